What follows belongs to an exercise in optimizing a design on an open flow for small area, a short achievable clock period and few clock cycles per item; a production flow would make more cautious choices. Only simulation tests tie the RTL to the original design; equivalence was not proved. Runs are listed by start time; runs that overlapped did not see each other's results, and the first one shown may already differ from the original design. The series may have gaps, and a smaller design here may also do less where the tests do not look.

===== flow/run.sh =====
#!/bin/bash
# synth_recipe.tcl (not shown) runs the flow's synth.tcl, then flattens the netlist and writes it again
# the make line also repeats each setting of config.mk as NAME=value (left out here)
make -C /OpenROAD-flow-scripts/flow DESIGN_CONFIG=/design/flow/config.mk WORK_HOME=/design/flow/orfs CLKGATE_MAP_FILE= SYNTH_SCRIPT=/design/flow/synth_recipe.tcl finish

===== flow/config.mk =====
export PLATFORM = sky130hd
export DESIGN_NAME = muldiv_iter
export DESIGN_NICKNAME = muldiv_iter
export VERILOG_FILES = /design/flow/design.v
export SDC_FILE = /design/flow/constraint.sdc
export NUM_CORES = 4
export LEC_CHECK = 0
export CAP_MARGIN = 20
export CORE_MARGIN = 2
export CORE_UTILIZATION = 40
export SLEW_MARGIN = 20

===== flow/constraint.sdc =====
create_clock -name core_clock -period 10.0 [get_ports {clk}]
set_input_delay 2.0000 -clock core_clock [delete_from_list [all_inputs] [get_ports {clk}]]
set_output_delay 2.0000 -clock core_clock [all_outputs]
set_load 0.01 [all_outputs]

===== flow/design.v =====
package muldiv_pkg;
    function automatic logic is_word(input logic [3:0] op);
        is_word = (op >= 4'd8) && (op <= 4'd12);
    endfunction
    function automatic logic is_illegal(input logic [3:0] op);
        is_illegal = op > 4'd12;
    endfunction
    function automatic logic is_mul(input logic [3:0] op);
        is_mul = (op <= 4'd3) || (op == 4'd8);
    endfunction
    function automatic logic is_rem(input logic [3:0] op);
        is_rem = (op == 4'd6) || (op == 4'd7) || (op == 4'd11) || (op == 4'd12);
    endfunction
    function automatic logic is_signed_a(input logic [3:0] op);
        is_signed_a = (op == 4'd1) || (op == 4'd2) || (op == 4'd4) || (op == 4'd6)
            || (op == 4'd9) || (op == 4'd11);
    endfunction
    function automatic logic is_signed_b(input logic [3:0] op);
        is_signed_b = (op == 4'd1) || (op == 4'd4) || (op == 4'd6)
            || (op == 4'd9) || (op == 4'd11);
    endfunction
endpackage
module muldiv_prep (
    input  logic [3:0]  op,
    input  logic [63:0] rs1,
    input  logic [63:0] rs2,
    output logic [66:0] x,
    output logic [63:0] y,
    output logic [65:0] m,
    output logic        a_neg,
    output logic        b_neg
);
    logic        word;
    logic        mul;
    logic        sa;
    logic        sb;
    logic [63:0] a_ext;
    logic [63:0] b_ext;
    always_comb begin
        word  = muldiv_pkg::is_word(op);
        mul   = muldiv_pkg::is_mul(op);
        sa    = muldiv_pkg::is_signed_a(op);
        sb    = muldiv_pkg::is_signed_b(op);
        a_ext = word ? {{32{sa & rs1[31]}}, rs1[31:0]} : rs1;
        b_ext = word ? {{32{sb & rs2[31]}}, rs2[31:0]} : rs2;
        a_neg = sa & a_ext[63];
        b_neg = sb & b_ext[63];
        x     = mul ? 67'd0 : {3'b000, a_ext ^ {64{a_neg}}};
        y     = mul ? rs1 : 64'd0;
        m     = {{2{b_neg}}, b_ext};
    end
endmodule
module muldiv_iter
#(
    parameter int XLEN     = 64,
    parameter bit WORD_OPS = 1
) (
    input  logic            clk,
    input  logic            rst,
    input  logic            flush,
    input  logic            in_valid,
    output logic            in_ready,
    input  logic [3:0]      op,
    input  logic [XLEN-1:0] rs1,
    input  logic [XLEN-1:0] rs2,
    output logic            out_valid,
    input  logic            out_ready,
    output logic [XLEN-1:0] result,
    output logic            busy
);
    localparam logic [2:0] S_IDLE  = 3'd0;
    localparam logic [2:0] S_MUL   = 3'd1;
    localparam logic [2:0] S_INC   = 3'd2;
    localparam logic [2:0] S_ALIGN = 3'd3;
    localparam logic [2:0] S_DIV   = 3'd4;
    localparam logic [2:0] S_FIX   = 3'd5;
    localparam logic [2:0] S_CAP   = 3'd6;
    logic [2:0]  st;
    logic [5:0]  cnt;
    logic [66:0] x;       
    logic [63:0] y;       
    logic [65:0] m;       
    logic        yb;      
    logic        c_word;
    logic        c_mul;
    logic        c_hi;    
    logic        c_mulhu;
    logic        c_rem;
    logic        c_ill;
    logic        c_dn;    
    logic        c_neg;   
    logic        c_dz;    
    logic [66:0] p_x;
    logic [63:0] p_y;
    logic [65:0] p_m;
    logic        p_aneg;
    logic        p_bneg;
    muldiv_prep u_prep (
        .op   (op),
        .rs1  (rs1),
        .rs2  (rs2),
        .x    (p_x),
        .y    (p_y),
        .m    (p_m),
        .a_neg(p_aneg),
        .b_neg(p_bneg)
    );
    logic        take;
    logic        cap_ok;
    logic        s1, s2, inv, cin;
    logic [66:0] qop;
    logic [66:0] sum;
    logic        ge;
    logic        m_zero;
    logic        last;
    logic [63:0] rv;
    logic [63:0] rn;
    logic [63:0] res_n;
    assign in_ready = (st == S_IDLE) || ((st == S_CAP) && !out_valid);
    assign busy     = (st != S_IDLE) || out_valid;
    assign take     = in_ready && in_valid && !flush && !rst;
    assign cap_ok   = (st == S_CAP) && (!out_valid || out_ready);
    always_comb begin
        s1 = 1'b0; s2 = 1'b0; inv = 1'b0; cin = 1'b0;
        case (st)
            S_MUL: begin
                s1  = y[0] ^ yb;
                s2  = (y[1] & ~y[0] & ~yb) | (~y[1] & y[0] & yb);
                inv = y[1] & ~(y[0] & yb);
                cin = inv;
            end
            S_INC:   cin = 1'b1;
            S_ALIGN: begin s2 = 1'b1; inv = ~c_dn; cin = ~c_dn; end
            S_DIV:   begin s1 = 1'b1; inv = ~c_dn; cin = ~c_dn; end
            S_FIX:   s1 = 1'b1;
            default: ;
        endcase
        qop = ((s1 ? {m[65], m} : 67'd0) | (s2 ? {m, 1'b0} : 67'd0)) ^ {67{inv}};
        sum = x + qop + {66'd0, cin};
        ge  = ~sum[66];
        m_zero = (m == 66'd0);
        last = c_word ? (cnt == 6'd15) : (cnt == 6'd31);
    end
    always_comb begin
        rv = c_rem ? x[63:0] : y;
        rn = c_neg ? (64'd0 - rv) : rv;
        if (c_ill)                   res_n = 64'd0;
        else if (c_mul && c_hi)      res_n = x[63:0];
        else if (c_mul && c_word)    res_n = {{32{y[63]}}, y[63:32]};
        else if (c_mul)              res_n = y;
        else if (c_dz && !c_rem)     res_n = {64{1'b1}};
        else if (c_word)             res_n = {{32{rn[31]}}, rn[31:0]};
        else                         res_n = rn;
    end
    always_ff @(posedge clk) begin
        if (take) begin
            x       <= p_x;
            y       <= p_y;
            m       <= p_m;
            yb      <= 1'b0;
            cnt     <= 6'd0;
            c_word  <= muldiv_pkg::is_word(op);
            c_mul   <= muldiv_pkg::is_mul(op);
            c_hi    <= (op == 4'd1) || (op == 4'd2) || (op == 4'd3);
            c_mulhu <= (op == 4'd3);
            c_rem   <= muldiv_pkg::is_rem(op);
            c_ill   <= muldiv_pkg::is_illegal(op);
            c_dn    <= p_bneg;
            c_neg   <= muldiv_pkg::is_rem(op) ? p_aneg : (p_aneg ^ p_bneg);
            c_dz    <= 1'b0;
        end else begin
            case (st)
                S_MUL: begin
                    x   <= {sum[66], sum[66], sum[66:2]};
                    y   <= {sum[1:0], y[63:2]};
                    yb  <= y[1];
                    cnt <= cnt + 6'd1;
                end
                S_INC: x <= sum;
                S_FIX: x <= sum;
                S_ALIGN: begin
                    if (m_zero) c_dz <= 1'b1;
                    else if (ge) begin
                        m   <= {m[64:0], 1'b0};
                        cnt <= cnt + 6'd1;
                    end
                end
                S_DIV: begin
                    if (ge) x <= sum;
                    y   <= {y[62:0], ge};
                    m   <= {m[65], m[65:1]};
                    cnt <= cnt - 6'd1;
                end
                default: ;
            endcase
        end
    end
    always_ff @(posedge clk) begin
        if (rst) begin
            st        <= S_IDLE;
            out_valid <= 1'b0;
        end else if (flush) begin
            st        <= S_IDLE;
            out_valid <= 1'b0;
        end else begin
            if (out_valid && out_ready) out_valid <= 1'b0;
            if (cap_ok) begin
                result    <= res_n;
                out_valid <= 1'b1;
            end
            if (take) begin
                if (muldiv_pkg::is_illegal(op))   st <= S_CAP;
                else if (muldiv_pkg::is_mul(op))  st <= S_MUL;
                else if (p_aneg)                  st <= S_INC;
                else                              st <= S_ALIGN;
            end else begin
                case (st)
                    S_MUL:   if (last) st <= (c_mulhu && y[1]) ? S_FIX : S_CAP;
                    S_INC:   st <= S_ALIGN;
                    S_FIX:   st <= S_CAP;
                    S_ALIGN: if (m_zero) st <= S_CAP;
                             else if (!ge) st <= S_DIV;
                    S_DIV:   if (cnt == 6'd0) st <= S_CAP;
                    S_CAP:   if (cap_ok) st <= S_IDLE;
                    default: ;
                endcase
            end
        end
    end
endmodule

==> results of run 1 <==
==> routing by layer <==
| layer | up-vias | global-route usage |
|---|---|---|
| met4 | 0 | 0.0907 |
| met3 | 103 | 0.0333 |
| met2 | 1051 | 0.430 |
| li1 | 10200 | - |
| met1 | 10800 | 0.432 |
| met5 | - | 0 |
==> worst reg2reg max path, stage by stage, from the launching register on <==
cell,delay [ps]
edfxtp_1,560
or3b_2,550
a31oi_4,170
buf_4,520
a22oi_1,190
xnor2_1,290
ha_1,370
a21oi_1,240
o21ai_0,170
a211oi_1,330
o21ai_0,130
a31oi_1,570
o311ai_1,300
a41oi_1,310
xnor2_1,140
buf_4,240
o31ai_1,130
a221oi_4,250
buf_4,740
==> per-stage QoR <==
step / setup slack (ps) / utilization / hold WS [ps] / instances / instance area, µm²
3_3_place_gp: 3210 / 0.452 / 471 / 3454 / 25600
2_1_floorplan: 129 / - / 446 / 2650 / 23000
4_1_cts: 2970 / 0.472 / 488 / 3517 / 26700
5_1_grt: 2770 / 0.472 / 527 / 3518 / 26800
3_5_place_dp: 2990 / 0.452 / 478 / 3454 / 25600
6_report: 3340 / 0.472 / 479 / 3519 / 26800
==> placed cells by master, fill, tap and decap left out, drive strengths merged, types with 27 or more instances in the layout <==
master,n
nand2,345
edfxtp,269
o21ai,220
a22oi,207
a21oi,207
clkdlybuf4s50,203
nor2,170
xnor2,163
mux2i,101
xor2,95
nor3,77
ha,71
inv,50
clkbuf,43
a21o,37
buf,37
o22ai,36
nand4,30
a221oi,27
==> cells by family (layout without fill, tap and decap cells) <==
family | after synthesis | in the layout | share of synthesized area
xor gates and xnor gates | 258 | 258 | 0.0981
adders and majority gates | 74 | 74 | 0.0412
buffers and inverters | 238 | 350 | 0.0409
AOI/OAI and AO/OA | 916 | 916 | 0.257
DFF | 281 | 281 | 0.361
muxes | 109 | 109 | 0.0481
and+or+nand+nor | 774 | 774 | 0.154
other | 0 | 1 | 0
==> worst paths after layout <==
path,endpoint,slack [ps],cells after the start
max,x[61],3340,18
min,cnt[5],480,1
max reg2reg,x[61],3340,18
min reg2reg,cnt[5],480,1
==> sequential cells by signal, summed over array words and instances (netlist names) <==
signal	cells
result	64
c_hi	1
st	3
out_valid	1
m	66
c_neg	1
c_rem	1
c_mulhu	1
c_dn	1
y	64
c_word	1
cnt	6
yb	1
c_mul	1
c_dz	1
x	67
c_ill	1
==> final cells by class <==
class / instances / area (µm²)
fillers: 5438 / 29900
repair buffers: 240 / 2330
multi-input cells: 2131 / 13900
diodes: 1 / 2.50
clock inverters: 20 / 196
well taps: 756 / 946
clock buffers: 43 / 906
flip-flops and latches: 281 / 8320
inverters: 47 / 179
==> flow_summary.toml, run 1 <==
[clock_tree]
cts_tree = "done"
clk_pin_slew_ps = 60
clock_sinks = 281
ctsResizeCount = 0
postCtsSetupBuffers = 0
cts_root_buf = "clkbuf_16"
cts_made_buffers = 35
ctsHoldBuffers = 0
clock_path_buffers = 3
htree_levels = 2
insertion_delay_ps = 570

[timing]
skew_ps = 25.1
finalSetupTns_ps = 0
worst_slew_pin_slew_ps = 1070
rsz0062_at_grt = "false"
drv_slew = 0
fin_crit_ps = 6660
hold_viol = 0
setup_viol = 0
fmax_mhz = 150
relSlewSlack = 0.285
finalCritPeriodShare = 0.666

[min_path]
min_from = "cnt[5]"
hp-class = "flip-flop to flip-flop"

[synthesis]
synth_warnings = 2
synthDistinctLibCells = 89
yosys-top-cells-count = "nand2_1 (345), edfxtp_1 (269), a21oi_1 (207), a22oi_1 (207), o21ai_0 (185)"
yosys.area.top_type_share = 0.351
yosysMostFrequentCell = "nand2_1"
synth_edf_count = 269
synth.net_count = 2861
avgSynthCellArea_um2 = 8.69
synth-main-ff-cell = "edfxtp_1"
ys_ff_latch = 281
synth_area_leaders = "edfxtp_1 (35%), a22oi_1 (6.7%), xnor2_1 (6.2%)"
netlist_instances = 2650
yosysSeqAreaShare = 0.361
syn_area_um2 = 23000
async_reset_ff_frac = 0
yosysTopAreaCell = "edfxtp_1"

[setup_path]
arrival_ps = 6850
start_kind = "flip-flop"
slowest_delay_ps = 740
required_ps = 10190
path_cells = "or3b_2, a31oi_4, buf_4, a22oi_1, xnor2_1, ha_1, a21oi_1, o21ai_0, a211oi_1, o21ai_0, a31oi_1, o311ai_1, a41oi_1, xnor2_1, buf_4, o31ai_1, a221oi_4, buf_4"
critical_path_buf_inv_count = 3
critPathKind = "flip-flop to flip-flop"
path_max_fanout = 67
r2r_start = "y[0]"
critPathLaunch = "y[0]"
cpMostUsedCell = "buf_4"
path_delay_family = "compound AO/OA/AOI/OAI gates"
endpoint_kind = "flip-flop"
worst_path_max_delay_cell = "buf_4"

[drt]
wire_per_inst_um = 25.1
ant_nets = 0
vias = 22100
met3_length_um = 7210
drc_errors = 0
viasPerCell = 6.27
met2WireLength_um = 38100
highest_layer = "met4"
wl_um = 88500
dr.first_iter.drc_count = 2591
first_pass_iters = 6
m1WireLength_um = 40300

[final_layout]
drive_above_1_share = 0.0485
nets = 2947
area_growth_pct = 16.2

[placement]
gp_congestion = 0.938
place_hpwl_um = 66800
portBuffers = 203

[grt]
grt-ovfl-total = 0
grt_max_degree = 77
grt_pass1_vias = 20300
antenna_found_initial = 0
grt_usage = 0.288
grt_first_pass_wirelength_um = 131000

[floorplan]
floorplan.initialDensity = 0.406
die-area_um2 = 59500
io_pins = 204
row_count = 87
fp.dieW_um = 244
coreArea_um2 = 56700
die_h_um = 244

[outcome]
outcome = "finished clean"

[flow_run]
drv_cap = 0
Testbench counts, summed over its fixed seeds: cycles 48,622, items 2,400.
Power of run 1 is not shown: the default activity estimate is doubtful for this run.
==> run 2: changes to the inputs <==
==> flow/design.v (replaced) <==
package muldiv_pkg;
    function automatic logic is_word(input logic [3:0] op);
        is_word = (op >= 4'd8) && (op <= 4'd12);
    endfunction
    function automatic logic is_illegal(input logic [3:0] op);
        is_illegal = op > 4'd12;
    endfunction
    function automatic logic is_mul(input logic [3:0] op);
        is_mul = (op <= 4'd3) || (op == 4'd8);
    endfunction
    function automatic logic is_rem(input logic [3:0] op);
        is_rem = (op == 4'd6) || (op == 4'd7) || (op == 4'd11) || (op == 4'd12);
    endfunction
    function automatic logic is_signed_a(input logic [3:0] op);
        is_signed_a = (op == 4'd1) || (op == 4'd2) || (op == 4'd4) || (op == 4'd6)
            || (op == 4'd9) || (op == 4'd11);
    endfunction
    function automatic logic is_signed_b(input logic [3:0] op);
        is_signed_b = (op == 4'd1) || (op == 4'd4) || (op == 4'd6)
            || (op == 4'd9) || (op == 4'd11);
    endfunction
endpackage
module muldiv_prep (
    input  logic [3:0]  op,
    input  logic [63:0] rs1,
    input  logic [63:0] rs2,
    output logic [66:0] x,
    output logic [63:0] y,
    output logic [65:0] m,
    output logic        a_neg,
    output logic        b_neg
);
    logic        word;
    logic        mul;
    logic        sa;
    logic        sb;
    logic [63:0] a_ext;
    logic [63:0] b_ext;
    always_comb begin
        word  = muldiv_pkg::is_word(op);
        mul   = muldiv_pkg::is_mul(op);
        sa    = muldiv_pkg::is_signed_a(op);
        sb    = muldiv_pkg::is_signed_b(op);
        a_ext = word ? {{32{sa & rs1[31]}}, rs1[31:0]} : rs1;
        b_ext = word ? {{32{sb & rs2[31]}}, rs2[31:0]} : rs2;
        a_neg = sa & a_ext[63];
        b_neg = sb & b_ext[63];
        x     = mul ? 67'd0 : {3'b000, a_ext ^ {64{a_neg}}};
        y     = mul ? rs1 : 64'd0;
        m     = {{2{b_neg}}, b_ext};
    end
endmodule
module muldiv_add #(
    parameter int W  = 67,
    parameter bit KS = 1
) (
    input  logic [W-1:0] a,
    input  logic [W-1:0] b,
    input  logic         cin,
    output logic [W-1:0] s
);
    localparam int N = W + 1;
    localparam int L = $clog2(N);
    logic [N-1:0] g [0:L];
    logic [N-1:0] p [0:L];
    assign g[0] = {a & b, cin};
    assign p[0] = {a ^ b, 1'b0};
    for (genvar l = 0; l < L; l++) begin : g_lvl
        for (genvar i = 0; i < N; i++) begin : g_bit
            if (KS) begin : g_ks
                if (i >= (1 << l)) begin : g_op
                    assign g[l+1][i] = g[l][i] | (p[l][i] & g[l][i - (1 << l)]);
                    assign p[l+1][i] = p[l][i] & p[l][i - (1 << l)];
                end else begin : g_pass
                    assign g[l+1][i] = g[l][i];
                    assign p[l+1][i] = p[l][i];
                end
            end else begin : g_sk
                if ((i >> l) & 1) begin : g_op
                    assign g[l+1][i] = g[l][i] | (p[l][i] & g[l][((i >> l) << l) - 1]);
                    assign p[l+1][i] = p[l][i] & p[l][((i >> l) << l) - 1];
                end else begin : g_pass
                    assign g[l+1][i] = g[l][i];
                    assign p[l+1][i] = p[l][i];
                end
            end
        end
    end
    assign s = (a ^ b) ^ g[L][N-2:0];
endmodule
module muldiv_iter
#(
    parameter int XLEN     = 64,
    parameter bit WORD_OPS = 1
) (
    input  logic            clk,
    input  logic            rst,
    input  logic            flush,
    input  logic            in_valid,
    output logic            in_ready,
    input  logic [3:0]      op,
    input  logic [XLEN-1:0] rs1,
    input  logic [XLEN-1:0] rs2,
    output logic            out_valid,
    input  logic            out_ready,
    output logic [XLEN-1:0] result,
    output logic            busy
);
    localparam int I_IDLE  = 0;
    localparam int I_MUL   = 1;
    localparam int I_INC   = 2;    
    localparam int I_DCHK  = 3;    
    localparam int I_ALIGN = 4;    
    localparam int I_DIV   = 5;
    localparam int I_FIX   = 6;    
    localparam int I_CAP   = 7;    
    logic [7:0]  st;
    logic [7:0]  st_n;
    logic [5:0]  cnt;
    logic [66:0] x;       
    logic [63:0] y;       
    logic [65:0] m;       
    logic        yb;      
    logic        c_word;
    logic        c_mul;
    logic        c_hi;    
    logic        c_fix;   
    logic        c_rem;
    logic        c_ill;
    logic        c_dn;    
    logic        c_neg;   
    logic        c_dz;    
    logic        b_s1, b_s2, b_s4, b_inv, b_cin, b_skip;
    logic        n_s1, n_s2, n_s4, n_inv, n_cin, n_skip;
    logic [66:0] p_x;
    logic [63:0] p_y;
    logic [65:0] p_m;
    logic        p_aneg;
    logic        p_bneg;
    muldiv_prep u_prep (
        .op   (op),
        .rs1  (rs1),
        .rs2  (rs2),
        .x    (p_x),
        .y    (p_y),
        .m    (p_m),
        .a_neg(p_aneg),
        .b_neg(p_bneg)
    );
    logic        take;
    logic        cap_ok;
    logic        ov_n;
    logic [66:0] qop;
    logic [66:0] sum;
    logic        ge;
    logic        m_zero;
    logic        last;
    logic        dn_n;
    logic [63:0] rv;
    logic [63:0] rn;
    logic [63:0] res_n;
    function automatic logic [2:0] booth(input logic b1, input logic b0, input logic bm);
        booth = {b0 ^ bm, (b1 & ~b0 & ~bm) | (~b1 & b0 & bm), b1 & ~(b0 & bm)};
    endfunction
    assign take   = in_ready && in_valid && !flush && !rst;
    assign cap_ok = st[I_CAP] && (!out_valid || out_ready);
    always_comb begin
        qop = ((b_s1 ? {m[65], m} : 67'd0)
             | (b_s2 ? {m, 1'b0} : 67'd0)
             | (b_s4 ? {m[64:0], 2'b00} : 67'd0)) ^ {67{b_inv}};
        ge     = ~sum[66];
        m_zero = (m == 66'd0);
        last   = b_skip ? (cnt == 6'd4) : (cnt == 6'd1);
    end
    muldiv_add #(.W(67), .KS(1)) u_add (.a(x), .b(qop), .cin(b_cin), .s(sum));
    always_comb begin
        st_n = 8'd0;
        if (take) begin
            if (muldiv_pkg::is_illegal(op))  st_n[I_CAP]  = 1'b1;
            else if (muldiv_pkg::is_mul(op)) st_n[I_MUL]  = 1'b1;
            else if (p_aneg)                 st_n[I_INC]  = 1'b1;
            else                             st_n[I_DCHK] = 1'b1;
        end else begin
            if (st[I_IDLE]) st_n[I_IDLE] = 1'b1;
            if (st[I_MUL]) begin
                if (!last)      st_n[I_MUL] = 1'b1;
                else if (c_fix) st_n[I_FIX] = 1'b1;
                else            st_n[I_CAP] = 1'b1;
            end
            if (st[I_INC]) st_n[I_DCHK] = 1'b1;
            if (st[I_DCHK]) begin
                if (m_zero)  st_n[I_CAP]   = 1'b1;
                else if (ge) st_n[I_ALIGN] = 1'b1;
                else         st_n[I_DIV]   = 1'b1;
            end
            if (st[I_ALIGN]) begin
                if (ge) st_n[I_ALIGN] = 1'b1;
                else    st_n[I_DIV]   = 1'b1;
            end
            if (st[I_DIV]) begin
                if (cnt != 6'd0)            st_n[I_DIV] = 1'b1;
                else if (c_rem && sum[66])  st_n[I_FIX] = 1'b1;
                else                        st_n[I_CAP] = 1'b1;
            end
            if (st[I_FIX]) st_n[I_CAP] = 1'b1;
            if (st[I_CAP]) begin
                if (cap_ok) st_n[I_IDLE] = 1'b1;
                else        st_n[I_CAP]  = 1'b1;
            end
        end
    end
    always_comb begin
        n_s1 = 1'b0; n_s2 = 1'b0; n_s4 = 1'b0; n_inv = 1'b0; n_cin = 1'b0; n_skip = 1'b0;
        dn_n = take ? p_bneg : c_dn;
        if (st_n[I_MUL]) begin
            if (take) begin
                {n_s1, n_s2, n_inv} = booth(rs1[1], rs1[0], 1'b0);
                n_skip = (rs1[7:0] == 8'h00);
            end else if (b_skip) begin
                {n_s1, n_s2, n_inv} = booth(y[9], y[8], y[7]);
                n_skip = ((y[15:7] == 9'h000) || (y[15:7] == 9'h1FF)) && (cnt[5:3] != 3'd0);
            end else begin
                {n_s1, n_s2, n_inv} = booth(y[3], y[2], y[1]);
                n_skip = ((y[9:1] == 9'h000) || (y[9:1] == 9'h1FF)) && (cnt > 6'd4);
            end
            n_cin = n_inv;
        end
        if (st_n[I_INC]) n_cin = 1'b1;
        if (st_n[I_DCHK]) begin n_s2 = 1'b1; n_inv = ~dn_n; n_cin = ~dn_n; end
        if (st_n[I_ALIGN]) begin n_s4 = 1'b1; n_inv = ~dn_n; n_cin = ~dn_n; end
        if (st_n[I_DIV]) begin
            n_s1  = 1'b1;
            n_inv = ~(dn_n ^ (st[I_DIV] & sum[66]));
            n_cin = n_inv;
        end
        if (st_n[I_FIX]) begin n_s1 = 1'b1; n_inv = dn_n; n_cin = dn_n; end
    end
    always_comb begin
        rv = c_rem ? x[63:0] : y;
        rn = c_neg ? (64'd0 - rv) : rv;
        if (c_ill)                   res_n = 64'd0;
        else if (c_mul && c_hi)      res_n = x[63:0];
        else if (c_mul && c_word)    res_n = {{32{y[63]}}, y[63:32]};
        else if (c_mul)              res_n = y;
        else if (c_dz && !c_rem)     res_n = {64{1'b1}};
        else if (c_word)             res_n = {{32{rn[31]}}, rn[31:0]};
        else                         res_n = rn;
    end
    always_ff @(posedge clk) begin
        b_s1   <= n_s1;
        b_s2   <= n_s2;
        b_s4   <= n_s4;
        b_inv  <= n_inv;
        b_cin  <= n_cin;
        b_skip <= n_skip;
        if (in_ready) begin
            x       <= p_x;
            y       <= p_y;
            m       <= p_m;
            yb      <= 1'b0;
            cnt     <= muldiv_pkg::is_mul(op) ? (muldiv_pkg::is_word(op) ? 6'd16 : 6'd32) : 6'd0;
            c_word  <= muldiv_pkg::is_word(op);
            c_mul   <= muldiv_pkg::is_mul(op);
            c_hi    <= (op == 4'd1) || (op == 4'd2) || (op == 4'd3);
            c_fix   <= (op == 4'd3) && rs1[63];
            c_rem   <= muldiv_pkg::is_rem(op);
            c_ill   <= muldiv_pkg::is_illegal(op);
            c_dn    <= p_bneg;
            c_neg   <= muldiv_pkg::is_rem(op) ? p_aneg : (p_aneg ^ p_bneg);
            c_dz    <= 1'b0;
        end else begin
            if (st[I_MUL]) begin
                if (b_skip) begin
                    x   <= {{8{x[66]}}, x[66:8]};
                    y   <= {x[7:0], y[63:8]};
                    yb  <= y[7];
                    cnt <= cnt - 6'd4;
                end else begin
                    x   <= {sum[66], sum[66], sum[66:2]};
                    y   <= {sum[1:0], y[63:2]};
                    yb  <= y[1];
                    cnt <= cnt - 6'd1;
                end
            end
            if (st[I_INC] || st[I_FIX]) x <= sum;
            if (st[I_DCHK] && m_zero) c_dz <= 1'b1;
            if (st[I_ALIGN]) begin
                m   <= {m[64:0], 1'b0};
                cnt <= cnt + 6'd1;
            end
            if (st[I_DIV]) begin
                x <= sum;
                y <= {y[62:0], ge};
                if (cnt != 6'd0) begin
                    m   <= {m[65], m[65:1]};
                    cnt <= cnt - 6'd1;
                end
            end
        end
    end
    always_comb begin
        ov_n = out_valid && !out_ready;
        if (cap_ok) ov_n = 1'b1;
    end
    always_ff @(posedge clk) begin
        if (cap_ok) result <= res_n;
        if (rst || flush) begin
            st        <= 8'd1;
            out_valid <= 1'b0;
            in_ready  <= 1'b1;
            busy      <= 1'b0;
        end else begin
            st        <= st_n;
            out_valid <= ov_n;
            in_ready  <= st_n[I_IDLE] || (st_n[I_CAP] && !ov_n);
            busy      <= !st_n[I_IDLE] || ov_n;
        end
    end
endmodule
==> flow/flow/run.sh (new file) <==
#!/bin/bash
# The standard layout (standard.sh, standard synthesis unchanged), with
# timing repair asked to leave 6.5 ns of setup slack at the 10 ns clock.
set -euo pipefail
bash standard.sh SETUP_SLACK_MARGIN=6.5 finish > standard_flow.log 2>&1
==> flow/standard.sh (new file) <==
#!/bin/bash
# synth_recipe.tcl (not shown) runs the flow's synth.tcl, then flattens the netlist and writes it again
# the make line also repeats each setting of config.mk as NAME=value (left out here)
make -C /OpenROAD-flow-scripts/flow DESIGN_CONFIG=/design/flow/config.mk WORK_HOME=/design/flow/orfs CLKGATE_MAP_FILE= SYNTH_SCRIPT=/design/flow/synth_recipe.tcl "${@:-finish}"
removed: flow/run.sh
==> run 2 against run 1 <==
- cell count rose by 21%
- highest routed layer unchanged
- sequential share of layout area down 6.6 points
- maximum frequency is 62% higher
- count of clock-buffer cells in the layout is 12 higher
- synthesized area up 11%
==> flow_summary.toml, run 2 <==
[final_layout]
nets = 3589
regMostFlops = "x"
largest_registers = "x x67, m x66"
diodes = 0
layout_common_cells = "nor2_1 (352), a21oi_1 (336), o21ai_0 (251)"
area_growth_pct = 26.3
drive_above_1_share = 0.164
final_common_cell = "nor2_1"
fillCellCount = 5990
largest_reg_flops = 67

[drt]
drc_errors = 0
first_pass_iters = 7
ant_nets = 0
wl_um = 110000
wire_per_inst_um = 25.9
viasPerCell = 6.33
dr.first_iter.drc_count = 3630
vias = 26900

[timing]
rsz0062_at_grt = "true"
finalCritPeriodShare = 0.412
relSlewSlack = 0.193
skew_ps = 33.2
hold_viol = 0
setup_viol = 0
worst_slew_pin_slew_ps = 1210
fin_crit_ps = 4120
fmax_mhz = 243
setup_ws_ps = 5880
drv_slew = 0
finalSetupTns_ps = 0

[synthesis]
yosysTopAreaCell = "edfxtp_1"
yosys.area.top_type_share = 0.239
synth-main-ff-cell = "edfxtp_1"
yosysSeqAreaShare = 0.308
yosys-top-cells-count = "a21oi_1 (382), nor2_1 (362), o21ai_0 (314)"
synth_warnings = 5
synth_edf_count = 204
ys_ff_latch = 293
synthDistinctLibCells = 91
synth_area_leaders = "edfxtp_1 (24%), a21oi_1 (7.5%), dfxtp_1 (6.9%)"
synth.net_count = 3430
yosysMostFrequentCell = "a21oi_1"
netlist_instances = 3215
syn_area_um2 = 25700
avgSynthCellArea_um2 = 7.98
async_reset_ff_frac = 0

[setup_path]
path_max_fanout = 16
r2r_start = "b_s2"
reg2reg_to = "x[61]"
reg2reg_depth = 13
reg2reg_slack_ps = 5880
critPathLaunch = "b_s2"
critPathKind = "flip-flop to flip-flop"
arrival_ps = 4510
required_ps = 10390
crit_path_end = "x[61]"
start_kind = "flip-flop"
endpoint_kind = "flip-flop"

[clock_tree]
clock_path_buffers = 3
insertion_delay_ps = 590
cts_tree = "done"
htree_levels = 2
clock_sinks = 293
ctsHoldBuffers = 0
cts_root_buf = "clkbuf_16"
cts_made_buffers = 37
clk_pin_slew_ps = 60

[floorplan]
fp.dieW_um = 257
floorplan.initialDensity = 0.406
die-area_um2 = 66200
coreArea_um2 = 63200
io_pins = 204
row_count = 92
die_h_um = 257

[grt]
grt_max_degree = 110
grt_usage = 0.315
grt_first_pass_wirelength_um = 160000
antenna_found_initial = 0
grt-ovfl-total = 0
grt_pass1_vias = 24900

[outcome]
outcome = "finished clean"

[placement]
gp_congestion = 0.949
portBuffers = 203
place_hpwl_um = 77000
dp_slack_ps = 4690

[flow_run]
drv_cap = 0

[min_path]
hp-class = "flip-flop to flip-flop"
[run 2: worst min-delay path by stage]
stage | start | to | cells past startpoint
after global routing | c_dz | c_dz | 2
after global placement | c_dz | c_dz | 2
after CTS | c_dz | c_dz | 2
after floorplan | c_dz | c_dz | 2
after detailed placement | c_dz | c_dz | 2
final | c_dz | c_dz | 2
[run 2: cell families (layout without fill, tap and decap cells)]
kind of cell / Yosys count / after routing / share of synthesized area
xor gates and xnor gates: 259 / 259 / 0.0884
AOI/OAI and AO/OA: 1129 / 1129 / 0.271
DFF: 293 / 293 / 0.308
and+or+nand+nor: 933 / 933 / 0.168
adders and majority gates: 78 / 78 / 0.0383
buffers and inverters: 332 / 516 / 0.0504
muxes: 191 / 191 / 0.0757
[run 2: per-stage QoR]
stage	util	cell area [µm²]	instances	hold WS, ps
floorplan	-	26000	3215	441
global placement	0.446	28200	4021	468
detailed placement	0.446	28200	4021	478
CTS	0.493	31100	4195	486
global route	0.513	32400	4245	522
finish	0.513	32400	4245	494
[run 2: critical path, stage by stage, from the launching register on]
cell and delay [ps]:
dfxtp_4 400, buf_4 160, clkbuf_16 170, a222oi_1 430, xnor2_1 210, ha_2 500, nand4_1 280, nor3_4 360
nand2_1 90, o32a_1 460, a31o_2 310, xnor2_2 250, nor2_1 70, o31ai_1 250
[run 2: timing repair]
| action | in CTS | in global routing |
|---|---|---|
| setup endpoints to repair | 223 | 102 |
| gates resized for setup | 215 | 186 |
| cloned | 6 | 4 |
| pin swaps | 111 | 110 |
| setup buffers | 104 | 46 |
[run 2: final cells by class]
cell class,count,area (µm²),share of cell area
multi-input cells,2590,18100,0.558
repair inverters,1,7.51,0.000232
well taps,846,1060,0.0327
inverters,52,204,0.00630
clock inverters,9,92.6,0.00286
flip-flops and latches,293,7940,0.245
clock buffers,55,1030,0.0319
repair buffers,399,3970,0.122
[run 2: metal layers]
metal	global-route usage	vias to the layer above	part of all wire	routed length [µm]
met5	0	-	0	0
met4	0.138	0	0.049	5400
met3	0.0529	243	0.091	10100
met2	0.487	1401	0.44	48600
met1	0.433	13000	0.42	45900
li1	-	12300	-	-
Testbench counts for the RTL of run 2, summed over its fixed seeds: cycles 44,892, items 2,400.
Power of run 2 is not shown: the default activity estimate is doubtful for this run.
==> run 3: changes to the inputs <==
==> flow/run.sh (new file) <==
#!/bin/bash
# synth_recipe.tcl (not shown) runs the flow's synth.tcl, then flattens the netlist and writes it again
# the make line also repeats each setting of config.mk as NAME=value (left out here)
make -C /OpenROAD-flow-scripts/flow DESIGN_CONFIG=/design/flow/config.mk WORK_HOME=/design/flow/orfs CLKGATE_MAP_FILE= SYNTH_SCRIPT=/design/flow/synth_recipe.tcl finish
--- a/flow/config.mk
+++ b/flow/config.mk
@@ -8,4 +8,5 @@
 export CAP_MARGIN = 20
 export CORE_MARGIN = 2
 export CORE_UTILIZATION = 40
+export SETUP_SLACK_MARGIN = 5
 export SLEW_MARGIN = 20
removed: flow/flow/run.sh
removed: flow/standard.sh
==> run 3 against run 2 <==
- still clean
- count of clock-buffer cells in the layout unchanged
- critical path depth increased by 2
- flip-flop and latch count unchanged
- maximum frequency decreased by 14%
- utilization decreased by 4.9 points
- clock skew increased by 11 ps
- via count decreased by 4.3%
- register-to-register slack got worse by 660 ps
- worst setup slack got worse by 660 ps
==> flow_summary.toml, run 3 <==
[outcome]
outcome = "finished clean"

[synthesis]
synth_area_leaders = "edfxtp_1 (24%), a21oi_1 (7.5%), dfxtp_1 (6.9%)"
yosysMostFrequentCell = "a21oi_1"
synth-simple-area-share = 0.168
avgSynthCellArea_um2 = 7.98
yosysTopAreaCell = "edfxtp_1"
synth_warnings = 5
yosys.area.top_type_share = 0.239
yosys-top-cells-count = "a21oi_1 (382), nor2_1 (362), o21ai_0 (314)"
synth_comb_area_leader = "compound AO/OA/AOI/OAI gates"
synth-adder-area-share = 0.0383
netlist_instances = 3215
yosysSeqAreaShare = 0.308
synthDistinctLibCells = 91
synth_edf_count = 204
muxShareOfSynthArea = 0.0757
synth_compound_area_frac = 0.271
synth-main-ff-cell = "edfxtp_1"
synth.net_count = 3430
syn_area_um2 = 25700
ys_ff_latch = 293
async_reset_ff_frac = 0
synthXorXnorAreaFrac = 0.0884

[grt]
antenna_found_initial = 0
grt_first_pass_wirelength_um = 154000
grt_usage = 0.302
grt-ovfl-total = 0
grt_pass1_vias = 23900
grt_max_degree = 104

[setup_path]
arrival_ps = 5200
path_max_fanout = 66
endpoint_kind = "flip-flop"
reg2reg_slack_ps = 5220
start_kind = "flip-flop"
critPathKind = "flip-flop to flip-flop"
required_ps = 10420

[drt]
wl_um = 104000
vias = 25700
wire_per_inst_um = 25.5
first_pass_iters = 10
drc_errors = 0
dr.first_iter.drc_count = 3499
ant_nets = 0
viasPerCell = 6.29

[clock_tree]
cts_root_buf = "clkbuf_16"
htree_levels = 2
ctsHoldBuffers = 0
cts_tree = "done"
clk_pin_slew_ps = 70
insertion_delay_ps = 600
clock_path_buffers = 3
clock_sinks = 293
cts_made_buffers = 37

[timing]
finalCritPeriodShare = 0.478
drv_slew = 0
rsz0062_at_grt = "true"
fmax_mhz = 209
skew_ps = 44.3
hold_viol = 0
setup_viol = 0
fin_crit_ps = 4780
finalSetupTns_ps = 0
relSlewSlack = 0.271
worst_slew_pin_slew_ps = 1090

[final_layout]
area_growth_pct = 14.1
nets = 3432
largest_registers = "x x67, m x66"
diodes = 0
fillCellCount = 6192
layout_common_cells = "a21oi_1 (382), nor2_1 (361), o21ai_0 (312)"
drive_above_1_share = 0.0493
final_common_cell = "a21oi_1"
largest_reg_flops = 67
regMostFlops = "x"

[floorplan]
row_count = 92
io_pins = 204
die_h_um = 257
fp.dieW_um = 257
floorplan.initialDensity = 0.406
die-area_um2 = 66200
coreArea_um2 = 63200

[placement]
portBuffers = 203
place_hpwl_um = 77200
gp_congestion = 0.991

[flow_run]
drv_cap = 0

[min_path]
hp-class = "flip-flop to flip-flop"
-- run 3: metal layers --
metal | track usage | share of wire
met3 | 0.0387 | 0.086
met5 | 0 | 0
met4 | 0.106 | 0.037
met2 | 0.460 | 0.43
met1 | 0.437 | 0.44
-- run 3: layout make-up --
class | count | area [µm²] | area share
clock buffers | 55 | 1050 | 0.0360
clock inverters | 12 | 140 | 0.00479
inverters | 52 | 195 | 0.00667
multi-input cells | 2590 | 16500 | 0.565
flip-flops and latches | 293 | 7930 | 0.271
well taps | 846 | 1060 | 0.0362
repair buffers | 243 | 2360 | 0.0806
-- run 3: worst max-delay path: stages (launching register included) --
cell and delay, ps:
dfxtp_2 310, buf_4 500, a222oi_1 210, xnor2_1 180, ha_1 450, nand4_1 230, nor4_1 560, nand2_1 100
o32ai_1 270, buf_4 200, o21ai_0 90, nand3b_1 390, o31a_1 340, mux2_2 460, o221ai_1 200, a22oi_1 120
-- run 3: worst paths after layout --
check / start / to / cells after the start
setup / recovery: b_s2 / b_inv / 15
hold / removal: c_dz / c_dz / 2
setup reg to reg: b_s2 / b_inv / 15
hold reg to reg: c_dz / c_dz / 2
-- run 3: what timing repair did --
item,in CTS,in global routing
setup endpoints to repair,3,18
setup buffers,0,1
gates resized for setup,1,4
pin swaps,0,0
-- run 3: stage by stage --
stage | utilization | std cells | cell area [µm²] | hold slack [ps] | setup WS, ps
floorplan | - | 3215 | 25700 | 441 | 5630
global placement | 0.443 | 4023 | 28000 | 469 | 4700
detailed placement | 0.443 | 4023 | 28000 | 481 | 4610
CTS | 0.462 | 4090 | 29200 | 491 | 5030
global route | 0.463 | 4091 | 29300 | 514 | 4950
finish | 0.463 | 4091 | 29300 | 495 | 5220
-- run 3: kinds of logic after synthesis --
group,count (synthesis)
flops,293
fa+ha+maj,78
compound gates,1129
mux,191
buf+inv,332
simple gates,933
xor+xnor,259
Power of run 3 is not shown: the default activity estimate is doubtful for this run.
==> run 4: changes to the inputs <==
==> flow/design.v (replaced) <==
package muldiv_pkg;
    function automatic logic is_word(input logic [3:0] op);
        is_word = (op >= 4'd8) && (op <= 4'd12);
    endfunction
    function automatic logic is_illegal(input logic [3:0] op);
        is_illegal = op > 4'd12;
    endfunction
    function automatic logic is_mul(input logic [3:0] op);
        is_mul = (op <= 4'd3) || (op == 4'd8);
    endfunction
    function automatic logic is_rem(input logic [3:0] op);
        is_rem = (op == 4'd6) || (op == 4'd7) || (op == 4'd11) || (op == 4'd12);
    endfunction
    function automatic logic is_signed_a(input logic [3:0] op);
        is_signed_a = (op == 4'd1) || (op == 4'd2) || (op == 4'd4) || (op == 4'd6)
            || (op == 4'd9) || (op == 4'd11);
    endfunction
    function automatic logic is_signed_b(input logic [3:0] op);
        is_signed_b = (op == 4'd1) || (op == 4'd4) || (op == 4'd6)
            || (op == 4'd9) || (op == 4'd11);
    endfunction
endpackage
module muldiv_prep (
    input  logic [3:0]  op,
    input  logic [63:0] rs1,
    input  logic [63:0] rs2,
    output logic [68:0] x,
    output logic [63:0] y,
    output logic [67:0] m,
    output logic        a_neg,
    output logic        b_neg
);
    logic        word;
    logic        mul;
    logic        sa;
    logic        sb;
    logic [63:0] a_ext;
    logic [63:0] b_ext;
    always_comb begin
        word  = muldiv_pkg::is_word(op);
        mul   = muldiv_pkg::is_mul(op);
        sa    = muldiv_pkg::is_signed_a(op);
        sb    = muldiv_pkg::is_signed_b(op);
        a_ext = word ? {{32{sa & rs1[31]}}, rs1[31:0]} : rs1;
        b_ext = word ? {{32{sb & rs2[31]}}, rs2[31:0]} : rs2;
        a_neg = sa & a_ext[63];
        b_neg = sb & b_ext[63];
        x     = mul ? 69'd0 : {5'b00000, a_ext ^ {64{a_neg}}};
        y     = mul ? rs1 : 64'd0;
        m     = {{4{b_neg}}, b_ext};
    end
endmodule
module muldiv_add #(
    parameter int W  = 67,
    parameter bit KS = 1
) (
    input  logic [W-1:0] a,
    input  logic [W-1:0] b,
    input  logic         cin,
    output logic [W-1:0] s
);
    localparam int N = W + 1;
    localparam int L = $clog2(N);
    logic [N-1:0] g [0:L];
    logic [N-1:0] p [0:L];
    assign g[0] = {a & b, cin};
    assign p[0] = {a ^ b, 1'b0};
    for (genvar l = 0; l < L; l++) begin : g_lvl
        for (genvar i = 0; i < N; i++) begin : g_bit
            if (KS) begin : g_ks
                if (i >= (1 << l)) begin : g_op
                    assign g[l+1][i] = g[l][i] | (p[l][i] & g[l][i - (1 << l)]);
                    assign p[l+1][i] = p[l][i] & p[l][i - (1 << l)];
                end else begin : g_pass
                    assign g[l+1][i] = g[l][i];
                    assign p[l+1][i] = p[l][i];
                end
            end else begin : g_sk
                if ((i >> l) & 1) begin : g_op
                    assign g[l+1][i] = g[l][i] | (p[l][i] & g[l][((i >> l) << l) - 1]);
                    assign p[l+1][i] = p[l][i] & p[l][((i >> l) << l) - 1];
                end else begin : g_pass
                    assign g[l+1][i] = g[l][i];
                    assign p[l+1][i] = p[l][i];
                end
            end
        end
    end
    assign s = (a ^ b) ^ g[L][N-2:0];
endmodule
module muldiv_iter
#(
    parameter int XLEN     = 64,
    parameter bit WORD_OPS = 1
) (
    input  logic            clk,
    input  logic            rst,
    input  logic            flush,
    input  logic            in_valid,
    output logic            in_ready,
    input  logic [3:0]      op,
    input  logic [XLEN-1:0] rs1,
    input  logic [XLEN-1:0] rs2,
    output logic            out_valid,
    input  logic            out_ready,
    output logic [XLEN-1:0] result,
    output logic            busy
);
    localparam int W = 69;         
    localparam int I_IDLE  = 0;
    localparam int I_MUL   = 1;
    localparam int I_INC   = 2;    
    localparam int I_DCHK  = 3;    
    localparam int I_ALIGN = 4;    
    localparam int I_DIV   = 5;
    localparam int I_FIX   = 6;    
    localparam int I_CAP   = 7;    
    localparam int I_NEGX  = 8;    
    localparam int I_NEGI  = 9;    
    localparam int NS      = 10;
    logic [NS-1:0] st;
    logic [6:0]   cnt;
    logic [W-1:0] x;       
    logic [63:0]  y;       
    logic [W-2:0] m;       
    logic [W-1:0] q;       
    logic         b_s1, b_s2, b_s32, b_inv;    
    logic         qc;      
    logic         skip;    
    logic         c_word;
    logic         c_mul;
    logic         c_hi;    
    logic         c_fix;   
    logic         c_rem;
    logic         c_ill;
    logic         c_dn;    
    logic         c_neg;   
    logic         c_dz;    
    logic [W-1:0] p_x;
    logic [63:0]  p_y;
    logic [W-2:0] p_m;
    logic         p_aneg;
    logic         p_bneg;
    muldiv_prep u_prep (
        .op   (op),
        .rs1  (rs1),
        .rs2  (rs2),
        .x    (p_x),
        .y    (p_y),
        .m    (p_m),
        .a_neg(p_aneg),
        .b_neg(p_bneg)
    );
    logic         take;
    logic         cap_ok;
    logic         ov_n;
    logic [W-1:0] sum;
    logic         neg;     
    logic         m_zero;
    logic         last;
    logic         dn_n;
    logic [W-2:0] m_n;
    logic [NS-1:0] ld_st;         
    logic [NS-1:0] nl_p, nl_m;    
    logic [NS-1:0] st_p;          
    logic [NS-1:0] st_m;          
    logic         n_s1, n_s2, n_s32, inv_p, cin_p;
    logic         alt;
    logic         inv_m;
    logic         dv;
    logic         skip_n;
    logic [2:0]   bd;
    logic [63:0]  rn;
    logic [63:0]  res_n;
    function automatic logic [2:0] booth(input logic b1, input logic b0, input logic bm);
        booth = {b0 ^ bm, (b1 & ~b0 & ~bm) | (~b1 & b0 & bm), b1 & ~(b0 & bm)};
    endfunction
    assign take   = in_ready && in_valid && !flush && !rst;
    assign cap_ok = st[I_CAP] && (!out_valid || out_ready);
    assign q = ((b_s1 ? {m[W-2], m} : '0) | (b_s2 ? {m, 1'b0} : '0)
              | (b_s32 ? {m[W-6:0], 5'b00000} : '0)) ^ {W{b_inv}};
    muldiv_add #(.W(W), .KS(1)) u_add (.a(x), .b(q), .cin(qc), .s(sum));
    assign neg    = sum[W-1];
    assign m_zero = (m == '0);
    assign last   = skip ? (cnt == 7'd4) : (cnt == 7'd1);
    always_comb begin
        ld_st = '0;
        if (muldiv_pkg::is_illegal(op))  ld_st[I_CAP]  = 1'b1;
        else if (muldiv_pkg::is_mul(op)) ld_st[I_MUL]  = 1'b1;
        else if (p_aneg)                 ld_st[I_INC]  = 1'b1;
        else                             ld_st[I_DCHK] = 1'b1;
        nl_p = '0;
        if (st[I_IDLE]) nl_p[I_IDLE] = 1'b1;
        if (st[I_MUL]) begin
            if (!last)      nl_p[I_MUL] = 1'b1;
            else if (c_fix) nl_p[I_FIX] = 1'b1;
            else            nl_p[I_CAP] = 1'b1;
        end
        if (st[I_INC]) nl_p[I_DCHK] = 1'b1;
        if (st[I_DCHK]) begin
            if (!m_zero)             nl_p[I_ALIGN] = 1'b1;
            else if (c_rem && c_neg) nl_p[I_NEGX]  = 1'b1;
            else                     nl_p[I_CAP]   = 1'b1;
        end
        if (st[I_ALIGN]) nl_p[I_ALIGN] = 1'b1;
        if (st[I_DIV]) begin
            if (cnt != 7'd0)      nl_p[I_DIV]  = 1'b1;
            else if (!c_neg)      nl_p[I_CAP]  = 1'b1;
            else if (c_rem)       nl_p[I_NEGX] = 1'b1;
            else                  nl_p[I_NEGI] = 1'b1;
        end
        if (st[I_FIX]) begin
            if (c_neg) nl_p[I_NEGX] = 1'b1;
            else       nl_p[I_CAP]  = 1'b1;
        end
        if (st[I_NEGX]) nl_p[I_NEGI] = 1'b1;
        if (st[I_NEGI]) nl_p[I_CAP]  = 1'b1;
        if (st[I_CAP]) begin
            if (cap_ok) nl_p[I_IDLE] = 1'b1;
            else        nl_p[I_CAP]  = 1'b1;
        end
        nl_m = nl_p;
        if (st[I_DCHK] && !m_zero) begin nl_m[I_ALIGN] = 1'b0; nl_m[I_DIV] = 1'b1; end
        if (st[I_ALIGN])           begin nl_m[I_ALIGN] = 1'b0; nl_m[I_DIV] = 1'b1; end
        if (st[I_DIV] && cnt == 7'd0 && c_rem) begin nl_m[I_CAP] = 1'b0; nl_m[I_NEGX] = 1'b0; nl_m[I_FIX] = 1'b1; end
        st_p = in_ready ? ld_st : nl_p;
        st_m = neg ? nl_m : nl_p;
    end
    always_comb begin
        m_n = m;
        if (in_ready)                        m_n = p_m;
        else if (st[I_ALIGN])                m_n = {m[W-6:0], 4'b0000};
        else if (st[I_DIV] && cnt != 7'd0)   m_n = {m[W-2], m[W-2:1]};
    end
    always_comb begin
        dn_n   = in_ready ? p_bneg : c_dn;
        n_s1 = 1'b0; n_s2 = 1'b0; n_s32 = 1'b0; inv_p = 1'b0; cin_p = 1'b0;
        skip_n = 1'b0;
        bd     = 3'b000;
        if (in_ready) begin
            bd     = booth(rs1[1], rs1[0], 1'b0);
            skip_n = (rs1[7:0] == 8'h00);
        end else if (skip) begin
            bd     = booth(y[9], y[8], y[7]);
            skip_n = ((y[15:7] == 9'h000) || (y[15:7] == 9'h1FF)) && (cnt[6:3] != 4'd0);
        end else begin
            bd     = booth(y[3], y[2], y[1]);
            skip_n = ((y[9:1] == 9'h000) || (y[9:1] == 9'h1FF)) && (cnt > 7'd4);
        end
        if (st_p[I_MUL])   begin n_s1 = bd[2]; n_s2 = bd[1]; inv_p = bd[0]; cin_p = bd[0]; end
        if (st_p[I_INC] || st_p[I_NEGI]) cin_p = 1'b1;
        if (st_p[I_DCHK])  begin n_s2 = 1'b1;  inv_p = ~dn_n; cin_p = ~dn_n; end
        if (st_p[I_ALIGN]) begin n_s32 = 1'b1; inv_p = ~dn_n; cin_p = ~dn_n; end
        if (st_p[I_DIV])   begin n_s1 = 1'b1;  inv_p = ~dn_n; cin_p = ~dn_n; end
        if (st_p[I_FIX])   begin n_s1 = 1'b1;  inv_p = dn_n;  cin_p = dn_n; end
        alt   = st[I_DCHK] || st[I_ALIGN] || (st[I_DIV] && cnt == 7'd0 && c_rem);
        dv    = st[I_DCHK] || st[I_ALIGN] || (st[I_DIV] && (cnt != 7'd0 || c_rem));
        inv_m = st[I_DIV] ? c_dn : ~c_dn;
    end
    always_comb begin
        rn = (c_rem || c_neg) ? x[63:0] : y;
        if (c_ill)                   res_n = 64'd0;
        else if (c_mul && c_hi)      res_n = x[63:0];
        else if (c_mul && c_word)    res_n = {{32{y[63]}}, y[63:32]};
        else if (c_mul)              res_n = y;
        else if (c_dz && !c_rem)     res_n = {64{1'b1}};
        else if (c_word)             res_n = {{32{rn[31]}}, rn[31:0]};
        else                         res_n = rn;
    end
    always_ff @(posedge clk) begin
        b_s1  <= (neg && alt) ? 1'b1 : n_s1;
        b_s2  <= (neg && alt) ? 1'b0 : n_s2;
        b_s32 <= (neg && alt) ? 1'b0 : n_s32;
        b_inv <= (neg && dv) ? inv_m : inv_p;
        qc    <= (neg && dv) ? inv_m : cin_p;
        skip <= skip_n;
        m    <= m_n;
        if (in_ready) begin
            x       <= p_x;
            y       <= p_y;
            cnt     <= muldiv_pkg::is_mul(op) ? (muldiv_pkg::is_word(op) ? 7'd16 : 7'd32) : 7'd0;
            c_word  <= muldiv_pkg::is_word(op);
            c_mul   <= muldiv_pkg::is_mul(op);
            c_hi    <= (op == 4'd1) || (op == 4'd2) || (op == 4'd3);
            c_fix   <= (op == 4'd3) && rs1[63];
            c_rem   <= muldiv_pkg::is_rem(op);
            c_ill   <= muldiv_pkg::is_illegal(op);
            c_dn    <= p_bneg;
            c_neg   <= !muldiv_pkg::is_mul(op) && (muldiv_pkg::is_rem(op) ? p_aneg : (p_aneg ^ p_bneg));
            c_dz    <= 1'b0;
        end else begin
            if (st[I_MUL]) begin
                if (skip) begin
                    x   <= {{8{x[W-1]}}, x[W-1:8]};
                    y   <= {x[7:0], y[63:8]};
                    cnt <= cnt - 7'd4;
                end else begin
                    x   <= {sum[W-1], sum[W-1], sum[W-1:2]};
                    y   <= {sum[1:0], y[63:2]};
                    cnt <= cnt - 7'd1;
                end
            end
            if (st[I_INC] || st[I_FIX] || st[I_NEGI]) x <= sum;
            if (st[I_NEGX]) x <= ~x;
            if (st[I_DCHK] && m_zero) c_dz <= 1'b1;
            if (st[I_ALIGN]) cnt <= cnt + 7'd4;
            if (st[I_DIV]) begin
                if (cnt == 7'd0 && c_neg && !c_rem) x <= {{(W-63){1'b1}}, ~y[62:0], neg};
                else                                x <= sum;
                y <= {y[62:0], ~neg};
                if (cnt != 7'd0) cnt <= cnt - 7'd1;
            end
        end
    end
    always_comb begin
        ov_n = out_valid && !out_ready;
        if (cap_ok) ov_n = 1'b1;
    end
    always_ff @(posedge clk) begin
        if (cap_ok) result <= res_n;
        if (rst || flush) begin
            st        <= 'd1;
            out_valid <= 1'b0;
            in_ready  <= 1'b1;
            busy      <= 1'b0;
        end else begin
            st        <= take ? ld_st : st_m;
            out_valid <= ov_n;
            in_ready  <= take ? (ld_st[I_CAP] && !ov_n) : (st_m[I_IDLE] || (st_m[I_CAP] && !ov_n));
            busy      <= take || !st_m[I_IDLE] || ov_n;
        end
    end
endmodule
==> flow/flow/run.sh (new file) <==
#!/bin/bash
# The standard layout (standard.sh, standard synthesis unchanged), with
# timing repair asked to leave 6.5 ns of setup slack at the 10 ns clock.
set -euo pipefail
bash standard.sh SETUP_SLACK_MARGIN=6.5 finish > standard_flow.log 2>&1
==> flow/standard.sh (new file) <==
#!/bin/bash
# synth_recipe.tcl (not shown) runs the flow's synth.tcl, then flattens the netlist and writes it again
# the make line also repeats each setting of config.mk as NAME=value (left out here)
make -C /OpenROAD-flow-scripts/flow DESIGN_CONFIG=/design/flow/config.mk WORK_HOME=/design/flow/orfs CLKGATE_MAP_FILE= SYNTH_SCRIPT=/design/flow/synth_recipe.tcl "${@:-finish}"
--- a/flow/config.mk
+++ b/flow/config.mk
@@ -8,5 +8,4 @@
 export CAP_MARGIN = 20
 export CORE_MARGIN = 2
 export CORE_UTILIZATION = 40
-export SETUP_SLACK_MARGIN = 5
 export SLEW_MARGIN = 20
removed: flow/run.sh
==> run 4 against run 3 <==
- flip-flop and latch count rose by 7
- highest routed layer is now met5
- design area increased by 19%
- via count increased by 12%
- routed wire length increased by 19%
- critical endpoint is now x[39]
- first-iteration DRC count rose by 18%
- critical path depth decreased by 2
- count of clock-buffer cells in the layout decreased by 6
==> flow_summary.toml, run 4 <==
[timing]
finalCritPeriodShare = 0.437
finalSetupTns_ps = 0
relSlewSlack = 0.267
fmax_mhz = 229
setup_viol = 0
drv_slew = 0
skew_ps = 20.9
hold_viol = 0
fin_crit_ps = 4370
worst_slew_pin_slew_ps = 1100
rsz0062_at_grt = "true"

[drt]
vias = 28700
wire_per_inst_um = 29.0
ant_nets = 0
viasPerCell = 6.72
first_pass_iters = 11
drc_errors = 0
wl_um = 124000
dr.first_iter.drc_count = 4120

[synthesis]
syn_area_um2 = 25600
synth-main-ff-cell = "edfxtp_1"
ys_ff_latch = 300
avgSynthCellArea_um2 = 8.20
synth.net_count = 3345
yosysSeqAreaShare = 0.341
synthDistinctLibCells = 89
yosysTopAreaCell = "edfxtp_1"
yosys.area.top_type_share = 0.319
yosys-top-cells-count = "a21oi_1 (373), nor2_1 (304), nand2_1 (294)"
synth_area_leaders = "edfxtp_1 (32%), a21oi_1 (7.3%), o21ai_0 (5.5%)"
netlist_instances = 3125
yosysMostFrequentCell = "a21oi_1"
synth_warnings = 5
async_reset_ff_frac = 0
synth_edf_count = 272

[setup_path]
endpoint_kind = "flip-flop"
critPathKind = "flip-flop to flip-flop"
reg2reg_depth = 13
critical_path_buf_inv_count = 2
path_cells = "buf_12, buf_16, a222oi_1, xnor2_1, ha_1, nand2_2, a221oi_4, o21ai_2, nor4_4, nor3_1, or3b_1, a222oi_1, o31a_1"
arrival_ps = 4820
start_kind = "flip-flop"
slowest_delay_ps = 650
cpMostUsedCell = "a222oi_1"
path_max_fanout = 5
worstSetupPathDepth = 13
path_delay_family = "compound AO/OA/AOI/OAI gates"
reg2reg_to = "x[39]"
reg2reg_slack_ps = 5630
worst_path_max_delay_cell = "a222oi_1"
r2r_start = "b_s1"
required_ps = 10450

[clock_tree]
htree_levels = 2
insertion_delay_ps = 590
cts_root_buf = "clkbuf_16"
clock_sinks = 300
clk_pin_slew_ps = 60
cts_tree = "done"
cts_made_buffers = 38
clock_path_buffers = 3

[flow_run]
drv_cap = 0

[final_layout]
regMostFlops = "x"
layout_common_cells = "a21oi_1 (307), nor2_1 (274), edfxtp_1 (272)"
final_common_cell = "a21oi_1"
largest_reg_flops = 69
multi_input_area_um2 = 18600
fillCellCount = 5607
largest_registers = "x x69, m x68"
drive_above_1_share = 0.227
seq_area_um2 = 8750
area_growth_pct = 35.6
final_core_util = 0.550
nets = 3617

[floorplan]
die_h_um = 257
floorplan.initialDensity = 0.405
fp.dieW_um = 257
io_pins = 204
row_count = 92
die-area_um2 = 66100
coreArea_um2 = 63200

[placement]
portBuffers = 203
gp_congestion = 0.989
place_hpwl_um = 84800

[min_path]
hold_depth = 2
min_from = "st[2]"
worstHoldEndpoint = "st[3]"
hp-class = "flip-flop to flip-flop"

[grt]
grt_first_pass_wirelength_um = 178000
antenna_found_initial = 5
grt_max_degree = 162
grt-ovfl-total = 0
grt_pass1_vias = 26600
grt_usage = 0.356

[outcome]
outcome = "finished clean"
run 4: worst min-delay path, cell delays in order, from the launching register on:
cell and delay [ps]:
dfxtp_1 350, nand2_1 70, a21oi_1 50
run 4: cell families after synthesis:
| group | Yosys count | share of synthesized area |
|---|---|---|
| compound gates | 1157 | 0.283 |
| simple gates | 962 | 0.172 |
| flops | 300 | 0.341 |
| buf+inv | 292 | 0.0440 |
| xor+xnor | 202 | 0.0691 |
| mux | 129 | 0.0508 |
| fa+ha+maj | 83 | 0.0408 |
run 4: per-stage QoR:
stage                     cells  setup slack [ps]  hold slack, ps  instance area (µm²)
final                      4275              5630             517                34700
after global routing       4272              5470             543                34700
after CTS                  4197              5840             517                33200
after detailed placement   3955              4660             502                28300
after global placement     3954              4710             495                28200
after floorplan            3125              6410             453                25900
run 4: timing repair:
item,4_1_cts,5_1_grt
hold buffers,0,0
setup endpoints to repair,185,95
gates resized for setup,443,198
cloned,11,3
setup buffers,162,72
pin swaps,157,139
run 4: layer usage:
layer	GRT usage	share of wire	up-vias
met5	0	0.00035	-
met4	0.222	0.076	8
met3	0.0821	0.11	504
met2	0.550	0.44	1938
met1	0.449	0.37	13900
li1	-	-	12400
run 4: worst max-delay path by stage:
stage	endpoint	slack, ps	startpoint
3_5_place_dp	x[37]	4660	op[3]
4_1_cts	x[39]	5840	b_s1
5_1_grt	x[39]	5470	b_s1
6_report	x[39]	5630	b_s1
2_1_floorplan	x[46]	6410	op[1]
3_3_place_gp	x[22]	4710	op[3]
run 4: final cells by class:
type | count | share of cell area
Sequential cell | 300 | 0.252
Inverter | 35 | 0.00400
Multi-Input combinational cell | 2535 | 0.537
Timing Repair Buffer | 487 | 0.139
Clock buffer | 49 | 0.0298
Antenna cell | 3 | 0.000216
Tap cell | 846 | 0.0305
Clock inverter | 20 | 0.00717
Testbench counts for the RTL of run 4, summed over its fixed seeds: cycles 40,705, items 2,400.
Power of run 4 is not shown: the default activity estimate is doubtful for this run.
==> run 5: changes to the inputs <==
--- a/flow/design.v
+++ b/flow/design.v
@@ -109,15 +109,14 @@
     localparam int W = 69;         
     localparam int I_IDLE  = 0;
     localparam int I_MUL   = 1;
-    localparam int I_INC   = 2;    
-    localparam int I_DCHK  = 3;    
-    localparam int I_ALIGN = 4;    
-    localparam int I_DIV   = 5;
-    localparam int I_FIX   = 6;    
-    localparam int I_CAP   = 7;    
-    localparam int I_NEGX  = 8;    
-    localparam int I_NEGI  = 9;    
-    localparam int NS      = 10;
+    localparam int I_DCHK  = 2;    
+    localparam int I_ALIGN = 3;    
+    localparam int I_DIV   = 4;
+    localparam int I_FIX   = 5;    
+    localparam int I_CAP   = 6;    
+    localparam int I_NEGX  = 7;    
+    localparam int I_NEGI  = 8;    
+    localparam int NS      = 9;
     logic [NS-1:0] st;
     logic [6:0]   cnt;
     logic [W-1:0] x;       
@@ -125,8 +124,9 @@
     logic [W-2:0] m;       
     logic [W-1:0] q;       
     logic         b_s1, b_s2, b_s32, b_inv;    
+    logic [W-1:0] r;       
+    logic         r_s1, r_s2, r_inv;           
     logic         qc;      
-    logic         skip;    
     logic         c_word;
     logic         c_mul;
     logic         c_hi;    
@@ -136,6 +136,7 @@
     logic         c_dn;    
     logic         c_neg;   
     logic         c_dz;    
+    logic         c_inc;   
     logic [W-1:0] p_x;
     logic [63:0]  p_y;
     logic [W-2:0] p_m;
@@ -168,8 +169,9 @@
     logic         alt;
     logic         inv_m;
     logic         dv;
-    logic         skip_n;
-    logic [2:0]   bd;
+    logic [2:0]   bd, be;
+    logic         nr_s1, nr_s2, nr_inv;
+    logic [W-1:0] cs_s, cs_c;    
     logic [63:0]  rn;
     logic [63:0]  res_n;
     function automatic logic [2:0] booth(input logic b1, input logic b0, input logic bm);
@@ -179,15 +181,19 @@
     assign cap_ok = st[I_CAP] && (!out_valid || out_ready);
     assign q = ((b_s1 ? {m[W-2], m} : '0) | (b_s2 ? {m, 1'b0} : '0)
               | (b_s32 ? {m[W-6:0], 5'b00000} : '0)) ^ {W{b_inv}};
-    muldiv_add #(.W(W), .KS(1)) u_add (.a(x), .b(q), .cin(qc), .s(sum));
+    assign r = {((r_s1 ? m[W-3:0] : '0) | (r_s2 ? {m[W-4:0], 1'b0} : '0)) ^ {(W-2){r_inv}},
+                r_inv, r_inv};
+    assign cs_s = x ^ q ^ r;
+    assign cs_c = {(x[W-2:0] & q[W-2:0]) | (x[W-2:0] & r[W-2:0]) | (q[W-2:0] & r[W-2:0]),
+                   r_inv | c_inc};
+    muldiv_add #(.W(W), .KS(1)) u_add (.a(cs_s), .b(cs_c), .cin(qc), .s(sum));
     assign neg    = sum[W-1];
     assign m_zero = (m == '0);
-    assign last   = skip ? (cnt == 7'd4) : (cnt == 7'd1);
+    assign last   = (cnt == 7'd1);
     always_comb begin
         ld_st = '0;
         if (muldiv_pkg::is_illegal(op))  ld_st[I_CAP]  = 1'b1;
         else if (muldiv_pkg::is_mul(op)) ld_st[I_MUL]  = 1'b1;
-        else if (p_aneg)                 ld_st[I_INC]  = 1'b1;
         else                             ld_st[I_DCHK] = 1'b1;
         nl_p = '0;
         if (st[I_IDLE]) nl_p[I_IDLE] = 1'b1;
@@ -196,7 +202,6 @@
             else if (c_fix) nl_p[I_FIX] = 1'b1;
             else            nl_p[I_CAP] = 1'b1;
         end
-        if (st[I_INC]) nl_p[I_DCHK] = 1'b1;
         if (st[I_DCHK]) begin
             if (!m_zero)             nl_p[I_ALIGN] = 1'b1;
             else if (c_rem && c_neg) nl_p[I_NEGX]  = 1'b1;
@@ -213,7 +218,10 @@
             if (c_neg) nl_p[I_NEGX] = 1'b1;
             else       nl_p[I_CAP]  = 1'b1;
         end
-        if (st[I_NEGX]) nl_p[I_NEGI] = 1'b1;
+        if (st[I_NEGX]) begin
+            if (c_inc) nl_p[I_CAP]  = 1'b1;
+            else       nl_p[I_NEGI] = 1'b1;
+        end
         if (st[I_NEGI]) nl_p[I_CAP]  = 1'b1;
         if (st[I_CAP]) begin
             if (cap_ok) nl_p[I_IDLE] = 1'b1;
@@ -235,20 +243,19 @@
     always_comb begin
         dn_n   = in_ready ? p_bneg : c_dn;
         n_s1 = 1'b0; n_s2 = 1'b0; n_s32 = 1'b0; inv_p = 1'b0; cin_p = 1'b0;
-        skip_n = 1'b0;
-        bd     = 3'b000;
+        nr_s1 = 1'b0; nr_s2 = 1'b0; nr_inv = 1'b0;
         if (in_ready) begin
-            bd     = booth(rs1[1], rs1[0], 1'b0);
-            skip_n = (rs1[7:0] == 8'h00);
-        end else if (skip) begin
-            bd     = booth(y[9], y[8], y[7]);
-            skip_n = ((y[15:7] == 9'h000) || (y[15:7] == 9'h1FF)) && (cnt[6:3] != 4'd0);
+            bd = booth(rs1[1], rs1[0], 1'b0);
+            be = booth(rs1[3], rs1[2], rs1[1]);
         end else begin
-            bd     = booth(y[3], y[2], y[1]);
-            skip_n = ((y[9:1] == 9'h000) || (y[9:1] == 9'h1FF)) && (cnt > 7'd4);
+            bd = booth(y[5], y[4], y[3]);
+            be = booth(y[7], y[6], y[5]);
+        end
+        if (st_p[I_MUL]) begin
+            n_s1 = bd[2]; n_s2 = bd[1]; inv_p = bd[0]; cin_p = bd[0];
+            {nr_s1, nr_s2, nr_inv} = be;
         end
-        if (st_p[I_MUL])   begin n_s1 = bd[2]; n_s2 = bd[1]; inv_p = bd[0]; cin_p = bd[0]; end
-        if (st_p[I_INC] || st_p[I_NEGI]) cin_p = 1'b1;
+        if (st_p[I_NEGI])  cin_p = 1'b1;
         if (st_p[I_DCHK])  begin n_s2 = 1'b1;  inv_p = ~dn_n; cin_p = ~dn_n; end
         if (st_p[I_ALIGN]) begin n_s32 = 1'b1; inv_p = ~dn_n; cin_p = ~dn_n; end
         if (st_p[I_DIV])   begin n_s1 = 1'b1;  inv_p = ~dn_n; cin_p = ~dn_n; end
@@ -273,12 +280,14 @@
         b_s32 <= (neg && alt) ? 1'b0 : n_s32;
         b_inv <= (neg && dv) ? inv_m : inv_p;
         qc    <= (neg && dv) ? inv_m : cin_p;
-        skip <= skip_n;
+        r_s1  <= nr_s1;
+        r_s2  <= nr_s2;
+        r_inv <= nr_inv;
         m    <= m_n;
         if (in_ready) begin
             x       <= p_x;
             y       <= p_y;
-            cnt     <= muldiv_pkg::is_mul(op) ? (muldiv_pkg::is_word(op) ? 7'd16 : 7'd32) : 7'd0;
+            cnt     <= muldiv_pkg::is_mul(op) ? (muldiv_pkg::is_word(op) ? 7'd8 : 7'd16) : 7'd0;
             c_word  <= muldiv_pkg::is_word(op);
             c_mul   <= muldiv_pkg::is_mul(op);
             c_hi    <= (op == 4'd1) || (op == 4'd2) || (op == 4'd3);
@@ -288,22 +297,18 @@
             c_dn    <= p_bneg;
             c_neg   <= !muldiv_pkg::is_mul(op) && (muldiv_pkg::is_rem(op) ? p_aneg : (p_aneg ^ p_bneg));
             c_dz    <= 1'b0;
+            c_inc   <= !muldiv_pkg::is_mul(op) && p_aneg;
         end else begin
             if (st[I_MUL]) begin
-                if (skip) begin
-                    x   <= {{8{x[W-1]}}, x[W-1:8]};
-                    y   <= {x[7:0], y[63:8]};
-                    cnt <= cnt - 7'd4;
-                end else begin
-                    x   <= {sum[W-1], sum[W-1], sum[W-1:2]};
-                    y   <= {sum[1:0], y[63:2]};
-                    cnt <= cnt - 7'd1;
-                end
+                x   <= {{4{sum[W-1]}}, sum[W-1:4]};
+                y   <= {sum[3:0], y[63:4]};
+                cnt <= cnt - 7'd1;
             end
-            if (st[I_INC] || st[I_FIX] || st[I_NEGI]) x <= sum;
+            if (st[I_FIX] || st[I_NEGI]) x <= sum;
             if (st[I_NEGX]) x <= ~x;
             if (st[I_DCHK] && m_zero) c_dz <= 1'b1;
             if (st[I_ALIGN]) cnt <= cnt + 7'd4;
+            if (st[I_DIV]) c_inc <= 1'b0;
             if (st[I_DIV]) begin
                 if (cnt == 7'd0 && c_neg && !c_rem) x <= {{(W-63){1'b1}}, ~y[62:0], neg};
                 else                                x <= sum;
==> flow/flow/run.sh (replaced) <==
#!/bin/bash
# The standard layout (standard.sh, standard synthesis unchanged), with
# timing repair asked to leave 6.0 ns of setup slack at the 10 ns clock.
set -euo pipefail
bash standard.sh SETUP_SLACK_MARGIN=6.0 finish > standard_flow.log 2>&1
--- a/flow/config.mk
+++ b/flow/config.mk
@@ -7,5 +7,5 @@
 export LEC_CHECK = 0
 export CAP_MARGIN = 20
 export CORE_MARGIN = 2
-export CORE_UTILIZATION = 40
+export CORE_UTILIZATION = 60
 export SLEW_MARGIN = 20
==> run 5 against run 4 <==
- worst setup slack got worse by 580 ps
- global-route usage is 12 points higher
- worst hold slack lost 6.3 ps
- clock skew shrank 2.7 ps
- synthesized cell count fell by 0.58%
- count of clock-buffer cells in the layout shrank 7
- via count rose by 2.3%
- utilization rose by 23 points
- synthesized area rose by 5.7%
==> flow_summary.toml, run 5 <==
[placement]
gp_congestion = 1.00
place_hpwl_um = 78000
portBuffers = 203

[floorplan]
coreArea_um2 = 44400
fp.dieW_um = 216
die-area_um2 = 46900
row_count = 77
die_h_um = 216
io_pins = 204
floorplan.initialDensity = 0.610

[synthesis]
synth.net_count = 3390
ys_ff_latch = 302
yosysMostFrequentCell = "a21oi_1"
yosysSeqAreaShare = 0.324
avgSynthCellArea_um2 = 8.72
synth_edf_count = 273
syn_area_um2 = 27100
synth_warnings = 5
netlist_instances = 3107
synthDistinctLibCells = 92
yosysTopAreaCell = "edfxtp_1"
yosys-top-cells-count = "a21oi_1 (275), edfxtp_1 (273), nand2_1 (266)"
synth-main-ff-cell = "edfxtp_1"
yosys.area.top_type_share = 0.303
async_reset_ff_frac = 0
synth_area_leaders = "edfxtp_1 (30%), xnor2_1 (5.8%), fa_1 (5.1%)"

[timing]
fmax_mhz = 202
timing.hold.ws_ps = 510
hold_viol = 0
rsz0062_at_grt = "true"
fin_crit_ps = 4940
finalSetupTns_ps = 0
finalCritPeriodShare = 0.494
drv_slew = 0
setup_viol = 0
worst_slew_pin_slew_ps = 1110
relSlewSlack = 0.255
skew_ps = 18.2

[final_layout]
regMostFlops = "x"
largest_registers = "x x69, m x68"
area_growth_pct = 28.0
final_common_cell = "edfxtp_1"
largest_reg_flops = 69
drive_above_1_share = 0.209
seq_area_um2 = 8820
layout_common_cells = "edfxtp_1 (273), nand2_1 (247), a21oi_1 (228)"
multi_input_area_um2 = 19200
fillCellCount = 2873
nets = 3567

[drt]
dr.first_iter.drc_count = 6167
vias = 29400
wl_um = 120000
first_pass_iters = 15
viasPerCell = 7.51
ant_nets = 0
wire_per_inst_um = 30.8
drc_errors = 0

[clock_tree]
cts_made_buffers = 37
htree_levels = 2
ctsHoldBuffers = 0
clk_pin_slew_ps = 70
cts_tree = "done"
clock_path_buffers = 3
cts_root_buf = "clkbuf_16"
insertion_delay_ps = 600
clock_sinks = 302

[grt]
grt_max_degree = 99
grt-ovfl-total = 0
antenna_found_initial = 7
grt_usage = 0.478
grt_pass1_vias = 27100
grt_first_pass_wirelength_um = 170000

[setup_path]
path_cells = "buf_12, a222oi_1, xnor2_1, fa_1, ha_4, a21oi_4, o21ai_2, or3_1, or4_4, a41oi_4, buf_12, o211ai_4, and3b_4, mux2_4, a211o_1, a31o_1"
path_max_fanout = 31
worstSetupPathDepth = 16
cpMostUsedCell = "buf_12"
critPathLaunch = "b_s1"
arrival_ps = 5290
required_ps = 10350
reg2reg_depth = 16
reg2reg_slack_ps = 5060
endpoint_kind = "flip-flop"
path_delay_family = "simple AND/OR/NAND/NOR gates"
worst_path_max_delay_cell = "fa_1"
crit_path_end = "x[61]"
r2r_start = "b_s1"
start_kind = "flip-flop"
critPathKind = "flip-flop to flip-flop"
critical_path_buf_inv_count = 2
slowest_delay_ps = 570
reg2reg_to = "x[61]"

[outcome]
outcome = "finished clean"

[min_path]
min_from = "c_dz"
hp-class = "flip-flop to flip-flop"

[flow_run]
drv_cap = 0
run 5: changes by cell type after synthesis, sizes merged, moves of 19 or more:
| cell | previous run | this run |
|---|---|---|
| a21oi | 373 | 280 |
| a22oi | 12 | 76 |
| clkbuf | 210 | 266 |
| fa | 1 | 69 |
| inv | 34 | 68 |
| nand2 | 295 | 266 |
| nor2 | 304 | 212 |
| nor3 | 73 | 54 |
| o21ai | 290 | 239 |
| o221ai | 20 | 48 |
| xnor2 | 134 | 179 |
| xor2 | 68 | 92 |
run 5: per-stage QoR:
stage	utilization	cell area (µm²)	cells	setup slack, ps
6_report	0.781	34700	3909	5060
5_1_grt	0.780	34700	3904	5010
2_1_floorplan	-	27400	3107	5520
3_5_place_dp	0.656	29100	3616	4250
4_1_cts	0.741	32900	3823	5360
3_3_place_gp	0.655	29100	3615	4430
run 5: kinds of logic after synthesis:
| logic type | synth area share |
|---|---|
| compound gates | 0.262 |
| simple gates | 0.134 |
| buf+inv | 0.0573 |
| flops | 0.324 |
| xor+xnor | 0.0876 |
| fa+ha+maj | 0.0866 |
| mux | 0.0477 |
run 5: how the worst min path moves through the flow:
| stage | slack [ps] | endpoint | cells after the start |
|---|---|---|---|
| 2_1_floorplan | 450 | c_dz | 2 |
| 3_3_place_gp | 490 | cnt[1] | 2 |
| 3_5_place_dp | 500 | c_dz | 2 |
| 4_1_cts | 510 | c_dz | 2 |
| 5_1_grt | 540 | c_dz | 2 |
| 6_report | 510 | c_dz | 2 |
run 5: cell type report:
type,instances,share of cell area
Sequential cell,302,0.254
Clock inverter,25,0.00733
Timing Repair inverter,1,0.000217
Clock buffer,42,0.0275
Antenna cell,5,0.000361
Timing Repair Buffer,460,0.127
Tap cell,592,0.0214
Inverter,70,0.00769
Multi-Input combinational cell,2412,0.554
run 5: layer usage:
layer | track usage | wire, µm
met4 | 0.341 | 12400
met2 | 0.734 | 51600
met1 | 0.574 | 38200
met3 | 0.143 | 18200
met5 | 0 | 92
run 5: timing repair:
| action | 4_1_cts | 5_1_grt |
|---|---|---|
| pin swaps | 120 | 164 |
| gates cloned | 5 | 4 |
| resized for setup | 296 | 218 |
| endpoints found under the setup margin | 154 | 79 |
| setup buffers | 135 | 76 |
run 5: tightest hold or removal path: cells and delay by family (launching register included):
family	cells	cell delay (ps)
buffers and inverters	1	60
AO/OA/AOI/OAI	1	50
flip-flops	1	350
Testbench counts for the RTL of run 5, summed over its fixed seeds: cycles 31,068, items 2,400.
Power of run 5 is not shown: the default activity estimate is doubtful for this run.
==> run 6: changes to the inputs <==
==> flow/flow/run.sh (replaced) <==
#!/bin/bash
# The standard layout (standard.sh, standard synthesis unchanged), with
# timing repair asked to leave 6.5 ns of setup slack at the 10 ns clock.
set -euo pipefail
bash standard.sh SETUP_SLACK_MARGIN=6.5 finish > standard_flow.log 2>&1
--- a/flow/config.mk
+++ b/flow/config.mk
@@ -7,5 +7,5 @@
 export LEC_CHECK = 0
 export CAP_MARGIN = 20
 export CORE_MARGIN = 2
-export CORE_UTILIZATION = 60
+export CORE_UTILIZATION = 45
 export SLEW_MARGIN = 20
==> run 6 against run 5 <==
- worst hold slack gained 33 ps
- largest cell class unchanged
- flip-flop and latch count did not move
- first-iteration DRC count shrank 37%
- die area increased by 33%
- routed wire length shrank 0.26%
- utilization decreased by 19 points
- count of clock-buffer cells in the layout stayed put
- still clean on timing, DRC and antenna
==> flow_summary.toml, run 6 <==
[final_layout]
nets = 3548
largest_reg_flops = 69
largest_registers = "x x69, m x68"
final_common_cell = "edfxtp_1"
regMostFlops = "x"
layout_common_cells = "edfxtp_1 (273), nand2_1 (242), a21oi_1 (223)"
drive_above_1_share = 0.213
area_growth_pct = 30.3
diodes = 0

[setup_path]
slowest_delay_ps = 600
arrival_ps = 5110
reg2reg_depth = 14
worst_path_max_delay_cell = "fa_1"
path_cells = "a222oi_1, xnor2_1, fa_1, ha_4, nand2_4, o221ai_2, or3_1, or4_4, a41oi_4, o211ai_2, and3b_4, mux2_4, a211o_1, a31o_1"
critPathKind = "flip-flop to flip-flop"
required_ps = 10330
path_delay_family = "compound AO/OA/AOI/OAI gates"
path_max_fanout = 8
critical_path_buf_inv_count = 0
worstSetupPathDepth = 14
endpoint_kind = "flip-flop"
start_kind = "flip-flop"

[timing]
drv_slew = 0
hold_viol = 0
finalSetupTns_ps = 0
fin_crit_ps = 4790
setup_viol = 0
skew_ps = 21.2
timing.hold.ws_ps = 543
finalCritPeriodShare = 0.479
fmax_mhz = 209
worst_slew_pin_slew_ps = 1140
rsz0062_at_grt = "true"
relSlewSlack = 0.243

[floorplan]
fp.dieW_um = 249
row_count = 89
die-area_um2 = 62200
io_pins = 204
floorplan.initialDensity = 0.457
die_h_um = 249
coreArea_um2 = 59200

[synthesis]
yosys-top-cells-count = "a21oi_1 (275), edfxtp_1 (273), nand2_1 (266)"
yosysTopAreaCell = "edfxtp_1"
synth-main-ff-cell = "edfxtp_1"
synth_area_leaders = "edfxtp_1 (30%), xnor2_1 (5.8%), fa_1 (5.1%)"
ys_ff_latch = 302
synthDistinctLibCells = 92
syn_area_um2 = 27100
synth_warnings = 5
synth.net_count = 3390
async_reset_ff_frac = 0
avgSynthCellArea_um2 = 8.72
netlist_instances = 3107
synth_edf_count = 273
yosysMostFrequentCell = "a21oi_1"
yosys.area.top_type_share = 0.303
yosysSeqAreaShare = 0.324

[placement]
portBuffers = 203
gp_congestion = 0.989
place_hpwl_um = 82500

[min_path]
hold_depth = 2
hp-class = "flip-flop to flip-flop"

[drt]
wire_per_inst_um = 29.6
viasPerCell = 6.79
drc_errors = 0
vias = 27600
first_pass_iters = 10
dr.first_iter.drc_count = 3909
ant_nets = 0
wl_um = 120000

[clock_tree]
cts_tree = "done"
htree_levels = 2
clock_sinks = 302
clk_pin_slew_ps = 60
insertion_delay_ps = 580
cts_root_buf = "clkbuf_16"
cts_made_buffers = 37
clock_path_buffers = 3

[grt]
grt_usage = 0.366
antenna_found_initial = 2
grt-ovfl-total = 0
grt_pass1_vias = 26000
grt_first_pass_wirelength_um = 171000
grt_max_degree = 112

[outcome]
outcome = "finished clean"

[flow_run]
drv_cap = 0
==> run 6: changes by cell type in the layout (fill, tap and decap cells not counted), moves of 6 or more <==
| cell | change |
|---|---|
| a21oi_2 | +6 |
| buf_12 | -6 |
| buf_16 | +11 |
| buf_4 | -31 |
| buf_6 | +6 |
| clkinvlp_4 | -6 |
| nand2_2 | +6 |
| nor2_1 | -6 |
| nor2_2 | +6 |
| xor2_4 | +7 |
==> run 6: area by class of cell <==
class | instances | area (µm²)
clock buffer | 42 | 955
clock inverter | 24 | 273
fill | 5221 | 24000
inverter | 70 | 268
multi-input combinational | 2411 | 19500
sequential | 302 | 8810
tap | 773 | 967
timing repair buffer | 443 | 4520
==> run 6: repair_timing <==
action                     4_1_cts  5_1_grt
pin swaps                      165      127
setup endpoints to repair      191      100
hold buffers                     0        0
cloned                          15        0
setup buffers                  147       40
resized for setup              380      156
==> run 6: tightest hold or removal path, cell delays in order (launching register included) <==
cell and delay [ps]:
dfxtp_1 320, a21oi_1 120, nor2_1 50
==> run 6: path summary, 6_finish.rpt <==
check | from | end | slack (ps)
worst min-delay path | cnt[1] | cnt[1] | 540
worst max register to register | m[18] | x[61] | 5210
worst min register to register | cnt[1] | cnt[1] | 540
worst max-delay path | m[18] | x[61] | 5210
==> run 6: per-layer routing <==
| layer | up-vias | GRT usage | share of wire |
|---|---|---|---|
| li1 | 11900 | - | - |
| met1 | 13500 | 0.469 | 0.37 |
| met2 | 1772 | 0.586 | 0.46 |
| met3 | 393 | 0.0643 | 0.10 |
| met4 | 0 | 0.205 | 0.071 |
| met5 | - | 0 | 0 |
==> run 6: per-stage QoR <==
stage               utilization  instance area [µm²]  worst slack, ps  cells
floorplan                     -                27600             5520   3107
global placement          0.497                29400             4460   3796
detailed placement        0.497                29500             4350   3797
CTS                       0.576                34100             5260   4025
global route              0.596                35300             5060   4065
finish                    0.596                35300             5210   4065
==> run 6: cells by family after synthesis <==
kind of cell / Yosys count / share of synthesized area
multiplexers: 126 / 0.0477
XOR/XNOR: 271 / 0.0876
AO/OA/AOI/OAI: 1072 / 0.262
AND/OR/NAND/NOR: 795 / 0.134
adder cells (fa/ha/maj): 146 / 0.0866
buffers and inverters: 395 / 0.0573
flip-flops: 302 / 0.324
Power of run 6 is not shown: the default activity estimate is doubtful for this run.
==> run 7: changes to the inputs <==
--- a/flow/config.mk
+++ b/flow/config.mk
@@ -9,3 +9,4 @@
 export CORE_MARGIN = 2
 export CORE_UTILIZATION = 45
 export SLEW_MARGIN = 20
+export TNS_END_PERCENT = 0
==> run 7 against run 6 <==
- utilization down 6.1 points
- critical path depth is 1 higher
- worst hold slack worse by 27 ps
- synthesized area unchanged
- count of clock-buffer cells in the layout increased by 9
- synthesized cell count did not move
- flip-flop and latch count is the same
- first-iteration DRC count decreased by 6.4%
==> flow_summary.toml, run 7 <==
[drt]
ant_nets = 0
vias = 26700
viasPerCell = 6.76
wire_per_inst_um = 29.0
wl_um = 115000
drc_errors = 0
dr.first_iter.drc_count = 3660
first_pass_iters = 9

[setup_path]
endpoint_kind = "flip-flop"
start_kind = "flip-flop"
reg2reg_slack_ps = 5170
arrival_ps = 5140
required_ps = 10310
critPathKind = "flip-flop to flip-flop"
path_max_fanout = 17

[synthesis]
syn_area_um2 = 27100
yosys.area.top_type_share = 0.303
synthDistinctLibCells = 92
yosys-top-cells-count = "a21oi_1 (275), edfxtp_1 (273), nand2_1 (266)"
avgSynthCellArea_um2 = 8.72
yosysTopAreaCell = "edfxtp_1"
synth.net_count = 3390
synth-main-ff-cell = "edfxtp_1"
netlist_instances = 3107
synth_edf_count = 273
yosysMostFrequentCell = "a21oi_1"
synth_warnings = 5
yosysSeqAreaShare = 0.324
async_reset_ff_frac = 0
ys_ff_latch = 302
synth_area_leaders = "edfxtp_1 (30%), xnor2_1 (5.8%), fa_1 (5.1%)"

[outcome]
outcome = "finished clean"

[final_layout]
fillCellCount = 5478
largest_reg_flops = 69
final_core_util = 0.534
layout_common_cells = "edfxtp_1 (273), a21oi_1 (264), nand2_1 (259)"
regMostFlops = "x"
final_common_cell = "edfxtp_1"
nets = 3429
drive_above_1_share = 0.0973
largest_registers = "x x69, m x68"
area_growth_pct = 16.8

[clock_tree]
cts_root_buf = "clkbuf_16"
clk_pin_slew_ps = 60
clock_sinks = 302
clock_path_buffers = 3
cts_tree = "done"
insertion_delay_ps = 590
cts_made_buffers = 39
htree_levels = 2

[placement]
dp_slack_ps = 3830
place_hpwl_um = 82600
portBuffers = 203
gp_congestion = 0.991

[grt]
grt_max_degree = 99
grt_pass1_vias = 25000
grt_usage = 0.352
grt-ovfl-total = 0
antenna_found_initial = 3
grt_first_pass_wirelength_um = 165000

[timing]
skew_ps = 23.4
finalCritPeriodShare = 0.483
setup_viol = 0
relSlewSlack = 0.264
hold_viol = 0
finalSetupTns_ps = 0
setup_ws_ps = 5170
fin_crit_ps = 4830
drv_slew = 0
rsz0062_at_grt = "true"
worst_slew_pin_slew_ps = 1100
fmax_mhz = 207

[floorplan]
die_h_um = 249
fp.dieW_um = 249
die-area_um2 = 62200
row_count = 89
io_pins = 204
coreArea_um2 = 59200
floorplan.initialDensity = 0.457

[min_path]
hp-class = "flip-flop to flip-flop"

[flow_run]
drv_cap = 0
## run 7: final timing paths
path	from	end	cells after the start
max reg2reg	b_s1	x[62]	15
max	b_s1	x[62]	15
min reg2reg	cnt[1]	cnt[1]	2
min	cnt[1]	cnt[1]	2
## run 7: cells by family after synthesis
group,synth area share
AO/OA/AOI/OAI,0.262
adder cells (fa/ha/maj),0.0866
AND/OR/NAND/NOR,0.134
XOR/XNOR,0.0876
multiplexers,0.0477
flip-flops,0.324
buffers and inverters,0.0573
## run 7: metal layers
metal | wire length [µm] | part of all wire | global-route usage | vias up
met3 | 11400 | 0.099 | 0.0777 | 329
li1 | - | - | - | 11700
met1 | 43400 | 0.38 | 0.442 | 13100
met2 | 52500 | 0.46 | 0.560 | 1613
met4 | 7310 | 0.064 | 0.197 | 2
met5 | 11 | 0.000096 | 0 | -
## run 7: layout make-up
class | instances | area [µm²] | area share
timing repair buffer | 321 | 3140 | 0.0991
antenna | 1 | 2.50 | 0.0000791
sequential | 302 | 8810 | 0.278
clock inverter | 21 | 195 | 0.00617
multi-input combinational | 2411 | 17200 | 0.543
clock buffer | 51 | 1080 | 0.0342
inverter | 70 | 267 | 0.00842
tap | 773 | 967 | 0.0306
timing repair inverter | 1 | 7.51 | 0.000237
## run 7: critical path: stages, from the launching register on
cell and delay (ps):
dfxtp_2 380, bufbuf_16 320, a222oi_1 420, xnor2_1 150
fa_1 410, ha_2 380, a2111oi_1 430, o21ai_0 140
o22ai_1 230, nand3_1 250, a221oi_2 400, nand3_1 190
xor2_1 230, o2bb2ai_1 180, o31ai_1 290, o221ai_1 150
## run 7: repair_timing
action	CTS	global route
endpoints found under the setup margin	158	172
setup buffers	58	15
resized for setup	75	22
pin swaps	25	7
hold buffers	0	0
gates cloned	3	1
## run 7: per-stage QoR
stage	hold slack [ps]	cells	instance area, µm²
2_1_floorplan	453	3107	27200
3_3_place_gp	491	3801	29200
3_5_place_dp	509	3801	29200
4_1_cts	521	3934	31400
5_1_grt	568	3950	31600
6_report	516	3951	31600
Power of run 7 is not shown: the default activity estimate is doubtful for this run.
==> run 8: changes to the inputs <==
==> flow/run.sh (new file) <==
#!/bin/bash
# synth_recipe.tcl (not shown) runs the flow's synth.tcl, then flattens the netlist and writes it again
# the make line also repeats each setting of config.mk as NAME=value (left out here)
make -C /OpenROAD-flow-scripts/flow DESIGN_CONFIG=/design/flow/config.mk WORK_HOME=/design/flow/orfs CLKGATE_MAP_FILE= SYNTH_SCRIPT=/design/flow/synth_recipe.tcl finish
--- a/flow/config.mk
+++ b/flow/config.mk
@@ -8,5 +8,6 @@
 export CAP_MARGIN = 20
 export CORE_MARGIN = 2
 export CORE_UTILIZATION = 45
+export SETUP_SLACK_MARGIN = 5
 export SLEW_MARGIN = 20
 export TNS_END_PERCENT = 0
removed: flow/flow/run.sh
removed: flow/standard.sh
==> run 8 against run 7 <==
- first-iteration DRC count is 3.4% higher
- still clean
- critical endpoint is now x[61]
- flip-flop and latch count stayed put
- critical path type unchanged
- synthesized cell count stayed put
==> flow_summary.toml, run 8 <==
[outcome]
outcome = "finished clean"

[synthesis]
synth_area_leaders = "edfxtp_1 (30%), xnor2_1 (5.8%), fa_1 (5.1%)"
synthDistinctLibCells = 92
synth_warnings = 5
async_reset_ff_frac = 0
yosys-top-cells-count = "a21oi_1 (275), edfxtp_1 (273), nand2_1 (266)"
avgSynthCellArea_um2 = 8.72
yosysMostFrequentCell = "a21oi_1"
ys_ff_latch = 302
yosys.area.top_type_share = 0.303
synth.net_count = 3390
netlist_instances = 3107
synth-main-ff-cell = "edfxtp_1"
synth_edf_count = 273
syn_area_um2 = 27100
yosysTopAreaCell = "edfxtp_1"
yosysSeqAreaShare = 0.324

[final_layout]
fillCellCount = 5577
area_growth_pct = 13.6
final_common_cell = "edfxtp_1"
largest_registers = "x x69, m x68"
regMostFlops = "x"
drive_above_1_share = 0.0666
fin_cells = 3896
largest_reg_flops = 69
nets = 3376
layout_common_cells = "edfxtp_1 (273), a21oi_1 (272), nand2_1 (261)"
fin_area_um2 = 30800

[floorplan]
row_count = 89
die_h_um = 249
die-area_um2 = 62200
io_pins = 204
floorplan.initialDensity = 0.457
fp.dieW_um = 249
coreArea_um2 = 59200

[timing]
drv_slew = 0
hold_viol = 0
relSlewSlack = 0.217
worst_slew_pin_slew_ps = 1160
rsz0062_at_grt = "true"
finalCritPeriodShare = 0.503
finalSetupTns_ps = 0
setup_viol = 0
skew_ps = 19.6
fin_crit_ps = 5030
timing.hold.ws_ps = 512
fmax_mhz = 199

[clock_tree]
clock_sinks = 302
ctsHoldBuffers = 0
insertion_delay_ps = 570
clk_pin_slew_ps = 60
clock_path_buffers = 3
htree_levels = 2
cts_made_buffers = 39
cts_tree = "done"
cts_root_buf = "clkbuf_16"

[drt]
first_pass_iters = 9
wl_um = 110000
drc_errors = 0
ant_nets = 0
viasPerCell = 6.74
wire_per_inst_um = 28.3
vias = 26300
dr.first_iter.drc_count = 3784

[setup_path]
required_ps = 10330
endpoint_kind = "flip-flop"
start_kind = "flip-flop"
reg2reg_depth = 14
arrival_ps = 5350
reg2reg_slack_ps = 4970
critPathKind = "flip-flop to flip-flop"
path_max_fanout = 8

[flow_run]
drv_cap = 0

[placement]
place_area_um2 = 29200
dp_cells = 3801
place_hpwl_um = 81300
portBuffers = 203
gp_congestion = 0.953

[grt]
grt_max_degree = 104
antenna_found_initial = 4
grt_usage = 0.338
grt_pass1_vias = 24800
grt-ovfl-total = 0
grt_first_pass_wirelength_um = 160000

[min_path]
hp-class = "flip-flop to flip-flop"
hold_depth = 2
[run 8: changes by cell type in the layout (fill, tap and decap cells not counted), sizes merged]
cell | previous run | this run
buf | 116 | 65
clkbuf | 51 | 58
clkinv | 16 | 9
bufbuf | 2 | 0
clkdlybuf4s50 | 201 | 203
clkinvlp | 5 | 3
a21oi | 281 | 280
bufinv | 3 | 2
clkdlybuf4s18 | 0 | 1
dlygate4sd2 | 1 | 0
dlymetal6s2s | 1 | 0
inv | 68 | 69
[run 8: logic make-up after synthesis]
| family | synth area share |
|---|---|
| AOI/OAI and AO/OA | 0.262 |
| DFF | 0.324 |
| muxes | 0.0477 |
| buffers and inverters | 0.0573 |
| xor gates and xnor gates | 0.0876 |
| adders and majority gates | 0.0866 |
| and+or+nand+nor | 0.134 |
[run 8: worst max-delay path, cell delays in order, from the launching register on]
cell and delay (ps):
edfxtp_1 590, a222oi_1 450, xnor2_1 250, fa_1 500
ha_1 430, a21oi_2 200, o221ai_2 120, or3_1 350
or4_4 470, a41oi_4 250, o211ai_2 190, and3b_4 270
mux2_4 290, a211o_1 230, a31o_1 190
[run 8: timing repair]
item	4_1_cts	5_1_grt
gates cloned	0	1
pin swaps	2	6
endpoints found under the setup margin	65	53
gates resized for setup	12	17
setup buffers	11	12
[run 8: final timing paths]
path | to | from
max | x[61] | m[11]
min | cnt[1] | cnt[1]
max reg2reg | x[61] | m[11]
min reg2reg | cnt[1] | cnt[1]
[run 8: per-layer routing]
layer  part of all wire  vias to the layer above  routed length, µm  track usage
met2               0.47                     1569              51800        0.551
met1               0.37                    12800              41300        0.426
met5            0.00041                        -                 45            0
li1                   -                    11600                  -            -
met3              0.096                      324              10600       0.0652
met4              0.060                        6               6600        0.177
[run 8: cell type report]
class	instances	area, µm²	share of cell area
Timing Repair inverter	1	7.51	0.000244
Timing Repair Buffer	269	2610	0.0849
Multi-Input combinational cell	2410	16900	0.548
Tap cell	773	967	0.0314
Clock buffer	58	1120	0.0364
Sequential cell	302	8810	0.286
Antenna cell	1	2.50	0.0000813
Inverter	70	267	0.00866
Clock inverter	12	128	0.00415
[run 8: stage by stage]
stage / utilization / setup WS (ps)
after CTS: 0.517 / 4970
after global placement: 0.492 / 4320
after global routing: 0.519 / 4820
after detailed placement: 0.493 / 4260
after floorplan: - / 5060
final: 0.519 / 4970
Power of run 8 is not shown: the default activity estimate is doubtful for this run.
==> run 9: changes to the inputs <==
--- a/flow/design.v
+++ b/flow/design.v
@@ -157,7 +157,7 @@
     logic         ov_n;
     logic [W-1:0] sum;
     logic         neg;     
-    logic         m_zero;
+    logic         dz;      
     logic         last;
     logic         dn_n;
     logic [W-2:0] m_n;
@@ -188,7 +188,7 @@
                    r_inv | c_inc};
     muldiv_add #(.W(W), .KS(1)) u_add (.a(cs_s), .b(cs_c), .cin(qc), .s(sum));
     assign neg    = sum[W-1];
-    assign m_zero = (m == '0);
+    assign dz     = st[I_ALIGN] && cnt[6];
     assign last   = (cnt == 7'd1);
     always_comb begin
         ld_st = '0;
@@ -202,12 +202,12 @@
             else if (c_fix) nl_p[I_FIX] = 1'b1;
             else            nl_p[I_CAP] = 1'b1;
         end
-        if (st[I_DCHK]) begin
-            if (!m_zero)             nl_p[I_ALIGN] = 1'b1;
+        if (st[I_DCHK]) nl_p[I_ALIGN] = 1'b1;
+        if (st[I_ALIGN]) begin
+            if (!dz)                 nl_p[I_ALIGN] = 1'b1;
             else if (c_rem && c_neg) nl_p[I_NEGX]  = 1'b1;
             else                     nl_p[I_CAP]   = 1'b1;
         end
-        if (st[I_ALIGN]) nl_p[I_ALIGN] = 1'b1;
         if (st[I_DIV]) begin
             if (cnt != 7'd0)      nl_p[I_DIV]  = 1'b1;
             else if (!c_neg)      nl_p[I_CAP]  = 1'b1;
@@ -228,8 +228,8 @@
             else        nl_p[I_CAP]  = 1'b1;
         end
         nl_m = nl_p;
-        if (st[I_DCHK] && !m_zero) begin nl_m[I_ALIGN] = 1'b0; nl_m[I_DIV] = 1'b1; end
-        if (st[I_ALIGN])           begin nl_m[I_ALIGN] = 1'b0; nl_m[I_DIV] = 1'b1; end
+        if (st[I_DCHK])        begin nl_m[I_ALIGN] = 1'b0; nl_m[I_DIV] = 1'b1; end
+        if (st[I_ALIGN] && !dz) begin nl_m[I_ALIGN] = 1'b0; nl_m[I_DIV] = 1'b1; end
         if (st[I_DIV] && cnt == 7'd0 && c_rem) begin nl_m[I_CAP] = 1'b0; nl_m[I_NEGX] = 1'b0; nl_m[I_FIX] = 1'b1; end
         st_p = in_ready ? ld_st : nl_p;
         st_m = neg ? nl_m : nl_p;
@@ -306,7 +306,7 @@
             end
             if (st[I_FIX] || st[I_NEGI]) x <= sum;
             if (st[I_NEGX]) x <= ~x;
-            if (st[I_DCHK] && m_zero) c_dz <= 1'b1;
+            if (dz) c_dz <= 1'b1;
             if (st[I_ALIGN]) cnt <= cnt + 7'd4;
             if (st[I_DIV]) c_inc <= 1'b0;
             if (st[I_DIV]) begin
==> run 9 against run 8 <==
- synthesized area decreased by 1.1%
- critical path type unchanged
- clock skew decreased by 6.6 ps
- worst setup slack better by 56 ps
- count of clock-buffer cells in the layout decreased by 8
- register-to-register slack improved by 60 ps
- global-route usage up 0.47 points
- via count shrank 1.3%
- utilization rose by 0.39 points
- cell count increased by 0.54%
- design area is 0.18% higher
==> flow_summary.toml, run 9 <==
[synthesis]
avgSynthCellArea_um2 = 8.75
yosysMostFrequentCell = "nand2_1"
yosys-top-cells-count = "nand2_1 (366), edfxtp_1 (273), a21oi_1 (260)"
synthXorXnorAreaFrac = 0.0899
synth-main-ff-cell = "edfxtp_1"
ys_ff_latch = 302
synth-adder-area-share = 0.0875
yosysSeqAreaShare = 0.328
async_reset_ff_frac = 0
yosys.area.top_type_share = 0.306
synth_edf_count = 273
synth_comb_area_leader = "compound AO/OA/AOI/OAI gates"
synth_warnings = 5
synth_compound_area_frac = 0.265
netlist_instances = 3062
muxShareOfSynthArea = 0.0528
synthDistinctLibCells = 87
yosysTopAreaCell = "edfxtp_1"
syn_area_um2 = 26800
synth.net_count = 3345
synth-simple-area-share = 0.131
synth_area_leaders = "edfxtp_1 (31%), xnor2_1 (6.1%), mux2i_1 (5.2%)"

[flow_run]
drv_cap = 0

[clock_tree]
ctsHoldBuffers = 0
cts_root_buf = "clkbuf_16"
insertion_delay_ps = 560
clk_pin_slew_ps = 60
clock_sinks = 302
clock_path_buffers = 3
htree_levels = 2
cts_made_buffers = 37
cts_tree = "done"

[drt]
first_pass_iters = 10
dr.first_iter.drc_count = 4138
drc_errors = 0
wl_um = 109000
ant_nets = 0
vias = 25900
wire_per_inst_um = 27.8
viasPerCell = 6.62

[min_path]
hp-class = "flip-flop to flip-flop"
worstHoldEndpoint = "in_ready"
min_from = "st[0]"
hold_depth = 2

[floorplan]
die-area_um2 = 61500
row_count = 89
floorplan.initialDensity = 0.455
io_pins = 204
fp.dieW_um = 248
coreArea_um2 = 58900
die_h_um = 248

[setup_path]
worst_path_max_delay_cell = "fa_1"
reg2reg_to = "x[61]"
reg2reg_depth = 16
path_cells = "a222oi_1, xor2_1, fa_1, inv_1, ha_1, nand2_2, nor2_4, nand4_1, o211ai_4, or4b_4, nand3_2, a21oi_2, o31a_1, xnor2_2, a221oi_2, o21ai_0"
arrival_ps = 5250
r2r_start = "m[4]"
path_max_fanout = 5
reg2reg_slack_ps = 5030
slowest_delay_ps = 550
endpoint_kind = "flip-flop"
required_ps = 10280
start_kind = "flip-flop"
critPathKind = "flip-flop to flip-flop"

[timing]
finalCritPeriodShare = 0.497
setup_ws_ps = 5030
fin_crit_ps = 4970
skew_ps = 13.0
relSlewSlack = 0.202
rsz0062_at_grt = "true"
hold_viol = 0
worst_slew_pin_slew_ps = 1190
setup_viol = 0
fmax_mhz = 201
drv_slew = 0
finalSetupTns_ps = 0

[final_layout]
seq_area_um2 = 8810
final_core_util = 0.523
regMostFlops = "x"
nets = 3398
drive_above_1_share = 0.0666
fin_area_um2 = 30800
multi_input_area_um2 = 17100
fillCellCount = 5523
largest_reg_flops = 69
layout_common_cells = "nand2_1 (360), edfxtp_1 (273), a21oi_1 (253)"
area_growth_pct = 15.1
largest_registers = "x x69, m x68"
final_common_cell = "nand2_1"

[grt]
grt-ovfl-total = 0
grt_max_degree = 84
grt_usage = 0.343
grt_first_pass_wirelength_um = 157000
grt_pass1_vias = 23500
antenna_found_initial = 3

[outcome]
outcome = "finished clean"

[placement]
portBuffers = 203
place_hpwl_um = 81200
place_area_um2 = 29200
dp_slack_ps = 4440
gp_congestion = 0.991
-- run 9: cell type report --
| cell class | instances | share of cell area |
|---|---|---|
| diodes | 4 | 0.000325 |
| clock buffers | 50 | 0.0319 |
| clock inverters | 14 | 0.00252 |
| inverters | 73 | 0.00901 |
| multi-input cells | 2437 | 0.555 |
| flip-flops and latches | 302 | 0.286 |
| well taps | 773 | 0.0314 |
| repair buffers | 263 | 0.0837 |
| repair inverters | 1 | 0.000244 |
-- run 9: per-stage QoR --
step,hold WS (ps),instances
after floorplan,460,3062
after global placement,476,3827
after detailed placement,485,3827
after CTS,499,3891
after global routing,511,3913
final,497,3917
-- run 9: worst max-delay path: cells and delay by family (launching register included) --
kind | cells | cell delay (ps)
compound gates | 6 | 1750
xor+xnor | 2 | 410
fa+ha+maj | 2 | 900
buf+inv | 1 | 50
flops | 1 | 470
simple gates | 5 | 1120
-- run 9: worst max path at each step --
stage	from	to	slack (ps)	depth (start not counted)
4_1_cts	b_s2	x[33]	4930	17
2_1_floorplan	b_inv	x[61]	5260	17
3_5_place_dp	op[2]	x[42]	4440	11
5_1_grt	b_s32	x[60]	4910	15
3_3_place_gp	op[2]	x[56]	4520	11
6_report	m[4]	x[61]	5030	16
-- run 9: cells by family (layout without fill, tap and decap cells) --
| kind of cell | Yosys count | after routing |
|---|---|---|
| AOI/OAI and AO/OA | 1072 | 1072 |
| and+or+nand+nor | 802 | 802 |
| buffers and inverters | 324 | 401 |
| DFF | 302 | 302 |
| xor gates and xnor gates | 275 | 276 |
| adders and majority gates | 146 | 146 |
| muxes | 141 | 141 |
| other | 0 | 4 |
-- run 9: routing by layer --
metal / part of all wire / vias up / GRT usage
li1: - / 11600 / -
met1: 0.45 / 12600 / 0.529
met2: 0.40 / 1589 / 0.472
met3: 0.11 / 200 / 0.0709
met4: 0.035 / 2 / 0.108
met5: 0.000074 / - / 0
-- run 9: timing repair --
action | in CTS | in global routing
pin swaps | 0 | 16
resized for setup | 15 | 66
endpoints found under the hold margin | 0 | 0
setup endpoints to repair | 47 | 58
setup buffers | 0 | 20
cloned | 0 | 2
Testbench counts for the RTL of run 9, summed over its fixed seeds: cycles 31,238, items 2,400.
Power of run 9 is not shown: the default activity estimate is doubtful for this run.
==> run 10: changes to the inputs <==
--- a/flow/design.v
+++ b/flow/design.v
@@ -186,7 +186,7 @@
     assign cs_s = x ^ q ^ r;
     assign cs_c = {(x[W-2:0] & q[W-2:0]) | (x[W-2:0] & r[W-2:0]) | (q[W-2:0] & r[W-2:0]),
                    r_inv | c_inc};
-    muldiv_add #(.W(W), .KS(1)) u_add (.a(cs_s), .b(cs_c), .cin(qc), .s(sum));
+    muldiv_add #(.W(W), .KS(0)) u_add (.a(cs_s), .b(cs_c), .cin(qc), .s(sum));
     assign neg    = sum[W-1];
     assign dz     = st[I_ALIGN] && cnt[6];
     assign last   = (cnt == 7'd1);
==> run 10 against run 9 <==
- first-iteration DRC count down 16%
- still clean on timing, DRC and antenna
- sequential share of layout area rose by 1.9 points
- die area fell by 6.9%
- non-clock buffer count unchanged
- worst hold slack better by 19 ps
- utilization grew 0.38 points
- count of clock-buffer cells in the layout is 5 lower
- flip-flop and latch count unchanged
- global-route usage fell by 2.2 points
- critical path depth up 2
- clock skew is 6.8 ps higher
- synthesized cell count down 11%
==> flow_summary.toml, run 10 <==
[synthesis]
syn_area_um2 = 24900
synth_edf_count = 273
synth-main-ff-cell = "edfxtp_1"
synth_warnings = 5
async_reset_ff_frac = 0
yosysTopAreaCell = "edfxtp_1"
synthDistinctLibCells = 78
netlist_instances = 2711
yosysSeqAreaShare = 0.353
yosysMostFrequentCell = "edfxtp_1"
avgSynthCellArea_um2 = 9.18
yosys-top-cells-count = "edfxtp_1 (273), a21oi_1 (227), o21ai_0 (220)"
ys_ff_latch = 302
synth.net_count = 2999
synth_area_leaders = "edfxtp_1 (33%), xnor2_1 (6.4%), fa_1 (6.0%)"
yosys.area.top_type_share = 0.329

[timing]
setup_viol = 0
drv_slew = 0
worst_slew_pin_slew_ps = 1080
fmax_mhz = 204
setup_ws_ps = 5100
finalCritPeriodShare = 0.490
fin_crit_ps = 4900
hold_viol = 0
finalSetupTns_ps = 0
relSlewSlack = 0.277
skew_ps = 19.8
rsz0062_at_grt = "true"

[drt]
viasPerCell = 6.53
wl_um = 94000
wire_per_inst_um = 26.8
ant_nets = 0
dr.first_iter.drc_count = 3481
drc_errors = 0
vias = 23000
first_pass_iters = 11

[min_path]
hp-class = "flip-flop to flip-flop"
min_from = "st[0]"
hold_depth = 2

[final_layout]
regMostFlops = "x"
final_common_cell = "edfxtp_1"
largest_reg_flops = 69
largest_registers = "x x69, m x68"
drive_above_1_share = 0.0666
fillCellCount = 5068
final_core_util = 0.527
layout_common_cells = "edfxtp_1 (273), a21oi_1 (227), o21ai_0 (213)"
nets = 3071
area_growth_pct = 16.2

[clock_tree]
clock_path_buffers = 3
cts_root_buf = "clkbuf_16"
clk_pin_slew_ps = 60
clock_sinks = 302
insertion_delay_ps = 580
cts_made_buffers = 37
cts_tree = "done"
htree_levels = 2

[setup_path]
reg2reg_depth = 18
endpoint_kind = "flip-flop"
path_max_fanout = 64
critPathLaunch = "b_s32"
r2r_start = "b_s32"
arrival_ps = 5320
required_ps = 10420
start_kind = "flip-flop"
critPathKind = "flip-flop to flip-flop"

[grt]
grt_usage = 0.321
grt_pass1_vias = 21000
grt-ovfl-total = 0
grt_max_degree = 101
grt_first_pass_wirelength_um = 138000
antenna_found_initial = 0

[placement]
place_hpwl_um = 67300
gp_congestion = 0.913
dp_slack_ps = 4450
portBuffers = 203

[flow_run]
drv_cap = 0

[floorplan]
io_pins = 204
die-area_um2 = 57200
coreArea_um2 = 54900
row_count = 86
die_h_um = 239
fp.dieW_um = 239
floorplan.initialDensity = 0.454

[outcome]
outcome = "finished clean"
run 10: cell count changes after synthesis, moves of 31 or more:
cell	previous run	this run
nand2_1	366	177
o22ai_1	33	76
mux2i_1	139	103
nor2b_1	14	49
o21ai_0	255	220
a21oi_1	260	227
a211oi_1	81	112
run 10: timing repair:
action                                 in CTS  in global routing
pin swaps                                   1                 14
resized for setup                          18                 26
hold buffers                                0                  0
endpoints found under the hold margin       0                  0
cloned                                      0                  1
setup endpoints to repair                  19                 11
setup buffers                               4                  6
run 10: critical path: stages (launching register included):
cell      delay (ps)
dfxtp_2          320
buf_8            190
a222oi_1         560
xor2_1           160
fa_1             540
inv_1             70
ha_1             300
nand4_1          150
nor3_2           190
o211ai_1         170
a21oi_4          220
buf_4            160
nor2_4            70
o31a_4           410
a21oi_4          200
a21oi_4          100
xnor2_2          570
nor2_1           160
o21bai_1         190
run 10: path summary, 6_finish.rpt:
kind / to / slack, ps
worst max register to register: b_s1 / 5100
worst min register to register: st[0] / 520
worst min-delay path: st[0] / 520
worst max-delay path: b_s1 / 5100
run 10: layout make-up:
class | count | area [µm²] | share of cell area
multi-input combinational | 2094 | 15000 | 0.520
sequential | 302 | 8800 | 0.304
timing repair buffer | 263 | 2600 | 0.0898
clock buffer | 45 | 997 | 0.0345
tap | 704 | 881 | 0.0305
inverter | 85 | 323 | 0.0112
clock inverter | 20 | 282 | 0.00973
antenna | 1 | 2.50 | 0.0000865
run 10: layer usage:
| layer | wire [µm] | track usage | up-vias |
|---|---|---|---|
| li1 | - | - | 10300 |
| met1 | 42200 | 0.498 | 11100 |
| met2 | 38400 | 0.456 | 1441 |
| met3 | 10700 | 0.0568 | 142 |
| met4 | 2650 | 0.0877 | 0 |
| met5 | 0 | 0 | - |
run 10: cell families after synthesis:
group	after synthesis	share of synthesized area
AOI/OAI and AO/OA	951	0.251
xor gates and xnor gates	266	0.0949
adders and majority gates	151	0.0985
buffers and inverters	315	0.0477
DFF	302	0.353
muxes	103	0.0414
and+or+nand+nor	623	0.113
run 10: metrics by stage:
stage	instances	hold WS (ps)	cell area, µm²
4_1_cts	3506	513	28800
2_1_floorplan	2711	452	24900
5_1_grt	3513	535	28900
3_3_place_gp	3437	495	27400
6_report	3514	516	28900
3_5_place_dp	3437	502	27400
Testbench counts for the RTL of run 10, summed over its fixed seeds: cycles 31,238, items 2,400.
Power of run 10 is not shown: the default activity estimate is doubtful for this run.
==> run 11: changes to the inputs <==
--- a/flow/config.mk
+++ b/flow/config.mk
@@ -7,7 +7,7 @@
 export LEC_CHECK = 0
 export CAP_MARGIN = 20
 export CORE_MARGIN = 2
-export CORE_UTILIZATION = 45
+export CORE_UTILIZATION = 50
 export SETUP_SLACK_MARGIN = 5
 export SLEW_MARGIN = 20
 export TNS_END_PERCENT = 0
==> run 11 against run 10 <==
- non-clock buffer count up 11
- cell count decreased by 0.88%
- still clean
- synthesized cell count unchanged
- critical path type is now input port to flip-flop
- maximum frequency shrank 0.67%
- die area down 9.8%
- sequential share of layout area grew 0.16 points
- synthesized area did not move
- via count rose by 0.58%
- highest routed layer unchanged
==> flow_summary.toml, run 11 <==
[clock_tree]
ctsHoldBuffers = 0
cts_tree = "done"
htree_levels = 2
clk_pin_slew_ps = 60
clock_sinks = 302
insertion_delay_ps = 580
cts_made_buffers = 37
clock_path_buffers = 3
cts_root_buf = "clkbuf_16"

[drt]
wl_um = 92800
vias = 23100
viasPerCell = 6.63
first_pass_iters = 13
wire_per_inst_um = 26.6
drc_errors = 0
dr.first_iter.drc_count = 3942
ant_nets = 0

[grt]
grt-ovfl-total = 0
grt_max_degree = 99
antenna_found_initial = 0
grt_first_pass_wirelength_um = 137000
grt_pass1_vias = 21200
grt_usage = 0.354

[outcome]
outcome = "finished clean"

[floorplan]
floorplan.initialDensity = 0.508
io_pins = 204
die-area_um2 = 51600
die_h_um = 227
fp.dieW_um = 227
coreArea_um2 = 49100
row_count = 81

[placement]
portBuffers = 203
place_hpwl_um = 66000
gp_congestion = 0.934

[timing]
drv_slew = 0
skew_ps = 27.9
rsz0062_at_grt = "true"
relSlewSlack = 0.233
finalCritPeriodShare = 0.494
finalSetupTns_ps = 0
timing.hold.ws_ps = 522
setup_viol = 0
fin_crit_ps = 4940
hold_viol = 0
fmax_mhz = 203
worst_slew_pin_slew_ps = 1150

[synthesis]
ys_ff_latch = 302
netlist_instances = 2711
syn_area_um2 = 24900
synth-main-ff-cell = "edfxtp_1"
avgSynthCellArea_um2 = 9.18
yosys.area.top_type_share = 0.329
async_reset_ff_frac = 0
synthDistinctLibCells = 78
synth.net_count = 2999
synth_warnings = 5
yosysSeqAreaShare = 0.353
synth_area_leaders = "edfxtp_1 (33%), xnor2_1 (6.4%), fa_1 (6.0%)"
yosys-top-cells-count = "edfxtp_1 (273), a21oi_1 (227), o21ai_0 (220)"
synth_edf_count = 273
yosysMostFrequentCell = "edfxtp_1"
yosysTopAreaCell = "edfxtp_1"

[setup_path]
path_cells = "clkdlybuf4s50_1, or2_2, nand2_1, nand2b_1, inv_2, buf_6, nor2b_2, buf_4, a221oi_1, o21ai_0, a21o_1"
slowest_delay_ps = 560
worst_path_max_delay_cell = "clkdlybuf4s50_1"
reg2reg_depth = 17
reg2reg_to = "x[59]"
arrival_ps = 5270
required_ps = 10330
critical_path_buf_inv_count = 4
reg2reg_slack_ps = 5130
start_kind = "input port"
critPathKind = "input port to flip-flop"
endpoint_kind = "flip-flop"
path_max_fanout = 63
r2r_start = "m[24]"
path_delay_family = "buffers and inverters"

[flow_run]
drv_cap = 0

[final_layout]
area_growth_pct = 15.6
final_common_cell = "edfxtp_1"
largest_registers = "x x69, m x68"
largest_reg_flops = 69
fillCellCount = 4382
diodes = 0
layout_common_cells = "edfxtp_1 (273), a21oi_1 (226), o21ai_0 (214)"
nets = 3082
drive_above_1_share = 0.0685
regMostFlops = "x"

[min_path]
min_from = "cnt[1]"
hold_depth = 2
worstHoldEndpoint = "cnt[1]"
hp-class = "flip-flop to flip-flop"
run 11: cell counts after synthesis:
No cell type changed its count.
run 11: logic make-up after synthesis:
kind of cell    Yosys count  share of synthesized area
compound gates          951                      0.251
simple gates            623                      0.113
buf+inv                 315                     0.0477
flops                   302                      0.353
xor+xnor                266                     0.0949
fa+ha+maj               151                     0.0985
mux                     103                     0.0414
run 11: tightest hold or removal path, delay by kind of cell, from the launching register on:
| kind | cells | cell delay (ps) |
|---|---|---|
| flip-flops | 1 | 350 |
| AO/OA/AOI/OAI | 1 | 70 |
| AND/OR/NAND/NOR | 1 | 70 |
run 11: metrics by stage:
step	cell area, µm²	cells	worst slack, ps	utilization
CTS	28600	3465	4950	0.582
floorplan	24900	2711	5090	-
global placement	27300	3398	4430	0.557
global route	28800	3483	4880	0.587
detailed placement	27300	3398	4350	0.557
finish	28800	3483	5060	0.587
run 11: area by class of cell:
class / instances / area [µm²] / share of cell area
clock buffer: 48 / 1030 / 0.0358
clock inverter: 16 / 109 / 0.00378
inverter: 85 / 323 / 0.0112
multi-input combinational: 2094 / 15000 / 0.523
sequential: 302 / 8800 / 0.306
tap: 664 / 831 / 0.0289
timing repair buffer: 274 / 2640 / 0.0918
run 11: worst max-delay path by stage:
stage | startpoint | to | depth (start not counted)
6_report | op[0] | x[48] | 11
3_3_place_gp | op[0] | x[48] | 11
3_5_place_dp | op[0] | x[48] | 11
5_1_grt | b_s32 | x[59] | 18
2_1_floorplan | r_inv | x[63] | 18
4_1_cts | b_s1 | x[59] | 19
run 11: layer usage:
metal	track usage	vias up	share of wire
li1	-	10300	-
met3	0.0711	137	0.13
met4	0.0983	0	0.026
met5	0	-	0
met1	0.548	11100	0.43
met2	0.497	1536	0.41
run 11: timing repair:
item / CTS / global route
setup buffers: 3 / 18
gates resized for setup: 18 / 23
pin swaps: 0 / 11
gates cloned: 0 / 0
setup endpoints to repair: 22 / 8
endpoints found under the hold margin: 0 / 0
Power of run 11 is not shown: the default activity estimate is doubtful for this run.
==> run 12: changes to the inputs <==
==> flow/flow/run.sh (new file) <==
#!/bin/bash
set -euo pipefail
bash standard.sh SETUP_SLACK_MARGIN=6.0 finish > standard_flow.log 2>&1
==> flow/standard.sh (new file) <==
#!/bin/bash
# synth_recipe.tcl (not shown) runs the flow's synth.tcl, then flattens the netlist and writes it again
# the make line also repeats each setting of config.mk as NAME=value (left out here)
make -C /OpenROAD-flow-scripts/flow DESIGN_CONFIG=/design/flow/config.mk WORK_HOME=/design/flow/orfs CLKGATE_MAP_FILE= SYNTH_SCRIPT=/design/flow/synth_recipe.tcl "${@:-finish}"
--- a/flow/config.mk
+++ b/flow/config.mk
@@ -7,7 +7,6 @@
 export LEC_CHECK = 0
 export CAP_MARGIN = 20
 export CORE_MARGIN = 2
-export CORE_UTILIZATION = 50
-export SETUP_SLACK_MARGIN = 5
+export CORE_UTILIZATION = 45
 export SLEW_MARGIN = 20
 export TNS_END_PERCENT = 0
removed: flow/run.sh
==> run 12 against run 11 <==
- still clean on timing, DRC and antenna
- first-iteration DRC count decreased by 7.1%
- count of clock-buffer cells in the layout decreased by 3
- cell count increased by 3.0%
- critical endpoint is now x[59]
- highest routed layer is now met5
==> flow_summary.toml, run 12 <==
[final_layout]
seq_area_um2 = 8820
diodes = 0
largest_registers = "x x69, m x68"
largest_reg_flops = 69
regMostFlops = "x"
multi_input_area_um2 = 15500
final_common_cell = "edfxtp_1"
layout_common_cells = "edfxtp_1 (273), a21oi_1 (218), o21ai_0 (213)"
fillCellCount = 4974
nets = 3140
area_growth_pct = 21.3
drive_above_1_share = 0.112

[setup_path]
arrival_ps = 5050
start_kind = "flip-flop"
path_max_fanout = 14
required_ps = 10410
critPathKind = "flip-flop to flip-flop"
endpoint_kind = "flip-flop"

[floorplan]
fp.dieW_um = 239
row_count = 86
die_h_um = 239
coreArea_um2 = 54900
die-area_um2 = 57200
floorplan.initialDensity = 0.454
io_pins = 204

[clock_tree]
clock_sinks = 302
htree_levels = 2
clk_pin_slew_ps = 60
cts_tree = "done"
cts_made_buffers = 38
ctsHoldBuffers = 0
clock_path_buffers = 3
cts_root_buf = "clkbuf_16"
insertion_delay_ps = 590

[synthesis]
synth.net_count = 2999
yosysSeqAreaShare = 0.353
synth_area_leaders = "edfxtp_1 (33%), xnor2_1 (6.4%), fa_1 (6.0%)"
netlist_instances = 2711
async_reset_ff_frac = 0
muxShareOfSynthArea = 0.0414
synth_compound_area_frac = 0.251
synthDistinctLibCells = 78
avgSynthCellArea_um2 = 9.18
synth_warnings = 5
yosys.area.top_type_share = 0.329
synth-simple-area-share = 0.113
synth_edf_count = 273
yosysMostFrequentCell = "edfxtp_1"
synth-adder-area-share = 0.0985
yosys-top-cells-count = "edfxtp_1 (273), a21oi_1 (227), o21ai_0 (220)"
syn_area_um2 = 24900
synth_comb_area_leader = "compound AO/OA/AOI/OAI gates"
yosysTopAreaCell = "edfxtp_1"
synth-main-ff-cell = "edfxtp_1"
ys_ff_latch = 302
synthXorXnorAreaFrac = 0.0949

[outcome]
outcome = "finished clean"

[timing]
worst_slew_pin_slew_ps = 1150
rsz0062_at_grt = "true"
setup_viol = 0
relSlewSlack = 0.226
fin_crit_ps = 4640
skew_ps = 24.9
finalCritPeriodShare = 0.464
hold_viol = 0
fmax_mhz = 215
finalSetupTns_ps = 0
drv_slew = 0

[grt]
grt_max_degree = 112
grt_usage = 0.334
grt_first_pass_wirelength_um = 143000
antenna_found_initial = 2
grt_pass1_vias = 21700
grt-ovfl-total = 0

[min_path]
hp-class = "flip-flop to flip-flop"

[placement]
place_hpwl_um = 67700
gp_congestion = 0.932
portBuffers = 203

[drt]
vias = 23600
wire_per_inst_um = 27.6
ant_nets = 0
dr.first_iter.drc_count = 3664
first_pass_iters = 10
drc_errors = 0
wl_um = 98900
viasPerCell = 6.57

[flow_run]
drv_cap = 0
==> run 12: cell counts after synthesis <==
Identical to the previous run, type by type.
==> run 12: through the flow <==
stage,area [µm²],instances,setup slack [ps],util,hold WS [ps]
finish,30200,3586,5360,0.550,509
global route,30200,3586,5100,0.550,535
floorplan,25000,2711,5760,-,452
CTS,29400,3545,5370,0.537,515
detailed placement,27400,3435,4520,0.500,500
global placement,27400,3435,4570,0.500,496
==> run 12: cell type report <==
type	instances	share of cell area
Clock buffer	45	0.0341
Clock inverter	25	0.00816
Inverter	85	0.0107
Multi-Input combinational cell	2094	0.513
Sequential cell	302	0.292
Tap cell	704	0.0292
Timing Repair Buffer	331	0.113
==> run 12: final timing paths <==
kind         startpoint  depth (start not counted)  endpoint  slack, ps
max                b_s2                         19     x[59]       5360
min               st[0]                          2     st[0]        510
max reg2reg        b_s2                         19     x[59]       5360
min reg2reg       st[0]                          2     st[0]        510
==> run 12: per-layer routing <==
metal | up-vias | GRT usage | share of wire
met2 | 1533 | 0.481 | 0.42
met5 | - | 0 | 0.00013
met3 | 188 | 0.0664 | 0.11
met1 | 11400 | 0.501 | 0.43
met4 | 2 | 0.102 | 0.036
li1 | 10400 | - | -
==> run 12: what timing repair did <==
action / 4_1_cts / 5_1_grt
gates resized for setup: 51 / 62
pin swaps: 50 / 92
setup buffers: 33 / 35
gates cloned: 7 / 5
endpoints found under the setup margin: 143 / 143
==> run 12: critical path: stages (launching register included) <==
cell and delay, ps:
dfxtp_4 400, buf_12 150, buf_16 150, a222oi_1 350, xnor2_1 210, fa_1 460, ha_1 380, nor2_2 160
nor2_1 70, a211oi_2 270, o2bb2ai_4 120, o21ai_4 170, and3_4 210, o21ai_2 60, fa_2 590, nor2_2 50
a221oi_2 250, a21oi_1 70, o21a_1 230, o22ai_1 120
==> run 12: logic make-up after synthesis <==
logic type	count (synthesis)
buffers and inverters	315
XOR/XNOR	266
multiplexers	103
AND/OR/NAND/NOR	623
flip-flops	302
adder cells (fa/ha/maj)	151
AO/OA/AOI/OAI	951
Power of run 12 is not shown: the default activity estimate is doubtful for this run.
==> run 13: changes to the inputs <==
==> flow/run.sh (new file) <==
#!/bin/bash
# synth_recipe.tcl (not shown) runs the flow's synth.tcl, then flattens the netlist and writes it again
# the make line also repeats each setting of config.mk as NAME=value (left out here)
make -C /OpenROAD-flow-scripts/flow DESIGN_CONFIG=/design/flow/config.mk WORK_HOME=/design/flow/orfs CLKGATE_MAP_FILE= SYNTH_SCRIPT=/design/flow/synth_recipe.tcl finish
--- a/flow/config.mk
+++ b/flow/config.mk
@@ -8,5 +8,7 @@
 export CAP_MARGIN = 20
 export CORE_MARGIN = 2
 export CORE_UTILIZATION = 45
+export CTS_BUF_LIST = sky130_fd_sc_hd__clkbuf_8
+export SETUP_SLACK_MARGIN = 5
 export SLEW_MARGIN = 20
 export TNS_END_PERCENT = 0
removed: flow/flow/run.sh
removed: flow/standard.sh
==> run 13 against run 12 <==
- die area unchanged
- global-route usage shrank 1.1 points
- clock skew grew 16 ps
- design area is 4.9% lower
- synthesized area is the same
- via count down 2.1%
- highest routed layer is now met4
==> flow_summary.toml, run 13 <==
[setup_path]
arrival_ps = 5250
critPathKind = "flip-flop to flip-flop"
path_cells = "buf_8, a222oi_1, xnor2_1, fa_1, ha_2, nand4_1, nor2_2, o211ai_1, a21oi_4, o21ai_1, and3_1, o21ai_2, fa_2, nor2_1, a221oi_2, a21oi_1, o21a_1, o22ai_1"
worst_path_max_delay_cell = "a222oi_1"
critical_path_buf_inv_count = 1
path_delay_family = "compound AO/OA/AOI/OAI gates"
path_max_fanout = 64
slowest_delay_ps = 590
required_ps = 10390
endpoint_kind = "flip-flop"
start_kind = "flip-flop"

[final_layout]
area_growth_pct = 15.3
drive_above_1_share = 0.0731
layout_common_cells = "edfxtp_1 (273), a21oi_1 (227), o21ai_0 (212)"
largest_reg_flops = 69
final_common_cell = "edfxtp_1"
seq_area_um2 = 8800
fin_area_um2 = 28700
nets = 3090
multi_input_area_um2 = 15100
regMostFlops = "x"
largest_registers = "x x69, m x68"
fillCellCount = 5117

[grt]
grt-ovfl-total = 0
grt_pass1_vias = 21200
grt_first_pass_wirelength_um = 138000
antenna_found_initial = 1
grt_usage = 0.323
grt_max_degree = 101

[synthesis]
async_reset_ff_frac = 0
muxShareOfSynthArea = 0.0414
netlist_instances = 2711
synthDistinctLibCells = 78
synthXorXnorAreaFrac = 0.0949
synth_compound_area_frac = 0.251
synth_comb_area_leader = "compound AO/OA/AOI/OAI gates"
synth-adder-area-share = 0.0985
yosys-top-cells-count = "edfxtp_1 (273), a21oi_1 (227), o21ai_0 (220)"
ys_ff_latch = 302
avgSynthCellArea_um2 = 9.18
synth_area_leaders = "edfxtp_1 (33%), xnor2_1 (6.4%), fa_1 (6.0%)"
synth_warnings = 5
yosys.area.top_type_share = 0.329
synth_edf_count = 273
yosysTopAreaCell = "edfxtp_1"
synth-main-ff-cell = "edfxtp_1"
synth-simple-area-share = 0.113
synth.net_count = 2999
yosysMostFrequentCell = "edfxtp_1"
syn_area_um2 = 24900
yosysSeqAreaShare = 0.353

[min_path]
hp-class = "flip-flop to flip-flop"

[timing]
fin_crit_ps = 4850
rsz0062_at_grt = "false"
relSlewSlack = 0.269
skew_ps = 41.2
setup_ws_ps = 5150
setup_viol = 0
fmax_mhz = 206
worst_slew_pin_slew_ps = 1100
hold_viol = 0
drv_slew = 0
finalCritPeriodShare = 0.485
timing.hold.ws_ps = 515
finalSetupTns_ps = 0

[clock_tree]
cts_tree = "done"
cts_made_buffers = 56
cts_root_buf = "clkbuf_8"
insertion_delay_ps = 690
htree_levels = 2
clock_sinks = 302
clk_pin_slew_ps = 70
clock_path_buffers = 3

[drt]
wl_um = 94400
ant_nets = 0
wire_per_inst_um = 26.6
viasPerCell = 6.50
vias = 23100
drc_errors = 0
first_pass_iters = 8
dr.first_iter.drc_count = 3557

[placement]
place_hpwl_um = 67300
place_area_um2 = 27400
portBuffers = 203
dp_slack_ps = 4450
gp_congestion = 0.913

[floorplan]
fp.dieW_um = 239
die-area_um2 = 57200
floorplan.initialDensity = 0.454
row_count = 86
die_h_um = 239
io_pins = 204
coreArea_um2 = 54900

[flow_run]
drv_cap = 0

[outcome]
outcome = "finished clean"
## run 13: cell types whose count changed in the layout (fill, tap and decap cells not counted), sizes merged
cell and delta:
buf -57, bufbuf -6, bufinv -2, clkbuf +8
clkdlybuf4s50 +1, clkinv +6, clkinvlp -1, diode +1
dlymetal6s2s -1, inv +15
## run 13: metal layers
metal	global-route usage	routed length, µm	vias up	share of wire
met2	0.456	38700	1466	0.41
met5	0	0	-	0
met1	0.499	42000	11100	0.44
met4	0.0955	2720	0	0.029
met3	0.0573	11100	136	0.12
li1	-	-	10300	-
## run 13: logic make-up after synthesis
group,count (synthesis)
mux,103
fa+ha+maj,151
simple gates,623
compound gates,951
flops,302
xor+xnor,266
buf+inv,315
## run 13: area by class of cell
class,count,share of cell area
multi-input cells,2094,0.525
flip-flops and latches,302,0.307
repair buffers,263,0.0903
well taps,704,0.0307
clock buffers,58,0.0278
inverters,85,0.0112
clock inverters,43,0.00854
diodes,1,0.0000872
## run 13: worst min-delay path, cell delays in order, from the launching register on
cell and delay [ps]:
dfxtp_1 330, o21ai_0 80, nand2_1 80
## run 13: repair_timing
item | CTS | global route
resized for setup | 16 | 32
setup endpoints to repair | 18 | 8
gates cloned | 0 | 1
endpoints found under the hold margin | 0 | 0
setup buffers | 4 | 6
pin swaps | 1 | 13
hold buffers | 0 | 0
## run 13: final timing paths
check        start    end  slack [ps]  cells after the start
max          b_s32  x[59]        5150                     18
min reg2reg  st[0]  st[0]         510                      2
min          st[0]  st[0]         510                      2
max reg2reg  b_s32  x[59]        5150                     18
## run 13: through the flow
stage               instances  utilization
finish                   3550        0.523
global route             3550        0.523
CTS                      3542        0.520
detailed placement       3437        0.499
global placement         3437        0.499
floorplan                2711            -
Power of run 13 is not shown: the default activity estimate is doubtful for this run.
==> run 14: changes to the inputs <==
==> flow/flow/run.sh (new file) <==
#!/bin/bash
set -euo pipefail
bash standard.sh SETUP_SLACK_MARGIN=6.5 finish > standard_flow.log 2>&1
==> flow/standard.sh (new file) <==
#!/bin/bash
# synth_recipe.tcl (not shown) runs the flow's synth.tcl, then flattens the netlist and writes it again
# the make line also repeats each setting of config.mk as NAME=value (left out here)
make -C /OpenROAD-flow-scripts/flow DESIGN_CONFIG=/design/flow/config.mk WORK_HOME=/design/flow/orfs CLKGATE_MAP_FILE= SYNTH_SCRIPT=/design/flow/synth_recipe.tcl "${@:-finish}"
--- a/flow/config.mk
+++ b/flow/config.mk
@@ -9,6 +9,5 @@
 export CORE_MARGIN = 2
 export CORE_UTILIZATION = 45
 export CTS_BUF_LIST = sky130_fd_sc_hd__clkbuf_8
-export SETUP_SLACK_MARGIN = 5
 export SLEW_MARGIN = 20
 export TNS_END_PERCENT = 0
removed: flow/run.sh
==> run 14 against run 13 <==
- still clean
- cell count increased by 1.5%
- flip-flop and latch count unchanged
- worst hold slack got worse by 4.5 ps
- worst setup slack improved by 170 ps
- die area unchanged
- utilization increased by 1.5 points
- via count increased by 0.97%
- first-iteration DRC count decreased by 11%
- maximum frequency increased by 3.7%
- register-to-register slack improved by 170 ps
- sequential share of layout area decreased by 0.83 points
- count of clock-buffer cells in the layout decreased by 2
- critical path type unchanged
- critical endpoint unchanged
==> flow_summary.toml, run 14 <==
[outcome]
outcome = "finished clean"

[final_layout]
largest_reg_flops = 69
regMostFlops = "x"
nets = 3138
final_common_cell = "edfxtp_1"
largest_registers = "x x69, m x68"
layout_common_cells = "edfxtp_1 (273), a21oi_1 (222), o21ai_0 (213)"
fin_cells = 3603
fillCellCount = 5085
drive_above_1_share = 0.101
area_growth_pct = 18.6

[synthesis]
syn_area_um2 = 24900
synthDistinctLibCells = 78
yosys-top-cells-count = "edfxtp_1 (273), a21oi_1 (227), o21ai_0 (220)"
yosysSeqAreaShare = 0.353
synth_warnings = 5
yosysMostFrequentCell = "edfxtp_1"
yosysTopAreaCell = "edfxtp_1"
netlist_instances = 2711
ys_ff_latch = 302
synth.net_count = 2999
async_reset_ff_frac = 0
avgSynthCellArea_um2 = 9.18
yosys.area.top_type_share = 0.329
synth_edf_count = 273
synth_area_leaders = "edfxtp_1 (33%), xnor2_1 (6.4%), fa_1 (6.0%)"
synth-main-ff-cell = "edfxtp_1"

[timing]
drv_slew = 0
relSlewSlack = 0.255
fmax_mhz = 214
finalSetupTns_ps = 0
finalCritPeriodShare = 0.468
setup_viol = 0
skew_ps = 46.8
hold_viol = 0
worst_slew_pin_slew_ps = 1110
rsz0062_at_grt = "true"
fin_crit_ps = 4680

[drt]
drc_errors = 0
viasPerCell = 6.47
dr.first_iter.drc_count = 3157
wl_um = 96600
first_pass_iters = 9
wire_per_inst_um = 26.8
ant_nets = 0
vias = 23300

[placement]
gp_congestion = 0.932
dp_cells = 3435
place_hpwl_um = 67700
portBuffers = 203

[floorplan]
io_pins = 204
floorplan.initialDensity = 0.454
fp.dieW_um = 239
die_h_um = 239
die-area_um2 = 57200
coreArea_um2 = 54900
row_count = 86

[clock_tree]
insertion_delay_ps = 710
clk_pin_slew_ps = 60
cts_tree = "done"
cts_made_buffers = 55
cts_root_buf = "clkbuf_8"
clock_path_buffers = 3
htree_levels = 2
clock_sinks = 302

[grt]
grt-ovfl-total = 0
grt_pass1_vias = 21800
grt_max_degree = 112
antenna_found_initial = 2
grt_usage = 0.332
grt_first_pass_wirelength_um = 143000

[setup_path]
path_max_fanout = 28
reg2reg_to = "x[59]"
critPathKind = "flip-flop to flip-flop"
start_kind = "flip-flop"
arrival_ps = 5060
reg2reg_slack_ps = 5320
reg2reg_depth = 18
r2r_start = "b_s1"
endpoint_kind = "flip-flop"
required_ps = 10380

[min_path]
min_from = "st[0]"
hp-class = "flip-flop to flip-flop"
worstHoldEndpoint = "st[0]"
hold_depth = 2

[flow_run]
drv_cap = 0
==> run 14: area by class of cell <==
cell class                 instances  area [µm²]  share of cell area
tap                              704         881              0.0298
timing repair buffer             312        3030               0.103
inverter                          85         323              0.0109
antenna                            4        10.0            0.000339
clock buffer                      56         771              0.0261
multi-input combinational       2094       15400               0.522
clock inverter                    46         282             0.00953
sequential                       302        8810               0.298
==> run 14: per-layer routing <==
| layer | share of wire | global-route usage | up-vias |
|---|---|---|---|
| met1 | 0.44 | 0.499 | 11300 |
| met4 | 0.035 | 0.115 | 2 |
| met2 | 0.41 | 0.468 | 1377 |
| met3 | 0.12 | 0.0703 | 164 |
| li1 | - | - | 10400 |
| met5 | 0.00013 | 0 | - |
==> run 14: kinds of logic after synthesis <==
| kind of cell | synth area share |
|---|---|
| AOI/OAI and AO/OA | 0.251 |
| and+or+nand+nor | 0.113 |
| buffers and inverters | 0.0477 |
| DFF | 0.353 |
| xor gates and xnor gates | 0.0949 |
| adders and majority gates | 0.0985 |
| muxes | 0.0414 |
==> run 14: stage by stage <==
step | area (µm²) | utilization | setup WS (ps) | hold slack [ps]
5_1_grt | 29500 | 0.538 | 5150 | 536
6_report | 29500 | 0.538 | 5320 | 510
4_1_cts | 29400 | 0.535 | 5420 | 516
2_1_floorplan | 25000 | - | 5760 | 452
3_3_place_gp | 27400 | 0.500 | 4570 | 496
3_5_place_dp | 27400 | 0.500 | 4520 | 500
==> run 14: worst max-delay path by stage <==
stage                     cells after the start  start     to
after global placement                       10  op[3]  x[54]
after global routing                         18   b_s1  x[59]
final                                        18   b_s1  x[59]
after detailed placement                     10  op[3]  x[54]
after CTS                                    18  b_s32  x[59]
after floorplan                              20   b_s1  x[59]
==> run 14: timing repair <==
action | 4_1_cts | 5_1_grt
resized for setup | 71 | 17
setup buffers | 53 | 5
pin swaps | 69 | 23
setup endpoints to repair | 250 | 255
gates cloned | 3 | 0
hold buffers | 0 | 0
==> run 14: worst max-delay path, cell delays in order (launching register included) <==
cell and delay (ps):
dfxtp_4 380, buf_12 170, a222oi_1 400, xnor2_1 240, fa_1 540, ha_4 340
and3_4 200, nand4_1 130, nor3_2 280, nor2b_2 200, o21ai_2 70, and3_4 180
o21ai_2 140, fa_2 490, nor2_1 140, a221oi_2 70, a21oi_1 180, o21a_1 130
o22ai_1 50
Power of run 14 is not shown: the default activity estimate is doubtful for this run.
==> run 15: changes to the inputs <==
==> flow/flow/run.sh (replaced) <==
#!/bin/bash
set -euo pipefail
bash standard.sh SETUP_SLACK_MARGIN=6.0 finish > standard_flow.log 2>&1
==> run 15 against run 14 <==
- global-route usage stayed put
- worst setup slack stayed put
- utilization stayed put
- critical path depth stayed put
- die area stayed put
- synthesized area stayed put
==> flow_summary.toml, run 15 <==
[floorplan]
io_pins = 204
die-area_um2 = 57200
floorplan.initialDensity = 0.454
row_count = 86
fp.dieW_um = 239
die_h_um = 239
coreArea_um2 = 54900

[synthesis]
synthDistinctLibCells = 78
yosysSeqAreaShare = 0.353
synth-main-ff-cell = "edfxtp_1"
synth_warnings = 5
syn_area_um2 = 24900
netlist_instances = 2711
ys_ff_latch = 302
async_reset_ff_frac = 0
yosysMostFrequentCell = "edfxtp_1"
yosys.area.top_type_share = 0.329
yosys-top-cells-count = "edfxtp_1 (273), a21oi_1 (227), o21ai_0 (220)"
synth.net_count = 2999
synth_area_leaders = "edfxtp_1 (33%), xnor2_1 (6.4%), fa_1 (6.0%)"
avgSynthCellArea_um2 = 9.18
synth_edf_count = 273
yosysTopAreaCell = "edfxtp_1"

[setup_path]
arrival_ps = 5060
critPathKind = "flip-flop to flip-flop"
path_delay_family = "adder cells"
required_ps = 10380
critical_path_buf_inv_count = 1
worstSetupPathDepth = 18
critPathLaunch = "b_s1"
reg2reg_depth = 18
start_kind = "flip-flop"
slowest_delay_ps = 540
r2r_start = "b_s1"
path_max_fanout = 28
worst_path_max_delay_cell = "fa_1"
path_cells = "buf_12, a222oi_1, xnor2_1, fa_1, ha_4, and3_4, nand4_1, nor3_2, nor2b_2, o21ai_2, and3_4, o21ai_2, fa_2, nor2_1, a221oi_2, a21oi_1, o21a_1, o22ai_1"
endpoint_kind = "flip-flop"

[flow_run]
drv_cap = 0

[drt]
drc_errors = 0
first_pass_iters = 9
dr.first_iter.drc_count = 3157
viasPerCell = 6.47
vias = 23300
wire_per_inst_um = 26.8
wl_um = 96600
ant_nets = 0

[grt]
grt-ovfl-total = 0
grt_first_pass_wirelength_um = 143000
grt_pass1_vias = 21800
grt_max_degree = 112
antenna_found_initial = 2
grt_usage = 0.332

[clock_tree]
cts_made_buffers = 55
clock_sinks = 302
htree_levels = 2
ctsHoldBuffers = 0
cts_root_buf = "clkbuf_8"
insertion_delay_ps = 710
cts_tree = "done"
clk_pin_slew_ps = 60
clock_path_buffers = 3

[final_layout]
largest_reg_flops = 69
area_growth_pct = 18.6
drive_above_1_share = 0.101
fin_cells = 3603
final_common_cell = "edfxtp_1"
nets = 3138
layout_common_cells = "edfxtp_1 (273), a21oi_1 (222), o21ai_0 (213)"
largest_registers = "x x69, m x68"
regMostFlops = "x"

[timing]
relSlewSlack = 0.255
worst_slew_pin_slew_ps = 1110
drv_slew = 0
fin_crit_ps = 4680
finalCritPeriodShare = 0.468
setup_viol = 0
finalSetupTns_ps = 0
setup_ws_ps = 5320
skew_ps = 46.8
hold_viol = 0
fmax_mhz = 214
rsz0062_at_grt = "true"

[placement]
place_hpwl_um = 67700
dp_cells = 3435
dp_slack_ps = 4520
gp_congestion = 0.932
portBuffers = 203

[outcome]
outcome = "finished clean"

[min_path]
hold_depth = 2
min_from = "st[0]"
hp-class = "flip-flop to flip-flop"
==> run 15: cell counts after synthesis <==
No cell type changed its count.
==> run 15: final timing paths <==
kind | end | slack (ps)
max | x[59] | 5320
min | st[0] | 510
max reg2reg | x[59] | 5320
min reg2reg | st[0] | 510
==> run 15: what timing repair did <==
item	in CTS	in global routing
setup buffers	53	5
gates resized for setup	71	17
pin swaps	69	23
cloned	3	0
setup endpoints to repair	82	142
==> run 15: layout make-up <==
type | instances | area, µm²
clock buffer | 56 | 771
antenna | 4 | 10.0
multi-input combinational | 2094 | 15400
tap | 704 | 881
clock inverter | 46 | 282
sequential | 302 | 8810
inverter | 85 | 323
timing repair buffer | 312 | 3030
fill | 5085 | 25300
==> run 15: cells by family after synthesis <==
kind of cell             after synthesis  synth area share
AO/OA/AOI/OAI                        951             0.251
XOR/XNOR                             266            0.0949
adder cells (fa/ha/maj)              151            0.0985
buffers and inverters                315            0.0477
flip-flops                           302             0.353
multiplexers                         103            0.0414
AND/OR/NAND/NOR                      623             0.113
==> run 15: metrics by stage <==
step | utilization | hold slack (ps) | area, µm²
after floorplan | - | 452 | 25000
after global placement | 0.500 | 496 | 27400
after detailed placement | 0.500 | 500 | 27400
after CTS | 0.535 | 516 | 29400
after global routing | 0.538 | 536 | 29500
final | 0.538 | 510 | 29500
==> run 15: layer usage <==
layer	part of all wire	vias up	GRT usage
met2	0.41	1377	0.468
met3	0.12	164	0.0703
met4	0.035	2	0.115
li1	-	10400	-
met5	0.00013	-	0
met1	0.44	11300	0.499
==> run 15: worst min-delay path, cell delays in order, from the launching register on <==
cell and delay, ps:
dfxtp_1 320, o21ai_0 80, nand2_1 80
Power of run 15 is not shown: the default activity estimate is doubtful for this run.

## separate check: timing with driven ports
In the flow no input, the clock included, has a driving cell. The finished layouts below were timed again as built, in two steps. Step 1: set_driving_cell puts a clkbuf_16 on clk and a buf_2 on each other input, an assumption about the parent block. Step 2 also shifts input and output timing later by t, the mid clock arrival at the registers, as if the neighbouring blocks saw the same clock. Slacks: no drivers / after step 1 / after step 2; pairs: no drivers / after step 1.
| run | shift t [ns] | setup WS [ns] | worst register clock-pin slew, ns | worst slew at a driven data input, ns | cell pins on the clock port's net |
|---|---|---|---|---|---|
| run 1 | 0.621 | 3.342 / 3.342 / 3.342 | 0.06 / 0.06 | 0.09 | 1 |
| run 2 | 0.635 | 5.880 / 5.880 / 5.570 | 0.06 / 0.06 | 0.05 | 1 |
| run 3 | 0.635 | 5.219 / 5.219 / 4.666 | 0.07 / 0.07 | 0.07 | 1 |
| run 4 | 0.647 | 5.632 / 5.632 / 5.632 | 0.07 / 0.07 | 0.06 | 1 |
| run 5 | 0.654 | 5.057 / 5.057 / 4.942 | 0.07 / 0.07 | 0.05 | 1 |
| run 6 | 0.628 | 5.211 / 5.211 / 5.211 | 0.07 / 0.07 | 0.05 | 1 |
| run 7 | 0.633 | 5.171 / 5.171 / 4.708 | 0.07 / 0.07 | 0.13 | 1 |
| run 8 | 0.618 | 4.973 / 4.973 / 4.499 | 0.06 / 0.06 | 0.09 | 1 |
| run 9 | 0.622 | 5.029 / 5.024 / 4.515 | 0.07 / 0.07 | 0.10 | 1 |
| run 10 | 0.630 | 5.096 / 5.096 / 4.615 | 0.06 / 0.06 | 0.05 | 1 |
| run 11 | 0.623 | 5.063 / 5.098 / 4.475 | 0.07 / 0.07 | 0.09 | 1 |
| run 12 | 0.629 | 5.357 / 5.357 / 4.829 | 0.07 / 0.07 | 0.07 | 1 |
| run 13 | 0.718 | 5.146 / 5.146 / 4.523 | 0.07 / 0.07 | 0.05 | 1 |
| run 14 | 0.736 | 5.319 / 5.319 / 4.755 | 0.07 / 0.07 | 0.07 | 1 |
| run 15 | 0.736 | 5.319 / 5.319 / 4.755 | 0.07 / 0.07 | 0.07 | 1 |
After both steps setup and hold are still met in every run listed. For run 13, which loses most, drivers alone change the setup slack by 0.000 ns; drivers and shift together by -0.623 ns.
